Source: an optimization exercise on an open RTL-to-GDS flow (aim: small area and a short achievable clock period). Production flows keep margins and buffers that such runs may drop.
Where RTL was checked, it was by simulation tests only, not by an equivalence proof against the original.
Runs are listed by start time; runs that overlapped did not see each other's results, and the first one shown may already differ from the original design.
The series may have gaps, and a smaller design here may also do less where the tests do not look.
Function not checked in runs 3 to 9: the RTL went through the layout flow alone.
Power and IR drop assume default switching activity.

## run.sh

```bash
#!/bin/bash
# synth_recipe.tcl (not shown) runs the flow's synth.tcl, then flattens the netlist and writes it again
# the make line also repeats each setting of config.mk as NAME=value (left out here)
make -C /OpenROAD-flow-scripts/flow DESIGN_CONFIG=/design/flow/config.mk WORK_HOME=/design/flow/orfs CLKGATE_MAP_FILE= SYNTH_SCRIPT=/design/flow/synth_recipe.tcl finish
```

## config.mk

```make
export PLATFORM = sky130hd
export DESIGN_NAME = exec_stage
export DESIGN_NICKNAME = exec_stage
export VERILOG_FILES = /design/flow/design.v
export SDC_FILE = /design/flow/constraint.sdc
export NUM_CORES = 4
export LEC_CHECK = 0
export CAP_MARGIN = 20
export CELL_PAD_IN_SITES_DETAIL_PLACEMENT = 2
export CELL_PAD_IN_SITES_GLOBAL_PLACEMENT = 2
export CORE_MARGIN = 2
export CORE_UTILIZATION = 25
export PLACE_DENSITY = 0.45
export SETUP_SLACK_MARGIN = 0.3
export SLEW_MARGIN = 20
```

## constraint.sdc

```tcl
create_clock -name core_clock -period 13.0 [get_ports {clk}]
set_input_delay 2.6000 -clock core_clock [delete_from_list [all_inputs] [get_ports {clk}]]
set_output_delay 2.6000 -clock core_clock [all_outputs]
set_load 0.01 [all_outputs]
```

## design.v

```verilog
module exec_stage #(
  parameter int N = 24,
  parameter int M = 6
) (
  input  logic                clk,
  input  logic                rst,
  input  logic                en,
  input  logic [N-1:0]        rd1, rd2, rd3, pc, imm,
  input  logic [N*M-1:0]      rdv1, rdv2, rdv3,
  input  logic [N*M-1:0]      Forward1, Forward2, Forward3,
  input  logic                Fa, Fb, Fc,
  input  logic [3:0]          aluControl, Rc, opCode,
  input  logic                immSrc, branchFlag, memWrite, memToReg, regWrite, modeSel,
  input  logic [1:0]          opType,
  output logic [17+2*N*M-1:0] bufferOut
);
  localparam int NM = N * M;
  localparam int BW = 17 + 2 * NM;
  function automatic logic signed [N-1:0] aluLane(input logic [3:0] op,
                                                  input logic [N-1:0] a,
                                                  input logic [N-1:0] b);
    logic signed [N-1:0] r;
    logic [4:0] sh;
    sh = b[4:0];
    r  = '0;
    case (op)
      4'b0000: r = a + b;
      4'b0001: r = a - b;
      4'b0010: r = a & b;
      4'b0011: r = a | b;
      4'b0100: r = a ^ b;
      4'b0101: r = ({27'd0, sh} >= N) ? '0 : (a << sh);
      4'b0110: r = ({27'd0, sh} >= N) ? '0 : (a >> sh);
      4'b0111: r = a * b;
      4'b1000: r = b;
      4'b1001: r = a;
      default: r = '0;
    endcase
    aluLane = r;
  endfunction
  logic [NM-1:0]       opA, opB, opThird, aluResult;
  logic [N-1:0]        cmpB;
  logic signed [N-1:0] cmpDiff;
  logic                isCtrl, zeroFlag, negFlag;
  logic [BW-1:0]       nextBuffer, bufferOut_p1;
  assign isCtrl = (opType == 2'b10);
  always_comb begin
    opA     = '0;
    opB     = '0;
    opThird = '0;
    if (modeSel) begin
      opA     = Fa ? Forward1 : rdv1;
      opB     = immSrc ? {M{imm}} : (Fb ? Forward2 : rdv2);
      opThird = Fc ? Forward3 : rdv3;
    end else begin
      opA[N-1:0]     = Fa ? Forward1[N-1:0] : rd1;
      opB[N-1:0]     = immSrc ? imm : (Fb ? Forward2[N-1:0] : rd2);
      opThird[N-1:0] = Fc ? Forward3[N-1:0] : rd3;
    end
  end
  assign cmpB    = Fb ? Forward2[N-1:0] : (modeSel ? rdv2[N-1:0] : rd2);
  assign cmpDiff = opA[N-1:0] - cmpB;
  always_comb begin
    aluResult = '0;
    if (isCtrl) begin
      aluResult[N-1:0] = pc + imm;
    end else begin
      for (int k = 0; k < M; k++) begin
        if (modeSel || k == 0)
          aluResult[k*N +: N] = aluLane(aluControl, opA[k*N +: N], opB[k*N +: N]);
      end
    end
  end
  assign zeroFlag = isCtrl ? (cmpDiff == '0) : (aluResult == '0);
  assign negFlag  = isCtrl ? cmpDiff[N-1]    : aluResult[N-1];
  assign nextBuffer = {modeSel, opType, opCode, aluResult, zeroFlag, negFlag,
                       branchFlag, memWrite, memToReg, regWrite, Rc,
                       opThird};
  always_ff @(posedge clk) begin
    if (!rst)
      bufferOut_p1 <= '0;
    else if (en)
      bufferOut_p1 <= nextBuffer;
  end
  assign bufferOut = bufferOut_p1;
endmodule
```

==> results.txt, run 1 <==
* Setup crit end kind: flop
* Dpl hpwl at 772 mm
* Most frequent CP cell: fa_1
* Initial Util at 0.251
* Worst R2R Setup Slack at 11,910 ps
* Clock power frac at 0.039
* Minimum clock period at 12,660 ps
* Fraction of registers with async set/reset at 0
* Max FFs per register at 305
* Worst Tran Pin Value at 1360 ps
* Pint at 12.7 mW
* Hold Path Origin: bufferOut_p1[169]
* Detail Route Antenna Nets at 0
* Worst skew pair latency at 620 ps
* RSZ-0062 raised after global routing: false
* Input/output buffers at 1,314
* Number of buffers created by CTS at 40
* Final period utilization at 0.974
* Yosys reg bits at 305
* Worst hold stages at 1
* Global route overflow at 0
* CP Class: input port to flop
* CTS root buf: clkbuf_16
* Placer Congestion at 1.05
* Setup violations, final at 0
* Top reg by flops: bufferOut_p1
* Capture point of the worst reg-to-reg path: bufferOut_p1[153]
* Commonest register cell after synthesis: dfxtp_1
* Worst min path class: flop to flop
* Synth Area per Inst at 7.57 sq um
* Clock transition at the registers of the reported paths at 60 ps
* Distinct cell type count after synthesis at 108
* Post-CTS resize count at 0
* Outcome: no timing/DRC/antenna violations
* Setup Fix Bufs, Post-CTS at 0
* First-pass GRT wire length at 1220 mm
* Slowest stage delay, CP at 550 ps
* Net Sw Power at 20.4 mW
* Largest registers: bufferOut_p1: 305 flops
* Largest net degree at the start of global routing at 85
* CP max-delay cell: fa_1
* Max Root-Sink Buffers at 3
* Reg2reg path depth at 1
* Cells after Synth at 14,300
* Synth-to-layout area growth at 25.1%
* Worst Path Required at 13,650 ps
* Final Util at 0.314
* Die W at 663 microns
* Peak supply drop at 674 uV
* Achievable Freq at 0.0790 GHz
* Switching part of the total at 0.617
* Die height at 663 microns
* Area post-placement at 0.134 sq mm
* Crit-path leading delay family: adder cells
* GRT Overall Usage at 0.402
* Combinational power share at 0.930
* CP Launch Type: input port
* Final hold vios at 0
* Max cap viols at 0
* Avg WL per Cell at 42.1 microns
* DR vias at 124,000
* Cell area power density at 244 mW/mm^2
* IO Pins at 1,315
* CTS H-tree lvls at 2
* CTS Hold Buffers Added at 0
* CTS tree: built
* Fin worst setup slack at 338 ps
* Slew headroom at 0.0839
* DIE AREA at 0.440 sq mm
* Max Slew Vio Count at 0
* Leakage at 61.4 nW
* Post-Syn Area at 0.109 sq mm
* Number of synthesized flops with an enable pin at 0
* Hold endpoint: bufferOut_p1[169]
* Ys Warns at 1
* Crit path buf inv count at 11
* CORE AREA at 0.434 sq mm
* Final instance area at 0.136 sq mm
* CP Max Fanout at 33
* Reg2Reg Launch Point: bufferOut_p1[153]
* Final TNS setup at 0 ps
* Critical Path AT at 13,310 ps
* Antenna violations before repair at 169
* Sequential element share of the synthesized area at 0.0562
* Vias in the first global route at 134,000
* CTS Sinks at 305
* Drt first pass iters at 8
* Clock skew at 0 ps
* Cell Rows at 242
* Initial detailed-routing violation count at 11,700
* Share of layout cells above drive strength 1 at 0.0999
* Vias per cell at 5.72
* Total Wirelength at 914 mm
* Sequential power share at 0.031
* Final #Nets at 19,200
* Drt drc at 0
* Placement Setup Slack at -375 ps
## worst max-delay path by stage
stage	start	end	slack, ps	cells after the start
detailed placement	Fb	bufferOut_p1[153]	-370	38
CTS	Fb	bufferOut_p1[153]	350	38
global placement	Fb	bufferOut_p1[153]	-250	38
finish	immSrc	bufferOut_p1[153]	340	36
global route	Fb	bufferOut_p1[153]	300	35
floorplan	modeSel	bufferOut_p1[153]	420	41
## cells by family after synthesis
| family | after synthesis | synth area share |
|---|---|---|
| compound gates | 3039 | 0.189 |
| fa+ha+maj | 2267 | 0.350 |
| simple gates | 4510 | 0.183 |
| xor+xnor | 590 | 0.0479 |
| mux | 730 | 0.0704 |
| flops | 305 | 0.0562 |
| buf+inv | 2906 | 0.104 |
## cell usage in the layout, fill, tap and decap left out, types with 40 or more instances in the layout
cell type / synthesis / final
inv_1: 1991 / 1991
nor2_1: 1910 / 1892
nand2_1: 1314 / 1308
clkdlybuf4s50_1: 0 / 1303
fa_1: 1285 / 1285
buf_4: 22 / 1023
ha_1: 982 / 982
a21oi_1: 627 / 623
o21ai_0: 612 / 599
mux2i_1: 532 / 530
xnor2_1: 469 / 469
nor2b_1: 325 / 313
dfxtp_1: 305 / 305
nor3_1: 233 / 230
o22ai_1: 211 / 211
mux2_2: 182 / 182
o211ai_1: 174 / 174
nand3_1: 172 / 171
a211oi_1: 142 / 135
a22oi_1: 124 / 124
xor2_1: 118 / 118
o221ai_1: 116 / 114
a221oi_1: 113 / 112
nand2b_1: 113 / 103
o21a_1: 105 / 103
a31oi_1: 103 / 100
and2_1: 87 / 86
a21o_1: 84 / 84
or2_2: 75 / 75
diode_2: 0 / 63
o31ai_1: 61 / 60
o21ai_1: 49 / 51
o211a_1: 51 / 51
nand4_1: 49 / 49
o2111ai_1: 48 / 48
clkinv_1: 49 / 47
or3_1: 42 / 41
clkbuf_16: 0 / 40
## layout make-up
class | count | area [sq um]
flip-flops and latches | 305 | 6110
diodes | 63 | 158
fillers | 50000 | 298000
clock inverters | 15 | 244
well taps | 5734 | 7170
clock buffers | 55 | 1160
multi-input cells | 11100 | 91800
repair buffers | 2371 | 21500
inverters | 2065 | 7770
## layer usage
metal | global-route usage | routed length (microns)
met3 | 0.0742 | 64100
met4 | 0.265 | 72000
met5 | 0 | 465
met1 | 0.493 | 367000
met2 | 0.644 | 411000
## Yosys cell counts (116+ instances only)
cell type,count,area share
a211oi_1,142,0.0098
a21oi_1,627,0.029
a22oi_1,124,0.0086
buf_1,129,0.0045
buf_2,123,0.0057
clkbuf_1,541,0.019
dfxtp_1,305,0.056
fa_1,1285,0.24
ha_1,982,0.11
inv_1,1991,0.069
mux2_2,182,0.019
mux2i_1,532,0.049
nand2_1,1314,0.045
nand3_1,172,0.0079
nor2_1,1910,0.066
nor2b_1,325,0.019
nor3_1,233,0.011
o211ai_1,174,0.012
o21ai_0,612,0.028
o221ai_1,116,0.0094
o22ai_1,211,0.012
xnor2_1,469,0.038
xor2_1,118,0.0095
## through the flow
step / power (mW) / instances / hold slack (ps)
6_report: 33.1 / 21700 / 481
5_1_grt: 35.3 / 21700 / 500
4_1_cts: 32.8 / 21700 / 483
3_5_place_dp: 31.2 / 21600 / 470
3_3_place_gp: 30.6 / 21600 / 464
2_1_floorplan: 17.4 / 14300 / 495
## power groups by stage
stage	Clock, mW	Sequential, mW	Combinational, mW
after floorplan	0	1.06	16.4
after global placement	0	1.04	29.5
after detailed placement	0	1.04	30.1
after CTS	1.32	1.02	30.4
after global routing	1.34	1.03	32.9
final	1.28	1.02	30.8
==> inputs of run 2 (changes only) <==
==> design.v (replaced) <==
module exec_stage #(
  parameter int N = 24,
  parameter int M = 6
) (
  input  logic                clk,
  input  logic                rst,
  input  logic                en,
  input  logic [N-1:0]        rd1, rd2, rd3, pc, imm,
  input  logic [N*M-1:0]      rdv1, rdv2, rdv3,
  input  logic [N*M-1:0]      Forward1, Forward2, Forward3,
  input  logic                Fa, Fb, Fc,
  input  logic [3:0]          aluControl, Rc, opCode,
  input  logic                immSrc, branchFlag, memWrite, memToReg, regWrite, modeSel,
  input  logic [1:0]          opType,
  output logic [17+2*N*M-1:0] bufferOut
);
  localparam int NM = N * M;
  localparam int BW = 17 + 2 * NM;
  logic          isCtrl, ld, hold;
  logic [BW-1:0] q, d;
  assign isCtrl = (opType == 2'b10);
  assign ld     = rst & en;
  assign hold   = rst & ~en;
  logic opAdd, opSub, opAnd, opOr, opXor, opShl, opShr, opMul, opB, opA;
  assign opAdd = (aluControl == 4'b0000);
  assign opSub = (aluControl == 4'b0001);
  assign opAnd = (aluControl == 4'b0010);
  assign opOr  = (aluControl == 4'b0011);
  assign opXor = (aluControl == 4'b0100);
  assign opShl = (aluControl == 4'b0101);
  assign opShr = (aluControl == 4'b0110);
  assign opMul = (aluControl == 4'b0111);
  assign opB   = (aluControl == 4'b1000);
  assign opA   = (aluControl == 4'b1001);
  logic [N-1:0] a   [M];
  logic [N-1:0] b   [M];
  logic [N-1:0] t   [M];
  logic [N-1:0] cmpB, a0x;
  assign cmpB = Fb ? Forward2[N-1:0] : (modeSel ? rdv2[N-1:0] : rd2);
  assign a[0] = Fa ? Forward1[N-1:0] : (modeSel ? rdv1[N-1:0] : rd1);
  assign b[0] = (immSrc | isCtrl) ? imm : cmpB;
  assign t[0] = Fc ? Forward3[N-1:0] : (modeSel ? rdv3[N-1:0] : rd3);
  assign a0x  = isCtrl ? pc : a[0];
  for (genvar k = 1; k < M; k++) begin : g_ops
    assign a[k] = Fa ? Forward1[k*N +: N] : rdv1[k*N +: N];
    assign b[k] = immSrc ? imm : (Fb ? Forward2[k*N +: N] : rdv2[k*N +: N]);
    assign t[k] = {N{modeSel}} & (Fc ? Forward3[k*N +: N] : rdv3[k*N +: N]);
  end
  logic [N-1:0] r [M];
  for (genvar k = 0; k < M; k++) begin : g_lane
    logic on;
    if (k == 0) begin : g_l0
      assign on = ld;
      exec_lane u_lane (
        .a(a0x), .b(b[0]),
        .mul(opMul & ~isCtrl), .shl(opShl & ~isCtrl), .shr(opShr & ~isCtrl),
        .add(opAdd | isCtrl), .sub(opSub & ~isCtrl), .pa(opA & ~isCtrl), .pb(opB & ~isCtrl),
        .land(opAnd & ~isCtrl), .lor(opOr & ~isCtrl), .lxor(opXor & ~isCtrl),
        .on(on), .r(r[k]));
    end else begin : g_ln
      assign on = ld & modeSel & ~isCtrl;
      exec_lane u_lane (
        .a(a[k]), .b(b[k]),
        .mul(opMul), .shl(opShl), .shr(opShr), .add(opAdd), .sub(opSub), .pa(opA), .pb(opB),
        .land(opAnd), .lor(opOr), .lxor(opXor),
        .on(on), .r(r[k]));
    end
  end
  logic [N-1:0] cmpDiff;
  logic         cmpEq;
  assign cmpDiff = a[0] - cmpB;
  assign cmpEq   = (a[0] == cmpB);
  logic anyR, zeroFlag, negFlag;
  assign anyR     = |{r[5], r[4], r[3], r[2], r[1], r[0]};
  assign zeroFlag = isCtrl ? (ld & cmpEq) : (ld & ~anyR);
  assign negFlag  = isCtrl ? (ld & cmpDiff[N-1]) : r[0][N-1];
  logic [BW-1:0] nx;
  assign nx = {{7{ld}} & {modeSel, opType, opCode},
               r[5], r[4], r[3], r[2], r[1], r[0], zeroFlag, negFlag,
               {8{ld}} & {branchFlag, memWrite, memToReg, regWrite, Rc},
               {NM{ld}} & {t[5], t[4], t[3], t[2], t[1], t[0]}};
  assign d = nx | ({BW{hold}} & q);
  always_ff @(posedge clk) q <= d;
  assign bufferOut = q;
endmodule
module exec_lane (
  input  logic [23:0] a, b,
  input  logic        mul, shl, shr, add, sub, pa, pb, land, lor, lxor,
  input  logic        on,
  output logic [23:0] r
);
  logic [23:0] ar, x, z, p, pr;
  logic [4:0]  s;
  logic [11:0] one, two, neg, bone, btwo, sone, stwo;
  logic [24:0] bx;
  logic        c0;
  for (genvar j = 0; j < 24; j++) begin : g_rev
    assign ar[j] = a[23-j];
    assign pr[j] = p[23-j];
  end
  assign x = shr ? ar : a;
  assign s  = b[4:0];
  assign bx = {b, 1'b0};
  for (genvar i = 0; i < 12; i++) begin : g_booth
    assign bone[i] = bx[2*i+1] ^ bx[2*i];
    assign btwo[i] = (bx[2*i+2] & ~bx[2*i+1] & ~bx[2*i]) | (~bx[2*i+2] & bx[2*i+1] & bx[2*i]);
    assign sone[i] = (s == 5'(2*i));
    assign stwo[i] = (s == 5'(2*i+1));
    if (i == 0) begin : g_d0
      assign one[i] = (mul & bone[i]) | ((shl | shr) & sone[i]) | add | sub | pa;
    end else begin : g_dn
      assign one[i] = (mul & bone[i]) | ((shl | shr) & sone[i]);
    end
    assign two[i] = (mul & btwo[i]) | ((shl | shr) & stwo[i]);
    assign neg[i] = mul & bx[2*i+2];
  end
  assign c0 = (mul & b[1]) | sub;
  assign z  = {24{add | sub | pb}} & (b ^ {24{sub}});
  exec_mac24 u_mac (.x(x), .one(one), .two(two), .neg(neg), .c0(c0), .z(z), .p(p));
  logic gp, gr, ga, go, gx;
  assign gp = on & (mul | shl | add | sub | pa | pb);
  assign gr = on & shr;
  assign ga = on & land;
  assign go = on & lor;
  assign gx = on & lxor;
  assign r = ({24{gp}} & p) | ({24{gr}} & pr) | ({24{ga}} & (a & b)) |
             ({24{go}} & (a | b)) | ({24{gx}} & (a ^ b));
endmodule
module exec_mac24 (
  input  logic [23:0] x,
  input  logic [11:0] one, two, neg,
  input  logic        c0,
  input  logic [23:0] z,
  output logic [23:0] p
);
  logic [23:0] pp0;
  assign pp0[0] = (one[0] & x[0]) ^ neg[0];
  assign pp0[1] = ((one[0] & x[1]) | (two[0] & x[0])) ^ neg[0];
  assign pp0[2] = ((one[0] & x[2]) | (two[0] & x[1])) ^ neg[0];
  assign pp0[3] = ((one[0] & x[3]) | (two[0] & x[2])) ^ neg[0];
  assign pp0[4] = ((one[0] & x[4]) | (two[0] & x[3])) ^ neg[0];
  assign pp0[5] = ((one[0] & x[5]) | (two[0] & x[4])) ^ neg[0];
  assign pp0[6] = ((one[0] & x[6]) | (two[0] & x[5])) ^ neg[0];
  assign pp0[7] = ((one[0] & x[7]) | (two[0] & x[6])) ^ neg[0];
  assign pp0[8] = ((one[0] & x[8]) | (two[0] & x[7])) ^ neg[0];
  assign pp0[9] = ((one[0] & x[9]) | (two[0] & x[8])) ^ neg[0];
  assign pp0[10] = ((one[0] & x[10]) | (two[0] & x[9])) ^ neg[0];
  assign pp0[11] = ((one[0] & x[11]) | (two[0] & x[10])) ^ neg[0];
  assign pp0[12] = ((one[0] & x[12]) | (two[0] & x[11])) ^ neg[0];
  assign pp0[13] = ((one[0] & x[13]) | (two[0] & x[12])) ^ neg[0];
  assign pp0[14] = ((one[0] & x[14]) | (two[0] & x[13])) ^ neg[0];
  assign pp0[15] = ((one[0] & x[15]) | (two[0] & x[14])) ^ neg[0];
  assign pp0[16] = ((one[0] & x[16]) | (two[0] & x[15])) ^ neg[0];
  assign pp0[17] = ((one[0] & x[17]) | (two[0] & x[16])) ^ neg[0];
  assign pp0[18] = ((one[0] & x[18]) | (two[0] & x[17])) ^ neg[0];
  assign pp0[19] = ((one[0] & x[19]) | (two[0] & x[18])) ^ neg[0];
  assign pp0[20] = ((one[0] & x[20]) | (two[0] & x[19])) ^ neg[0];
  assign pp0[21] = ((one[0] & x[21]) | (two[0] & x[20])) ^ neg[0];
  assign pp0[22] = ((one[0] & x[22]) | (two[0] & x[21])) ^ neg[0];
  assign pp0[23] = ((one[0] & x[23]) | (two[0] & x[22])) ^ neg[0];
  logic [21:0] pp1;
  assign pp1[0] = ((one[1] & x[0]) ^ neg[1]) | z[2];
  assign pp1[1] = (((one[1] & x[1]) | (two[1] & x[0])) ^ neg[1]) | z[3];
  assign pp1[2] = (((one[1] & x[2]) | (two[1] & x[1])) ^ neg[1]) | z[4];
  assign pp1[3] = (((one[1] & x[3]) | (two[1] & x[2])) ^ neg[1]) | z[5];
  assign pp1[4] = (((one[1] & x[4]) | (two[1] & x[3])) ^ neg[1]) | z[6];
  assign pp1[5] = (((one[1] & x[5]) | (two[1] & x[4])) ^ neg[1]) | z[7];
  assign pp1[6] = (((one[1] & x[6]) | (two[1] & x[5])) ^ neg[1]) | z[8];
  assign pp1[7] = (((one[1] & x[7]) | (two[1] & x[6])) ^ neg[1]) | z[9];
  assign pp1[8] = (((one[1] & x[8]) | (two[1] & x[7])) ^ neg[1]) | z[10];
  assign pp1[9] = (((one[1] & x[9]) | (two[1] & x[8])) ^ neg[1]) | z[11];
  assign pp1[10] = (((one[1] & x[10]) | (two[1] & x[9])) ^ neg[1]) | z[12];
  assign pp1[11] = (((one[1] & x[11]) | (two[1] & x[10])) ^ neg[1]) | z[13];
  assign pp1[12] = (((one[1] & x[12]) | (two[1] & x[11])) ^ neg[1]) | z[14];
  assign pp1[13] = (((one[1] & x[13]) | (two[1] & x[12])) ^ neg[1]) | z[15];
  assign pp1[14] = (((one[1] & x[14]) | (two[1] & x[13])) ^ neg[1]) | z[16];
  assign pp1[15] = (((one[1] & x[15]) | (two[1] & x[14])) ^ neg[1]) | z[17];
  assign pp1[16] = (((one[1] & x[16]) | (two[1] & x[15])) ^ neg[1]) | z[18];
  assign pp1[17] = (((one[1] & x[17]) | (two[1] & x[16])) ^ neg[1]) | z[19];
  assign pp1[18] = (((one[1] & x[18]) | (two[1] & x[17])) ^ neg[1]) | z[20];
  assign pp1[19] = (((one[1] & x[19]) | (two[1] & x[18])) ^ neg[1]) | z[21];
  assign pp1[20] = (((one[1] & x[20]) | (two[1] & x[19])) ^ neg[1]) | z[22];
  assign pp1[21] = (((one[1] & x[21]) | (two[1] & x[20])) ^ neg[1]) | z[23];
  logic [19:0] pp2;
  assign pp2[0] = (one[2] & x[0]) ^ neg[2];
  assign pp2[1] = ((one[2] & x[1]) | (two[2] & x[0])) ^ neg[2];
  assign pp2[2] = ((one[2] & x[2]) | (two[2] & x[1])) ^ neg[2];
  assign pp2[3] = ((one[2] & x[3]) | (two[2] & x[2])) ^ neg[2];
  assign pp2[4] = ((one[2] & x[4]) | (two[2] & x[3])) ^ neg[2];
  assign pp2[5] = ((one[2] & x[5]) | (two[2] & x[4])) ^ neg[2];
  assign pp2[6] = ((one[2] & x[6]) | (two[2] & x[5])) ^ neg[2];
  assign pp2[7] = ((one[2] & x[7]) | (two[2] & x[6])) ^ neg[2];
  assign pp2[8] = ((one[2] & x[8]) | (two[2] & x[7])) ^ neg[2];
  assign pp2[9] = ((one[2] & x[9]) | (two[2] & x[8])) ^ neg[2];
  assign pp2[10] = ((one[2] & x[10]) | (two[2] & x[9])) ^ neg[2];
  assign pp2[11] = ((one[2] & x[11]) | (two[2] & x[10])) ^ neg[2];
  assign pp2[12] = ((one[2] & x[12]) | (two[2] & x[11])) ^ neg[2];
  assign pp2[13] = ((one[2] & x[13]) | (two[2] & x[12])) ^ neg[2];
  assign pp2[14] = ((one[2] & x[14]) | (two[2] & x[13])) ^ neg[2];
  assign pp2[15] = ((one[2] & x[15]) | (two[2] & x[14])) ^ neg[2];
  assign pp2[16] = ((one[2] & x[16]) | (two[2] & x[15])) ^ neg[2];
  assign pp2[17] = ((one[2] & x[17]) | (two[2] & x[16])) ^ neg[2];
  assign pp2[18] = ((one[2] & x[18]) | (two[2] & x[17])) ^ neg[2];
  assign pp2[19] = ((one[2] & x[19]) | (two[2] & x[18])) ^ neg[2];
  logic [17:0] pp3;
  assign pp3[0] = (one[3] & x[0]) ^ neg[3];
  assign pp3[1] = ((one[3] & x[1]) | (two[3] & x[0])) ^ neg[3];
  assign pp3[2] = ((one[3] & x[2]) | (two[3] & x[1])) ^ neg[3];
  assign pp3[3] = ((one[3] & x[3]) | (two[3] & x[2])) ^ neg[3];
  assign pp3[4] = ((one[3] & x[4]) | (two[3] & x[3])) ^ neg[3];
  assign pp3[5] = ((one[3] & x[5]) | (two[3] & x[4])) ^ neg[3];
  assign pp3[6] = ((one[3] & x[6]) | (two[3] & x[5])) ^ neg[3];
  assign pp3[7] = ((one[3] & x[7]) | (two[3] & x[6])) ^ neg[3];
  assign pp3[8] = ((one[3] & x[8]) | (two[3] & x[7])) ^ neg[3];
  assign pp3[9] = ((one[3] & x[9]) | (two[3] & x[8])) ^ neg[3];
  assign pp3[10] = ((one[3] & x[10]) | (two[3] & x[9])) ^ neg[3];
  assign pp3[11] = ((one[3] & x[11]) | (two[3] & x[10])) ^ neg[3];
  assign pp3[12] = ((one[3] & x[12]) | (two[3] & x[11])) ^ neg[3];
  assign pp3[13] = ((one[3] & x[13]) | (two[3] & x[12])) ^ neg[3];
  assign pp3[14] = ((one[3] & x[14]) | (two[3] & x[13])) ^ neg[3];
  assign pp3[15] = ((one[3] & x[15]) | (two[3] & x[14])) ^ neg[3];
  assign pp3[16] = ((one[3] & x[16]) | (two[3] & x[15])) ^ neg[3];
  assign pp3[17] = ((one[3] & x[17]) | (two[3] & x[16])) ^ neg[3];
  logic [15:0] pp4;
  assign pp4[0] = (one[4] & x[0]) ^ neg[4];
  assign pp4[1] = ((one[4] & x[1]) | (two[4] & x[0])) ^ neg[4];
  assign pp4[2] = ((one[4] & x[2]) | (two[4] & x[1])) ^ neg[4];
  assign pp4[3] = ((one[4] & x[3]) | (two[4] & x[2])) ^ neg[4];
  assign pp4[4] = ((one[4] & x[4]) | (two[4] & x[3])) ^ neg[4];
  assign pp4[5] = ((one[4] & x[5]) | (two[4] & x[4])) ^ neg[4];
  assign pp4[6] = ((one[4] & x[6]) | (two[4] & x[5])) ^ neg[4];
  assign pp4[7] = ((one[4] & x[7]) | (two[4] & x[6])) ^ neg[4];
  assign pp4[8] = ((one[4] & x[8]) | (two[4] & x[7])) ^ neg[4];
  assign pp4[9] = ((one[4] & x[9]) | (two[4] & x[8])) ^ neg[4];
  assign pp4[10] = ((one[4] & x[10]) | (two[4] & x[9])) ^ neg[4];
  assign pp4[11] = ((one[4] & x[11]) | (two[4] & x[10])) ^ neg[4];
  assign pp4[12] = ((one[4] & x[12]) | (two[4] & x[11])) ^ neg[4];
  assign pp4[13] = ((one[4] & x[13]) | (two[4] & x[12])) ^ neg[4];
  assign pp4[14] = ((one[4] & x[14]) | (two[4] & x[13])) ^ neg[4];
  assign pp4[15] = ((one[4] & x[15]) | (two[4] & x[14])) ^ neg[4];
  logic [13:0] pp5;
  assign pp5[0] = (one[5] & x[0]) ^ neg[5];
  assign pp5[1] = ((one[5] & x[1]) | (two[5] & x[0])) ^ neg[5];
  assign pp5[2] = ((one[5] & x[2]) | (two[5] & x[1])) ^ neg[5];
  assign pp5[3] = ((one[5] & x[3]) | (two[5] & x[2])) ^ neg[5];
  assign pp5[4] = ((one[5] & x[4]) | (two[5] & x[3])) ^ neg[5];
  assign pp5[5] = ((one[5] & x[5]) | (two[5] & x[4])) ^ neg[5];
  assign pp5[6] = ((one[5] & x[6]) | (two[5] & x[5])) ^ neg[5];
  assign pp5[7] = ((one[5] & x[7]) | (two[5] & x[6])) ^ neg[5];
  assign pp5[8] = ((one[5] & x[8]) | (two[5] & x[7])) ^ neg[5];
  assign pp5[9] = ((one[5] & x[9]) | (two[5] & x[8])) ^ neg[5];
  assign pp5[10] = ((one[5] & x[10]) | (two[5] & x[9])) ^ neg[5];
  assign pp5[11] = ((one[5] & x[11]) | (two[5] & x[10])) ^ neg[5];
  assign pp5[12] = ((one[5] & x[12]) | (two[5] & x[11])) ^ neg[5];
  assign pp5[13] = ((one[5] & x[13]) | (two[5] & x[12])) ^ neg[5];
  logic [11:0] pp6;
  assign pp6[0] = (one[6] & x[0]) ^ neg[6];
  assign pp6[1] = ((one[6] & x[1]) | (two[6] & x[0])) ^ neg[6];
  assign pp6[2] = ((one[6] & x[2]) | (two[6] & x[1])) ^ neg[6];
  assign pp6[3] = ((one[6] & x[3]) | (two[6] & x[2])) ^ neg[6];
  assign pp6[4] = ((one[6] & x[4]) | (two[6] & x[3])) ^ neg[6];
  assign pp6[5] = ((one[6] & x[5]) | (two[6] & x[4])) ^ neg[6];
  assign pp6[6] = ((one[6] & x[6]) | (two[6] & x[5])) ^ neg[6];
  assign pp6[7] = ((one[6] & x[7]) | (two[6] & x[6])) ^ neg[6];
  assign pp6[8] = ((one[6] & x[8]) | (two[6] & x[7])) ^ neg[6];
  assign pp6[9] = ((one[6] & x[9]) | (two[6] & x[8])) ^ neg[6];
  assign pp6[10] = ((one[6] & x[10]) | (two[6] & x[9])) ^ neg[6];
  assign pp6[11] = ((one[6] & x[11]) | (two[6] & x[10])) ^ neg[6];
  logic [9:0] pp7;
  assign pp7[0] = (one[7] & x[0]) ^ neg[7];
  assign pp7[1] = ((one[7] & x[1]) | (two[7] & x[0])) ^ neg[7];
  assign pp7[2] = ((one[7] & x[2]) | (two[7] & x[1])) ^ neg[7];
  assign pp7[3] = ((one[7] & x[3]) | (two[7] & x[2])) ^ neg[7];
  assign pp7[4] = ((one[7] & x[4]) | (two[7] & x[3])) ^ neg[7];
  assign pp7[5] = ((one[7] & x[5]) | (two[7] & x[4])) ^ neg[7];
  assign pp7[6] = ((one[7] & x[6]) | (two[7] & x[5])) ^ neg[7];
  assign pp7[7] = ((one[7] & x[7]) | (two[7] & x[6])) ^ neg[7];
  assign pp7[8] = ((one[7] & x[8]) | (two[7] & x[7])) ^ neg[7];
  assign pp7[9] = ((one[7] & x[9]) | (two[7] & x[8])) ^ neg[7];
  logic [7:0] pp8;
  assign pp8[0] = (one[8] & x[0]) ^ neg[8];
  assign pp8[1] = ((one[8] & x[1]) | (two[8] & x[0])) ^ neg[8];
  assign pp8[2] = ((one[8] & x[2]) | (two[8] & x[1])) ^ neg[8];
  assign pp8[3] = ((one[8] & x[3]) | (two[8] & x[2])) ^ neg[8];
  assign pp8[4] = ((one[8] & x[4]) | (two[8] & x[3])) ^ neg[8];
  assign pp8[5] = ((one[8] & x[5]) | (two[8] & x[4])) ^ neg[8];
  assign pp8[6] = ((one[8] & x[6]) | (two[8] & x[5])) ^ neg[8];
  assign pp8[7] = ((one[8] & x[7]) | (two[8] & x[6])) ^ neg[8];
  logic [5:0] pp9;
  assign pp9[0] = (one[9] & x[0]) ^ neg[9];
  assign pp9[1] = ((one[9] & x[1]) | (two[9] & x[0])) ^ neg[9];
  assign pp9[2] = ((one[9] & x[2]) | (two[9] & x[1])) ^ neg[9];
  assign pp9[3] = ((one[9] & x[3]) | (two[9] & x[2])) ^ neg[9];
  assign pp9[4] = ((one[9] & x[4]) | (two[9] & x[3])) ^ neg[9];
  assign pp9[5] = ((one[9] & x[5]) | (two[9] & x[4])) ^ neg[9];
  logic [3:0] pp10;
  assign pp10[0] = (one[10] & x[0]) ^ neg[10];
  assign pp10[1] = ((one[10] & x[1]) | (two[10] & x[0])) ^ neg[10];
  assign pp10[2] = ((one[10] & x[2]) | (two[10] & x[1])) ^ neg[10];
  assign pp10[3] = ((one[10] & x[3]) | (two[10] & x[2])) ^ neg[10];
  logic [1:0] pp11;
  assign pp11[0] = (one[11] & x[0]) ^ neg[11];
  assign pp11[1] = ((one[11] & x[1]) | (two[11] & x[0])) ^ neg[11];
  logic s0;
  logic co0;
  logic s1, co1;
  logic s2;
  logic co2;
  logic s3, co3;
  logic s4;
  logic co4;
  logic s5;
  logic co5;
  logic s6;
  logic co6;
  logic s7, co7;
  logic s8;
  logic co8;
  logic s9;
  logic co9;
  logic s10;
  logic co10;
  logic s11;
  logic co11;
  logic s12;
  logic co12;
  logic s13, co13;
  logic s14;
  logic co14;
  logic s15;
  logic co15;
  logic s16;
  logic co16;
  logic s17;
  logic co17;
  logic s18;
  logic co18;
  logic s19;
  logic co19;
  logic s20;
  logic co20;
  logic s21;
  logic co21;
  logic s22;
  logic co22;
  logic s23;
  logic co23;
  logic s24;
  logic co24;
  logic s25;
  logic co25;
  logic s26, co26;
  logic s27;
  logic co27;
  logic s28;
  logic co28;
  logic s29;
  logic co29;
  logic s30;
  logic co30;
  logic s31;
  logic co31;
  logic s32;
  logic co32;
  logic s33;
  logic co33;
  logic s34;
  logic co34;
  logic s35;
  logic co35;
  logic s36;
  logic co36;
  logic s37, co37;
  logic s38;
  logic co38;
  logic s39;
  logic co39;
  logic s40;
  logic co40;
  logic s41;
  logic co41;
  logic s42;
  logic co42;
  logic s43;
  logic co43;
  logic s44;
  logic co44;
  logic s45;
  logic co45;
  logic s46;
  logic co46;
  logic s47;
  logic co47;
  logic s48;
  logic co48;
  logic s49;
  logic co49;
  logic s50, co50;
  logic s51;
  logic co51;
  logic s52;
  logic co52;
  logic s53;
  logic co53;
  logic s54;
  logic co54;
  logic s55;
  logic co55;
  logic s56;
  logic co56;
  logic s57;
  logic co57;
  logic s58;
  logic co58;
  logic s59;
  logic co59;
  logic s60;
  logic co60;
  logic s61;
  logic co61;
  logic s62;
  logic co62;
  logic s63;
  logic co63;
  logic s64;
  logic co64;
  logic s65, co65;
  logic s66;
  logic co66;
  logic s67;
  logic co67;
  logic s68;
  logic co68;
  logic s69;
  logic co69;
  logic s70;
  logic co70;
  logic s71;
  logic co71;
  logic s72;
  logic co72;
  logic s73;
  logic co73;
  logic s74;
  logic co74;
  logic s75;
  logic co75;
  logic s76;
  logic co76;
  logic s77;
  logic co77;
  logic s78;
  logic co78;
  logic s79;
  logic co79;
  logic s80;
  logic co80;
  logic s81;
  logic co81;
  logic s82, co82;
  logic s83;
  logic co83;
  logic s84;
  logic co84;
  logic s85;
  logic co85;
  logic s86;
  logic co86;
  logic s87;
  logic co87;
  logic s88;
  logic co88;
  logic s89;
  logic co89;
  logic s90;
  logic co90;
  logic s91;
  logic co91;
  logic s92;
  logic co92;
  logic s93;
  logic co93;
  logic s94;
  logic co94;
  logic s95;
  logic co95;
  logic s96;
  logic co96;
  logic s97;
  logic co97;
  logic s98;
  logic co98;
  logic s99;
  logic co99;
  logic s100;
  logic co100;
  logic s101, co101;
  logic s102;
  logic co102;
  logic s103;
  logic co103;
  logic s104;
  logic co104;
  logic s105;
  logic co105;
  logic s106;
  logic co106;
  logic s107;
  logic co107;
  logic s108;
  logic co108;
  logic s109;
  logic co109;
  logic s110;
  logic co110;
  logic s111;
  logic co111;
  logic s112;
  logic co112;
  logic s113;
  logic co113;
  logic s114;
  logic co114;
  logic s115;
  logic co115;
  logic s116;
  logic co116;
  logic s117;
  logic co117;
  logic s118;
  logic co118;
  logic s119;
  logic co119;
  logic s120;
  logic co120;
  logic s121;
  logic co121;
  logic s122, co122;
  logic s123;
  logic s124;
  logic s125;
  logic s126;
  logic s127;
  logic s128;
  logic s129;
  logic s130;
  logic s131;
  logic s132;
  logic s133;
  assign {co0, s0} = c0 + z[0] + pp0[0];
  assign {co1, s1} = z[1] + pp0[1];
  assign {co2, s2} = neg[1] + pp0[2] + pp1[0];
  assign {co3, s3} = pp0[3] + pp1[1];
  assign {co4, s4} = neg[2] + pp0[4] + pp1[2];
  assign {co5, s5} = pp2[0] + co3 + s4;
  assign {co6, s6} = pp0[5] + pp1[3] + pp2[1];
  assign {co7, s7} = co4 + s6;
  assign {co8, s8} = neg[3] + pp0[6] + pp1[4];
  assign {co9, s9} = pp2[2] + pp3[0] + co6;
  assign {co10, s10} = s8 + co7 + s9;
  assign {co11, s11} = pp0[7] + pp1[5] + pp2[3];
  assign {co12, s12} = pp3[1] + co8 + s11;
  assign {co13, s13} = co9 + s12;
  assign {co14, s14} = neg[4] + pp0[8] + pp1[6];
  assign {co15, s15} = pp2[4] + pp3[2] + pp4[0];
  assign {co16, s16} = co11 + s14 + s15;
  assign {co17, s17} = co12 + s16 + co13;
  assign {co18, s18} = pp0[9] + pp1[7] + pp2[5];
  assign {co19, s19} = pp3[3] + pp4[1] + co14;
  assign {co20, s20} = co15 + s18 + s19;
  assign {co21, s21} = co16 + s20 + co17;
  assign {co22, s22} = neg[5] + pp0[10] + pp1[8];
  assign {co23, s23} = pp2[6] + pp3[4] + pp4[2];
  assign {co24, s24} = pp5[0] + co18 + s22;
  assign {co25, s25} = s23 + co19 + s24;
  assign {co26, s26} = co20 + s25;
  assign {co27, s27} = pp0[11] + pp1[9] + pp2[7];
  assign {co28, s28} = pp3[5] + pp4[3] + pp5[1];
  assign {co29, s29} = co22 + co23 + s27;
  assign {co30, s30} = s28 + co24 + s29;
  assign {co31, s31} = co25 + s30 + co26;
  assign {co32, s32} = neg[6] + pp0[12] + pp1[10];
  assign {co33, s33} = pp2[8] + pp3[6] + pp4[4];
  assign {co34, s34} = pp5[2] + pp6[0] + co27;
  assign {co35, s35} = co28 + s32 + s33;
  assign {co36, s36} = s34 + co29 + s35;
  assign {co37, s37} = co30 + s36;
  assign {co38, s38} = pp0[13] + pp1[11] + pp2[9];
  assign {co39, s39} = pp3[7] + pp4[5] + pp5[3];
  assign {co40, s40} = pp6[1] + co32 + co33;
  assign {co41, s41} = s38 + s39 + co34;
  assign {co42, s42} = s40 + co35 + s41;
  assign {co43, s43} = co36 + co37 + s42;
  assign {co44, s44} = neg[7] + pp0[14] + pp1[12];
  assign {co45, s45} = pp2[10] + pp3[8] + pp4[6];
  assign {co46, s46} = pp5[4] + pp6[2] + pp7[0];
  assign {co47, s47} = co38 + co39 + s44;
  assign {co48, s48} = s45 + s46 + co40;
  assign {co49, s49} = s47 + co41 + s48;
  assign {co50, s50} = co42 + s49;
  assign {co51, s51} = pp0[15] + pp1[13] + pp2[11];
  assign {co52, s52} = pp3[9] + pp4[7] + pp5[5];
  assign {co53, s53} = pp6[3] + pp7[1] + co44;
  assign {co54, s54} = co45 + co46 + s51;
  assign {co55, s55} = s52 + s53 + co47;
  assign {co56, s56} = s54 + co48 + s55;
  assign {co57, s57} = co49 + s56 + co50;
  assign {co58, s58} = neg[8] + pp0[16] + pp1[14];
  assign {co59, s59} = pp2[12] + pp3[10] + pp4[8];
  assign {co60, s60} = pp5[6] + pp6[4] + pp7[2];
  assign {co61, s61} = pp8[0] + co51 + co52;
  assign {co62, s62} = s58 + s59 + s60;
  assign {co63, s63} = co53 + s61 + co54;
  assign {co64, s64} = s62 + co55 + s63;
  assign {co65, s65} = co56 + s64;
  assign {co66, s66} = pp0[17] + pp1[15] + pp2[13];
  assign {co67, s67} = pp3[11] + pp4[9] + pp5[7];
  assign {co68, s68} = pp6[5] + pp7[3] + pp8[1];
  assign {co69, s69} = co58 + co59 + co60;
  assign {co70, s70} = s66 + s67 + s68;
  assign {co71, s71} = co61 + s69 + co62;
  assign {co72, s72} = s70 + co63 + s71;
  assign {co73, s73} = co64 + s72 + co65;
  assign {co74, s74} = neg[9] + pp0[18] + pp1[16];
  assign {co75, s75} = pp2[14] + pp3[12] + pp4[10];
  assign {co76, s76} = pp5[8] + pp6[6] + pp7[4];
  assign {co77, s77} = pp8[2] + pp9[0] + co66;
  assign {co78, s78} = co67 + co68 + s74;
  assign {co79, s79} = s75 + s76 + co69;
  assign {co80, s80} = s77 + co70 + s78;
  assign {co81, s81} = co71 + s79 + s80;
  assign {co82, s82} = co72 + s81;
  assign {co83, s83} = pp0[19] + pp1[17] + pp2[15];
  assign {co84, s84} = pp3[13] + pp4[11] + pp5[9];
  assign {co85, s85} = pp6[7] + pp7[5] + pp8[3];
  assign {co86, s86} = pp9[1] + co74 + co75;
  assign {co87, s87} = co76 + s83 + s84;
  assign {co88, s88} = s85 + co77 + s86;
  assign {co89, s89} = co78 + s87 + co79;
  assign {co90, s90} = co80 + s88 + s89;
  assign {co91, s91} = co81 + s90 + co82;
  assign {co92, s92} = neg[10] + pp0[20] + pp1[18];
  assign {co93, s93} = pp2[16] + pp3[14] + pp4[12];
  assign {co94, s94} = pp5[10] + pp6[8] + pp7[6];
  assign {co95, s95} = pp8[4] + pp9[2] + pp10[0];
  assign {co96, s96} = co83 + co84 + co85;
  assign {co97, s97} = s92 + s93 + s94;
  assign {co98, s98} = s95 + co86 + s96;
  assign {co99, s99} = co87 + s97 + co88;
  assign {co100, s100} = s98 + co89 + s99;
  assign {co101, s101} = co90 + s100;
  assign {co102, s102} = pp0[21] + pp1[19] + pp2[17];
  assign {co103, s103} = pp3[15] + pp4[13] + pp5[11];
  assign {co104, s104} = pp6[9] + pp7[7] + pp8[5];
  assign {co105, s105} = pp9[3] + pp10[1] + co92;
  assign {co106, s106} = co93 + co94 + co95;
  assign {co107, s107} = s102 + s103 + s104;
  assign {co108, s108} = co96 + s105 + s106;
  assign {co109, s109} = co97 + s107 + co98;
  assign {co110, s110} = s108 + co99 + s109;
  assign {co111, s111} = co100 + s110 + co101;
  assign {co112, s112} = neg[11] + pp0[22] + pp1[20];
  assign {co113, s113} = pp2[18] + pp3[16] + pp4[14];
  assign {co114, s114} = pp5[12] + pp6[10] + pp7[8];
  assign {co115, s115} = pp8[6] + pp9[4] + pp10[2];
  assign {co116, s116} = pp11[0] + co102 + co103;
  assign {co117, s117} = co104 + s112 + s113;
  assign {co118, s118} = s114 + s115 + co105;
  assign {co119, s119} = co106 + s116 + co107;
  assign {co120, s120} = s117 + co108 + s118;
  assign {co121, s121} = s119 + co109 + s120;
  assign {co122, s122} = co110 + s121;
  assign s123 = pp0[23] ^ pp1[21] ^ pp2[19];
  assign s124 = pp3[17] ^ pp4[15] ^ pp5[13];
  assign s125 = pp6[11] ^ pp7[9] ^ pp8[7];
  assign s126 = pp9[5] ^ pp10[3] ^ pp11[1];
  assign s127 = co112 ^ co113 ^ co114;
  assign s128 = co115 ^ s123 ^ s124;
  assign s129 = s125 ^ s126 ^ co116;
  assign s130 = s127 ^ co117 ^ s128;
  assign s131 = co118 ^ co119 ^ s129;
  assign s132 = s130 ^ co120 ^ s131;
  assign s133 = co121 ^ s132 ^ co122;
  logic [23:0] ra, rb;
  assign ra[0] = s0;
  assign rb[0] = 1'b0;
  assign ra[1] = co0;
  assign rb[1] = s1;
  assign ra[2] = co1;
  assign rb[2] = s2;
  assign ra[3] = co2;
  assign rb[3] = s3;
  assign ra[4] = s5;
  assign rb[4] = 1'b0;
  assign ra[5] = co5;
  assign rb[5] = s7;
  assign ra[6] = s10;
  assign rb[6] = 1'b0;
  assign ra[7] = co10;
  assign rb[7] = s13;
  assign ra[8] = s17;
  assign rb[8] = 1'b0;
  assign ra[9] = s21;
  assign rb[9] = 1'b0;
  assign ra[10] = co21;
  assign rb[10] = s26;
  assign ra[11] = s31;
  assign rb[11] = 1'b0;
  assign ra[12] = co31;
  assign rb[12] = s37;
  assign ra[13] = s43;
  assign rb[13] = 1'b0;
  assign ra[14] = co43;
  assign rb[14] = s50;
  assign ra[15] = s57;
  assign rb[15] = 1'b0;
  assign ra[16] = co57;
  assign rb[16] = s65;
  assign ra[17] = s73;
  assign rb[17] = 1'b0;
  assign ra[18] = co73;
  assign rb[18] = s82;
  assign ra[19] = s91;
  assign rb[19] = 1'b0;
  assign ra[20] = co91;
  assign rb[20] = s101;
  assign ra[21] = s111;
  assign rb[21] = 1'b0;
  assign ra[22] = co111;
  assign rb[22] = s122;
  assign ra[23] = s133;
  assign rb[23] = 1'b0;
  assign p = ra + rb;
endmodule
==> run 2 against run 1 <==
  * Via count shrank 37%
  * Critical path type unchanged
  * Global-route usage is 4.6 points lower
  * Design area fell by 31%
  * Count of clock-buffer cells in the layout unchanged
==> results.txt, run 2 <==
* Cells after Synth at 8,852
* Largest family of logic cells by synthesized area: adder cells
* RSZ-0062 raised after global routing: false
* Outcome: no timing/DRC/antenna violations
* Synth Area per Inst at 8.19 sq um
* Most frequent CP cell: fa_1
* CP Class: input port to flop
* Setup violations, final at 0
* Critical Path AT at 12,740 ps
* CTS root buf: clkbuf_16
* Worst Path Required at 13,570 ps
* DIE AREA at 0.294 sq mm
* Leakage at 35.6 nW
* Number of buffers created by CTS at 42
* Commonest non-fill, non-tap cell in the layout: clkdlybuf4s50_1
* Cell area power density at 96.2 mW/mm^2
* Number of synthesized flops with an enable pin at 0
* Initial detailed-routing violation count at 7,033
* Post-Syn Area at 0.0725 sq mm
* Synth cell count leaders: 1,025 x xnor2_1, 760 x inv_1, 720 x o22ai_1, 672 x fa_1, 667 x nand2_1
* Compound-Gate Fraction of Synth Area at 0.239
* Worst hold stages at 2
* Final #Nets at 12,300
* Detail Route Antenna Nets at 0
* Antenna violations before repair at 58
* Setup Fix Bufs, Post-CTS at 0
* Worst Tran Pin Value at 1300 ps
* Input/output buffers at 1,314
* Distinct cell type count after synthesis at 113
* CP max-delay cell: a211oi_2
* Reg2reg path depth at 2
* Worst R2R Setup Slack at 11,930 ps
* Ys Warns at 8
* Worst min path class: flop to flop
* CORE AREA at 0.288 sq mm
* Simple-gate share of the synthesized area at 0.0931
* Final period utilization at 0.936
* Max FFs per register at 305
* Vias per cell at 5.63
* CTS Hold Buffers Added at 0
* Final TNS setup at 0 ps
* Placer Congestion at 0.963
* Clock skew at 0 ps
* Synth area leader: fa_1
* Largest registers: q: 305 flops
* Total Wirelength at 542 mm
* DR vias at 78,700
* Post-CTS resize count at 0
* Share of layout cells above drive strength 1 at 0.107
* IO Pins at 1,315
* Global route overflow at 0
* Top reg by flops: q
* Initial Util at 0.252
* Synth-to-layout area growth at 29.7%
* Max cap viols at 0
* Max Slew Vio Count at 0
* CTS H-tree lvls at 2
* Dpl hpwl at 448 mm
* CTS tree: built
* CTS Sinks at 305
* Fraction of registers with async set/reset at 0
* GRT Overall Usage at 0.356
* Largest net degree at the start of global routing at 120
* CP Launch Type: input port
* Die height at 542 microns
* Cell Rows at 197
* Worst skew pair latency at 680 ps
* Peak supply drop at 165 uV
* Commonest non-fill, non-tap cells in the layout: 1,307 x clkdlybuf4s50_1, 1,024 x xnor2_1, 759 x inv_1
* Drt drc at 0
* Setup crit end kind: flop
* CP Max Fanout at 10
* Achievable Freq at 0.0822 GHz
* Most common cell in the netlist: xnor2_1
* Adder-Cell Fraction of Synth Area at 0.264
* First-pass GRT wire length at 729 mm
* Minimum clock period at 12,170 ps
* Multiplexer area fraction after synthesis at 0.0741
* Slowest stage delay, CP at 950 ps
* Final instance area at 0.0940 sq mm
* Area post-placement at 0.0924 sq mm
* Commonest register cell after synthesis: dfxtp_1
* Max Root-Sink Buffers at 3
* Drt first pass iters at 5
* Final hold vios at 0
* Top cells by area, synth: fa_1 19%, xnor2_1 12%, dfxtp_1 8.4%
* Clock transition at the registers of the reported paths at 60 ps
* Vias in the first global route at 82,800
* Yosys reg bits at 305
* XOR/XNOR Fraction of Synth Area at 0.164
* Slew headroom at 0.124
* Avg WL per Cell at 38.8 microns
* Die W at 542 microns
* Sequential element share of the synthesized area at 0.0842
* Area share of the largest cell type after synthesis at 0.186
[run 2: worst max-delay path: cells and delay by family]
| kind | cells | cell delay (ps) |
|---|---|---|
| buffers and inverters | 3 | 970 |
| and+or+nand+nor | 9 | 2170 |
| AOI/OAI and AO/OA | 10 | 3530 |
| xor gates and xnor gates | 1 | 210 |
| adders and majority gates | 7 | 3220 |
[run 2: stage by stage]
step	setup slack [ps]	total power, mW	utilization	std cells	hold slack [ps]
4_1_cts	1120	9.02	0.326	13900	447
6_report	834	9.04	0.326	14000	442
3_3_place_gp	178	7.46	0.320	13900	433
3_5_place_dp	397	7.55	0.321	13900	436
2_1_floorplan	2380	4.34	-	8852	467
5_1_grt	625	9.43	0.326	14000	470
[run 2: power breakdown]
group	switching (mW)	internal (mW)
Clock	0.589	0.812
Sequential	0.0705	1.00
Combinational	4.26	2.31
Total	4.92	4.12
[run 2: final cells by class]
| class | instances | area [sq um] |
|---|---|---|
| repair buffers | 1875 | 17600 |
| clock inverters | 20 | 380 |
| diodes | 24 | 60.1 |
| well taps | 3781 | 4730 |
| clock buffers | 55 | 1190 |
| multi-input cells | 7076 | 60800 |
| fillers | 32400 | 194000 |
| inverters | 834 | 3140 |
| flip-flops and latches | 305 | 6110 |
[run 2: metal layers]
layer  part of all wire  global-route usage  vias to the layer above
li1                   -                   -                    33400
met1               0.42               0.460                    41300
met2               0.46               0.578                     3284
met3              0.067              0.0598                      678
met4              0.054               0.163                       24
met5            0.00029                   0                        -
[run 2: logic make-up after synthesis]
family / after synthesis
xor gates and xnor gates: 1334
AOI/OAI and AO/OA: 2613
muxes: 509
DFF: 305
buffers and inverters: 1471
adders and majority gates: 1127
and+or+nand+nor: 1493
[run 2: path summary, 6_finish.rpt]
kind,from,to
worst max-delay path,imm[3],q[153]
worst min-delay path,q[190],q[190]
worst max register to register,q[292],q[292]
worst min register to register,q[190],q[190]
==> inputs of run 3 (changes only) <==
--- a/design.v
+++ b/design.v
@@ -49,2 +49,3 @@
   logic [N-1:0] r [M];
+  logic [M-1:0] nz;
   for (genvar k = 0; k < M; k++) begin : g_lane
@@ -58,3 +59,3 @@
         .land(opAnd & ~isCtrl), .lor(opOr & ~isCtrl), .lxor(opXor & ~isCtrl),
-        .on(on), .r(r[k]));
+        .on(on), .r(r[k]), .nz(nz[k]));
     end else begin : g_ln
@@ -65,3 +66,3 @@
         .land(opAnd), .lor(opOr), .lxor(opXor),
-        .on(on), .r(r[k]));
+        .on(on), .r(r[k]), .nz(nz[k]));
     end
@@ -73,3 +74,3 @@
   logic anyR, zeroFlag, negFlag;
-  assign anyR     = |{r[5], r[4], r[3], r[2], r[1], r[0]};
+  assign anyR     = |nz;
   assign zeroFlag = isCtrl ? (ld & cmpEq) : (ld & ~anyR);
@@ -89,5 +90,7 @@
   input  logic        on,
-  output logic [23:0] r
+  output logic [23:0] r,
+  output logic        nz
 );
-  logic [23:0] ar, x, z, p, pr;
+  logic [23:0] ar, x, z, p, pr, rl;
+  logic        pz;
   logic [4:0]  s;
@@ -118,3 +121,3 @@
   assign z  = {24{add | sub | pb}} & (b ^ {24{sub}});
-  exec_mac24 u_mac (.x(x), .one(one), .two(two), .neg(neg), .c0(c0), .z(z), .p(p));
+  exec_mac24 u_mac (.x(x), .one(one), .two(two), .neg(neg), .c0(c0), .z(z), .p(p), .pz(pz));
   logic gp, gr, ga, go, gx;
@@ -125,4 +128,5 @@
   assign gx = on & lxor;
-  assign r = ({24{gp}} & p) | ({24{gr}} & pr) | ({24{ga}} & (a & b)) |
-             ({24{go}} & (a | b)) | ({24{gx}} & (a ^ b));
+  assign rl = ({24{ga}} & (a & b)) | ({24{go}} & (a | b)) | ({24{gx}} & (a ^ b));
+  assign r  = ({24{gp}} & p) | ({24{gr}} & pr) | rl;
+  assign nz = ((gp | gr) & ~pz) | (|rl);
 endmodule
@@ -133,3 +137,4 @@
   input  logic [23:0] z,
-  output logic [23:0] p
+  output logic [23:0] p,
+  output logic        pz
 );
@@ -303,432 +308,321 @@
   assign pp11[1] = ((one[11] & x[1]) | (two[11] & x[0])) ^ neg[11];
-  logic s0;
-  logic co0;
+  logic s0, co0;
   logic s1, co1;
-  logic s2;
-  logic co2;
+  logic s2, co2;
   logic s3, co3;
-  logic s4;
-  logic co4;
-  logic s5;
-  logic co5;
-  logic s6;
-  logic co6;
+  logic s4, co4;
+  logic s5, co5;
+  logic s6, co6;
   logic s7, co7;
-  logic s8;
-  logic co8;
-  logic s9;
-  logic co9;
-  logic s10;
-  logic co10;
-  logic s11;
-  logic co11;
-  logic s12;
-  logic co12;
+  logic s8, co8;
+  logic s9, co9;
+  logic s10, co10;
+  logic s11, co11;
+  logic s12, co12;
   logic s13, co13;
-  logic s14;
-  logic co14;
-  logic s15;
-  logic co15;
+  logic s14, co14;
+  logic s15, co15;
   logic s16;
-  logic co16;
   logic s17;
-  logic co17;
   logic s18;
-  logic co18;
   logic s19;
-  logic co19;
-  logic s20;
-  logic co20;
-  logic s21;
-  logic co21;
-  logic s22;
-  logic co22;
-  logic s23;
-  logic co23;
-  logic s24;
-  logic co24;
-  logic s25;
-  logic co25;
+  logic s20, co20;
+  logic s21, co21;
+  logic s22, co22;
+  logic s23, co23;
+  logic s24, co24;
+  logic s25, co25;
   logic s26, co26;
-  logic s27;
-  logic co27;
-  logic s28;
-  logic co28;
-  logic s29;
-  logic co29;
-  logic s30;
-  logic co30;
-  logic s31;
-  logic co31;
-  logic s32;
-  logic co32;
-  logic s33;
-  logic co33;
-  logic s34;
-  logic co34;
-  logic s35;
-  logic co35;
-  logic s36;
-  logic co36;
+  logic s27, co27;
+  logic s28, co28;
+  logic s29, co29;
+  logic s30, co30;
+  logic s31, co31;
+  logic s32, co32;
+  logic s33, co33;
+  logic s34, co34;
+  logic s35, co35;
+  logic s36, co36;
   logic s37, co37;
-  logic s38;
-  logic co38;
-  logic s39;
-  logic co39;
-  logic s40;
-  logic co40;
-  logic s41;
-  logic co41;
-  logic s42;
-  logic co42;
-  logic s43;
-  logic co43;
-  logic s44;
-  logic co44;
-  logic s45;
-  logic co45;
-  logic s46;
-  logic co46;
-  logic s47;
-  logic co47;
-  logic s48;
-  logic co48;
-  logic s49;
-  logic co49;
+  logic s38, co38;
+  logic s39, co39;
+  logic s40, co40;
+  logic s41, co41;
+  logic s42, co42;
+  logic s43, co43;
+  logic s44, co44;
+  logic s45, co45;
+  logic s46, co46;
+  logic s47, co47;
+  logic s48, co48;
+  logic s49, co49;
   logic s50, co50;
-  logic s51;
-  logic co51;
-  logic s52;
-  logic co52;
+  logic s51, co51;
+  logic s52, co52;
   logic s53;
-  logic co53;
   logic s54;
-  logic co54;
   logic s55;
-  logic co55;
-  logic s56;
-  logic co56;
-  logic s57;
-  logic co57;
-  logic s58;
-  logic co58;
-  logic s59;
-  logic co59;
-  logic s60;
-  logic co60;
-  logic s61;
-  logic co61;
-  logic s62;
-  logic co62;
-  logic s63;
-  logic co63;
-  logic s64;
-  logic co64;
+  logic s56, co56;
+  logic s57, co57;
+  logic s58, co58;
+  logic s59, co59;
+  logic s60, co60;
+  logic s61, co61;
+  logic s62, co62;
+  logic s63, co63;
+  logic s64, co64;
   logic s65, co65;
-  logic s66;
-  logic co66;
-  logic s67;
-  logic co67;
-  logic s68;
-  logic co68;
-  logic s69;
-  logic co69;
-  logic s70;
-  logic co70;
-  logic s71;
-  logic co71;
-  logic s72;
-  logic co72;
-  logic s73;
-  logic co73;
-  logic s74;
-  logic co74;
-  logic s75;
-  logic co75;
-  logic s76;
-  logic co76;
-  logic s77;
-  logic co77;
-  logic s78;
-  logic co78;
-  logic s79;
-  logic co79;
-  logic s80;
-  logic co80;
-  logic s81;
-  logic co81;
+  logic s66, co66;
+  logic s67, co67;
+  logic s68, co68;
+  logic s69, co69;
+  logic s70, co70;
+  logic s71, co71;
+  logic s72, co72;
+  logic s73, co73;
+  logic s74, co74;
+  logic s75, co75;
+  logic s76, co76;
+  logic s77, co77;
+  logic s78, co78;
+  logic s79, co79;
+  logic s80, co80;
+  logic s81, co81;
   logic s82, co82;
-  logic s83;
-  logic co83;
-  logic s84;
-  logic co84;
-  logic s85;
-  logic co85;
-  logic s86;
-  logic co86;
-  logic s87;
-  logic co87;
+  logic s83, co83;
+  logic s84, co84;
+  logic s85, co85;
+  logic s86, co86;
+  logic s87, co87;
   logic s88;
-  logic co88;
   logic s89;
-  logic co89;
-  logic s90;
-  logic co90;
-  logic s91;
-  logic co91;
-  logic s92;
-  logic co92;
-  logic s93;
-  logic co93;
-  logic s94;
-  logic co94;
-  logic s95;
-  logic co95;
-  logic s96;
-  logic co96;
-  logic s97;
-  logic co97;
-  logic s98;
-  logic co98;
-  logic s99;
-  logic co99;
-  logic s100;
-  logic co100;
+  logic s90, co90;
+  logic s91, co91;
+  logic s92, co92;
+  logic s93, co93;
+  logic s94, co94;
+  logic s95, co95;
+  logic s96, co96;
+  logic s97, co97;
+  logic s98, co98;
+  logic s99, co99;
+  logic s100, co100;
   logic s101, co101;
-  logic s102;
-  logic co102;
-  logic s103;
-  logic co103;
-  logic s104;
-  logic co104;
-  logic s105;
-  logic co105;
-  logic s106;
-  logic co106;
-  logic s107;
-  logic co107;
-  logic s108;
-  logic co108;
+  logic s102, co102;
+  logic s103, co103;
+  logic s104, co104;
+  logic s105, co105;
+  logic s106, co106;
+  logic s107, co107;
+  logic s108, co108;
   logic s109;
-  logic co109;
-  logic s110;
-  logic co110;
-  logic s111;
-  logic co111;
-  logic s112;
-  logic co112;
-  logic s113;
-  logic co113;
-  logic s114;
-  logic co114;
-  logic s115;
-  logic co115;
-  logic s116;
-  logic co116;
-  logic s117;
-  logic co117;
-  logic s118;
-  logic co118;
-  logic s119;
-  logic co119;
-  logic s120;
-  logic co120;
-  logic s121;
-  logic co121;
+  logic s110, co110;
+  logic s111, co111;
+  logic s112, co112;
+  logic s113, co113;
+  logic s114, co114;
+  logic s115, co115;
+  logic s116, co116;
+  logic s117, co117;
+  logic s118, co118;
+  logic s119, co119;
+  logic s120, co120;
+  logic s121, co121;
   logic s122, co122;
-  logic s123;
-  logic s124;
-  logic s125;
-  logic s126;
-  logic s127;
-  logic s128;
-  logic s129;
-  logic s130;
-  logic s131;
-  logic s132;
+  logic s123, co123;
+  logic s124, co124;
+  logic s125, co125;
+  logic s126, co126;
+  logic s127, co127;
+  logic s128, co128;
+  logic s129, co129;
+  logic s130, co130;
+  logic s131, co131;
+  logic s132, co132;
   logic s133;
-  assign {co0, s0} = c0 + z[0] + pp0[0];
-  assign {co1, s1} = z[1] + pp0[1];
-  assign {co2, s2} = neg[1] + pp0[2] + pp1[0];
-  assign {co3, s3} = pp0[3] + pp1[1];
-  assign {co4, s4} = neg[2] + pp0[4] + pp1[2];
-  assign {co5, s5} = pp2[0] + co3 + s4;
-  assign {co6, s6} = pp0[5] + pp1[3] + pp2[1];
-  assign {co7, s7} = co4 + s6;
-  assign {co8, s8} = neg[3] + pp0[6] + pp1[4];
-  assign {co9, s9} = pp2[2] + pp3[0] + co6;
-  assign {co10, s10} = s8 + co7 + s9;
-  assign {co11, s11} = pp0[7] + pp1[5] + pp2[3];
-  assign {co12, s12} = pp3[1] + co8 + s11;
-  assign {co13, s13} = co9 + s12;
-  assign {co14, s14} = neg[4] + pp0[8] + pp1[6];
-  assign {co15, s15} = pp2[4] + pp3[2] + pp4[0];
-  assign {co16, s16} = co11 + s14 + s15;
-  assign {co17, s17} = co12 + s16 + co13;
-  assign {co18, s18} = pp0[9] + pp1[7] + pp2[5];
-  assign {co19, s19} = pp3[3] + pp4[1] + co14;
-  assign {co20, s20} = co15 + s18 + s19;
-  assign {co21, s21} = co16 + s20 + co17;
-  assign {co22, s22} = neg[5] + pp0[10] + pp1[8];
-  assign {co23, s23} = pp2[6] + pp3[4] + pp4[2];
-  assign {co24, s24} = pp5[0] + co18 + s22;
-  assign {co25, s25} = s23 + co19 + s24;
-  assign {co26, s26} = co20 + s25;
-  assign {co27, s27} = pp0[11] + pp1[9] + pp2[7];
-  assign {co28, s28} = pp3[5] + pp4[3] + pp5[1];
-  assign {co29, s29} = co22 + co23 + s27;
-  assign {co30, s30} = s28 + co24 + s29;
-  assign {co31, s31} = co25 + s30 + co26;
-  assign {co32, s32} = neg[6] + pp0[12] + pp1[10];
-  assign {co33, s33} = pp2[8] + pp3[6] + pp4[4];
-  assign {co34, s34} = pp5[2] + pp6[0] + co27;
-  assign {co35, s35} = co28 + s32 + s33;
-  assign {co36, s36} = s34 + co29 + s35;
-  assign {co37, s37} = co30 + s36;
-  assign {co38, s38} = pp0[13] + pp1[11] + pp2[9];
-  assign {co39, s39} = pp3[7] + pp4[5] + pp5[3];
-  assign {co40, s40} = pp6[1] + co32 + co33;
-  assign {co41, s41} = s38 + s39 + co34;
-  assign {co42, s42} = s40 + co35 + s41;
-  assign {co43, s43} = co36 + co37 + s42;
-  assign {co44, s44} = neg[7] + pp0[14] + pp1[12];
-  assign {co45, s45} = pp2[10] + pp3[8] + pp4[6];
-  assign {co46, s46} = pp5[4] + pp6[2] + pp7[0];
-  assign {co47, s47} = co38 + co39 + s44;
-  assign {co48, s48} = s45 + s46 + co40;
-  assign {co49, s49} = s47 + co41 + s48;
-  assign {co50, s50} = co42 + s49;
-  assign {co51, s51} = pp0[15] + pp1[13] + pp2[11];
-  assign {co52, s52} = pp3[9] + pp4[7] + pp5[5];
-  assign {co53, s53} = pp6[3] + pp7[1] + co44;
-  assign {co54, s54} = co45 + co46 + s51;
-  assign {co55, s55} = s52 + s53 + co47;
-  assign {co56, s56} = s54 + co48 + s55;
-  assign {co57, s57} = co49 + s56 + co50;
-  assign {co58, s58} = neg[8] + pp0[16] + pp1[14];
-  assign {co59, s59} = pp2[12] + pp3[10] + pp4[8];
-  assign {co60, s60} = pp5[6] + pp6[4] + pp7[2];
-  assign {co61, s61} = pp8[0] + co51 + co52;
-  assign {co62, s62} = s58 + s59 + s60;
-  assign {co63, s63} = co53 + s61 + co54;
-  assign {co64, s64} = s62 + co55 + s63;
-  assign {co65, s65} = co56 + s64;
-  assign {co66, s66} = pp0[17] + pp1[15] + pp2[13];
-  assign {co67, s67} = pp3[11] + pp4[9] + pp5[7];
-  assign {co68, s68} = pp6[5] + pp7[3] + pp8[1];
-  assign {co69, s69} = co58 + co59 + co60;
-  assign {co70, s70} = s66 + s67 + s68;
-  assign {co71, s71} = co61 + s69 + co62;
-  assign {co72, s72} = s70 + co63 + s71;
-  assign {co73, s73} = co64 + s72 + co65;
-  assign {co74, s74} = neg[9] + pp0[18] + pp1[16];
-  assign {co75, s75} = pp2[14] + pp3[12] + pp4[10];
-  assign {co76, s76} = pp5[8] + pp6[6] + pp7[4];
-  assign {co77, s77} = pp8[2] + pp9[0] + co66;
-  assign {co78, s78} = co67 + co68 + s74;
-  assign {co79, s79} = s75 + s76 + co69;
-  assign {co80, s80} = s77 + co70 + s78;
-  assign {co81, s81} = co71 + s79 + s80;
-  assign {co82, s82} = co72 + s81;
-  assign {co83, s83} = pp0[19] + pp1[17] + pp2[15];
-  assign {co84, s84} = pp3[13] + pp4[11] + pp5[9];
-  assign {co85, s85} = pp6[7] + pp7[5] + pp8[3];
-  assign {co86, s86} = pp9[1] + co74 + co75;
-  assign {co87, s87} = co76 + s83 + s84;
-  assign {co88, s88} = s85 + co77 + s86;
-  assign {co89, s89} = co78 + s87 + co79;
-  assign {co90, s90} = co80 + s88 + s89;
-  assign {co91, s91} = co81 + s90 + co82;
-  assign {co92, s92} = neg[10] + pp0[20] + pp1[18];
-  assign {co93, s93} = pp2[16] + pp3[14] + pp4[12];
-  assign {co94, s94} = pp5[10] + pp6[8] + pp7[6];
-  assign {co95, s95} = pp8[4] + pp9[2] + pp10[0];
-  assign {co96, s96} = co83 + co84 + co85;
-  assign {co97, s97} = s92 + s93 + s94;
-  assign {co98, s98} = s95 + co86 + s96;
-  assign {co99, s99} = co87 + s97 + co88;
-  assign {co100, s100} = s98 + co89 + s99;
-  assign {co101, s101} = co90 + s100;
-  assign {co102, s102} = pp0[21] + pp1[19] + pp2[17];
-  assign {co103, s103} = pp3[15] + pp4[13] + pp5[11];
-  assign {co104, s104} = pp6[9] + pp7[7] + pp8[5];
-  assign {co105, s105} = pp9[3] + pp10[1] + co92;
-  assign {co106, s106} = co93 + co94 + co95;
-  assign {co107, s107} = s102 + s103 + s104;
-  assign {co108, s108} = co96 + s105 + s106;
-  assign {co109, s109} = co97 + s107 + co98;
-  assign {co110, s110} = s108 + co99 + s109;
-  assign {co111, s111} = co100 + s110 + co101;
-  assign {co112, s112} = neg[11] + pp0[22] + pp1[20];
-  assign {co113, s113} = pp2[18] + pp3[16] + pp4[14];
-  assign {co114, s114} = pp5[12] + pp6[10] + pp7[8];
-  assign {co115, s115} = pp8[6] + pp9[4] + pp10[2];
-  assign {co116, s116} = pp11[0] + co102 + co103;
-  assign {co117, s117} = co104 + s112 + s113;
-  assign {co118, s118} = s114 + s115 + co105;
-  assign {co119, s119} = co106 + s116 + co107;
-  assign {co120, s120} = s117 + co108 + s118;
-  assign {co121, s121} = s119 + co109 + s120;
-  assign {co122, s122} = co110 + s121;
-  assign s123 = pp0[23] ^ pp1[21] ^ pp2[19];
-  assign s124 = pp3[17] ^ pp4[15] ^ pp5[13];
-  assign s125 = pp6[11] ^ pp7[9] ^ pp8[7];
-  assign s126 = pp9[5] ^ pp10[3] ^ pp11[1];
-  assign s127 = co112 ^ co113 ^ co114;
-  assign s128 = co115 ^ s123 ^ s124;
-  assign s129 = s125 ^ s126 ^ co116;
-  assign s130 = s127 ^ co117 ^ s128;
-  assign s131 = co118 ^ co119 ^ s129;
-  assign s132 = s130 ^ co120 ^ s131;
-  assign s133 = co121 ^ s132 ^ co122;
+  assign {co0, s0} = neg[8] + pp0[16];
+  assign {co1, s1} = pp0[17] + pp1[15];
+  assign {co2, s2} = neg[9] + pp0[18] + pp1[16];
+  assign {co3, s3} = pp2[14] + pp3[12];
+  assign {co4, s4} = pp0[19] + pp1[17] + pp2[15];
+  assign {co5, s5} = pp3[13] + pp4[11];
+  assign {co6, s6} = neg[10] + pp0[20] + pp1[18];
+  assign {co7, s7} = pp2[16] + pp3[14] + pp4[12];
+  assign {co8, s8} = pp5[10] + pp6[8];
+  assign {co9, s9} = pp0[21] + pp1[19] + pp2[17];
+  assign {co10, s10} = pp3[15] + pp4[13] + pp5[11];
+  assign {co11, s11} = pp6[9] + pp7[7];
+  assign {co12, s12} = neg[11] + pp0[22] + pp1[20];
+  assign {co13, s13} = pp2[18] + pp3[16] + pp4[14];
+  assign {co14, s14} = pp5[12] + pp6[10] + pp7[8];
+  assign {co15, s15} = pp8[6] + pp9[4];
+  assign s16 = pp0[23] ^ pp1[21] ^ pp2[19];
+  assign s17 = pp3[17] ^ pp4[15] ^ pp5[13];
+  assign s18 = pp6[11] ^ pp7[9] ^ pp8[7];
+  assign s19 = pp9[5] ^ pp10[3];
+  assign {co20, s20} = neg[5] + pp0[10];
+  assign {co21, s21} = pp0[11] + pp1[9];
+  assign {co22, s22} = neg[6] + pp0[12] + pp1[10];
+  assign {co23, s23} = pp2[8] + pp3[6];
+  assign {co24, s24} = pp0[13] + pp1[11] + pp2[9];
+  assign {co25, s25} = pp3[7] + pp4[5];
+  assign {co26, s26} = neg[7] + pp0[14] + pp1[12];
+  assign {co27, s27} = pp2[10] + pp3[8] + pp4[6];
+  assign {co28, s28} = pp5[4] + pp6[2];
+  assign {co29, s29} = pp0[15] + pp1[13] + pp2[11];
+  assign {co30, s30} = pp3[9] + pp4[7] + pp5[5];
+  assign {co31, s31} = pp6[3] + pp7[1];
+  assign {co32, s32} = pp1[14] + pp2[12] + pp3[10];
+  assign {co33, s33} = pp4[8] + pp5[6] + pp6[4];
+  assign {co34, s34} = pp7[2] + pp8[0] + s0;
+  assign {co35, s35} = pp2[13] + pp3[11] + pp4[9];
+  assign {co36, s36} = pp5[7] + pp6[5] + pp7[3];
+  assign {co37, s37} = pp8[1] + co0 + s1;
+  assign {co38, s38} = pp4[10] + pp5[8] + pp6[6];
+  assign {co39, s39} = pp7[4] + pp8[2] + pp9[0];
+  assign {co40, s40} = co1 + s3 + s2;
+  assign {co41, s41} = pp5[9] + pp6[7] + pp7[5];
+  assign {co42, s42} = pp8[3] + pp9[1] + co3;
+  assign {co43, s43} = s5 + co2 + s4;
+  assign {co44, s44} = pp7[6] + pp8[4] + pp9[2];
+  assign {co45, s45} = pp10[0] + co5 + s8;
+  assign {co46, s46} = co4 + s6 + s7;
+  assign {co47, s47} = pp8[5] + pp9[3] + pp10[1];
+  assign {co48, s48} = co8 + s11 + co6;
+  assign {co49, s49} = co7 + s9 + s10;
+  assign {co50, s50} = pp10[2] + pp11[0] + co11;
+  assign {co51, s51} = s15 + co9 + co10;
+  assign {co52, s52} = s12 + s13 + s14;
+  assign s53 = pp11[1] ^ co15 ^ s19;
+  assign s54 = co12 ^ co13 ^ co14;
+  assign s55 = s16 ^ s17 ^ s18;
+  assign {co56, s56} = neg[3] + pp0[6];
+  assign {co57, s57} = pp0[7] + pp1[5];
+  assign {co58, s58} = neg[4] + pp0[8] + pp1[6];
+  assign {co59, s59} = pp2[4] + pp3[2];
+  assign {co60, s60} = pp0[9] + pp1[7] + pp2[5];
+  assign {co61, s61} = pp3[3] + pp4[1];
+  assign {co62, s62} = pp1[8] + pp2[6] + pp3[4];
+  assign {co63, s63} = pp4[2] + pp5[0] + s20;
+  assign {co64, s64} = pp2[7] + pp3[5] + pp4[3];
+  assign {co65, s65} = pp5[1] + co20 + s21;
+  assign {co66, s66} = pp4[4] + pp5[2] + pp6[0];
+  assign {co67, s67} = co21 + s23 + s22;
+  assign {co68, s68} = pp5[3] + pp6[1] + co23;
+  assign {co69, s69} = s25 + co22 + s24;
+  assign {co70, s70} = pp7[0] + co25 + s28;
+  assign {co71, s71} = co24 + s26 + s27;
+  assign {co72, s72} = co28 + s31 + co26;
+  assign {co73, s73} = co27 + s29 + s30;
+  assign {co74, s74} = co31 + co29 + co30;
+  assign {co75, s75} = s32 + s33 + s34;
+  assign {co76, s76} = co32 + co33 + s35;
+  assign {co77, s77} = s36 + co34 + s37;
+  assign {co78, s78} = co35 + co36 + s38;
+  assign {co79, s79} = s39 + co37 + s40;
+  assign {co80, s80} = co38 + co39 + s41;
+  assign {co81, s81} = s42 + co40 + s43;
+  assign {co82, s82} = co41 + s44 + co42;
+  assign {co83, s83} = s45 + co43 + s46;
+  assign {co84, s84} = co44 + s47 + co45;
+  assign {co85, s85} = s48 + co46 + s49;
+  assign {co86, s86} = co47 + s50 + co48;
+  assign {co87, s87} = s51 + co49 + s52;
+  assign s88 = co50 ^ s53 ^ co51;
+  assign s89 = s54 ^ co52 ^ s55;
+  assign {co90, s90} = neg[2] + pp0[4];
+  assign {co91, s91} = pp0[5] + pp1[3];
+  assign {co92, s92} = pp1[4] + pp2[2] + pp3[0];
+  assign {co93, s93} = pp2[3] + pp3[1] + co56;
+  assign {co94, s94} = pp4[0] + co57 + s59;
+  assign {co95, s95} = co59 + s61 + co58;
+  assign {co96, s96} = co61 + co60 + s62;
+  assign {co97, s97} = co62 + s64 + co63;
+  assign {co98, s98} = co64 + s66 + co65;
+  assign {co99, s99} = co66 + s68 + co67;
+  assign {co100, s100} = co68 + s70 + co69;
+  assign {co101, s101} = co70 + s72 + co71;
+  assign {co102, s102} = co72 + s74 + co73;
+  assign {co103, s103} = co74 + s76 + co75;
+  assign {co104, s104} = co76 + s78 + co77;
+  assign {co105, s105} = co78 + s80 + co79;
+  assign {co106, s106} = co80 + s82 + co81;
+  assign {co107, s107} = co82 + s84 + co83;
+  assign {co108, s108} = co84 + s86 + co85;
+  assign s109 = co86 ^ s88 ^ co87;
+  assign {co110, s110} = c0 + z[0];
+  assign {co111, s111} = z[1] + pp0[1];
+  assign {co112, s112} = neg[1] + pp0[2] + pp1[0];
+  assign {co113, s113} = pp0[3] + pp1[1];
+  assign {co114, s114} = pp1[2] + pp2[0] + s90;
+  assign {co115, s115} = pp2[1] + co90 + s91;
+  assign {co116, s116} = co91 + s56 + s92;
+  assign {co117, s117} = s57 + co92 + s93;
+  assign {co118, s118} = s58 + co93 + s94;
+  assign {co119, s119} = s60 + co94 + s95;
+  assign {co120, s120} = s63 + co95 + s96;
+  assign {co121, s121} = s65 + co96 + s97;
+  assign {co122, s122} = s67 + co97 + s98;
+  assign {co123, s123} = s69 + co98 + s99;
+  assign {co124, s124} = s71 + co99 + s100;
+  assign {co125, s125} = s73 + co100 + s101;
+  assign {co126, s126} = s75 + co101 + s102;
+  assign {co127, s127} = s77 + co102 + s103;
+  assign {co128, s128} = s79 + co103 + s104;
+  assign {co129, s129} = s81 + co104 + s105;
+  assign {co130, s130} = s83 + co105 + s106;
+  assign {co131, s131} = s85 + co106 + s107;
+  assign {co132, s132} = s87 + co107 + s108;
+  assign s133 = s89 ^ co108 ^ s109;
   logic [23:0] ra, rb;
-  assign ra[0] = s0;
-  assign rb[0] = 1'b0;
-  assign ra[1] = co0;
-  assign rb[1] = s1;
-  assign ra[2] = co1;
-  assign rb[2] = s2;
-  assign ra[3] = co2;
-  assign rb[3] = s3;
-  assign ra[4] = s5;
-  assign rb[4] = 1'b0;
-  assign ra[5] = co5;
-  assign rb[5] = s7;
-  assign ra[6] = s10;
-  assign rb[6] = 1'b0;
-  assign ra[7] = co10;
-  assign rb[7] = s13;
-  assign ra[8] = s17;
-  assign rb[8] = 1'b0;
-  assign ra[9] = s21;
-  assign rb[9] = 1'b0;
-  assign ra[10] = co21;
-  assign rb[10] = s26;
-  assign ra[11] = s31;
-  assign rb[11] = 1'b0;
-  assign ra[12] = co31;
-  assign rb[12] = s37;
-  assign ra[13] = s43;
-  assign rb[13] = 1'b0;
-  assign ra[14] = co43;
-  assign rb[14] = s50;
-  assign ra[15] = s57;
-  assign rb[15] = 1'b0;
-  assign ra[16] = co57;
-  assign rb[16] = s65;
-  assign ra[17] = s73;
-  assign rb[17] = 1'b0;
-  assign ra[18] = co73;
-  assign rb[18] = s82;
-  assign ra[19] = s91;
-  assign rb[19] = 1'b0;
-  assign ra[20] = co91;
-  assign rb[20] = s101;
-  assign ra[21] = s111;
-  assign rb[21] = 1'b0;
-  assign ra[22] = co111;
-  assign rb[22] = s122;
-  assign ra[23] = s133;
-  assign rb[23] = 1'b0;
+  assign ra[0] = pp0[0];
+  assign rb[0] = s110;
+  assign ra[1] = co110;
+  assign rb[1] = s111;
+  assign ra[2] = co111;
+  assign rb[2] = s112;
+  assign ra[3] = co112;
+  assign rb[3] = s113;
+  assign ra[4] = co113;
+  assign rb[4] = s114;
+  assign ra[5] = co114;
+  assign rb[5] = s115;
+  assign ra[6] = co115;
+  assign rb[6] = s116;
+  assign ra[7] = co116;
+  assign rb[7] = s117;
+  assign ra[8] = co117;
+  assign rb[8] = s118;
+  assign ra[9] = co118;
+  assign rb[9] = s119;
+  assign ra[10] = co119;
+  assign rb[10] = s120;
+  assign ra[11] = co120;
+  assign rb[11] = s121;
+  assign ra[12] = co121;
+  assign rb[12] = s122;
+  assign ra[13] = co122;
+  assign rb[13] = s123;
+  assign ra[14] = co123;
+  assign rb[14] = s124;
+  assign ra[15] = co124;
+  assign rb[15] = s125;
+  assign ra[16] = co125;
+  assign rb[16] = s126;
+  assign ra[17] = co126;
+  assign rb[17] = s127;
+  assign ra[18] = co127;
+  assign rb[18] = s128;
+  assign ra[19] = co128;
+  assign rb[19] = s129;
+  assign ra[20] = co129;
+  assign rb[20] = s130;
+  assign ra[21] = co130;
+  assign rb[21] = s131;
+  assign ra[22] = co131;
+  assign rb[22] = s132;
+  assign ra[23] = co132;
+  assign rb[23] = s133;
   assign p = ra + rb;
+  assign pz = &((ra ^ rb) ~^ {ra[22:0] | rb[22:0], 1'b0});
 endmodule
==> flow/run.sh (new file) <==
#!/bin/bash
set -euo pipefail
export BUFFER_PORTS_ARGS="-buffer_cell sky130_fd_sc_hd__buf_1"
bash standard.sh > standard.log 2>&1
==> standard.sh (new file) <==
#!/bin/bash
# synth_recipe.tcl (not shown) runs the flow's synth.tcl, then flattens the netlist and writes it again
# the make line also repeats each setting of config.mk as NAME=value (left out here)
make -C /OpenROAD-flow-scripts/flow DESIGN_CONFIG=/design/flow/config.mk WORK_HOME=/design/flow/orfs CLKGATE_MAP_FILE= SYNTH_SCRIPT=/design/flow/synth_recipe.tcl "${@:-finish}"
removed: run.sh
==> run 3 against run 2 <==
  * Sequential cell count unchanged
  * Utilization decreased by 3.3 points
  * Sequential share of layout area increased by 0.31 points
  * Fmax decreased by 2.2%
  * Power increased by 19%
  * Register-to-register slack got worse by 420 ps
  * Clock power increased by 9%
  * Combinational power increased by 24%
  * Still clean
  * Area after synthesis increased by 5.7%
==> results.txt, run 3 <==
* Outcome: no timing/DRC/antenna violations
* Top cells by area, synth: fa_1 16%, xnor2_1 13%, ha_1 12%
* Synth cell count leaders: 1,163 x xnor2_1, 883 x inv_1, 719 x ha_1, 665 x o22ai_1, 659 x nand2_1
* Worst hold margin at 454 ps
* CTS Hold Buffers Added at 0
* Cell area power density at 120 mW/mm^2
* Commonest non-fill, non-tap cells in the layout: 1,302 x buf_1, 1,162 x xnor2_1, 882 x inv_1
* Vias per cell at 5.94
* Final Total Pwr at 10.8 mW
* Crit path buf inv count at 7
* Post-Syn Area at 0.0766 sq mm
* Cell Rows at 203
* Clock power frac at 0.142
* First-pass GRT wire length at 892 mm
* Final instance area at 0.0897 sq mm
* CTS root buf: clkbuf_16
* Commonest register cell after synthesis: dfxtp_1
* Most common cell in the netlist: xnor2_1
* Switching part of the total at 0.614
* Most frequent CP cell: fa_1
* CTS tree: built
* Fillers at 35,600
* GRT Overall Usage at 0.434
* Area post-placement at 0.0875 sq mm
* CTS H-tree lvls at 2
* Number of synthesized flops with an enable pin at 0
* CORE AREA at 0.305 sq mm
* Input/output buffers at 1,314
* Final period utilization at 0.957
* Worst min path class: flop to flop
* Total Wirelength at 697 mm
* Commonest non-fill, non-tap cell in the layout: buf_1
* Combinational power share at 0.756
* Max Root-Sink Buffers at 3
* Setup Fix Bufs, Post-CTS at 0
* Dpl hpwl at 592 mm
* Max Slew Vio Count at 0
* Clock transition at the registers of the reported paths at 70 ps
* Worst Tran Pin Value at 1410 ps
* Largest net degree at the start of global routing at 146
* CP Max Fanout at 29
* Area share of the largest cell type after synthesis at 0.160
* Fraction of registers with async set/reset at 0
* RSZ-0062 raised after global routing: false
* Final hold vios at 0
* Share of layout cells above drive strength 1 at 0.0954
* Die W at 558 microns
* Antenna violations before repair at 352
* Synth area leader: fa_1
* Top reg by flops: q
* Peak supply drop at 140 uV
* Synth Area per Inst at 8.22 sq um
* Number of buffers created by CTS at 47
* Placer Congestion at 1.16
* Worst skew pair latency at 740 ps
* Initial detailed-routing violation count at 11,000
* Largest registers: q: 305 flops
* Drt drc at 0
* IO Pins at 1,315
* Initial Util at 0.251
* Drt first pass iters at 6
* DR vias at 87,700
* Slew headroom at 0.0505
* Slowest stage delay, CP at 980 ps
* Cells after Synth at 9,320
* Sequential element share of the synthesized area at 0.0797
* CP max-delay cell: xor2_1
* CTS Sinks at 305
* Final TNS setup at 0 ps
* Detail Route Antenna Nets at 0
* Critical Path AT at 13,090 ps
* Synth-to-layout area growth at 17.1%
* Die height at 558 microns
* Net Sw Power at 6.61 mW
* Leakage at 34.1 nW
* Ys Warns at 8
* Worst Path Required at 13,650 ps
* CP Class: input port to flop
* Setup violations, final at 0
* Global route overflow at 0
* Clock skew at 0 ps
* DIE AREA at 0.311 sq mm
* Vias in the first global route at 87,300
* Achievable Freq at 0.0804 GHz
* Final #Nets at 12,800
* Crit-path leading delay family: adder cells
* Setup crit end kind: flop
* Pint at 4.16 mW
* Minimum clock period at 12,440 ps
* Max cap viols at 0
* Max FFs per register at 305
* CP Launch Type: input port
* Yosys reg bits at 305
* Sequential power share at 0.103
* Distinct cell type count after synthesis at 102
* Avg WL per Cell at 47.2 microns
* Post-CTS resize count at 0
## run 3: changes by cell type after synthesis, moves of 24 or more
cell / change
ha_1: +264
xnor2_1: +138
inv_1: +123
nor2_1: -89
fa_1: -60
a221oi_1: +58
o22ai_1: -55
a22oi_1: +54
mux2_2: +33
a21oi_1: -32
nor2b_1: +32
a21boi_0: -24
mux2i_1: +24
## run 3: kinds of logic after synthesis
group | count (synthesis) | synth area share
compound gates | 2586 | 0.226
buf+inv | 1610 | 0.0840
simple gates | 1478 | 0.0897
xor+xnor | 1472 | 0.170
fa+ha+maj | 1331 | 0.277
mux | 538 | 0.0734
flops | 305 | 0.0797
## run 3: final cells by class
cell class	count	area, sq um	area share
Sequential cell	305	6110	0.0681
Antenna cell	163	408	0.00455
Multi-Input combinational cell	7405	64500	0.719
Timing Repair Buffer	1725	8190	0.0913
Clock inverter	31	434	0.00484
Tap cell	4100	5130	0.0572
Inverter	971	3650	0.0407
Clock buffer	56	1270	0.0142
## run 3: worst min-delay path, cell delays in order (launching register included)
cell and delay, ps:
dfxtp_1 320, nand2_1 50, o21ai_0 50
## run 3: worst paths after layout
path | from | to | slack [ps] | depth (start not counted)
worst min-delay path | q[33] | q[33] | 450 | 2
worst max-delay path | Fb | q[153] | 560 | 27
worst max register to register | q[216] | q[216] | 11510 | 2
worst min register to register | q[33] | q[33] | 450 | 2
## run 3: power by group through the flow
stage	logic, mW	clock network, mW	registers (mW)
floorplan	3.81	0	1.09
global placement	7.61	0	1.12
detailed placement	7.77	0	1.12
CTS	7.83	1.54	1.10
global route	8.34	1.57	1.11
finish	8.13	1.52	1.11
## run 3: per-layer routing
metal / up-vias / GRT usage / routed length, microns
met3: 1211 / 0.120 / 68400
met2: 5420 / 0.626 / 288000
met1: 46100 / 0.565 / 289000
met5: - / 0 / 408
li1: 34900 / - / -
met4: 64 / 0.280 / 51700
## run 3: through the flow
step / std cells / utilization / setup WS, ps
3_5_place_dp: 14500 / 0.287 / 215
3_3_place_gp: 14500 / 0.286 / 337
5_1_grt: 14700 / 0.293 / 655
4_1_cts: 14600 / 0.292 / 965
6_report: 14800 / 0.294 / 557
2_1_floorplan: 9320 / - / 2740
==> inputs of run 4 (changes only) <==
--- a/design.v
+++ b/design.v
@@ -625,3 +625,140 @@
   assign rb[23] = s133;
-  assign p = ra + rb;
+  logic [23:0] p_g, p_p;
+  assign p_g = ra & rb;
+  assign p_p = ra ^ rb;
+  logic p_G0, p_P0;
+  assign p_G0 = p_g[1] | (p_p[1] & p_g[0]);
+  assign p_P0 = p_p[1] & p_p[0];
+  logic p_G1, p_P1;
+  assign p_G1 = p_g[3] | (p_p[3] & p_g[2]);
+  assign p_P1 = p_p[3] & p_p[2];
+  logic p_G2, p_P2;
+  assign p_G2 = p_g[5] | (p_p[5] & p_g[4]);
+  assign p_P2 = p_p[5] & p_p[4];
+  logic p_G3, p_P3;
+  assign p_G3 = p_g[7] | (p_p[7] & p_g[6]);
+  assign p_P3 = p_p[7] & p_p[6];
+  logic p_G4, p_P4;
+  assign p_G4 = p_g[9] | (p_p[9] & p_g[8]);
+  assign p_P4 = p_p[9] & p_p[8];
+  logic p_G5, p_P5;
+  assign p_G5 = p_g[11] | (p_p[11] & p_g[10]);
+  assign p_P5 = p_p[11] & p_p[10];
+  logic p_G6, p_P6;
+  assign p_G6 = p_g[13] | (p_p[13] & p_g[12]);
+  assign p_P6 = p_p[13] & p_p[12];
+  logic p_G7, p_P7;
+  assign p_G7 = p_g[15] | (p_p[15] & p_g[14]);
+  assign p_P7 = p_p[15] & p_p[14];
+  logic p_G8, p_P8;
+  assign p_G8 = p_g[17] | (p_p[17] & p_g[16]);
+  assign p_P8 = p_p[17] & p_p[16];
+  logic p_G9, p_P9;
+  assign p_G9 = p_g[19] | (p_p[19] & p_g[18]);
+  assign p_P9 = p_p[19] & p_p[18];
+  logic p_G10, p_P10;
+  assign p_G10 = p_g[21] | (p_p[21] & p_g[20]);
+  assign p_P10 = p_p[21] & p_p[20];
+  logic p_G11, p_P11;
+  assign p_G11 = p_G1 | (p_P1 & p_G0);
+  assign p_P11 = p_P1 & p_P0;
+  logic p_G12, p_P12;
+  assign p_G12 = p_G3 | (p_P3 & p_G2);
+  assign p_P12 = p_P3 & p_P2;
+  logic p_G13, p_P13;
+  assign p_G13 = p_G5 | (p_P5 & p_G4);
+  assign p_P13 = p_P5 & p_P4;
+  logic p_G14, p_P14;
+  assign p_G14 = p_G7 | (p_P7 & p_G6);
+  assign p_P14 = p_P7 & p_P6;
+  logic p_G15, p_P15;
+  assign p_G15 = p_G9 | (p_P9 & p_G8);
+  assign p_P15 = p_P9 & p_P8;
+  logic p_G16, p_P16;
+  assign p_G16 = p_G12 | (p_P12 & p_G11);
+  assign p_P16 = p_P12 & p_P11;
+  logic p_G17, p_P17;
+  assign p_G17 = p_G14 | (p_P14 & p_G13);
+  assign p_P17 = p_P14 & p_P13;
+  logic p_G18, p_P18;
+  assign p_G18 = p_G17 | (p_P17 & p_G16);
+  assign p_P18 = p_P17 & p_P16;
+  logic p_G19, p_P19;
+  assign p_G19 = p_G13 | (p_P13 & p_G16);
+  assign p_P19 = p_P13 & p_P16;
+  logic p_G20, p_P20;
+  assign p_G20 = p_G15 | (p_P15 & p_G18);
+  assign p_P20 = p_P15 & p_P18;
+  logic p_G21, p_P21;
+  assign p_G21 = p_G2 | (p_P2 & p_G11);
+  assign p_P21 = p_P2 & p_P11;
+  logic p_G22, p_P22;
+  assign p_G22 = p_G4 | (p_P4 & p_G16);
+  assign p_P22 = p_P4 & p_P16;
+  logic p_G23, p_P23;
+  assign p_G23 = p_G6 | (p_P6 & p_G19);
+  assign p_P23 = p_P6 & p_P19;
+  logic p_G24, p_P24;
+  assign p_G24 = p_G8 | (p_P8 & p_G18);
+  assign p_P24 = p_P8 & p_P18;
+  logic p_G25, p_P25;
+  assign p_G25 = p_G10 | (p_P10 & p_G20);
+  assign p_P25 = p_P10 & p_P20;
+  logic p_G26, p_P26;
+  assign p_G26 = p_g[2] | (p_p[2] & p_G0);
+  assign p_P26 = p_p[2] & p_P0;
+  logic p_G27, p_P27;
+  assign p_G27 = p_g[4] | (p_p[4] & p_G11);
+  assign p_P27 = p_p[4] & p_P11;
+  logic p_G28, p_P28;
+  assign p_G28 = p_g[6] | (p_p[6] & p_G21);
+  assign p_P28 = p_p[6] & p_P21;
+  logic p_G29, p_P29;
+  assign p_G29 = p_g[8] | (p_p[8] & p_G16);
+  assign p_P29 = p_p[8] & p_P16;
+  logic p_G30, p_P30;
+  assign p_G30 = p_g[10] | (p_p[10] & p_G22);
+  assign p_P30 = p_p[10] & p_P22;
+  logic p_G31, p_P31;
+  assign p_G31 = p_g[12] | (p_p[12] & p_G19);
+  assign p_P31 = p_p[12] & p_P19;
+  logic p_G32, p_P32;
+  assign p_G32 = p_g[14] | (p_p[14] & p_G23);
+  assign p_P32 = p_p[14] & p_P23;
+  logic p_G33, p_P33;
+  assign p_G33 = p_g[16] | (p_p[16] & p_G18);
+  assign p_P33 = p_p[16] & p_P18;
+  logic p_G34, p_P34;
+  assign p_G34 = p_g[18] | (p_p[18] & p_G24);
+  assign p_P34 = p_p[18] & p_P24;
+  logic p_G35, p_P35;
+  assign p_G35 = p_g[20] | (p_p[20] & p_G20);
+  assign p_P35 = p_p[20] & p_P20;
+  logic p_G36, p_P36;
+  assign p_G36 = p_g[22] | (p_p[22] & p_G25);
+  assign p_P36 = p_p[22] & p_P25;
+  assign p[0] = p_p[0];
+  assign p[1] = p_p[1] ^ p_g[0];
+  assign p[2] = p_p[2] ^ p_G0;
+  assign p[3] = p_p[3] ^ p_G26;
+  assign p[4] = p_p[4] ^ p_G11;
+  assign p[5] = p_p[5] ^ p_G27;
+  assign p[6] = p_p[6] ^ p_G21;
+  assign p[7] = p_p[7] ^ p_G28;
+  assign p[8] = p_p[8] ^ p_G16;
+  assign p[9] = p_p[9] ^ p_G29;
+  assign p[10] = p_p[10] ^ p_G22;
+  assign p[11] = p_p[11] ^ p_G30;
+  assign p[12] = p_p[12] ^ p_G19;
+  assign p[13] = p_p[13] ^ p_G31;
+  assign p[14] = p_p[14] ^ p_G23;
+  assign p[15] = p_p[15] ^ p_G32;
+  assign p[16] = p_p[16] ^ p_G18;
+  assign p[17] = p_p[17] ^ p_G33;
+  assign p[18] = p_p[18] ^ p_G24;
+  assign p[19] = p_p[19] ^ p_G34;
+  assign p[20] = p_p[20] ^ p_G20;
+  assign p[21] = p_p[21] ^ p_G35;
+  assign p[22] = p_p[22] ^ p_G25;
+  assign p[23] = p_p[23] ^ p_G36;
   assign pz = &((ra ^ rb) ~^ {ra[22:0] | rb[22:0], 1'b0});
--- a/config.mk
+++ b/config.mk
@@ -7,2 +7,3 @@
 export LEC_CHECK = 0
+export ABC_AREA = 1
 export CAP_MARGIN = 20
@@ -11,4 +12,4 @@
 export CORE_MARGIN = 2
-export CORE_UTILIZATION = 25
-export PLACE_DENSITY = 0.45
+export CORE_UTILIZATION = 50
+export PLACE_DENSITY = 0.6
 export SETUP_SLACK_MARGIN = 0.3
==> run 4 against run 3 <==
  * The run now fails in 3_3_place_gp
  * Synthesized cell count increased by 21%
  * Area after synthesis is 0.39% higher
==> results.txt, run 4 <==
* Initial Util at 0.505
* Die height at 396 microns
* Sequential element share of the synthesized area at 0.0794
* Cells after Synth at 11,300
* Synth area leader: fa_1
* Synth Area per Inst at 6.84 sq um
* Ys Warns at 8
* Number of synthesized flops with an enable pin at 0
* Post-Syn Area at 0.0769 sq mm
* Commonest register cell after synthesis: dfxtp_1
* Err: [ERROR GPL-0301] Utilization 102.014 % exceeds 100%.
* Synth cell count leaders: 2,587 x nand2_1, 1,433 x inv_1, 883 x xor2_1, 743 x o22ai_1, 713 x ha_1
* Yosys reg bits at 305
* Top cells by area, synth: fa_1 18%, nand2_1 13%, ha_1 12%
* Input/output buffers at 1,314
* Die W at 396 microns
* Last stage reached: 3_3_place_gp
* Area share of the largest cell type after synthesis at 0.176
* Most common cell in the netlist: nand2_1
* IO Pins at 1,315
* Cell Rows at 143
* Fraction of registers with async set/reset at 0
* Distinct cell type count after synthesis at 59
* Outcome: aborted with a tool error
[run 4: cells by family after synthesis]
| kind of cell | Yosys count | synth area share |
|---|---|---|
| AND/OR/NAND/NOR | 4223 | 0.229 |
| flip-flops | 305 | 0.0794 |
| adder cells (fa/ha/maj) | 1391 | 0.292 |
| XOR/XNOR | 1021 | 0.116 |
| AO/OA/AOI/OAI | 2126 | 0.173 |
| buffers and inverters | 2188 | 0.109 |
==> inputs of run 5 (changes only) <==
--- a/config.mk
+++ b/config.mk
@@ -14,3 +14,3 @@
 export PLACE_DENSITY = 0.6
-export SETUP_SLACK_MARGIN = 0.3
+export SETUP_SLACK_MARGIN = 5
 export SLEW_MARGIN = 20
==> run 5 against run 4 <==
  * The flow again stops in 3_3_place_gp
  * Area after synthesis unchanged
  * Synthesized cell count unchanged
==> results.txt, run 5 <==
* Outcome: aborted with a tool error
* Last stage reached: 3_3_place_gp
* Err: [ERROR GPL-0301] Utilization 103.069 % exceeds 100%.
* Cells after Synth at 11,300
* Input/output buffers at 1,314
* IO Pins at 1,315
* Synth area leader: fa_1
* Ys Warns at 8
* Adder-Cell Fraction of Synth Area at 0.292
* Die height at 396 microns
* Number of synthesized flops with an enable pin at 0
* Post-Syn Area at 0.0769 sq mm
* Commonest register cell after synthesis: dfxtp_1
* Cell Rows at 143
* Die W at 396 microns
* Synth Area per Inst at 6.84 sq um
* Most common cell in the netlist: nand2_1
* Sequential element share of the synthesized area at 0.0794
* Top cells by area, synth: fa_1 18%, nand2_1 13%, ha_1 12%
* Fraction of registers with async set/reset at 0
* Initial Util at 0.505
* Multiplexer area fraction after synthesis at 0
* Synth cell count leaders: 2,587 x nand2_1, 1,433 x inv_1, 883 x xor2_1, 743 x o22ai_1, 713 x ha_1
* Area share of the largest cell type after synthesis at 0.176
* Simple-gate share of the synthesized area at 0.229
* Largest family of logic cells by synthesized area: adder cells
* Distinct cell type count after synthesis at 59
* Compound-Gate Fraction of Synth Area at 0.173
* XOR/XNOR Fraction of Synth Area at 0.116
* Yosys reg bits at 305
[run 5: cell counts after synthesis]
No cell type changed its count.
[run 5: kinds of logic after synthesis]
| kind of cell | Yosys count |
|---|---|
| AND/OR/NAND/NOR | 4223 |
| buffers and inverters | 2188 |
| AO/OA/AOI/OAI | 2126 |
| adder cells (fa/ha/maj) | 1391 |
| XOR/XNOR | 1021 |
| flip-flops | 305 |
==> inputs of run 6 (changes only) <==
--- a/config.mk
+++ b/config.mk
@@ -9,7 +9,7 @@
 export CAP_MARGIN = 20
-export CELL_PAD_IN_SITES_DETAIL_PLACEMENT = 2
-export CELL_PAD_IN_SITES_GLOBAL_PLACEMENT = 2
+export CELL_PAD_IN_SITES_DETAIL_PLACEMENT = 1
+export CELL_PAD_IN_SITES_GLOBAL_PLACEMENT = 1
 export CORE_MARGIN = 2
-export CORE_UTILIZATION = 50
-export PLACE_DENSITY = 0.6
+export CORE_UTILIZATION = 45
+export PLACE_DENSITY = 0.65
 export SETUP_SLACK_MARGIN = 5
==> run 6 against run 5 <==
  * The flow stops in 5_1_grt
  * Synthesized cell count did not move
  * Area after synthesis is the same
==> results.txt, run 6 <==
* Fraction of registers with async set/reset at 0
* Commonest register cell after synthesis: dfxtp_1
* IO Pins at 1,315
* Dpl hpwl at 419 mm
* Max Root-Sink Buffers at 3
* Synth cell count leaders: 2,587 x nand2_1, 1,433 x inv_1, 883 x xor2_1, 743 x o22ai_1, 713 x ha_1
* Number of synthesized flops with an enable pin at 0
* Post-Syn Area at 0.0769 sq mm
* Input/output buffers at 1,314
* Cell Rows at 151
* GRT Overall Usage at 0.776
* Placement Setup Slack at 1290 ps
* Synth area leader: fa_1
* CTS Hold Buffers Added at 0
* Distinct cell type count after synthesis at 59
* Number of buffers created by CTS at 41
* Placer Congestion at 1.13
* Yosys reg bits at 305
* Global route overflow at 316
* Top cells by area, synth: fa_1 18%, nand2_1 13%, ha_1 12%
* Most common cell in the netlist: nand2_1
* Sequential element share of the synthesized area at 0.0794
* Cells after DPL at 14,300
* First-pass GRT wire length at 975 mm
* Die W at 417 microns
* CTS H-tree lvls at 2
* Largest net degree at the start of global routing at 105
* Ys Warns at 8
* Vias in the first global route at 119,000
* Die height at 417 microns
* Outcome: aborted with a tool error
* Initial Util at 0.453
* Cells after Synth at 11,300
* Err: [ERROR GRT-0116] Global routing finished with congestion. Check the congestion regions in the DRC Viewer.
* Area share of the largest cell type after synthesis at 0.176
* CTS Sinks at 305
* CTS root buf: clkbuf_16
* Last stage reached: 5_1_grt
* Synth Area per Inst at 6.84 sq um
## run 6: cell counts after synthesis
No cell type changed its count.
## run 6: worst max path at each step
stage | cells after the start | end | slack (ps) | startpoint
after floorplan | 32 | q[153] | 4750 | Fb
after global placement | 33 | q[153] | 1430 | immSrc
after detailed placement | 32 | q[153] | 1290 | immSrc
after CTS | 39 | q[153] | 4180 | Fb
## run 6: routing by layer
| layer | overflow | global-route usage |
|---|---|---|
| met2 | 145 | 0.929 |
| met4 | 165 | 0.733 |
| met3 | 2 | 0.655 |
| met5 | 2 | 0.326 |
| met1 | 2 | 0.780 |
## run 6: power groups by stage
stage	combinational, mW	sequential [mW]	clock (mW)
floorplan	3.72	1.09	0
global placement	5.93	1.08	0
detailed placement	6.26	1.08	0
CTS	7.40	1.06	1.25
## run 6: logic make-up after synthesis
family | after synthesis | synth area share
AND/OR/NAND/NOR | 4223 | 0.229
buffers and inverters | 2188 | 0.109
AO/OA/AOI/OAI | 2126 | 0.173
adder cells (fa/ha/maj) | 1391 | 0.292
XOR/XNOR | 1021 | 0.116
flip-flops | 305 | 0.0794
## run 6: timing repair
| action | 4_1_cts |
|---|---|
| resized for setup | 1371 |
| setup buffers | 591 |
| pin swaps | 308 |
| cloned | 63 |
| endpoints found under the setup margin | 146 |
## run 6: through the flow
| step | cell area (sq um) | total power [mW] |
|---|---|---|
| detailed placement | 85100 | 7.34 |
| global placement | 85000 | 7.00 |
| floorplan | 79300 | 4.81 |
| CTS | 97700 | 9.72 |
==> inputs of run 7 (changes only) <==
--- a/design.v
+++ b/design.v
@@ -141,3 +141,3 @@
   logic [23:0] pp0;
-  assign pp0[0] = (one[0] & x[0]) ^ neg[0];
+  assign pp0[0] = ((one[0] & x[0])) ^ neg[0];
   assign pp0[1] = ((one[0] & x[1]) | (two[0] & x[0])) ^ neg[0];
@@ -166,26 +166,26 @@
   logic [21:0] pp1;
-  assign pp1[0] = ((one[1] & x[0]) ^ neg[1]) | z[2];
-  assign pp1[1] = (((one[1] & x[1]) | (two[1] & x[0])) ^ neg[1]) | z[3];
-  assign pp1[2] = (((one[1] & x[2]) | (two[1] & x[1])) ^ neg[1]) | z[4];
-  assign pp1[3] = (((one[1] & x[3]) | (two[1] & x[2])) ^ neg[1]) | z[5];
-  assign pp1[4] = (((one[1] & x[4]) | (two[1] & x[3])) ^ neg[1]) | z[6];
-  assign pp1[5] = (((one[1] & x[5]) | (two[1] & x[4])) ^ neg[1]) | z[7];
-  assign pp1[6] = (((one[1] & x[6]) | (two[1] & x[5])) ^ neg[1]) | z[8];
-  assign pp1[7] = (((one[1] & x[7]) | (two[1] & x[6])) ^ neg[1]) | z[9];
-  assign pp1[8] = (((one[1] & x[8]) | (two[1] & x[7])) ^ neg[1]) | z[10];
-  assign pp1[9] = (((one[1] & x[9]) | (two[1] & x[8])) ^ neg[1]) | z[11];
-  assign pp1[10] = (((one[1] & x[10]) | (two[1] & x[9])) ^ neg[1]) | z[12];
-  assign pp1[11] = (((one[1] & x[11]) | (two[1] & x[10])) ^ neg[1]) | z[13];
-  assign pp1[12] = (((one[1] & x[12]) | (two[1] & x[11])) ^ neg[1]) | z[14];
-  assign pp1[13] = (((one[1] & x[13]) | (two[1] & x[12])) ^ neg[1]) | z[15];
-  assign pp1[14] = (((one[1] & x[14]) | (two[1] & x[13])) ^ neg[1]) | z[16];
-  assign pp1[15] = (((one[1] & x[15]) | (two[1] & x[14])) ^ neg[1]) | z[17];
-  assign pp1[16] = (((one[1] & x[16]) | (two[1] & x[15])) ^ neg[1]) | z[18];
-  assign pp1[17] = (((one[1] & x[17]) | (two[1] & x[16])) ^ neg[1]) | z[19];
-  assign pp1[18] = (((one[1] & x[18]) | (two[1] & x[17])) ^ neg[1]) | z[20];
-  assign pp1[19] = (((one[1] & x[19]) | (two[1] & x[18])) ^ neg[1]) | z[21];
-  assign pp1[20] = (((one[1] & x[20]) | (two[1] & x[19])) ^ neg[1]) | z[22];
-  assign pp1[21] = (((one[1] & x[21]) | (two[1] & x[20])) ^ neg[1]) | z[23];
+  assign pp1[0] = ((one[1] & x[0]) | z[2]) ^ neg[1];
+  assign pp1[1] = ((one[1] & x[1]) | (two[1] & x[0]) | z[3]) ^ neg[1];
+  assign pp1[2] = ((one[1] & x[2]) | (two[1] & x[1]) | z[4]) ^ neg[1];
+  assign pp1[3] = ((one[1] & x[3]) | (two[1] & x[2]) | z[5]) ^ neg[1];
+  assign pp1[4] = ((one[1] & x[4]) | (two[1] & x[3]) | z[6]) ^ neg[1];
+  assign pp1[5] = ((one[1] & x[5]) | (two[1] & x[4]) | z[7]) ^ neg[1];
+  assign pp1[6] = ((one[1] & x[6]) | (two[1] & x[5]) | z[8]) ^ neg[1];
+  assign pp1[7] = ((one[1] & x[7]) | (two[1] & x[6]) | z[9]) ^ neg[1];
+  assign pp1[8] = ((one[1] & x[8]) | (two[1] & x[7]) | z[10]) ^ neg[1];
+  assign pp1[9] = ((one[1] & x[9]) | (two[1] & x[8]) | z[11]) ^ neg[1];
+  assign pp1[10] = ((one[1] & x[10]) | (two[1] & x[9]) | z[12]) ^ neg[1];
+  assign pp1[11] = ((one[1] & x[11]) | (two[1] & x[10]) | z[13]) ^ neg[1];
+  assign pp1[12] = ((one[1] & x[12]) | (two[1] & x[11]) | z[14]) ^ neg[1];
+  assign pp1[13] = ((one[1] & x[13]) | (two[1] & x[12]) | z[15]) ^ neg[1];
+  assign pp1[14] = ((one[1] & x[14]) | (two[1] & x[13]) | z[16]) ^ neg[1];
+  assign pp1[15] = ((one[1] & x[15]) | (two[1] & x[14]) | z[17]) ^ neg[1];
+  assign pp1[16] = ((one[1] & x[16]) | (two[1] & x[15]) | z[18]) ^ neg[1];
+  assign pp1[17] = ((one[1] & x[17]) | (two[1] & x[16]) | z[19]) ^ neg[1];
+  assign pp1[18] = ((one[1] & x[18]) | (two[1] & x[17]) | z[20]) ^ neg[1];
+  assign pp1[19] = ((one[1] & x[19]) | (two[1] & x[18]) | z[21]) ^ neg[1];
+  assign pp1[20] = ((one[1] & x[20]) | (two[1] & x[19]) | z[22]) ^ neg[1];
+  assign pp1[21] = ((one[1] & x[21]) | (two[1] & x[20]) | z[23]) ^ neg[1];
   logic [19:0] pp2;
-  assign pp2[0] = (one[2] & x[0]) ^ neg[2];
+  assign pp2[0] = ((one[2] & x[0])) ^ neg[2];
   assign pp2[1] = ((one[2] & x[1]) | (two[2] & x[0])) ^ neg[2];
@@ -210,3 +210,3 @@
   logic [17:0] pp3;
-  assign pp3[0] = (one[3] & x[0]) ^ neg[3];
+  assign pp3[0] = ((one[3] & x[0])) ^ neg[3];
   assign pp3[1] = ((one[3] & x[1]) | (two[3] & x[0])) ^ neg[3];
@@ -229,3 +229,3 @@
   logic [15:0] pp4;
-  assign pp4[0] = (one[4] & x[0]) ^ neg[4];
+  assign pp4[0] = ((one[4] & x[0])) ^ neg[4];
   assign pp4[1] = ((one[4] & x[1]) | (two[4] & x[0])) ^ neg[4];
@@ -246,3 +246,3 @@
   logic [13:0] pp5;
-  assign pp5[0] = (one[5] & x[0]) ^ neg[5];
+  assign pp5[0] = ((one[5] & x[0])) ^ neg[5];
   assign pp5[1] = ((one[5] & x[1]) | (two[5] & x[0])) ^ neg[5];
@@ -261,3 +261,3 @@
   logic [11:0] pp6;
-  assign pp6[0] = (one[6] & x[0]) ^ neg[6];
+  assign pp6[0] = ((one[6] & x[0])) ^ neg[6];
   assign pp6[1] = ((one[6] & x[1]) | (two[6] & x[0])) ^ neg[6];
@@ -274,3 +274,3 @@
   logic [9:0] pp7;
-  assign pp7[0] = (one[7] & x[0]) ^ neg[7];
+  assign pp7[0] = ((one[7] & x[0])) ^ neg[7];
   assign pp7[1] = ((one[7] & x[1]) | (two[7] & x[0])) ^ neg[7];
@@ -285,3 +285,3 @@
   logic [7:0] pp8;
-  assign pp8[0] = (one[8] & x[0]) ^ neg[8];
+  assign pp8[0] = ((one[8] & x[0])) ^ neg[8];
   assign pp8[1] = ((one[8] & x[1]) | (two[8] & x[0])) ^ neg[8];
@@ -294,3 +294,3 @@
   logic [5:0] pp9;
-  assign pp9[0] = (one[9] & x[0]) ^ neg[9];
+  assign pp9[0] = ((one[9] & x[0])) ^ neg[9];
   assign pp9[1] = ((one[9] & x[1]) | (two[9] & x[0])) ^ neg[9];
@@ -301,3 +301,3 @@
   logic [3:0] pp10;
-  assign pp10[0] = (one[10] & x[0]) ^ neg[10];
+  assign pp10[0] = ((one[10] & x[0])) ^ neg[10];
   assign pp10[1] = ((one[10] & x[1]) | (two[10] & x[0])) ^ neg[10];
@@ -306,4 +306,4 @@
   logic [1:0] pp11;
-  assign pp11[0] = (one[11] & x[0]) ^ neg[11];
-  assign pp11[1] = ((one[11] & x[1]) | (two[11] & x[0])) ^ neg[11];
+  assign pp11[0] = one[11] & x[0];
+  assign pp11[1] = (one[11] & (x[1] ^ (neg[11] & x[0]))) | (two[11] & x[0]);
   logic s0, co0;
@@ -323,7 +323,7 @@
   logic s14, co14;
-  logic s15, co15;
+  logic s15;
   logic s16;
   logic s17;
-  logic s18;
-  logic s19;
+  logic s18, co18;
+  logic s19, co19;
   logic s20, co20;
@@ -359,7 +359,7 @@
   logic s50, co50;
-  logic s51, co51;
-  logic s52, co52;
+  logic s51;
+  logic s52;
   logic s53;
-  logic s54;
-  logic s55;
+  logic s54, co54;
+  logic s55, co55;
   logic s56, co56;
@@ -394,6 +394,6 @@
   logic s85, co85;
-  logic s86, co86;
-  logic s87, co87;
-  logic s88;
-  logic s89;
+  logic s86;
+  logic s87;
+  logic s88, co88;
+  logic s89, co89;
   logic s90, co90;
@@ -415,5 +415,5 @@
   logic s106, co106;
-  logic s107, co107;
+  logic s107;
   logic s108, co108;
-  logic s109;
+  logic s109, co109;
   logic s110, co110;
@@ -439,188 +439,184 @@
   logic s130, co130;
-  logic s131, co131;
-  logic s132, co132;
-  logic s133;
-  assign {co0, s0} = neg[8] + pp0[16];
-  assign {co1, s1} = pp0[17] + pp1[15];
-  assign {co2, s2} = neg[9] + pp0[18] + pp1[16];
-  assign {co3, s3} = pp2[14] + pp3[12];
-  assign {co4, s4} = pp0[19] + pp1[17] + pp2[15];
-  assign {co5, s5} = pp3[13] + pp4[11];
-  assign {co6, s6} = neg[10] + pp0[20] + pp1[18];
-  assign {co7, s7} = pp2[16] + pp3[14] + pp4[12];
-  assign {co8, s8} = pp5[10] + pp6[8];
-  assign {co9, s9} = pp0[21] + pp1[19] + pp2[17];
-  assign {co10, s10} = pp3[15] + pp4[13] + pp5[11];
-  assign {co11, s11} = pp6[9] + pp7[7];
-  assign {co12, s12} = neg[11] + pp0[22] + pp1[20];
-  assign {co13, s13} = pp2[18] + pp3[16] + pp4[14];
-  assign {co14, s14} = pp5[12] + pp6[10] + pp7[8];
-  assign {co15, s15} = pp8[6] + pp9[4];
-  assign s16 = pp0[23] ^ pp1[21] ^ pp2[19];
-  assign s17 = pp3[17] ^ pp4[15] ^ pp5[13];
-  assign s18 = pp6[11] ^ pp7[9] ^ pp8[7];
-  assign s19 = pp9[5] ^ pp10[3];
-  assign {co20, s20} = neg[5] + pp0[10];
-  assign {co21, s21} = pp0[11] + pp1[9];
-  assign {co22, s22} = neg[6] + pp0[12] + pp1[10];
-  assign {co23, s23} = pp2[8] + pp3[6];
-  assign {co24, s24} = pp0[13] + pp1[11] + pp2[9];
-  assign {co25, s25} = pp3[7] + pp4[5];
-  assign {co26, s26} = neg[7] + pp0[14] + pp1[12];
-  assign {co27, s27} = pp2[10] + pp3[8] + pp4[6];
-  assign {co28, s28} = pp5[4] + pp6[2];
-  assign {co29, s29} = pp0[15] + pp1[13] + pp2[11];
-  assign {co30, s30} = pp3[9] + pp4[7] + pp5[5];
-  assign {co31, s31} = pp6[3] + pp7[1];
-  assign {co32, s32} = pp1[14] + pp2[12] + pp3[10];
-  assign {co33, s33} = pp4[8] + pp5[6] + pp6[4];
-  assign {co34, s34} = pp7[2] + pp8[0] + s0;
-  assign {co35, s35} = pp2[13] + pp3[11] + pp4[9];
-  assign {co36, s36} = pp5[7] + pp6[5] + pp7[3];
-  assign {co37, s37} = pp8[1] + co0 + s1;
-  assign {co38, s38} = pp4[10] + pp5[8] + pp6[6];
-  assign {co39, s39} = pp7[4] + pp8[2] + pp9[0];
-  assign {co40, s40} = co1 + s3 + s2;
-  assign {co41, s41} = pp5[9] + pp6[7] + pp7[5];
-  assign {co42, s42} = pp8[3] + pp9[1] + co3;
-  assign {co43, s43} = s5 + co2 + s4;
-  assign {co44, s44} = pp7[6] + pp8[4] + pp9[2];
-  assign {co45, s45} = pp10[0] + co5 + s8;
-  assign {co46, s46} = co4 + s6 + s7;
-  assign {co47, s47} = pp8[5] + pp9[3] + pp10[1];
-  assign {co48, s48} = co8 + s11 + co6;
-  assign {co49, s49} = co7 + s9 + s10;
-  assign {co50, s50} = pp10[2] + pp11[0] + co11;
-  assign {co51, s51} = s15 + co9 + co10;
-  assign {co52, s52} = s12 + s13 + s14;
-  assign s53 = pp11[1] ^ co15 ^ s19;
-  assign s54 = co12 ^ co13 ^ co14;
-  assign s55 = s16 ^ s17 ^ s18;
-  assign {co56, s56} = neg[3] + pp0[6];
-  assign {co57, s57} = pp0[7] + pp1[5];
-  assign {co58, s58} = neg[4] + pp0[8] + pp1[6];
-  assign {co59, s59} = pp2[4] + pp3[2];
-  assign {co60, s60} = pp0[9] + pp1[7] + pp2[5];
-  assign {co61, s61} = pp3[3] + pp4[1];
-  assign {co62, s62} = pp1[8] + pp2[6] + pp3[4];
-  assign {co63, s63} = pp4[2] + pp5[0] + s20;
-  assign {co64, s64} = pp2[7] + pp3[5] + pp4[3];
-  assign {co65, s65} = pp5[1] + co20 + s21;
-  assign {co66, s66} = pp4[4] + pp5[2] + pp6[0];
-  assign {co67, s67} = co21 + s23 + s22;
-  assign {co68, s68} = pp5[3] + pp6[1] + co23;
-  assign {co69, s69} = s25 + co22 + s24;
-  assign {co70, s70} = pp7[0] + co25 + s28;
-  assign {co71, s71} = co24 + s26 + s27;
-  assign {co72, s72} = co28 + s31 + co26;
-  assign {co73, s73} = co27 + s29 + s30;
-  assign {co74, s74} = co31 + co29 + co30;
-  assign {co75, s75} = s32 + s33 + s34;
-  assign {co76, s76} = co32 + co33 + s35;
-  assign {co77, s77} = s36 + co34 + s37;
-  assign {co78, s78} = co35 + co36 + s38;
-  assign {co79, s79} = s39 + co37 + s40;
-  assign {co80, s80} = co38 + co39 + s41;
-  assign {co81, s81} = s42 + co40 + s43;
-  assign {co82, s82} = co41 + s44 + co42;
-  assign {co83, s83} = s45 + co43 + s46;
-  assign {co84, s84} = co44 + s47 + co45;
-  assign {co85, s85} = s48 + co46 + s49;
-  assign {co86, s86} = co47 + s50 + co48;
-  assign {co87, s87} = s51 + co49 + s52;
-  assign s88 = co50 ^ s53 ^ co51;
-  assign s89 = s54 ^ co52 ^ s55;
-  assign {co90, s90} = neg[2] + pp0[4];
-  assign {co91, s91} = pp0[5] + pp1[3];
-  assign {co92, s92} = pp1[4] + pp2[2] + pp3[0];
-  assign {co93, s93} = pp2[3] + pp3[1] + co56;
-  assign {co94, s94} = pp4[0] + co57 + s59;
-  assign {co95, s95} = co59 + s61 + co58;
-  assign {co96, s96} = co61 + co60 + s62;
-  assign {co97, s97} = co62 + s64 + co63;
-  assign {co98, s98} = co64 + s66 + co65;
-  assign {co99, s99} = co66 + s68 + co67;
-  assign {co100, s100} = co68 + s70 + co69;
-  assign {co101, s101} = co70 + s72 + co71;
-  assign {co102, s102} = co72 + s74 + co73;
-  assign {co103, s103} = co74 + s76 + co75;
-  assign {co104, s104} = co76 + s78 + co77;
-  assign {co105, s105} = co78 + s80 + co79;
-  assign {co106, s106} = co80 + s82 + co81;
-  assign {co107, s107} = co82 + s84 + co83;
-  assign {co108, s108} = co84 + s86 + co85;
-  assign s109 = co86 ^ s88 ^ co87;
-  assign {co110, s110} = c0 + z[0];
-  assign {co111, s111} = z[1] + pp0[1];
-  assign {co112, s112} = neg[1] + pp0[2] + pp1[0];
-  assign {co113, s113} = pp0[3] + pp1[1];
-  assign {co114, s114} = pp1[2] + pp2[0] + s90;
-  assign {co115, s115} = pp2[1] + co90 + s91;
-  assign {co116, s116} = co91 + s56 + s92;
-  assign {co117, s117} = s57 + co92 + s93;
-  assign {co118, s118} = s58 + co93 + s94;
-  assign {co119, s119} = s60 + co94 + s95;
-  assign {co120, s120} = s63 + co95 + s96;
-  assign {co121, s121} = s65 + co96 + s97;
-  assign {co122, s122} = s67 + co97 + s98;
-  assign {co123, s123} = s69 + co98 + s99;
-  assign {co124, s124} = s71 + co99 + s100;
-  assign {co125, s125} = s73 + co100 + s101;
-  assign {co126, s126} = s75 + co101 + s102;
-  assign {co127, s127} = s77 + co102 + s103;
-  assign {co128, s128} = s79 + co103 + s104;
-  assign {co129, s129} = s81 + co104 + s105;
-  assign {co130, s130} = s83 + co105 + s106;
-  assign {co131, s131} = s85 + co106 + s107;
-  assign {co132, s132} = s87 + co107 + s108;
-  assign s133 = s89 ^ co108 ^ s109;
+  logic s131;
+  exec_ha u_s0 (.a(neg[8]), .b(pp0[16]), .s(s0), .co(co0));
+  exec_ha u_s1 (.a(pp0[17]), .b(pp1[15]), .s(s1), .co(co1));
+  exec_fa u_s2 (.a(neg[9]), .b(pp0[18]), .c(pp1[16]), .s(s2), .co(co2));
+  exec_ha u_s3 (.a(pp2[14]), .b(pp3[12]), .s(s3), .co(co3));
+  exec_fa u_s4 (.a(pp0[19]), .b(pp1[17]), .c(pp2[15]), .s(s4), .co(co4));
+  exec_ha u_s5 (.a(pp3[13]), .b(pp4[11]), .s(s5), .co(co5));
+  exec_fa u_s6 (.a(neg[10]), .b(pp0[20]), .c(pp1[18]), .s(s6), .co(co6));
+  exec_fa u_s7 (.a(pp2[16]), .b(pp3[14]), .c(pp4[12]), .s(s7), .co(co7));
+  exec_ha u_s8 (.a(pp5[10]), .b(pp6[8]), .s(s8), .co(co8));
+  exec_fa u_s9 (.a(pp0[21]), .b(pp1[19]), .c(pp2[17]), .s(s9), .co(co9));
+  exec_fa u_s10 (.a(pp3[15]), .b(pp4[13]), .c(pp5[11]), .s(s10), .co(co10));
+  exec_ha u_s11 (.a(pp6[9]), .b(pp7[7]), .s(s11), .co(co11));
+  exec_fa u_s12 (.a(pp0[22]), .b(pp1[20]), .c(pp2[18]), .s(s12), .co(co12));
+  exec_fa u_s13 (.a(pp3[16]), .b(pp4[14]), .c(pp5[12]), .s(s13), .co(co13));
+  exec_fa u_s14 (.a(pp6[10]), .b(pp7[8]), .c(pp8[6]), .s(s14), .co(co14));
+  assign s15 = pp0[23] ^ pp1[21] ^ pp2[19];
+  assign s16 = pp3[17] ^ pp4[15] ^ pp5[13];
+  assign s17 = pp6[11] ^ pp7[9] ^ pp8[7];
+  exec_ha u_s18 (.a(neg[5]), .b(pp0[10]), .s(s18), .co(co18));
+  exec_ha u_s19 (.a(pp0[11]), .b(pp1[9]), .s(s19), .co(co19));
+  exec_fa u_s20 (.a(neg[6]), .b(pp0[12]), .c(pp1[10]), .s(s20), .co(co20));
+  exec_ha u_s21 (.a(pp2[8]), .b(pp3[6]), .s(s21), .co(co21));
+  exec_fa u_s22 (.a(pp0[13]), .b(pp1[11]), .c(pp2[9]), .s(s22), .co(co22));
+  exec_ha u_s23 (.a(pp3[7]), .b(pp4[5]), .s(s23), .co(co23));
+  exec_fa u_s24 (.a(neg[7]), .b(pp0[14]), .c(pp1[12]), .s(s24), .co(co24));
+  exec_fa u_s25 (.a(pp2[10]), .b(pp3[8]), .c(pp4[6]), .s(s25), .co(co25));
+  exec_ha u_s26 (.a(pp5[4]), .b(pp6[2]), .s(s26), .co(co26));
+  exec_fa u_s27 (.a(pp0[15]), .b(pp1[13]), .c(pp2[11]), .s(s27), .co(co27));
+  exec_fa u_s28 (.a(pp3[9]), .b(pp4[7]), .c(pp5[5]), .s(s28), .co(co28));
+  exec_ha u_s29 (.a(pp6[3]), .b(pp7[1]), .s(s29), .co(co29));
+  exec_fa u_s30 (.a(pp1[14]), .b(pp2[12]), .c(pp3[10]), .s(s30), .co(co30));
+  exec_fa u_s31 (.a(pp4[8]), .b(pp5[6]), .c(pp6[4]), .s(s31), .co(co31));
+  exec_fa u_s32 (.a(pp7[2]), .b(pp8[0]), .c(s0), .s(s32), .co(co32));
+  exec_fa u_s33 (.a(pp2[13]), .b(pp3[11]), .c(pp4[9]), .s(s33), .co(co33));
+  exec_fa u_s34 (.a(pp5[7]), .b(pp6[5]), .c(pp7[3]), .s(s34), .co(co34));
+  exec_fa u_s35 (.a(pp8[1]), .b(co0), .c(s1), .s(s35), .co(co35));
+  exec_fa u_s36 (.a(pp4[10]), .b(pp5[8]), .c(pp6[6]), .s(s36), .co(co36));
+  exec_fa u_s37 (.a(pp7[4]), .b(pp8[2]), .c(pp9[0]), .s(s37), .co(co37));
+  exec_fa u_s38 (.a(co1), .b(s3), .c(s2), .s(s38), .co(co38));
+  exec_fa u_s39 (.a(pp5[9]), .b(pp6[7]), .c(pp7[5]), .s(s39), .co(co39));
+  exec_fa u_s40 (.a(pp8[3]), .b(pp9[1]), .c(co3), .s(s40), .co(co40));
+  exec_fa u_s41 (.a(s5), .b(co2), .c(s4), .s(s41), .co(co41));
+  exec_fa u_s42 (.a(pp7[6]), .b(pp8[4]), .c(pp9[2]), .s(s42), .co(co42));
+  exec_fa u_s43 (.a(pp10[0]), .b(co5), .c(s8), .s(s43), .co(co43));
+  exec_fa u_s44 (.a(co4), .b(s6), .c(s7), .s(s44), .co(co44));
+  exec_fa u_s45 (.a(pp8[5]), .b(pp9[3]), .c(pp10[1]), .s(s45), .co(co45));
+  exec_fa u_s46 (.a(co8), .b(s11), .c(co6), .s(s46), .co(co46));
+  exec_fa u_s47 (.a(co7), .b(s9), .c(s10), .s(s47), .co(co47));
+  exec_fa u_s48 (.a(pp9[4]), .b(pp10[2]), .c(pp11[0]), .s(s48), .co(co48));
+  exec_fa u_s49 (.a(co11), .b(co9), .c(co10), .s(s49), .co(co49));
+  exec_fa u_s50 (.a(s12), .b(s13), .c(s14), .s(s50), .co(co50));
+  assign s51 = pp9[5] ^ pp10[3] ^ pp11[1];
+  assign s52 = co12 ^ co13 ^ co14;
+  assign s53 = s15 ^ s16 ^ s17;
+  exec_ha u_s54 (.a(neg[3]), .b(pp0[6]), .s(s54), .co(co54));
+  exec_ha u_s55 (.a(pp0[7]), .b(pp1[5]), .s(s55), .co(co55));
+  exec_fa u_s56 (.a(neg[4]), .b(pp0[8]), .c(pp1[6]), .s(s56), .co(co56));
+  exec_ha u_s57 (.a(pp2[4]), .b(pp3[2]), .s(s57), .co(co57));
+  exec_fa u_s58 (.a(pp0[9]), .b(pp1[7]), .c(pp2[5]), .s(s58), .co(co58));
+  exec_ha u_s59 (.a(pp3[3]), .b(pp4[1]), .s(s59), .co(co59));
+  exec_fa u_s60 (.a(pp1[8]), .b(pp2[6]), .c(pp3[4]), .s(s60), .co(co60));
+  exec_fa u_s61 (.a(pp4[2]), .b(pp5[0]), .c(s18), .s(s61), .co(co61));
+  exec_fa u_s62 (.a(pp2[7]), .b(pp3[5]), .c(pp4[3]), .s(s62), .co(co62));
+  exec_fa u_s63 (.a(pp5[1]), .b(co18), .c(s19), .s(s63), .co(co63));
+  exec_fa u_s64 (.a(pp4[4]), .b(pp5[2]), .c(pp6[0]), .s(s64), .co(co64));
+  exec_fa u_s65 (.a(co19), .b(s21), .c(s20), .s(s65), .co(co65));
+  exec_fa u_s66 (.a(pp5[3]), .b(pp6[1]), .c(co21), .s(s66), .co(co66));
+  exec_fa u_s67 (.a(s23), .b(co20), .c(s22), .s(s67), .co(co67));
+  exec_fa u_s68 (.a(pp7[0]), .b(co23), .c(s26), .s(s68), .co(co68));
+  exec_fa u_s69 (.a(co22), .b(s24), .c(s25), .s(s69), .co(co69));
+  exec_fa u_s70 (.a(co26), .b(s29), .c(co24), .s(s70), .co(co70));
+  exec_fa u_s71 (.a(co25), .b(s27), .c(s28), .s(s71), .co(co71));
+  exec_fa u_s72 (.a(co29), .b(co27), .c(co28), .s(s72), .co(co72));
+  exec_fa u_s73 (.a(s30), .b(s31), .c(s32), .s(s73), .co(co73));
+  exec_fa u_s74 (.a(co30), .b(co31), .c(s33), .s(s74), .co(co74));
+  exec_fa u_s75 (.a(s34), .b(co32), .c(s35), .s(s75), .co(co75));
+  exec_fa u_s76 (.a(co33), .b(co34), .c(s36), .s(s76), .co(co76));
+  exec_fa u_s77 (.a(s37), .b(co35), .c(s38), .s(s77), .co(co77));
+  exec_fa u_s78 (.a(co36), .b(co37), .c(s39), .s(s78), .co(co78));
+  exec_fa u_s79 (.a(s40), .b(co38), .c(s41), .s(s79), .co(co79));
+  exec_fa u_s80 (.a(co39), .b(s42), .c(co40), .s(s80), .co(co80));
+  exec_fa u_s81 (.a(s43), .b(co41), .c(s44), .s(s81), .co(co81));
+  exec_fa u_s82 (.a(co42), .b(s45), .c(co43), .s(s82), .co(co82));
+  exec_fa u_s83 (.a(s46), .b(co44), .c(s47), .s(s83), .co(co83));
+  exec_fa u_s84 (.a(co45), .b(s48), .c(co46), .s(s84), .co(co84));
+  exec_fa u_s85 (.a(s49), .b(co47), .c(s50), .s(s85), .co(co85));
+  assign s86 = co48 ^ s51 ^ co49;
+  assign s87 = s52 ^ co50 ^ s53;
+  exec_ha u_s88 (.a(neg[2]), .b(pp0[4]), .s(s88), .co(co88));
+  exec_ha u_s89 (.a(pp0[5]), .b(pp1[3]), .s(s89), .co(co89));
+  exec_fa u_s90 (.a(pp1[4]), .b(pp2[2]), .c(pp3[0]), .s(s90), .co(co90));
+  exec_fa u_s91 (.a(pp2[3]), .b(pp3[1]), .c(co54), .s(s91), .co(co91));
+  exec_fa u_s92 (.a(pp4[0]), .b(co55), .c(s57), .s(s92), .co(co92));
+  exec_fa u_s93 (.a(co57), .b(s59), .c(co56), .s(s93), .co(co93));
+  exec_fa u_s94 (.a(co59), .b(co58), .c(s60), .s(s94), .co(co94));
+  exec_fa u_s95 (.a(co60), .b(s62), .c(co61), .s(s95), .co(co95));
+  exec_fa u_s96 (.a(co62), .b(s64), .c(co63), .s(s96), .co(co96));
+  exec_fa u_s97 (.a(co64), .b(s66), .c(co65), .s(s97), .co(co97));
+  exec_fa u_s98 (.a(co66), .b(s68), .c(co67), .s(s98), .co(co98));
+  exec_fa u_s99 (.a(co68), .b(s70), .c(co69), .s(s99), .co(co99));
+  exec_fa u_s100 (.a(co70), .b(s72), .c(co71), .s(s100), .co(co100));
+  exec_fa u_s101 (.a(co72), .b(s74), .c(co73), .s(s101), .co(co101));
+  exec_fa u_s102 (.a(co74), .b(s76), .c(co75), .s(s102), .co(co102));
+  exec_fa u_s103 (.a(co76), .b(s78), .c(co77), .s(s103), .co(co103));
+  exec_fa u_s104 (.a(co78), .b(s80), .c(co79), .s(s104), .co(co104));
+  exec_fa u_s105 (.a(co80), .b(s82), .c(co81), .s(s105), .co(co105));
+  exec_fa u_s106 (.a(co82), .b(s84), .c(co83), .s(s106), .co(co106));
+  assign s107 = co84 ^ s86 ^ co85;
+  exec_ha u_s108 (.a(c0), .b(z[0]), .s(s108), .co(co108));
+  exec_ha u_s109 (.a(z[1]), .b(pp0[1]), .s(s109), .co(co109));
+  exec_fa u_s110 (.a(neg[1]), .b(pp0[2]), .c(pp1[0]), .s(s110), .co(co110));
+  exec_ha u_s111 (.a(pp0[3]), .b(pp1[1]), .s(s111), .co(co111));
+  exec_fa u_s112 (.a(pp1[2]), .b(pp2[0]), .c(s88), .s(s112), .co(co112));
+  exec_fa u_s113 (.a(pp2[1]), .b(co88), .c(s89), .s(s113), .co(co113));
+  exec_fa u_s114 (.a(co89), .b(s54), .c(s90), .s(s114), .co(co114));
+  exec_fa u_s115 (.a(s55), .b(co90), .c(s91), .s(s115), .co(co115));
+  exec_fa u_s116 (.a(s56), .b(co91), .c(s92), .s(s116), .co(co116));
+  exec_fa u_s117 (.a(s58), .b(co92), .c(s93), .s(s117), .co(co117));
+  exec_fa u_s118 (.a(s61), .b(co93), .c(s94), .s(s118), .co(co118));
+  exec_fa u_s119 (.a(s63), .b(co94), .c(s95), .s(s119), .co(co119));
+  exec_fa u_s120 (.a(s65), .b(co95), .c(s96), .s(s120), .co(co120));
+  exec_fa u_s121 (.a(s67), .b(co96), .c(s97), .s(s121), .co(co121));
+  exec_fa u_s122 (.a(s69), .b(co97), .c(s98), .s(s122), .co(co122));
+  exec_fa u_s123 (.a(s71), .b(co98), .c(s99), .s(s123), .co(co123));
+  exec_fa u_s124 (.a(s73), .b(co99), .c(s100), .s(s124), .co(co124));
+  exec_fa u_s125 (.a(s75), .b(co100), .c(s101), .s(s125), .co(co125));
+  exec_fa u_s126 (.a(s77), .b(co101), .c(s102), .s(s126), .co(co126));
+  exec_fa u_s127 (.a(s79), .b(co102), .c(s103), .s(s127), .co(co127));
+  exec_fa u_s128 (.a(s81), .b(co103), .c(s104), .s(s128), .co(co128));
+  exec_fa u_s129 (.a(s83), .b(co104), .c(s105), .s(s129), .co(co129));
+  exec_fa u_s130 (.a(s85), .b(co105), .c(s106), .s(s130), .co(co130));
+  assign s131 = s87 ^ co106 ^ s107;
   logic [23:0] ra, rb;
   assign ra[0] = pp0[0];
-  assign rb[0] = s110;
-  assign ra[1] = co110;
-  assign rb[1] = s111;
-  assign ra[2] = co111;
-  assign rb[2] = s112;
-  assign ra[3] = co112;
-  assign rb[3] = s113;
-  assign ra[4] = co113;
-  assign rb[4] = s114;
-  assign ra[5] = co114;
-  assign rb[5] = s115;
-  assign ra[6] = co115;
-  assign rb[6] = s116;
-  assign ra[7] = co116;
-  assign rb[7] = s117;
-  assign ra[8] = co117;
-  assign rb[8] = s118;
-  assign ra[9] = co118;
-  assign rb[9] = s119;
-  assign ra[10] = co119;
-  assign rb[10] = s120;
-  assign ra[11] = co120;
-  assign rb[11] = s121;
-  assign ra[12] = co121;
-  assign rb[12] = s122;
-  assign ra[13] = co122;
-  assign rb[13] = s123;
-  assign ra[14] = co123;
-  assign rb[14] = s124;
-  assign ra[15] = co124;
-  assign rb[15] = s125;
-  assign ra[16] = co125;
-  assign rb[16] = s126;
-  assign ra[17] = co126;
-  assign rb[17] = s127;
-  assign ra[18] = co127;
-  assign rb[18] = s128;
-  assign ra[19] = co128;
-  assign rb[19] = s129;
-  assign ra[20] = co129;
-  assign rb[20] = s130;
-  assign ra[21] = co130;
-  assign rb[21] = s131;
-  assign ra[22] = co131;
-  assign rb[22] = s132;
-  assign ra[23] = co132;
-  assign rb[23] = s133;
+  assign rb[0] = s108;
+  assign ra[1] = co108;
+  assign rb[1] = s109;
+  assign ra[2] = co109;
+  assign rb[2] = s110;
+  assign ra[3] = co110;
+  assign rb[3] = s111;
+  assign ra[4] = co111;
+  assign rb[4] = s112;
+  assign ra[5] = co112;
+  assign rb[5] = s113;
+  assign ra[6] = co113;
+  assign rb[6] = s114;
+  assign ra[7] = co114;
+  assign rb[7] = s115;
+  assign ra[8] = co115;
+  assign rb[8] = s116;
+  assign ra[9] = co116;
+  assign rb[9] = s117;
+  assign ra[10] = co117;
+  assign rb[10] = s118;
+  assign ra[11] = co118;
+  assign rb[11] = s119;
+  assign ra[12] = co119;
+  assign rb[12] = s120;
+  assign ra[13] = co120;
+  assign rb[13] = s121;
+  assign ra[14] = co121;
+  assign rb[14] = s122;
+  assign ra[15] = co122;
+  assign rb[15] = s123;
+  assign ra[16] = co123;
+  assign rb[16] = s124;
+  assign ra[17] = co124;
+  assign rb[17] = s125;
+  assign ra[18] = co125;
+  assign rb[18] = s126;
+  assign ra[19] = co126;
+  assign rb[19] = s127;
+  assign ra[20] = co127;
+  assign rb[20] = s128;
+  assign ra[21] = co128;
+  assign rb[21] = s129;
+  assign ra[22] = co129;
+  assign rb[22] = s130;
+  assign ra[23] = co130;
+  assign rb[23] = s131;
   logic [23:0] p_g, p_p;
@@ -765 +761,7 @@
 endmodule
+module exec_fa (input logic a, b, c, output logic s, co);
+  assign {co, s} = a + b + c;
+endmodule
+module exec_ha (input logic a, b, output logic s, co);
+  assign {co, s} = a + b;
+endmodule
--- a/config.mk
+++ b/config.mk
@@ -14,3 +14,3 @@
 export PLACE_DENSITY = 0.65
-export SETUP_SLACK_MARGIN = 5
+export SETUP_SLACK_MARGIN = 4
 export SLEW_MARGIN = 20
==> run 7 against run 6 <==
  * The run again fails in 5_1_grt
  * Area after synthesis is 0.62% higher
  * Synthesized cell count is 0.31% lower
==> results.txt, run 7 <==
* Outcome: aborted with a tool error
* Last stage reached: 5_1_grt
* Err: [ERROR GRT-0232] Routing congestion too high. Check the congestion heatmap in the GUI.
* Area share of the largest cell type after synthesis at 0.174
* CTS Sinks at 305
* Fraction of registers with async set/reset at 0
* Top cells by area, synth: fa_1 17%, nand2_1 12%, ha_1 11%
* CTS root buf: clkbuf_16
* Synth cell count leaders: 2,557 x nand2_1, 1,373 x inv_1, 905 x xor2_1, 707 x ha_1, 695 x nor2_1
* CTS H-tree lvls at 2
* Initial Util at 0.452
* Compound-Gate Fraction of Synth Area at 0.172
* Global route overflow at 1
* Multiplexer area fraction after synthesis at 0
* Largest net degree at the start of global routing at 178
* Cells after DPL at 14,400
* Synth Area per Inst at 6.90 sq um
* Synth area leader: fa_1
* Ys Warns at 8
* Commonest register cell after synthesis: dfxtp_1
* Placer Congestion at 1.19
* GRT Overall Usage at 0.697
* IO Pins at 1,315
* Largest family of logic cells by synthesized area: adder cells
* CTS Hold Buffers Added at 0
* XOR/XNOR Fraction of Synth Area at 0.116
* Most common cell in the netlist: nand2_1
* Number of synthesized flops with an enable pin at 0
* Max Root-Sink Buffers at 3
* Simple-gate share of the synthesized area at 0.233
* Die height at 419 microns
* Post-Syn Area at 0.0774 sq mm
* Placement Setup Slack at 1350 ps
* Dpl hpwl at 472 mm
* Cell Rows at 152
* Distinct cell type count after synthesis at 67
* Cells after Synth at 11,200
* Adder-Cell Fraction of Synth Area at 0.288
* Die W at 419 microns
* Number of buffers created by CTS at 41
* Input/output buffers at 1,314
* Sequential element share of the synthesized area at 0.0789
* Yosys reg bits at 305
==> run 7: cell count changes after synthesis, moves of 31 or more <==
| cell | delta |
|---|---|
| o21ai_0 | -83 |
| o22ai_1 | -79 |
| or2_2 | -79 |
| o21ai_1 | +74 |
| clkbuf_1 | -70 |
| inv_1 | -60 |
| inv_2 | +52 |
| or2_1 | +45 |
| buf_6 | +32 |
| nand2_2 | +31 |
| o21ai_2 | +31 |
==> run 7: logic make-up after synthesis <==
family,Yosys count
and+or+nand+nor,4234
AOI/OAI and AO/OA,2108
DFF,305
buffers and inverters,2167
xor gates and xnor gates,1026
adders and majority gates,1379
==> run 7: power by group through the flow <==
| stage | combinational, mW | clock, mW | sequential, mW |
|---|---|---|---|
| after global placement | 6.19 | 0 | 1.09 |
| after floorplan | 3.51 | 0 | 1.09 |
| after CTS | 6.81 | 1.33 | 1.08 |
| after detailed placement | 6.35 | 0 | 1.09 |
==> run 7: worst max path at each step <==
stage / from / end / slack, ps / cells past startpoint
after global placement: Fb / q[153] / 1400 / 34
after floorplan: Fb / q[273] / 4130 / 39
after CTS: Fa / q[200] / 3930 / 30
after detailed placement: immSrc / q[251] / 1350 / 31
==> run 7: repair_timing <==
action,4_1_cts
setup endpoints to repair,140
setup buffers,232
gates cloned,41
gates resized for setup,762
pin swaps,94
==> run 7: metal layers <==
metal / GRT overflow / track usage
met4: 0 / 0.735
met5: 0 / 0.176
met2: 0 / 0.871
met1: 1 / 0.706
met3: 0 / 0.499
==> run 7: metrics by stage <==
stage | instance area (sq um) | hold slack, ps | utilization
global placement | 84300 | 431 | 0.493
CTS | 91200 | 459 | 0.533
floorplan | 77400 | 472 | -
detailed placement | 84300 | 444 | 0.493
==> inputs of run 8 (changes only) <==
--- a/config.mk
+++ b/config.mk
@@ -7,3 +7,3 @@
 export LEC_CHECK = 0
-export ABC_AREA = 1
+export ABC_AREA = 0
 export CAP_MARGIN = 20
==> run 8 against run 7 <==
  * The run again fails in 5_1_grt
  * Synthesized cell count decreased by 19%
  * Area after synthesis is 1.4% lower
==> results.txt, run 8 <==
* Global route overflow at 95
* Initial Util at 0.452
* IO Pins at 1,315
* First-pass GRT wire length at 905 mm
* Synth area leader: fa_1
* Ys Warns at 8
* Post-Syn Area at 0.0763 sq mm
* CTS Sinks at 305
* Input/output buffers at 1,314
* Placement Setup Slack at 1260 ps
* Die W at 416 microns
* Cell Rows at 151
* Commonest register cell after synthesis: dfxtp_1
* Number of buffers created by CTS at 44
* Vias in the first global route at 101,000
* Most common cell in the netlist: xnor2_1
* Sequential element share of the synthesized area at 0.0800
* Number of synthesized flops with an enable pin at 0
* Outcome: aborted with a tool error
* Last stage reached: 5_1_grt
* GRT Overall Usage at 0.759
* Fraction of registers with async set/reset at 0
* Max Root-Sink Buffers at 3
* Synth cell count leaders: 1,019 x xnor2_1, 887 x inv_1, 707 x ha_1, 672 x fa_1, 667 x o22ai_1
* Cells after Synth at 9,107
* CTS H-tree lvls at 2
* Dpl hpwl at 479 mm
* Placer Congestion at 1.20
* Synth Area per Inst at 8.38 sq um
* CTS Hold Buffers Added at 0
* Top cells by area, synth: fa_1 18%, xnor2_1 12%, ha_1 12%
* Area share of the largest cell type after synthesis at 0.176
* Yosys reg bits at 305
* Die height at 416 microns
* Err: [ERROR GRT-0116] Global routing finished with congestion. Check the congestion regions in the DRC Viewer.
* CTS root buf: clkbuf_16
* Largest net degree at the start of global routing at 104
* Distinct cell type count after synthesis at 117
==> run 8: cell families after synthesis <==
kind of cell,synth area share
AOI/OAI and AO/OA,0.222
xor gates and xnor gates,0.161
adders and majority gates,0.292
buffers and inverters,0.0836
DFF,0.0800
muxes,0.0730
and+or+nand+nor,0.0889
==> run 8: how the worst min path moves through the flow <==
| stage | from | endpoint | depth (start not counted) |
|---|---|---|---|
| 2_1_floorplan | q[177] | q[177] | 2 |
| 3_3_place_gp | q[63] | q[63] | 2 |
| 3_5_place_dp | q[99] | q[99] | 2 |
| 4_1_cts | q[177] | q[177] | 2 |
==> run 8: power groups by stage <==
stage	Combinational [mW]	Sequential (mW)	Clock [mW]
CTS	7.47	1.09	1.33
global placement	6.53	1.10	0
detailed placement	6.71	1.11	0
floorplan	3.60	1.08	0
==> run 8: per-layer routing <==
layer / track usage / GRT overflow
met2: 0.918 / 60
met1: 0.767 / 0
met3: 0.598 / 0
met4: 0.771 / 35
met5: 0.258 / 0
==> run 8: per-stage QoR <==
step / hold slack [ps] / std cells / instance area [sq um]
4_1_cts: 455 / 12800 / 94000
3_5_place_dp: 440 / 12300 / 84600
3_3_place_gp: 432 / 12300 / 84500
2_1_floorplan: 467 / 9107 / 77400
==> run 8: repair_timing <==
action	4_1_cts
gates cloned	42
pin swaps	275
endpoints found under the setup margin	146
gates resized for setup	851
setup buffers	358
==> inputs of run 9 (changes only) <==
--- a/config.mk
+++ b/config.mk
@@ -7,3 +7,3 @@
 export LEC_CHECK = 0
-export ABC_AREA = 0
+export ABC_AREA = 1
 export CAP_MARGIN = 20
@@ -12,5 +12,6 @@
 export CORE_MARGIN = 2
-export CORE_UTILIZATION = 45
-export PLACE_DENSITY = 0.65
+export CORE_UTILIZATION = 38
+export PLACE_DENSITY = 0.6
 export SETUP_SLACK_MARGIN = 4
 export SLEW_MARGIN = 20
+export SYNTH_HIERARCHICAL = 1
==> run 9 against run 8 <==
  * The run now finishes clean
  * Synthesized cell count up 25%
  * Area after synthesis up 2.0%
==> results.txt, run 9 <==
* Final #Nets at 15,000
* Final TNS setup at 0 ps
* Synth Area per Inst at 6.86 sq um
* Critical Path AT at 10,240 ps
* Commonest register cell after synthesis: dfxtp_1
* Commonest non-fill, non-tap cells in the layout: 2,776 x nand2_1, 1,299 x buf_1, 1,052 x inv_1
* RSZ-0062 raised after global routing: true
* Non-Filler Instances at 15,400
* CP Class: input port to flop
* Crit path buf inv count at 10
* CP max-delay cell: fa_1
* Top cells by area, synth: fa_1 17%, nand2_1 14%, ha_1 11%
* Worst R2R Setup Slack at 11,970 ps
* Drt drc at 0
* First-pass GRT wire length at 755 mm
* Commonest non-fill, non-tap cell in the layout: nand2_1
* Final period utilization at 0.736
* CTS Sinks at 305
* Vias in the first global route at 94,800
* Achievable Freq at 0.105 GHz
* Max cap viols at 0
* Setup violations, final at 0
* Clock transition at the registers of the reported paths at 50 ps
* Distinct cell type count after synthesis at 46
* Initial detailed-routing violation count at 12,500
* Avg WL per Cell at 36.1 microns
* Worst Path Required at 13,680 ps
* Share of layout cells above drive strength 1 at 0.120
* Max Slew Vio Count at 0
* CTS H-tree lvls at 2
* Yosys reg bits at 305
* Cells after DPL at 15,000
* Most common cell in the netlist: nand2_1
* DR vias at 96,000
* Hold endpoint: q[213]
* Post-Syn Area at 0.0778 sq mm
* Capture point of the worst reg-to-reg path: q[153]
* Max FFs per register at 305
* Placer Congestion at 1.25
* Worst hold stages at 1
* Cell area power density at 89.9 mW/mm^2
* Slowest stage delay, CP at 600 ps
* Largest registers: q: 305 flops
* Number of synthesized flops with an enable pin at 0
* Initial Util at 0.381
* Cells after Synth at 11,300
* Number of buffers created by CTS at 44
* Leakage at 48.7 nW
* Global route overflow at 0
* Worst Tran Pin Value at 1270 ps
* Setup crit end kind: flop
* Total Wirelength at 557 mm
* Max Root-Sink Buffers at 3
* CP Max Fanout at 22
* IO Pins at 1,315
* CTS tree: built
* DIE AREA at 0.208 sq mm
* Synth area leader: fa_1
* Worst skew pair latency at 660 ps
* Area post-placement at 0.0852 sq mm
* Worst min path class: flop to flop
* Peak supply drop at 159 uV
* Cell Rows at 166
* Drt first pass iters at 8
* Clock skew at 0 ps
* CTS root buf: clkbuf_16
* GRT Overall Usage at 0.513
* Reg2reg path depth at 2
* CORE AREA at 0.204 sq mm
* Synth-to-layout area growth at 20.6%
* Input/output buffers at 1,314
* Slew headroom at 0.146
* Ys Warns at 14
* Die W at 457 microns
* Hold Path Origin: q[213]
* Top reg by flops: q
* Sequential element share of the synthesized area at 0.0784
* Largest net degree at the start of global routing at 154
* Crit-path leading delay family: adder cells
* Die height at 457 microns
* Vias per cell at 6.23
* Final instance area at 0.0939 sq mm
* Dpl hpwl at 449 mm
* Detail Route Antenna Nets at 0
* CP Launch Type: input port
* Fraction of registers with async set/reset at 0
* Synth cell count leaders: 2,821 x nand2_1, 1,169 x inv_1, 1,030 x nor2_1, 792 x xor2_1, 750 x o22ai_1
* Final hold vios at 0
* Minimum clock period at 9560 ps
* Reg2Reg Launch Point: q[153]
* Antenna violations before repair at 137
* Outcome: no timing/DRC/antenna violations
* Area share of the largest cell type after synthesis at 0.174
## run 9: cell types whose count changed after synthesis, sizes merged, moves of 206 or more
cell,delta
buf,+206
o21ai,-331
nand3,+559
o31ai,+226
inv,+266
nand2,+2208
mux2i,-354
a22oi,-284
nor2,+654
xor2,+459
xnor2,-803
## run 9: repair_timing
| action | CTS | global route |
|---|---|---|
| gates resized for setup | 832 | 172 |
| hold buffers | 0 | 0 |
| setup buffers | 210 | 33 |
| endpoints found under the setup margin | 146 | 108 |
| endpoints found under the hold margin | 0 | 0 |
| gates cloned | 55 | 1 |
| pin swaps | 98 | 42 |
## run 9: per-layer routing
metal,wire [microns],share of wire,track usage,up-vias
met5,446,0.00080,0.00712,-
met4,59000,0.11,0.442,68
met3,74000,0.13,0.200,1776
met2,222000,0.40,0.720,6817
met1,201000,0.36,0.607,47600
li1,-,-,-,39700
## run 9: cell families after synthesis
family,count (synthesis),synth area share
adder cells (fa/ha/maj),1379,0.287
buffers and inverters,1946,0.105
flip-flops,305,0.0784
AND/OR/NAND/NOR,4676,0.242
XOR/XNOR,1008,0.115
AO/OA/AOI/OAI,2031,0.173
## run 9: worst reg2reg max path: stages, from the launching register on
cell	delay (ps)
dfxtp_1	740
nand2_1	140
nand2_1	100
## run 9: how the worst max path moves through the flow
| stage | end | from | slack [ps] | cells past startpoint |
|---|---|---|---|---|
| detailed placement | q[153] | immSrc | 1050 | 30 |
| CTS | q[153] | aluControl[3] | 3920 | 35 |
| floorplan | q[153] | Fb | 3960 | 35 |
| global placement | q[153] | immSrc | 1320 | 30 |
| global route | q[153] | Fb | 3380 | 34 |
| finish | q[153] | opType[1] | 3440 | 35 |
## run 9: layout make-up
type	instances	area (sq um)
Antenna cell	80	200
Clock buffer	62	1270
Clock inverter	18	308
Fill cell	26400	110000
Inverter	1272	5170
Multi-Input combinational cell	9095	66800
Sequential cell	305	6110
Tap cell	2688	3360
Timing Repair Buffer	1868	10500
Timing Repair inverter	23	176
## run 9: metrics by stage
stage	total power [mW]	utilization	worst slack [ps]	hold WS [ps]
finish	8.44	0.460	3440	452
global route	8.73	0.459	3380	461
CTS	8.00	0.454	3920	453
detailed placement	6.24	0.417	1050	440
global placement	6.06	0.417	1320	436
floorplan	4.11	-	3960	470
## run 9: power by group
part	total, mW	leakage, nW	internal (mW)	switching, mW
registers	1.05	2.49	0.996	0.0547
logic	6.01	45.5	2.02	3.98
clock network	1.38	0.753	0.787	0.595
## run 9: Yosys stat by module (local to each module, per instance)
module,copies in the design,cells inside
exec_stage,1,2507
exec_lane,6,608
exec_ha,126,1
exec_mac24,6,743
exec_fa,606,1
==> inputs of run 10 (changes only) <==
--- a/design.v
+++ b/design.v
@@ -37,8 +37,7 @@
   logic [N-1:0] t   [M];
-  logic [N-1:0] cmpB, a0x;
+  logic [N-1:0] cmpB, pcImm;
   assign cmpB = Fb ? Forward2[N-1:0] : (modeSel ? rdv2[N-1:0] : rd2);
   assign a[0] = Fa ? Forward1[N-1:0] : (modeSel ? rdv1[N-1:0] : rd1);
-  assign b[0] = (immSrc | isCtrl) ? imm : cmpB;
+  assign b[0] = immSrc ? imm : cmpB;
   assign t[0] = Fc ? Forward3[N-1:0] : (modeSel ? rdv3[N-1:0] : rd3);
-  assign a0x  = isCtrl ? pc : a[0];
   for (genvar k = 1; k < M; k++) begin : g_ops
@@ -55,6 +54,7 @@
       exec_lane u_lane (
-        .a(a0x), .b(b[0]),
+        .a(a[0]), .b(b[0]),
         .mul(opMul & ~isCtrl), .shl(opShl & ~isCtrl), .shr(opShr & ~isCtrl),
-        .add(opAdd | isCtrl), .sub(opSub & ~isCtrl), .pa(opA & ~isCtrl), .pb(opB & ~isCtrl),
+        .add(opAdd & ~isCtrl), .sub(opSub & ~isCtrl), .pa(opA & ~isCtrl), .pb(opB & ~isCtrl),
         .land(opAnd & ~isCtrl), .lor(opOr & ~isCtrl), .lxor(opXor & ~isCtrl),
+        .ext(pcImm), .gext(isCtrl),
         .on(on), .r(r[k]), .nz(nz[k]));
@@ -66,2 +66,3 @@
         .land(opAnd), .lor(opOr), .lxor(opXor),
+        .ext('0), .gext(1'b0),
         .on(on), .r(r[k]), .nz(nz[k]));
@@ -71,3 +72,4 @@
   logic         cmpEq;
-  assign cmpDiff = a[0] - cmpB;
+  exec_add24 u_pcimm (.a(pc), .b(imm), .ci(1'b0), .y(pcImm));
+  exec_add24 u_cmp (.a(a[0]), .b(~cmpB), .ci(1'b1), .y(cmpDiff));
   assign cmpEq   = (a[0] == cmpB);
@@ -89,2 +91,4 @@
   input  logic        mul, shl, shr, add, sub, pa, pb, land, lor, lxor,
+  input  logic [23:0] ext,
+  input  logic        gext,
   input  logic        on,
@@ -128,3 +132,4 @@
   assign gx = on & lxor;
-  assign rl = ({24{ga}} & (a & b)) | ({24{go}} & (a | b)) | ({24{gx}} & (a ^ b));
+  assign rl = ({24{ga}} & (a & b)) | ({24{go}} & (a | b)) | ({24{gx}} & (a ^ b)) |
+              ({24{on & gext}} & ext);
   assign r  = ({24{gp}} & p) | ({24{gr}} & pr) | rl;
@@ -767 +772,160 @@
 endmodule
+module exec_add24 (
+  input  logic [23:0] a, b,
+  input  logic        ci,
+  output logic [23:0] y
+);
+  logic [24:0] s;
+  logic [24:0] s_g, s_p;
+  assign s_g = {a, ci} & {b, ci};
+  assign s_p = {a, ci} ^ {b, ci};
+  logic s_G0, s_P0;
+  assign s_G0 = s_g[1] | (s_p[1] & s_g[0]);
+  assign s_P0 = s_p[1] & s_p[0];
+  logic s_G1, s_P1;
+  assign s_G1 = s_g[3] | (s_p[3] & s_g[2]);
+  assign s_P1 = s_p[3] & s_p[2];
+  logic s_G2, s_P2;
+  assign s_G2 = s_g[5] | (s_p[5] & s_g[4]);
+  assign s_P2 = s_p[5] & s_p[4];
+  logic s_G3, s_P3;
+  assign s_G3 = s_g[7] | (s_p[7] & s_g[6]);
+  assign s_P3 = s_p[7] & s_p[6];
+  logic s_G4, s_P4;
+  assign s_G4 = s_g[9] | (s_p[9] & s_g[8]);
+  assign s_P4 = s_p[9] & s_p[8];
+  logic s_G5, s_P5;
+  assign s_G5 = s_g[11] | (s_p[11] & s_g[10]);
+  assign s_P5 = s_p[11] & s_p[10];
+  logic s_G6, s_P6;
+  assign s_G6 = s_g[13] | (s_p[13] & s_g[12]);
+  assign s_P6 = s_p[13] & s_p[12];
+  logic s_G7, s_P7;
+  assign s_G7 = s_g[15] | (s_p[15] & s_g[14]);
+  assign s_P7 = s_p[15] & s_p[14];
+  logic s_G8, s_P8;
+  assign s_G8 = s_g[17] | (s_p[17] & s_g[16]);
+  assign s_P8 = s_p[17] & s_p[16];
+  logic s_G9, s_P9;
+  assign s_G9 = s_g[19] | (s_p[19] & s_g[18]);
+  assign s_P9 = s_p[19] & s_p[18];
+  logic s_G10, s_P10;
+  assign s_G10 = s_g[21] | (s_p[21] & s_g[20]);
+  assign s_P10 = s_p[21] & s_p[20];
+  logic s_G11, s_P11;
+  assign s_G11 = s_g[23] | (s_p[23] & s_g[22]);
+  assign s_P11 = s_p[23] & s_p[22];
+  logic s_G12, s_P12;
+  assign s_G12 = s_G1 | (s_P1 & s_G0);
+  assign s_P12 = s_P1 & s_P0;
+  logic s_G13, s_P13;
+  assign s_G13 = s_G3 | (s_P3 & s_G2);
+  assign s_P13 = s_P3 & s_P2;
+  logic s_G14, s_P14;
+  assign s_G14 = s_G5 | (s_P5 & s_G4);
+  assign s_P14 = s_P5 & s_P4;
+  logic s_G15, s_P15;
+  assign s_G15 = s_G7 | (s_P7 & s_G6);
+  assign s_P15 = s_P7 & s_P6;
+  logic s_G16, s_P16;
+  assign s_G16 = s_G9 | (s_P9 & s_G8);
+  assign s_P16 = s_P9 & s_P8;
+  logic s_G17, s_P17;
+  assign s_G17 = s_G11 | (s_P11 & s_G10);
+  assign s_P17 = s_P11 & s_P10;
+  logic s_G18, s_P18;
+  assign s_G18 = s_G13 | (s_P13 & s_G12);
+  assign s_P18 = s_P13 & s_P12;
+  logic s_G19, s_P19;
+  assign s_G19 = s_G15 | (s_P15 & s_G14);
+  assign s_P19 = s_P15 & s_P14;
+  logic s_G20, s_P20;
+  assign s_G20 = s_G17 | (s_P17 & s_G16);
+  assign s_P20 = s_P17 & s_P16;
+  logic s_G21, s_P21;
+  assign s_G21 = s_G19 | (s_P19 & s_G18);
+  assign s_P21 = s_P19 & s_P18;
+  logic s_G22, s_P22;
+  assign s_G22 = s_G20 | (s_P20 & s_G21);
+  assign s_P22 = s_P20 & s_P21;
+  logic s_G23, s_P23;
+  assign s_G23 = s_G14 | (s_P14 & s_G18);
+  assign s_P23 = s_P14 & s_P18;
+  logic s_G24, s_P24;
+  assign s_G24 = s_G16 | (s_P16 & s_G21);
+  assign s_P24 = s_P16 & s_P21;
+  logic s_G25, s_P25;
+  assign s_G25 = s_G2 | (s_P2 & s_G12);
+  assign s_P25 = s_P2 & s_P12;
+  logic s_G26, s_P26;
+  assign s_G26 = s_G4 | (s_P4 & s_G18);
+  assign s_P26 = s_P4 & s_P18;
+  logic s_G27, s_P27;
+  assign s_G27 = s_G6 | (s_P6 & s_G23);
+  assign s_P27 = s_P6 & s_P23;
+  logic s_G28, s_P28;
+  assign s_G28 = s_G8 | (s_P8 & s_G21);
+  assign s_P28 = s_P8 & s_P21;
+  logic s_G29, s_P29;
+  assign s_G29 = s_G10 | (s_P10 & s_G24);
+  assign s_P29 = s_P10 & s_P24;
+  logic s_G30, s_P30;
+  assign s_G30 = s_g[2] | (s_p[2] & s_G0);
+  assign s_P30 = s_p[2] & s_P0;
+  logic s_G31, s_P31;
+  assign s_G31 = s_g[4] | (s_p[4] & s_G12);
+  assign s_P31 = s_p[4] & s_P12;
+  logic s_G32, s_P32;
+  assign s_G32 = s_g[6] | (s_p[6] & s_G25);
+  assign s_P32 = s_p[6] & s_P25;
+  logic s_G33, s_P33;
+  assign s_G33 = s_g[8] | (s_p[8] & s_G18);
+  assign s_P33 = s_p[8] & s_P18;
+  logic s_G34, s_P34;
+  assign s_G34 = s_g[10] | (s_p[10] & s_G26);
+  assign s_P34 = s_p[10] & s_P26;
+  logic s_G35, s_P35;
+  assign s_G35 = s_g[12] | (s_p[12] & s_G23);
+  assign s_P35 = s_p[12] & s_P23;
+  logic s_G36, s_P36;
+  assign s_G36 = s_g[14] | (s_p[14] & s_G27);
+  assign s_P36 = s_p[14] & s_P27;
+  logic s_G37, s_P37;
+  assign s_G37 = s_g[16] | (s_p[16] & s_G21);
+  assign s_P37 = s_p[16] & s_P21;
+  logic s_G38, s_P38;
+  assign s_G38 = s_g[18] | (s_p[18] & s_G28);
+  assign s_P38 = s_p[18] & s_P28;
+  logic s_G39, s_P39;
+  assign s_G39 = s_g[20] | (s_p[20] & s_G24);
+  assign s_P39 = s_p[20] & s_P24;
+  logic s_G40, s_P40;
+  assign s_G40 = s_g[22] | (s_p[22] & s_G29);
+  assign s_P40 = s_p[22] & s_P29;
+  assign s[0] = s_p[0];
+  assign s[1] = s_p[1] ^ s_g[0];
+  assign s[2] = s_p[2] ^ s_G0;
+  assign s[3] = s_p[3] ^ s_G30;
+  assign s[4] = s_p[4] ^ s_G12;
+  assign s[5] = s_p[5] ^ s_G31;
+  assign s[6] = s_p[6] ^ s_G25;
+  assign s[7] = s_p[7] ^ s_G32;
+  assign s[8] = s_p[8] ^ s_G18;
+  assign s[9] = s_p[9] ^ s_G33;
+  assign s[10] = s_p[10] ^ s_G26;
+  assign s[11] = s_p[11] ^ s_G34;
+  assign s[12] = s_p[12] ^ s_G23;
+  assign s[13] = s_p[13] ^ s_G35;
+  assign s[14] = s_p[14] ^ s_G27;
+  assign s[15] = s_p[15] ^ s_G36;
+  assign s[16] = s_p[16] ^ s_G21;
+  assign s[17] = s_p[17] ^ s_G37;
+  assign s[18] = s_p[18] ^ s_G28;
+  assign s[19] = s_p[19] ^ s_G38;
+  assign s[20] = s_p[20] ^ s_G24;
+  assign s[21] = s_p[21] ^ s_G39;
+  assign s[22] = s_p[22] ^ s_G29;
+  assign s[23] = s_p[23] ^ s_G40;
+  assign s[24] = s_p[24] ^ s_G22;
+  assign y = s[24:1];
+endmodule
--- a/config.mk
+++ b/config.mk
@@ -16,2 +16 @@
 export SLEW_MARGIN = 20
-export SYNTH_HIERARCHICAL = 1
==> run 10 against run 9 <==
  * Global-route usage grew 5.4 points
  * Design area grew 0.47%
  * Clock skew is the same
  * Worst setup slack lost 78 ps
  * Power grew 25%
  * Area after synthesis shrank 0.68%
  * First-iteration DRC count grew 23%
  * Non-clock buffer count grew 66
  * Combinational power grew 36%
  * Clock power shrank 6%
  * Sequential cell count is the same
  * Routed wire length grew 11%
  * Largest cell class unchanged
==> results.txt, run 10 <==
* Final Util at 0.467
* Top reg by flops: q
* Setup violations, final at 0
* CP Launch Type: input port
* Clock power frac at 0.123
* Worst Tran Pin Value at 1380 ps
* Area share of the largest cell type after synthesis at 0.177
* Slew headroom at 0.0802
* Cell area power density at 112 mW/mm^2
* Number of buffers created by CTS at 39
* Drt drc at 0
* Pint at 4.26 mW
* Worst R2R Setup Slack at 11,900 ps
* Share of layout cells above drive strength 1 at 0.143
* First-pass GRT wire length at 809 mm
* Drt first pass iters at 12
* Initial Util at 0.383
* Vias in the first global route at 97,200
* Sequential element share of the synthesized area at 0.0790
* Commonest register cell after synthesis: dfxtp_1
* Critical Path AT at 10,260 ps
* Input/output buffers at 1,314
* CP max-delay cell: a221oi_1
* Fraction of registers with async set/reset at 0
* Fillers at 25,900
* Synth area leader: fa_1
* Ys Warns at 8
* CP Max Fanout at 3
* Die height at 455 microns
* CP Class: input port to flop
* Largest net degree at the start of global routing at 164
* Synth Area per Inst at 6.99 sq um
* RSZ-0062 raised after global routing: true
* Worst Path Required at 13,610 ps
* Area of the multi-input gates at 0.0656 sq mm
* Clock skew at 0 ps
* Yosys reg bits at 305
* Max FFs per register at 305
* Clock transition at the registers of the reported paths at 70 ps
* Max Root-Sink Buffers at 3
* Final hold vios at 0
* Outcome: no timing/DRC/antenna violations
* Achievable Freq at 0.104 GHz
* Vias per cell at 6.55
* IO Pins at 1,315
* Worst min path class: flop to flop
* Detail Route Antenna Nets at 0
* Die W at 455 microns
* Total Wirelength at 619 mm
* Placer Congestion at 1.17
* Synth cell count leaders: 2,433 x nand2_1, 1,383 x inv_1, 889 x xor2_1, 730 x ha_1, 683 x fa_1
* Final Total Pwr at 10.5 mW
* Distinct cell type count after synthesis at 69
* Worst skew pair latency at 680 ps
* Most common cell in the netlist: nand2_1
* Initial detailed-routing violation count at 15,400
* Max cap viols at 0
* Largest registers: q: 305 flops
* CTS tree: built
* Leakage at 41.3 nW
* Post-Syn Area at 0.0773 sq mm
* Dpl hpwl at 479 mm
* Setup crit end kind: flop
* Switching part of the total at 0.595
* Most frequent CP cell: nand2_1
* Antenna violations before repair at 120
* Final TNS setup at 0 ps
* Avg WL per Cell at 40.5 microns
* CTS Hold Buffers Added at 0
* Final period utilization at 0.742
* Commonest non-fill, non-tap cells in the layout: 2,318 x nand2_1, 1,292 x buf_1, 1,265 x inv_1
* CORE AREA at 0.202 sq mm
* CTS H-tree lvls at 2
* Top cells by area, synth: fa_1 18%, ha_1 12%, nand2_1 12%
* CTS root buf: clkbuf_16
* Combinational power share at 0.773
* Slowest stage delay, CP at 790 ps
* Cells after Synth at 11,100
* Max Slew Vio Count at 0
* Commonest non-fill, non-tap cell in the layout: nand2_1
* Peak supply drop at 97.9 uV
* Register cell area after layout at 0.00611 sq mm
* Global route overflow at 0
* Synth-to-layout area growth at 22.0%
* CTS Sinks at 305
* Number of synthesized flops with an enable pin at 0
* DR vias at 100,000
* Sequential power share at 0.103
* Minimum clock period at 9640 ps
* Cell Rows at 165
* Final #Nets at 14,900
* DIE AREA at 0.207 sq mm
* GRT Overall Usage at 0.567
* Net Sw Power at 6.28 mW
[run 10: changes by cell type after synthesis, moves of 101 or more]
| cell | previous run | this run |
|---|---|---|
| a21o_1 | 149 | 23 |
| buf_2 | 261 | 67 |
| inv_1 | 1169 | 1383 |
| nand2_1 | 2821 | 2433 |
| nand3_1 | 635 | 457 |
| nor2_1 | 1030 | 609 |
| o2111ai_1 | 6 | 107 |
| o21ai_0 | 265 | 583 |
| o22ai_1 | 750 | 611 |
| or2_2 | 1 | 142 |
[run 10: final timing paths]
kind         startpoint      to  cells past startpoint
max reg2reg      q[247]  q[247]                      2
min              q[302]  q[302]                      2
max               pc[1]  q[153]                     29
min reg2reg      q[302]  q[302]                      2
[run 10: power by group through the flow]
stage	registers, mW	logic [mW]	clock network [mW]
3_3_place_gp	1.09	6.58	0
2_1_floorplan	1.08	3.69	0
5_1_grt	1.08	8.24	1.31
6_report	1.09	8.15	1.30
4_1_cts	1.08	7.26	1.28
3_5_place_dp	1.09	6.74	0
[run 10: metrics by stage]
step / instance area, sq um / setup slack, ps / hold WS, ps / cells
final: 94300 / 3360 / 458 / 15300
after global routing: 94200 / 3330 / 475 / 15200
after CTS: 91800 / 3920 / 453 / 15100
after detailed placement: 84800 / 715 / 439 / 14700
after global placement: 84700 / 916 / 431 / 14700
after floorplan: 77300 / 4090 / 472 / 11100
[run 10: layout make-up]
cell class	instances	share of cell area
Clock inverter	21	0.00326
Sequential cell	305	0.0647
Clock buffer	49	0.0113
Tap cell	2672	0.0354
Timing Repair Buffer	1934	0.119
Antenna cell	85	0.00225
Multi-Input combinational cell	8650	0.695
Inverter	1563	0.0681
Timing Repair inverter	7	0.000836
[run 10: cell families after synthesis]
logic type                 Yosys count  share of synthesized area
and+or+nand+nor                   4049                      0.226
AOI/OAI and AO/OA                 2164                      0.176
DFF                                305                     0.0790
adders and majority gates         1413                      0.295
buffers and inverters             2107                      0.109
xor gates and xnor gates          1020                      0.116
[run 10: layer usage]
metal  vias up  share of wire  GRT usage
met5         -         0.0014     0.0159
met4        60           0.12      0.526
met3      2890           0.16      0.278
met2      9165           0.38      0.770
met1     48800           0.34      0.641
li1      39200              -          -
[run 10: worst max-delay path, delay by kind of cell]
family,cells,cell delay [ps]
buffers and inverters,2,470
AOI/OAI and AO/OA,6,2170
and+or+nand+nor,19,4140
adders and majority gates,2,840
[run 10: timing repair]
action	in CTS	in global routing
setup endpoints to repair	146	76
pin swaps	73	61
gates cloned	31	6
setup buffers	283	105
endpoints found under the hold margin	0	0
gates resized for setup	806	268
==> inputs of run 11 (changes only) <==
--- a/config.mk
+++ b/config.mk
@@ -16 +16,2 @@
 export SLEW_MARGIN = 20
+export SYNTH_HIERARCHICAL = 1
==> run 11 against run 10 <==
  * Area after synthesis increased by 4.2%
  * Count of clock-buffer cells in the layout increased by 1
  * Cell count rose by 5.7%
  * Die area grew 4.2%
  * Worst setup slack gained 110 ps
  * Sequential cell count unchanged
  * Sequential power is 5% lower
  * Worst hold slack got worse by 7.4 ps
  * Global-route usage shrank 8.7 points
  * Sequential share of layout area decreased by 0.14 points
  * Fmax up 1.2%
  * Register-to-register slack improved by 150 ps
  * Critical endpoint unchanged
  * Largest power group unchanged
==> results.txt, run 11 <==
* Vias per cell at 6.09
* Detail Route Antenna Nets at 0
* Final TNS setup at 0 ps
* Fin worst setup slack at 3470 ps
* Drt first pass iters at 6
* CTS Sinks at 305
* Final period utilization at 0.733
* Final #Nets at 15,700
* Die height at 464 microns
* Minimum clock period at 9530 ps
* Largest net degree at the start of global routing at 167
* Clock skew at 0 ps
* CP Max Fanout at 51
* Max Slew Vio Count at 0
* CTS H-tree lvls at 2
* CTS Hold Buffers Added at 0
* Drt drc at 0
* Leakage at 50.1 nW
* Worst hold margin at 451 ps
* Worst Path Required at 13,620 ps
* Synth-to-layout area growth at 19.8%
* CTS root buf: clkbuf_16
* CP max-delay cell: fa_1
* Top reg by flops: q
* Final Util at 0.456
* Final instance area at 0.0965 sq mm
* Share of layout cells above drive strength 1 at 0.105
* Setup violations, final at 0
* Capture point of the worst reg-to-reg path: q[148]
* Number of buffers created by CTS at 42
* DIE AREA at 0.216 sq mm
* CP Launch Type: input port
* GRT Overall Usage at 0.479
* Input/output buffers at 1,314
* CORE AREA at 0.211 sq mm
* Die W at 464 microns
* Dpl hpwl at 431 mm
* Placer Congestion at 1.13
* Commonest non-fill, non-tap cell in the layout: nand2_1
* Synth Area per Inst at 6.77 sq um
* CTS tree: built
* Worst Setup SP: Fa
* Fillers at 27,500
* Post-Syn Area at 0.0806 sq mm
* Avg WL per Cell at 33.4 microns
* Cell area power density at 85.5 mW/mm^2
* Cells after Synth at 11,900
* Commonest non-fill, non-tap cells in the layout: 2,971 x nand2_1, 1,302 x buf_1, 1,140 x inv_1
* Slowest stage delay, CP at 550 ps
* Cell Rows at 169
* Max cap viols at 0
* Area of the multi-input gates at 0.0693 sq mm
* Antenna violations before repair at 119
* Setup crit end kind: flop
* Clock transition at the registers of the reported paths at 60 ps
* IO Pins at 1,315
* CP endpoint: q[153]
* Non-Filler Instances at 16,200
* Worst min path class: flop to flop
* Worst R2R Setup Slack at 12,050 ps
* Global route overflow at 0
* Max FFs per register at 305
* Initial Util at 0.381
* Outcome: no timing/DRC/antenna violations
* DR vias at 98,300
* Cells after DPL at 15,700
* Reg2Reg Launch Point: q[148]
* Initial detailed-routing violation count at 10,900
* Most frequent CP cell: nand2_1
* Final Total Pwr at 8.25 mW
* Achievable Freq at 0.105 GHz
* Area post-placement at 0.0887 sq mm
* Vias in the first global route at 98,600
* CP Class: input port to flop
* Reg2reg path depth at 1
* Slew headroom at 0.155
* Total Wirelength at 540 mm
* Largest registers: q: 305 flops
* Final hold vios at 0
* Peak supply drop at 107 uV
* First-pass GRT wire length at 743 mm
* Placement Setup Slack at 803 ps
* Ys Warns at 14
* Register cell area after layout at 0.00611 sq mm
* RSZ-0062 raised after global routing: true
* Max Root-Sink Buffers at 3
* Worst skew pair latency at 680 ps
* Critical Path AT at 10,150 ps
* Worst Tran Pin Value at 1260 ps
[run 11: worst min-delay path by stage]
stage	slack, ps	to	start	depth (start not counted)
after floorplan	470	q[302]	q[302]	2
after global placement	430	q[304]	q[304]	2
after detailed placement	430	q[304]	q[304]	2
after CTS	450	q[302]	q[302]	2
after global routing	470	q[219]	q[219]	1
final	450	q[302]	q[302]	2
[run 11: repair_timing]
item / CTS / global route
setup buffers: 190 / 34
hold endpoints to repair: 0 / 0
endpoints found under the setup margin: 146 / 98
cloned: 42 / 3
pin swaps: 86 / 56
resized for setup: 699 / 184
[run 11: metal layers]
metal  share of wire  vias to the layer above  GRT usage
met5         0.00058                        -          0
met4            0.10                       14      0.382
met3            0.11                     1822      0.131
met2            0.42                     6263      0.722
met1            0.37                    48700      0.573
li1                -                    41600          -
[run 11: report_power, final]
group          switching [mW]  total [mW]  internal, mW  leakage [nW]
registers              0.0409        1.04         0.998          2.49
logic                    3.85        5.79          1.94          46.9
clock network           0.595        1.42         0.822         0.777
[run 11: area by class of cell]
class / instances / share of cell area
clock buffers: 50 / 0.0118
inverters: 1361 / 0.0565
repair inverters: 15 / 0.00114
multi-input cells: 9680 / 0.718
flip-flops and latches: 305 / 0.0633
repair buffers: 1834 / 0.106
clock inverters: 28 / 0.00499
diodes: 63 / 0.00163
well taps: 2821 / 0.0366
[run 11: critical path, delay by kind of cell]
family                     cells  cell delay, ps
buffers and inverters          7            1510
adders and majority gates      5            2410
and+or+nand+nor               14            2430
AOI/OAI and AO/OA              4             600
xor gates and xnor gates       2             390
==> inputs of run 12 (changes only) <==
--- a/config.mk
+++ b/config.mk
@@ -12,6 +12,5 @@
 export CORE_MARGIN = 2
-export CORE_UTILIZATION = 38
-export PLACE_DENSITY = 0.6
+export CORE_UTILIZATION = 32
+export PLACE_DENSITY = 0.55
 export SETUP_SLACK_MARGIN = 4
 export SLEW_MARGIN = 20
-export SYNTH_HIERARCHICAL = 1
==> run 12 against run 11 <==
  * Critical path depth decreased by 6
  * Combinational power up about 50%
  * Cell count shrank 0.56%
  * Count of clock-buffer cells in the layout grew 13
  * Die area grew 14%
  * Design area grew 3.3%
  * Sequential share of layout area down 0.20 points
  * Largest power group unchanged
  * Synthesized cell count is 7.1% lower
  * Critical endpoint unchanged
==> results.txt, run 12 <==
* CTS H-tree lvls at 2
* CTS tree: built
* Sequential element share of the synthesized area at 0.0790
* Leakage at 43.3 nW
* Cell area power density at 112 mW/mm^2
* Synth area leader: fa_1
* Reg2Reg Launch Point: q[248]
* Commonest non-fill, non-tap cells in the layout: 2,266 x nand2_1, 1,291 x buf_1, 1,238 x inv_1
* CORE AREA at 0.240 sq mm
* Antenna violations before repair at 225
* Final period utilization at 0.718
* CP Max Fanout at 3
* CP Launch Type: input port
* Worst hold margin at 451 ps
* Distinct cell type count after synthesis at 69
* Slew headroom at 0.110
* Post-Syn Area at 0.0773 sq mm
* Cells after Synth at 11,100
* Final TNS setup at 0 ps
* Avg WL per Cell at 38.7 microns
* Slowest stage delay, CP at 1060 ps
* Worst Setup SP: imm[1]
* Commonest register cell after synthesis: dfxtp_1
* Number of buffers created by CTS at 48
* Top cells by area, synth: fa_1 18%, ha_1 12%, nand2_1 12%
* Max Root-Sink Buffers at 3
* CP Class: input port to flop
* RSZ-0062 raised after global routing: true
* Final Total Pwr at 11.2 mW
* Outcome: no timing/DRC/antenna violations
* Share of layout cells above drive strength 1 at 0.179
* DIE AREA at 0.246 sq mm
* Achievable Freq at 0.107 GHz
* IO Pins at 1,315
* Clock transition at the registers of the reported paths at 70 ps
* Initial detailed-routing violation count at 12,800
* Max FFs per register at 305
* Most frequent CP cell: nand2_1
* Initial Util at 0.322
* Max Slew Vio Count at 0
* Minimum clock period at 9330 ps
* Area post-placement at 0.0859 sq mm
* CTS Sinks at 305
* Commonest non-fill, non-tap cell in the layout: nand2_1
* Critical Path AT at 10,020 ps
* Largest net degree at the start of global routing at 80
* CTS Hold Buffers Added at 0
* Final #Nets at 15,200
* Area share of the largest cell type after synthesis at 0.177
* GRT Overall Usage at 0.486
* Input/output buffers at 1,314
* Largest registers: q: 305 flops
* Max cap viols at 0
* Die height at 496 microns
* Final hold vios at 0
* Ys Warns at 8
* Synth Area per Inst at 6.99 sq um
* Synth-to-layout area growth at 28.9%
* Drt first pass iters at 6
* Worst min path class: flop to flop
* CP endpoint: q[153]
* First-pass GRT wire length at 820 mm
* Clock skew at 0 ps
* Number of synthesized flops with an enable pin at 0
* Worst Path Required at 13,690 ps
* Synth cell count leaders: 2,433 x nand2_1, 1,383 x inv_1, 889 x xor2_1, 730 x ha_1, 683 x fa_1
* Dpl hpwl at 496 mm
* Total Wirelength at 622 mm
* Final instance area at 0.0996 sq mm
* DR vias at 97,200
* Vias in the first global route at 95,100
* Worst Tran Pin Value at 1340 ps
* Top reg by flops: q
* Placer Congestion at 1.13
* Global route overflow at 0
* Worst skew pair latency at 740 ps
* Setup violations, final at 0
* Detail Route Antenna Nets at 0
* CTS root buf: clkbuf_16
* Reg2reg path depth at 2
* Yosys reg bits at 305
* Die W at 496 microns
* CP max-delay cell: nor4_4
* Fraction of registers with async set/reset at 0
* Most common cell in the netlist: nand2_1
* Cell Rows at 180
* Capture point of the worst reg-to-reg path: q[248]
* Peak supply drop at 128 uV
* Worst R2R Setup Slack at 12,000 ps
* Setup crit end kind: flop
* Vias per cell at 6.05
* Drt drc at 0
[run 12: changes by cell type in the layout (fill, tap and decap cells not counted), sizes merged, moves of 152 or more]
cell	delta
conb	-152
nand2	-530
o21ai	+345
nand3	-395
nor2	-228
buf	+348
[run 12: worst max-delay path: cells and delay by family]
| kind | cells | cell delay (ps) |
|---|---|---|
| AND/OR/NAND/NOR | 15 | 4480 |
| adder cells (fa/ha/maj) | 2 | 850 |
| buffers and inverters | 1 | 190 |
| AO/OA/AOI/OAI | 8 | 1840 |
[run 12: how the worst min path moves through the flow]
stage               startpoint  endpoint  slack, ps  cells after the start
finish                  q[304]    q[304]        450                      2
global route            q[304]    q[304]        470                      2
CTS                     q[304]    q[304]        450                      2
detailed placement      q[304]    q[304]        430                      2
global placement        q[304]    q[304]        430                      2
floorplan               q[302]    q[302]        470                      2
[run 12: metal layers]
layer	routed length (microns)	up-vias	GRT usage
met5	500	-	0
met3	79700	1791	0.170
li1	-	39800	-
met1	241000	48700	0.620
met4	52900	66	0.318
met2	248000	6818	0.691
[run 12: final cells by class]
type	instances	area, sq um
Multi-Input combinational cell	8650	67500
Timing Repair inverter	15	165
Clock buffer	63	1360
Sequential cell	305	6110
Inverter	1563	6510
Timing Repair Buffer	2183	13600
Fill cell	30200	141000
Clock inverter	24	268
Tap cell	3185	3990
Antenna cell	78	195
[run 12: what timing repair did]
item / in CTS / in global routing
setup buffers: 421 / 161
setup endpoints to repair: 141 / 69
pin swaps: 238 / 209
cloned: 44 / 6
resized for setup: 1165 / 402
[run 12: metrics by stage]
| step | utilization | cells | worst slack (ps) |
|---|---|---|---|
| after floorplan | - | 11100 | 4090 |
| after global placement | 0.357 | 15300 | 920 |
| after detailed placement | 0.357 | 15300 | 722 |
| after CTS | 0.401 | 15800 | 3960 |
| after global routing | 0.414 | 16000 | 3670 |
| final | 0.415 | 16100 | 3670 |
[run 12: power breakdown]
part | switching (mW) | internal (mW)
sequential | 0.0681 | 1.00
clock | 0.659 | 0.782
combinational | 5.83 | 2.85
total | 6.56 | 4.63
[run 12: cell families (layout without fill, tap and decap cells)]
family                   count (synthesis)  count (layout)  share of synthesized area
buffers and inverters                 2107            3848                      0.109
AND/OR/NAND/NOR                       4049            4053                      0.226
adder cells (fa/ha/maj)               1413            1413                      0.295
XOR/XNOR                              1020            1020                      0.116
flip-flops                             305             305                     0.0790
AO/OA/AOI/OAI                         2164            2164                      0.176
other                                    0              78                          0
==> inputs of run 13 (changes only) <==
--- a/design.v
+++ b/design.v
@@ -52,9 +52,8 @@
     if (k == 0) begin : g_l0
-      assign on = ld;
+      assign on = ld & ~isCtrl;
       exec_lane u_lane (
         .a(a[0]), .b(b[0]),
-        .mul(opMul & ~isCtrl), .shl(opShl & ~isCtrl), .shr(opShr & ~isCtrl),
-        .add(opAdd & ~isCtrl), .sub(opSub & ~isCtrl), .pa(opA & ~isCtrl), .pb(opB & ~isCtrl),
-        .land(opAnd & ~isCtrl), .lor(opOr & ~isCtrl), .lxor(opXor & ~isCtrl),
-        .ext(pcImm), .gext(isCtrl),
+        .mul(opMul), .shl(opShl), .shr(opShr), .add(opAdd), .sub(opSub), .pa(opA), .pb(opB),
+        .land(opAnd), .lor(opOr), .lxor(opXor),
+        .ext(pcImm), .gext(ld & isCtrl),
         .on(on), .r(r[k]), .nz(nz[k]));
@@ -133,3 +132,3 @@
   assign rl = ({24{ga}} & (a & b)) | ({24{go}} & (a | b)) | ({24{gx}} & (a ^ b)) |
-              ({24{on & gext}} & ext);
+              ({24{gext}} & ext);
   assign r  = ({24{gp}} & p) | ({24{gr}} & pr) | rl;
@@ -626,5 +625,29 @@
   assign rb[23] = s131;
-  logic [23:0] p_g, p_p;
-  assign p_g = ra & rb;
-  assign p_p = ra ^ rb;
+  logic [23:0] p_g, p_p, p_a, p_b;
+  assign p_a = ra;
+  assign p_b = rb;
+  exec_ha u_p_p_0_ (.a(p_a[0]), .b(p_b[0]), .s(p_p[0]), .co(p_g[0]));
+  exec_ha u_p_p_1_ (.a(p_a[1]), .b(p_b[1]), .s(p_p[1]), .co(p_g[1]));
+  exec_ha u_p_p_2_ (.a(p_a[2]), .b(p_b[2]), .s(p_p[2]), .co(p_g[2]));
+  exec_ha u_p_p_3_ (.a(p_a[3]), .b(p_b[3]), .s(p_p[3]), .co(p_g[3]));
+  exec_ha u_p_p_4_ (.a(p_a[4]), .b(p_b[4]), .s(p_p[4]), .co(p_g[4]));
+  exec_ha u_p_p_5_ (.a(p_a[5]), .b(p_b[5]), .s(p_p[5]), .co(p_g[5]));
+  exec_ha u_p_p_6_ (.a(p_a[6]), .b(p_b[6]), .s(p_p[6]), .co(p_g[6]));
+  exec_ha u_p_p_7_ (.a(p_a[7]), .b(p_b[7]), .s(p_p[7]), .co(p_g[7]));
+  exec_ha u_p_p_8_ (.a(p_a[8]), .b(p_b[8]), .s(p_p[8]), .co(p_g[8]));
+  exec_ha u_p_p_9_ (.a(p_a[9]), .b(p_b[9]), .s(p_p[9]), .co(p_g[9]));
+  exec_ha u_p_p_10_ (.a(p_a[10]), .b(p_b[10]), .s(p_p[10]), .co(p_g[10]));
+  exec_ha u_p_p_11_ (.a(p_a[11]), .b(p_b[11]), .s(p_p[11]), .co(p_g[11]));
+  exec_ha u_p_p_12_ (.a(p_a[12]), .b(p_b[12]), .s(p_p[12]), .co(p_g[12]));
+  exec_ha u_p_p_13_ (.a(p_a[13]), .b(p_b[13]), .s(p_p[13]), .co(p_g[13]));
+  exec_ha u_p_p_14_ (.a(p_a[14]), .b(p_b[14]), .s(p_p[14]), .co(p_g[14]));
+  exec_ha u_p_p_15_ (.a(p_a[15]), .b(p_b[15]), .s(p_p[15]), .co(p_g[15]));
+  exec_ha u_p_p_16_ (.a(p_a[16]), .b(p_b[16]), .s(p_p[16]), .co(p_g[16]));
+  exec_ha u_p_p_17_ (.a(p_a[17]), .b(p_b[17]), .s(p_p[17]), .co(p_g[17]));
+  exec_ha u_p_p_18_ (.a(p_a[18]), .b(p_b[18]), .s(p_p[18]), .co(p_g[18]));
+  exec_ha u_p_p_19_ (.a(p_a[19]), .b(p_b[19]), .s(p_p[19]), .co(p_g[19]));
+  exec_ha u_p_p_20_ (.a(p_a[20]), .b(p_b[20]), .s(p_p[20]), .co(p_g[20]));
+  exec_ha u_p_p_21_ (.a(p_a[21]), .b(p_b[21]), .s(p_p[21]), .co(p_g[21]));
+  exec_ha u_p_p_22_ (.a(p_a[22]), .b(p_b[22]), .s(p_p[22]), .co(p_g[22]));
+  exec_ha u_p_p_23_ (.a(p_a[23]), .b(p_b[23]), .s(p_p[23]), .co(p_g[23]));
   logic p_G0, p_P0;
@@ -778,5 +801,30 @@
   logic [24:0] s;
-  logic [24:0] s_g, s_p;
-  assign s_g = {a, ci} & {b, ci};
-  assign s_p = {a, ci} ^ {b, ci};
+  logic [24:0] s_g, s_p, s_a, s_b;
+  assign s_a = {a, ci};
+  assign s_b = {b, ci};
+  exec_ha u_s_p_0_ (.a(s_a[0]), .b(s_b[0]), .s(s_p[0]), .co(s_g[0]));
+  exec_ha u_s_p_1_ (.a(s_a[1]), .b(s_b[1]), .s(s_p[1]), .co(s_g[1]));
+  exec_ha u_s_p_2_ (.a(s_a[2]), .b(s_b[2]), .s(s_p[2]), .co(s_g[2]));
+  exec_ha u_s_p_3_ (.a(s_a[3]), .b(s_b[3]), .s(s_p[3]), .co(s_g[3]));
+  exec_ha u_s_p_4_ (.a(s_a[4]), .b(s_b[4]), .s(s_p[4]), .co(s_g[4]));
+  exec_ha u_s_p_5_ (.a(s_a[5]), .b(s_b[5]), .s(s_p[5]), .co(s_g[5]));
+  exec_ha u_s_p_6_ (.a(s_a[6]), .b(s_b[6]), .s(s_p[6]), .co(s_g[6]));
+  exec_ha u_s_p_7_ (.a(s_a[7]), .b(s_b[7]), .s(s_p[7]), .co(s_g[7]));
+  exec_ha u_s_p_8_ (.a(s_a[8]), .b(s_b[8]), .s(s_p[8]), .co(s_g[8]));
+  exec_ha u_s_p_9_ (.a(s_a[9]), .b(s_b[9]), .s(s_p[9]), .co(s_g[9]));
+  exec_ha u_s_p_10_ (.a(s_a[10]), .b(s_b[10]), .s(s_p[10]), .co(s_g[10]));
+  exec_ha u_s_p_11_ (.a(s_a[11]), .b(s_b[11]), .s(s_p[11]), .co(s_g[11]));
+  exec_ha u_s_p_12_ (.a(s_a[12]), .b(s_b[12]), .s(s_p[12]), .co(s_g[12]));
+  exec_ha u_s_p_13_ (.a(s_a[13]), .b(s_b[13]), .s(s_p[13]), .co(s_g[13]));
+  exec_ha u_s_p_14_ (.a(s_a[14]), .b(s_b[14]), .s(s_p[14]), .co(s_g[14]));
+  exec_ha u_s_p_15_ (.a(s_a[15]), .b(s_b[15]), .s(s_p[15]), .co(s_g[15]));
+  exec_ha u_s_p_16_ (.a(s_a[16]), .b(s_b[16]), .s(s_p[16]), .co(s_g[16]));
+  exec_ha u_s_p_17_ (.a(s_a[17]), .b(s_b[17]), .s(s_p[17]), .co(s_g[17]));
+  exec_ha u_s_p_18_ (.a(s_a[18]), .b(s_b[18]), .s(s_p[18]), .co(s_g[18]));
+  exec_ha u_s_p_19_ (.a(s_a[19]), .b(s_b[19]), .s(s_p[19]), .co(s_g[19]));
+  exec_ha u_s_p_20_ (.a(s_a[20]), .b(s_b[20]), .s(s_p[20]), .co(s_g[20]));
+  exec_ha u_s_p_21_ (.a(s_a[21]), .b(s_b[21]), .s(s_p[21]), .co(s_g[21]));
+  exec_ha u_s_p_22_ (.a(s_a[22]), .b(s_b[22]), .s(s_p[22]), .co(s_g[22]));
+  exec_ha u_s_p_23_ (.a(s_a[23]), .b(s_b[23]), .s(s_p[23]), .co(s_g[23]));
+  exec_ha u_s_p_24_ (.a(s_a[24]), .b(s_b[24]), .s(s_p[24]), .co(s_g[24]));
   logic s_G0, s_P0;
--- a/config.mk
+++ b/config.mk
@@ -8,3 +8,3 @@
 export ABC_AREA = 1
-export CAP_MARGIN = 20
+export CAP_MARGIN = 30
 export CELL_PAD_IN_SITES_DETAIL_PLACEMENT = 1
@@ -12,5 +12,6 @@
 export CORE_MARGIN = 2
-export CORE_UTILIZATION = 32
-export PLACE_DENSITY = 0.55
+export CORE_UTILIZATION = 38
+export PLACE_DENSITY = 0.6
 export SETUP_SLACK_MARGIN = 4
-export SLEW_MARGIN = 20
+export SLEW_MARGIN = 30
+export SYNTH_HIERARCHICAL = 1
==> run 13 against run 12 <==
  * Sequential power about the same
  * Sequential cell count unchanged
  * Synthesized cell count up 7.2%
  * Design area is 3.6% lower
  * Critical path type unchanged
==> results.txt, run 13 <==
* Outcome: no timing/DRC/antenna violations
* Setup crit end kind: flop
* First-pass GRT wire length at 733 mm
* Max Root-Sink Buffers at 3
* Worst min path class: flop to flop
* Placer Congestion at 1.09
* Detail Route Antenna Nets at 0
* Input/output buffers at 1,314
* Hold Path Origin: q[302]
* Die W at 462 microns
* Dpl hpwl at 426 mm
* Cells after Synth at 11,900
* IO Pins at 1,315
* Final Util at 0.459
* Reg2Reg Launch Point: q[153]
* Achievable Freq at 0.108 GHz
* Largest registers: q: 305 flops
* Initial detailed-routing violation count at 9,765
* Worst Path Required at 13,650 ps
* CP Max Fanout at 19
* Max cap viols at 0
* Worst skew pair latency at 690 ps
* Area post-placement at 0.0879 sq mm
* Slew headroom at 0.245
* GRT Overall Usage at 0.485
* Drt first pass iters at 6
* Cell Rows at 168
* Max FFs per register at 305
* Final #Nets at 15,700
* Number of buffers created by CTS at 41
* Top reg by flops: q
* CP Class: input port to flop
* CP endpoint: q[153]
* DIE AREA at 0.214 sq mm
* Commonest non-fill, non-tap cell in the layout: nand2_1
* Max Slew Vio Count at 0
* Ys Warns at 14
* Final Total Pwr at 8.21 mW
* Global route overflow at 0
* Worst Tran Pin Value at 1130 ps
* CTS H-tree lvls at 2
* Capture point of the worst reg-to-reg path: q[153]
* Clock skew at 0 ps
* Reg2reg path depth at 2
* Final hold vios at 0
* Post-Syn Area at 0.0798 sq mm
* Share of layout cells above drive strength 1 at 0.110
* Synth Area per Inst at 6.73 sq um
* CTS Hold Buffers Added at 0
* CTS Sinks at 305
* CORE AREA at 0.209 sq mm
* Leakage at 49.2 nW
* Worst hold stages at 2
* Initial Util at 0.382
* CTS tree: built
* Commonest non-fill, non-tap cells in the layout: 3,047 x nand2_1, 1,298 x buf_1, 1,004 x inv_1
* Drt drc at 0
* RSZ-0062 raised after global routing: true
* Largest net degree at the start of global routing at 101
* Peak supply drop at 111 uV
* Synth-to-layout area growth at 20.4%
* DR vias at 97,700
* Minimum clock period at 9260 ps
* Setup violations, final at 0
* Critical Path AT at 9910 ps
* Antenna violations before repair at 96
* Fillers at 27,300
* Worst Setup SP: immSrc
* Worst R2R Setup Slack at 12,020 ps
* Die height at 462 microns
* Avg WL per Cell at 33.9 microns
* Cell area power density at 85.5 mW/mm^2
* Vias in the first global route at 96,000
* Final period utilization at 0.712
* Clock transition at the registers of the reported paths at 80 ps
* CTS root buf: clkbuf_16
* Vias per cell at 6.04
* CP Launch Type: input port
* Final TNS setup at 0 ps
* Final instance area at 0.0961 sq mm
* Total Wirelength at 548 mm
==> run 13: changes by cell type in the layout (fill, tap and decap cells not counted), moves of 124 or more <==
| cell | change |
|---|---|
| buf_4 | -244 |
| nand2_1 | +781 |
| ha_1 | +150 |
| nand3_1 | +246 |
| nor2_1 | +342 |
| or2_2 | -124 |
| inv_1 | -234 |
| o21ai_0 | -207 |
| a21o_1 | +135 |
| conb_1 | +154 |
==> run 13: worst min-delay path by stage <==
stage             end
2_1_floorplan  q[302]
3_3_place_gp   q[304]
3_5_place_dp   q[238]
4_1_cts        q[302]
5_1_grt         q[51]
6_report       q[302]
==> run 13: layer usage <==
layer / vias to the layer above / wire length, microns / track usage
met5: - / 409 / 0.0154
met4: 42 / 63800 / 0.471
met3: 1705 / 60600 / 0.171
met2: 5792 / 228000 / 0.712
met1: 48400 / 195000 / 0.538
li1: 41700 / - / -
==> run 13: per-stage QoR <==
| step | worst slack (ps) | hold slack [ps] | instances |
|---|---|---|---|
| after floorplan | 4000 | 472 | 12000 |
| after global placement | 1430 | 427 | 15700 |
| after detailed placement | 1310 | 442 | 15700 |
| after CTS | 3930 | 456 | 15900 |
| after global routing | 3710 | 474 | 16100 |
| final | 3740 | 457 | 16200 |
==> run 13: final cells by class <==
cell class,instances,area [sq um],area share
multi-input cells,9716,68700,0.715
repair buffers,1877,10600,0.110
flip-flops and latches,305,6110,0.0636
inverters,1276,5230,0.0545
well taps,2805,3510,0.0365
clock buffers,54,1120,0.0117
clock inverters,21,333,0.00346
diodes,100,250,0.00260
repair inverters,18,188,0.00195
==> run 13: timing repair <==
action | CTS | global route
endpoints found under the setup margin | 137 | 64
hold endpoints to repair | 0 | 0
pin swaps | 26 | 70
gates cloned | 28 | 20
resized for setup | 526 | 416
setup buffers | 117 | 136
==> run 13: worst max-delay path: stages <==
cell       delay [ps]
clkbuf_16         260
clkbuf_16         320
nand2_4           400
o31ai_1           320
buf_4             270
nand2_1            80
o311ai_1          450
inv_1             270
o22ai_1           220
xor2_1            200
fa_1              480
fa_1              540
fa_1              480
fa_2              640
inv_1              60
ha_1              310
xor2_2            250
nand4_1           150
nor4_2            160
nand4_1           230
a21oi_2           260
a21oi_1            80
nor2_1            140
nand2_2           150
nor2_2            200
a32oi_1           120
nand2_1           110
==> run 13: report_power, final <==
part | leakage [nW] | switching [mW] | internal, mW
Combinational | 45.9 | 3.84 | 1.98
Sequential | 2.52 | 0.0533 | 1.01
Clock | 0.706 | 0.591 | 0.739
Total | 49.2 | 4.48 | 3.73
==> inputs of run 14 (changes only) <==
--- a/config.mk
+++ b/config.mk
@@ -14,3 +14,3 @@
 export PLACE_DENSITY = 0.6
-export SETUP_SLACK_MARGIN = 4
+export SETUP_SLACK_MARGIN = 4.5
 export SLEW_MARGIN = 30
==> run 14 against run 13 <==
  * Design area up 4.6%
  * Register-to-register slack better by 120 ps
  * Sequential share of layout area fell by 0.28 points
  * Count of clock-buffer cells in the layout grew 5
  * Via count rose by 3.3%
  * Largest cell class unchanged
==> results.txt, run 14 <==
* Max cap viols at 0
* Placer Congestion at 1.12
* Ys Warns at 14
* Peak supply drop at 121 uV
* CP Launch Type: input port
* Worst hold margin at 452 ps
* Final #Nets at 15,800
* IO Pins at 1,315
* Dpl hpwl at 444 mm
* First-pass GRT wire length at 770 mm
* Share of layout cells above drive strength 1 at 0.152
* Achievable Freq at 0.109 GHz
* Worst Tran Pin Value at 1220 ps
* Drt drc at 0
* Outcome: no timing/DRC/antenna violations
* Cells after Synth at 11,900
* Largest net degree at the start of global routing at 125
* Vias per cell at 6.17
* Slowest stage delay, CP at 530 ps
* Cell Rows at 168
* CTS root buf: clkbuf_16
* Drt first pass iters at 9
* Top reg by flops: q
* Worst Path Required at 13,730 ps
* Clock skew at 0 ps
* Post-Syn Area at 0.0798 sq mm
* Avg WL per Cell at 35.3 microns
* Setup violations, final at 0
* Final period utilization at 0.709
* Worst min path class: flop to flop
* CTS tree: built
* Max Root-Sink Buffers at 3
* Antenna violations before repair at 123
* Non-Filler Instances at 16,300
* Area post-placement at 0.0885 sq mm
* Input/output buffers at 1,314
* Initial detailed-routing violation count at 11,400
* Slew headroom at 0.183
* Largest registers: q: 305 flops
* Initial Util at 0.382
* Critical Path AT at 9940 ps
* Die W at 462 microns
* Total Wirelength at 578 mm
* CP max-delay cell: fa_1
* Clock transition at the registers of the reported paths at 70 ps
* Cells after DPL at 15,700
* Max Slew Vio Count at 0
* GRT Overall Usage at 0.512
* Final Util at 0.481
* Leakage at 50.7 nW
* Cell area power density at 88.1 mW/mm^2
* Fin worst setup slack at 3790 ps
* Global route overflow at 0
* CTS H-tree lvls at 2
* Final Total Pwr at 8.86 mW
* Die height at 462 microns
* Minimum clock period at 9210 ps
* Final instance area at 0.101 sq mm
* Commonest non-fill, non-tap cell in the layout: nand2_1
* Commonest non-fill, non-tap cells in the layout: 3,011 x nand2_1, 1,288 x buf_1, 972 x inv_1
* CP Max Fanout at 12
* Number of buffers created by CTS at 43
* Final hold vios at 0
* Final TNS setup at 0 ps
* Worst skew pair latency at 680 ps
* Detail Route Antenna Nets at 0
* Setup crit end kind: flop
* Most frequent CP cell: fa_1
* DR vias at 101,000
* Synth-to-layout area growth at 26.0%
* Max FFs per register at 305
* Synth Area per Inst at 6.73 sq um
* RSZ-0062 raised after global routing: true
* CORE AREA at 0.209 sq mm
* Vias in the first global route at 98,300
* DIE AREA at 0.214 sq mm
* CTS Sinks at 305
* Placement Setup Slack at 1390 ps
* CP Class: input port to flop
run 14: worst max-delay path: cells and delay by family:
kind / cells / cell delay, ps
AOI/OAI and AO/OA: 6 / 1160
xor gates and xnor gates: 2 / 440
adders and majority gates: 6 / 2730
buffers and inverters: 8 / 1280
and+or+nand+nor: 9 / 1670
run 14: worst paths after layout:
path / start / endpoint / slack, ps / cells past startpoint
min reg2reg: q[284] / q[284] / 450 / 1
max reg2reg: q[16] / q[16] / 12140 / 2
max: Fb / q[153] / 3790 / 31
min: q[284] / q[284] / 450 / 1
run 14: area by class of cell:
| cell class | instances | area [sq um] |
|---|---|---|
| Antenna cell | 120 | 300 |
| Clock buffer | 59 | 1220 |
| Clock inverter | 15 | 210 |
| Fill cell | 27000 | 109000 |
| Inverter | 1276 | 5290 |
| Multi-Input combinational cell | 9716 | 71300 |
| Sequential cell | 305 | 6110 |
| Tap cell | 2805 | 3510 |
| Timing Repair Buffer | 2028 | 12400 |
| Timing Repair inverter | 19 | 199 |
run 14: routing by layer:
layer,vias up,track usage,share of wire
li1,42000,-,-
met1,49700,0.572,0.35
met2,6904,0.735,0.41
met3,2173,0.198,0.12
met4,82,0.500,0.12
met5,-,0.00837,0.0019
run 14: timing repair:
item	in CTS	in global routing
endpoints found under the setup margin	146	100
gates resized for setup	791	591
gates cloned	46	13
setup buffers	230	178
pin swaps	91	209
hold buffers	0	0
hold endpoints to repair	0	0
run 14: power breakdown:
group / switching (mW) / leakage (nW) / internal, mW
clock network: 0.604 / 0.704 / 0.703
registers: 0.0517 / 2.52 / 1.01
logic: 4.17 / 47.5 / 2.31
==> inputs of run 15 (changes only) <==
--- a/config.mk
+++ b/config.mk
@@ -12,5 +12,5 @@
 export CORE_MARGIN = 2
-export CORE_UTILIZATION = 38
-export PLACE_DENSITY = 0.6
-export SETUP_SLACK_MARGIN = 4.5
+export CORE_UTILIZATION = 42
+export PLACE_DENSITY = 0.64
+export SETUP_SLACK_MARGIN = 4
 export SLEW_MARGIN = 30
==> run 15 against run 14 <==
  * Area after synthesis unchanged
  * Cell count decreased by 3.4%
  * Non-clock buffer count decreased by 265
  * Fmax decreased by 1.1%
  * Sequential power about the same
  * Routed wire length decreased by 5.3%
  * Synthesized cell count unchanged
  * Via count increased by 0.29%
  * Die area decreased by 9.4%
  * Utilization increased by 1.6 points
  * Worst hold slack improved by 1.4 ps
  * Critical path type unchanged
  * Largest cell class unchanged
==> results.txt, run 15 <==
* Final Util at 0.497
* Net Sw Power at 4.62 mW
* Drt first pass iters at 8
* IO Pins at 1,315
* Clock transition at the registers of the reported paths at 80 ps
* Top reg by flops: q
* Slew headroom at 0.183
* CTS Hold Buffers Added at 0
* RSZ-0062 raised after global routing: true
* Reg2Reg Launch Point: q[153]
* Placer Congestion at 1.17
* Most frequent CP cell: fa_1
* Avg WL per Cell at 34.6 microns
* Commonest non-fill, non-tap cell in the layout: nand2_1
* Drt drc at 0
* Final hold vios at 0
* Worst Path Required at 13,680 ps
* Achievable Freq at 0.107 GHz
* CTS H-tree lvls at 2
* Final #Nets at 15,600
* Slowest stage delay, CP at 540 ps
* Cell Rows at 160
* Worst skew pair latency at 710 ps
* Clock power frac at 0.163
* CTS tree: built
* Detail Route Antenna Nets at 0
* Post-Syn Area at 0.0798 sq mm
* Cells after DPL at 15,400
* DIE AREA at 0.194 sq mm
* First-pass GRT wire length at 738 mm
* Switching part of the total at 0.553
* CP Max Fanout at 10
* GRT Overall Usage at 0.533
* CP max-delay cell: fa_1
* Worst R2R Setup Slack at 12,040 ps
* Largest registers: q: 305 flops
* CP Launch Type: input port
* Peak supply drop at 101 uV
* Clock skew at 0 ps
* Synth Area per Inst at 6.73 sq um
* CP Class: input port to flop
* Number of buffers created by CTS at 42
* Cell area power density at 88.8 mW/mm^2
* Total Wirelength at 547 mm
* Worst Tran Pin Value at 1230 ps
* Combinational power share at 0.708
* Share of layout cells above drive strength 1 at 0.0964
* Max cap viols at 0
* Initial Util at 0.421
* Dpl hpwl at 428 mm
* Largest net degree at the start of global routing at 191
* Max Root-Sink Buffers at 3
* Leakage at 48.6 nW
* Minimum clock period at 9320 ps
* Non-Filler Instances at 15,800
* Hold endpoint: q[291]
* Setup violations, final at 0
* Input/output buffers at 1,314
* Critical Path AT at 9990 ps
* Outcome: no timing/DRC/antenna violations
* CTS Sinks at 305
* Final period utilization at 0.717
* CTS root buf: clkbuf_16
* Sequential power share at 0.128
* Cells after Synth at 11,900
* Max Slew Vio Count at 0
* Initial detailed-routing violation count at 12,600
* Capture point of the worst reg-to-reg path: q[153]
* Ys Warns at 14
* Commonest non-fill, non-tap cells in the layout: 3,069 x nand2_1, 1,296 x buf_1, 1,031 x inv_1
* Vias per cell at 6.41
* Reg2reg path depth at 2
* CORE AREA at 0.190 sq mm
* Die W at 440 microns
* Hold Path Origin: q[291]
* DR vias at 101,000
* Global route overflow at 0
* Pint at 3.73 mW
* Antenna violations before repair at 140
* Final TNS setup at 0 ps
* Max FFs per register at 305
* Worst min path class: flop to flop
* Setup crit end kind: flop
* Synth-to-layout area growth at 18.0%
* Worst hold stages at 1
* Vias in the first global route at 99,600
* Die height at 440 microns
-- run 15: metrics by stage --
stage                     power [mW]  hold WS, ps  cell area [sq um]  worst slack, ps
after floorplan                 4.23          472              80400             4000
after global placement          6.13          429              87300             1380
after detailed placement        6.35          436              87400             1220
after CTS                       7.86          451              91900             3960
after global routing            8.62          464              93900             3490
final                           8.36          453              94100             3680
-- run 15: area by class of cell --
cell class,instances,area [sq um]
multi-input cells,9715,68200
flip-flops and latches,305,6110
fillers,25000,95400
clock buffers,47,1110
clock inverters,29,404
repair inverters,18,156
diodes,126,315
inverters,1276,5180
repair buffers,1763,9530
well taps,2511,3140
-- run 15: layer usage --
layer	vias to the layer above	part of all wire	wire length (microns)	global-route usage
li1	41500	-	-	-
met1	49600	0.34	188000	0.596
met2	7667	0.40	219000	0.762
met3	2433	0.14	73900	0.229
met4	58	0.12	64300	0.488
met5	-	0.0020	1090	0.0231
-- run 15: worst max path at each step --
stage / from / endpoint / cells after the start
floorplan: aluControl[3] / q[153] / 29
global placement: Fb / q[153] / 34
detailed placement: Fb / q[153] / 34
CTS: Fa / q[153] / 28
global route: Fa / q[153] / 29
finish: imm[12] / q[153] / 29
-- run 15: power by group through the flow --
stage                     logic, mW  registers (mW)  clock network, mW
after floorplan                3.13            1.11                  0
after global placement         5.05            1.08                  0
after detailed placement       5.26            1.09                  0
after CTS                      5.44            1.07               1.36
after global routing           6.15            1.08               1.39
final                          5.92            1.07               1.37
-- run 15: critical path: cells and delay by family --
family          cells  cell delay (ps)
simple gates       10             2000
fa+ha+maj           6             2580
xor+xnor            2              420
buf+inv             4             1050
compound gates      7             1330
-- run 15: repair_timing --
item                                    CTS  global route
resized for setup                       507           238
setup buffers                            94            65
endpoints found under the setup margin  142            68
pin swaps                                33            36
gates cloned                             22            19
==> inputs of run 16 (changes only) <==
--- a/design.v
+++ b/design.v
@@ -57,3 +57,2 @@
         .land(opAnd), .lor(opOr), .lxor(opXor),
-        .ext(pcImm), .gext(ld & isCtrl),
         .on(on), .r(r[k]), .nz(nz[k]));
@@ -65,3 +64,2 @@
         .land(opAnd), .lor(opOr), .lxor(opXor),
-        .ext('0), .gext(1'b0),
         .on(on), .r(r[k]), .nz(nz[k]));
@@ -72,3 +70,3 @@
   exec_add24 u_pcimm (.a(pc), .b(imm), .ci(1'b0), .y(pcImm));
-  exec_add24 u_cmp (.a(a[0]), .b(~cmpB), .ci(1'b1), .y(cmpDiff));
+  assign cmpDiff = a[0] - cmpB;
   assign cmpEq   = (a[0] == cmpB);
@@ -80,3 +78,3 @@
   assign nx = {{7{ld}} & {modeSel, opType, opCode},
-               r[5], r[4], r[3], r[2], r[1], r[0], zeroFlag, negFlag,
+               r[5], r[4], r[3], r[2], r[1], r[0] | ({N{ld & isCtrl}} & pcImm), zeroFlag, negFlag,
                {8{ld}} & {branchFlag, memWrite, memToReg, regWrite, Rc},
@@ -90,4 +88,2 @@
   input  logic        mul, shl, shr, add, sub, pa, pb, land, lor, lxor,
-  input  logic [23:0] ext,
-  input  logic        gext,
   input  logic        on,
@@ -131,4 +127,3 @@
   assign gx = on & lxor;
-  assign rl = ({24{ga}} & (a & b)) | ({24{go}} & (a | b)) | ({24{gx}} & (a ^ b)) |
-              ({24{gext}} & ext);
+  assign rl = ({24{ga}} & (a & b)) | ({24{go}} & (a | b)) | ({24{gx}} & (a ^ b));
   assign r  = ({24{gp}} & p) | ({24{gr}} & pr) | rl;
--- a/config.mk
+++ b/config.mk
@@ -12,4 +12,4 @@
 export CORE_MARGIN = 2
-export CORE_UTILIZATION = 42
-export PLACE_DENSITY = 0.64
+export CORE_UTILIZATION = 38
+export PLACE_DENSITY = 0.6
 export SETUP_SLACK_MARGIN = 4
==> run 16 against run 15 <==
  * Still clean on timing, DRC and antenna
  * Synthesized cell count shrank 3.0%
  * Via count grew 0.68%
  * Sequential power is essentially flat
  * Sequential share of layout area shrank 0.18 points
  * Cell count is essentially flat
  * Fmax shrank 1.5%
  * Worst hold slack gained 27 ps
  * Global-route usage grew 0.51 points
  * Non-clock buffer count grew 228
  * Register-to-register slack lost 60 ps
  * Die area grew 9.5%
  * Critical path type unchanged
  * Largest cell class unchanged
==> results.txt, run 16 <==
* Total Wirelength at 614 mm
* CTS H-tree lvls at 2
* Dpl hpwl at 478 mm
* CP Class: input port to flop
* Final hold vios at 0
* Largest family of logic cells by synthesized area: adder cells
* Detail Route Antenna Nets at 0
* GRT Overall Usage at 0.538
* Commonest non-fill, non-tap cell in the layout: nand2_1
* Largest registers: q: 305 flops
* Most common cell in the netlist: nand2_1
* Area share of the largest cell type after synthesis at 0.153
* Capture point of the worst reg-to-reg path: q[175]
* Max Slew Vio Count at 0
* Share of layout cells above drive strength 1 at 0.149
* Achievable Freq at 0.106 GHz
* First-pass GRT wire length at 795 mm
* Setup crit end kind: flop
* Distinct cell type count after synthesis at 52
* Final period utilization at 0.727
* CTS root buf: clkbuf_16
* Outcome: no timing/DRC/antenna violations
* Vias per cell at 6.46
* Final TNS setup at 0 ps
* Post-Syn Area at 0.0791 sq mm
* Largest net degree at the start of global routing at 143
* CTS Sinks at 305
* Final #Nets at 15,300
* Vias in the first global route at 97,900
* CTS tree: built
* Commonest non-fill, non-tap cells in the layout: 2,614 x nand2_1, 1,282 x buf_1, 910 x inv_1
* Commonest register cell after synthesis: dfxtp_1
* Worst Path Required at 13,580 ps
* Max Root-Sink Buffers at 3
* Multiplexer area fraction after synthesis at 0
* XOR/XNOR Fraction of Synth Area at 0.113
* CP Launch Type: input port
* Placer Congestion at 1.12
* Initial Util at 0.382
* Cell Rows at 167
* Clock skew at 0 ps
* Die height at 460 microns
* Top reg by flops: q
* Non-Filler Instances at 15,800
* Synth-to-layout area growth at 22.4%
* Worst R2R Setup Slack at 11,980 ps
* Crit path buf inv count at 3
* Number of buffers created by CTS at 44
* Critical Path AT at 10,030 ps
* Compound-Gate Fraction of Synth Area at 0.181
* CP Max Fanout at 6
* Cells after Synth at 11,500
* Die W at 460 microns
* Reg2Reg Launch Point: q[175]
* Top cells by area, synth: fa_1 15%, ha_1 13%, nand2_1 13%
* Sequential element share of the synthesized area at 0.0772
* DIE AREA at 0.212 sq mm
* Drt drc at 0
* Setup violations, final at 0
* Most frequent CP cell: fa_1
* Input/output buffers at 1,314
* CTS Hold Buffers Added at 0
* CP endpoint: q[153]
* Worst path depth at 25
* Drt first pass iters at 7
* Number of synthesized flops with an enable pin at 0
* IO Pins at 1,315
* Slowest stage delay, CP at 890 ps
* Slew headroom at 0.102
* Reg2reg path depth at 2
* Clock transition at the registers of the reported paths at 60 ps
* Yosys reg bits at 305
* Crit-path leading delay family: adder cells
* Max cap viols at 0
* Minimum clock period at 9460 ps
* Fraction of registers with async set/reset at 0
* Worst Setup SP: imm[22]
* Cell area power density at 86.7 mW/mm^2
* Simple-gate share of the synthesized area at 0.242
* Adder-Cell Fraction of Synth Area at 0.284
* Ys Warns at 14
* Synth area leader: fa_1
* DR vias at 102,000
* Synth Area per Inst at 6.88 sq um
* Synth cell count leaders: 2,672 x nand2_1, 1,071 x inv_1, 996 x nor2_1, 882 x xor2_1, 828 x ha_1
* Peak supply drop at 108 uV
* Worst Tran Pin Value at 1330 ps
* Cells after DPL at 15,100
* Avg WL per Cell at 38.9 microns
* Initial detailed-routing violation count at 14,100
* Worst min path class: flop to flop
* CORE AREA at 0.207 sq mm
* Antenna violations before repair at 138
* Worst skew pair latency at 720 ps
* RSZ-0062 raised after global routing: true
* CP max-delay cell: nand2_1
* Global route overflow at 0
* Leakage at 48.6 nW
* Max FFs per register at 305
run 16: worst register-to-register path, stage by stage, from the launching register on:
cell      delay (ps)
dfxtp_1          630
nand3_1          160
nand3b_1         160
run 16: how the worst min path moves through the flow:
stage	slack [ps]	to	cells past startpoint	from
floorplan	490	q[144]	2	q[144]
global placement	460	q[145]	2	q[145]
detailed placement	460	q[145]	2	q[145]
CTS	480	q[145]	2	q[145]
global route	500	q[272]	1	q[272]
finish	480	q[149]	2	q[149]
run 16: final cells by class:
cell class | instances | area [sq um]
multi-input combinational | 9269 | 68400
antenna | 118 | 295
clock inverter | 26 | 325
clock buffer | 53 | 1170
timing repair inverter | 24 | 231
timing repair buffer | 1991 | 11600
sequential | 305 | 6110
fill | 26500 | 110000
tap | 2788 | 3490
inverter | 1205 | 5120
run 16: routing by layer:
| metal | routed length, microns | vias to the layer above | global-route usage |
|---|---|---|---|
| met5 | 832 | - | 0.00781 |
| met2 | 234000 | 8193 | 0.728 |
| li1 | - | 40900 | - |
| met3 | 93800 | 2528 | 0.257 |
| met4 | 71500 | 68 | 0.481 |
| met1 | 214000 | 50200 | 0.624 |
run 16: modules after synthesis (local to each module, per instance):
module      cell area (sq um)  flops+latches  times used  cells inside
exec_lane                3020              0           6           608
exec_ha                  12.5              0         295             1
exec_mac24               4420              0           6           718
exec_add24                892              0           1           141
exec_stage              17700            305           1          2498
exec_fa                  20.0              0         606             1
run 16: cells by family (layout without fill, tap and decap cells):
kind of cell / count (synthesis) / after routing
AO/OA/AOI/OAI: 2134 / 2134
XOR/XNOR: 1025 / 1025
adder cells (fa/ha/maj): 1434 / 1434
buffers and inverters: 1923 / 3299
flip-flops: 305 / 305
other: 1 / 120
AND/OR/NAND/NOR: 4674 / 4674
run 16: stage by stage:
step / area [sq um] / total power [mW] / util / setup slack [ps] / hold slack [ps]
floorplan: 79100 / 4.14 / - / 4010 / 495
global placement: 86200 / 6.04 / 0.416 / 1300 / 460
detailed placement: 86300 / 6.19 / 0.417 / 1370 / 463
CTS: 91100 / 7.71 / 0.440 / 3980 / 480
global route: 96700 / 8.65 / 0.467 / 3520 / 502
finish: 96800 / 8.39 / 0.468 / 3540 / 481
run 16: repair_timing:
item                       4_1_cts  5_1_grt
setup buffers                  134      244
setup endpoints to repair      146       64
pin swaps                       35      135
cloned                          30       30
resized for setup              661      728
run 16: power by group:
part	internal [mW]	leakage (nW)	switching, mW
logic	2.00	45.4	3.99
clock network	0.718	0.730	0.633
registers	0.993	2.49	0.0545
==> inputs of run 17 (changes only) <==
--- a/config.mk
+++ b/config.mk
@@ -12,4 +12,4 @@
 export CORE_MARGIN = 2
-export CORE_UTILIZATION = 38
-export PLACE_DENSITY = 0.6
+export CORE_UTILIZATION = 42
+export PLACE_DENSITY = 0.64
 export SETUP_SLACK_MARGIN = 4
==> run 17 against run 16 <==
  * Critical path depth up 2
  * Largest power group unchanged
  * Synthesized cell count stayed put
  * Via count is 0.33% lower
  * Register-to-register slack gained 70 ps
  * Worst hold slack got worse by 3.2 ps
  * Clock skew stayed put
  * Count of clock-buffer cells in the layout increased by 1
  * First-iteration DRC count is 4.0% lower
  * Sequential power is essentially flat
  * Still clean
  * Global-route usage rose by 2.4 points
  * Utilization increased by 2.8 points
==> results.txt, run 17 <==
* CP Launch Type: input port
* Leakage at 47.3 nW
* Area of the multi-input gates at 0.0669 sq mm
* Global route overflow at 0
* Slowest stage delay, CP at 560 ps
* Drt first pass iters at 8
* Setup crit end kind: flop
* Setup violations, final at 0
* Ys Warns at 14
* Peak supply drop at 127 uV
* Critical Path AT at 10,450 ps
* CP Class: input port to flop
* First-pass GRT wire length at 767 mm
* Final instance area at 0.0928 sq mm
* Area share of the largest cell type after synthesis at 0.153
* Die height at 438 microns
* Max FFs per register at 305
* Sequential element share of the synthesized area at 0.0772
* Achievable Freq at 0.102 GHz
* Worst Setup SP: Fa
* DIE AREA at 0.192 sq mm
* Number of buffers created by CTS at 43
* Register cell area after layout at 0.00611 sq mm
* Synth area leader: fa_1
* Top reg by flops: q
* Dpl hpwl at 450 mm
* Die W at 438 microns
* Worst min path class: flop to flop
* Worst R2R Setup Slack at 12,050 ps
* Worst Path Required at 13,620 ps
* Antenna violations before repair at 189
* CTS root buf: clkbuf_16
* Vias in the first global route at 99,000
* IO Pins at 1,315
* CTS Hold Buffers Added at 0
* CORE AREA at 0.187 sq mm
* Share of layout cells above drive strength 1 at 0.112
* Outcome: no timing/DRC/antenna violations
* CTS Sinks at 305
* Area post-placement at 0.0858 sq mm
* Avg WL per Cell at 37.2 microns
* CTS tree: built
* Post-Syn Area at 0.0791 sq mm
* Synth cell count leaders: 2,672 x nand2_1, 1,071 x inv_1, 996 x nor2_1, 882 x xor2_1, 828 x ha_1
* Detail Route Antenna Nets at 0
* GRT Overall Usage at 0.562
* Synth Area per Inst at 6.88 sq um
* Yosys reg bits at 305
* Cell area power density at 91.6 mW/mm^2
* Clock skew at 0 ps
* Most frequent CP cell: fa_1
* Slew headroom at 0.140
* Total Wirelength at 570 mm
* Initial Util at 0.422
* Largest net degree at the start of global routing at 160
* Worst skew pair latency at 680 ps
* Max Root-Sink Buffers at 3
* DR vias at 102,000
* CP max-delay cell: fa_1
* Worst Tran Pin Value at 1290 ps
* Reg2reg path depth at 2
* Commonest non-fill, non-tap cell in the layout: nand2_1
* Minimum clock period at 9830 ps
* Initial detailed-routing violation count at 13,500
* Max cap viols at 0
* Synth-to-layout area growth at 17.3%
* Most common cell in the netlist: nand2_1
* Final TNS setup at 0 ps
* Cell Rows at 159
* Vias per cell at 6.62
* RSZ-0062 raised after global routing: true
* Input/output buffers at 1,314
* Placer Congestion at 1.25
* Number of synthesized flops with an enable pin at 0
* Final hold vios at 0
* Final Util at 0.495
* Final #Nets at 15,100
* Drt drc at 0
* Commonest register cell after synthesis: dfxtp_1
* CP Max Fanout at 58
* CTS H-tree lvls at 2
* Reg2Reg Launch Point: q[153]
* Final period utilization at 0.756
* Fillers at 24,600
* Hold Path Origin: q[151]
* Top cells by area, synth: fa_1 15%, ha_1 13%, nand2_1 13%
* Distinct cell type count after synthesis at 52
* Cells after Synth at 11,500
* Commonest non-fill, non-tap cells in the layout: 2,629 x nand2_1, 1,285 x buf_1, 968 x inv_1
* Clock transition at the registers of the reported paths at 70 ps
* Max Slew Vio Count at 0
* Worst hold stages at 2
* Fraction of registers with async set/reset at 0
* Largest registers: q: 305 flops
[run 17: final cells by class]
| type | count | area share |
|---|---|---|
| multi-input combinational | 9270 | 0.721 |
| antenna | 168 | 0.00453 |
| tap | 2495 | 0.0336 |
| sequential | 305 | 0.0658 |
| clock buffer | 54 | 0.0127 |
| timing repair buffer | 1788 | 0.103 |
| clock inverter | 26 | 0.00395 |
| inverter | 1205 | 0.0530 |
| timing repair inverter | 20 | 0.00174 |
[run 17: cell families after synthesis]
logic type | count (synthesis) | synth area share
DFF | 305 | 0.0772
xor gates and xnor gates | 1025 | 0.113
buffers and inverters | 1923 | 0.101
adders and majority gates | 1434 | 0.284
AOI/OAI and AO/OA | 2134 | 0.181
and+or+nand+nor | 4674 | 0.242
other | 1 | 0.0000474
[run 17: worst paths after layout]
path	to
worst max-delay path	q[153]
worst min-delay path	q[151]
worst max register to register	q[153]
worst min register to register	q[151]
[run 17: what timing repair did]
item                                    in CTS  in global routing
setup buffers                              106                 99
endpoints found under the setup margin     146                 92
cloned                                      22                 14
gates resized for setup                    563                266
pin swaps                                   31                 31
[run 17: where the power goes]
part           internal (mW)  leakage [nW]  switching (mW)  total, mW
Sequential             0.993          2.49          0.0498       1.04
Clock                  0.775         0.747           0.615       1.39
Combinational           1.99          44.0            4.08       6.07
Total                   3.76          47.3            4.74       8.50
[run 17: worst max-delay path, delay by kind of cell]
kind	cells	cell delay (ps)
AO/OA/AOI/OAI	6	1300
adder cells (fa/ha/maj)	6	2730
buffers and inverters	4	1130
XOR/XNOR	2	530
AND/OR/NAND/NOR	9	2030
[run 17: per-module statistics from Yosys (local to each module, per instance)]
module | cells | flops+latches | cell area, sq um
exec_lane | 608 | 0 | 3020
exec_fa | 1 | 0 | 20.0
exec_mac24 | 718 | 0 | 4420
exec_add24 | 141 | 0 | 892
exec_stage | 2498 | 305 | 17700
exec_ha | 1 | 0 | 12.5
[run 17: through the flow]
stage	instances	setup slack, ps	power [mW]	hold WS, ps
2_1_floorplan	11500	4010	4.14	495
6_report	15300	3170	8.50	477
4_1_cts	15000	3840	7.89	479
3_3_place_gp	14800	1070	6.15	460
3_5_place_dp	14800	1090	6.35	462
5_1_grt	15200	3150	8.70	502
[run 17: per-layer routing]
layer  GRT usage  wire length [microns]  up-vias
met1       0.604                 188000    49500
met5      0.0630                   1880        -
li1            -                      -    40500
met4       0.552                  71900       70
met3       0.279                  83900     3025
met2       0.783                 224000     8462

==> static timing again, ports no longer ideal <==
The results above use ideal ports. As a check the final layouts listed here were re-extracted and re-timed, cells and wires unchanged.
Step 1, drivers: a clkbuf_16 drives clk and a buf_2 each remaining input, both assumed.
Step 2 adds t to the input delays and takes it off the output delays; t is the mean of the earliest and latest rising clock arrival at the registers after step 1. Input paths then give back, and output paths get back, about the clock's delay inside the block.
Slacks: no drivers / after step 1 / after step 2; pairs: no drivers / after step 1.
run | shift t [ns] | slack for setup (ns) | worst hold slack (ns) | clock arrival spread, ns | worst register clock-pin slew, ns
run 1 | 0.774 | 0.338 / 0.389 / -0.385 | 0.481 / 0.481 / 0.481 | 0.091 / 0.092 | 0.07 / 0.07
run 2 | 0.772 | 0.834 / 0.863 / 0.090 | 0.442 / 0.442 / 0.442 | 0.037 / 0.037 | 0.08 / 0.08
run 3 | 0.812 | 0.557 / 0.619 / -0.194 | 0.454 / 0.454 / 0.454 | 0.046 / 0.047 | 0.07 / 0.07
run 9 | 0.815 | 3.435 / 3.246 / 2.431 | 0.452 / 0.452 / 0.452 | 0.096 / 0.096 | 0.07 / 0.07
run 10 | 0.780 | 3.357 / 3.189 / 2.409 | 0.458 / 0.458 / 0.458 | 0.065 / 0.065 | 0.08 / 0.08
run 11 | 0.800 | 3.469 / 3.502 / 2.701 | 0.451 / 0.451 / 0.451 | 0.030 / 0.031 | 0.07 / 0.07
run 12 | 0.818 | 3.671 / 3.534 / 2.717 | 0.451 / 0.451 / 0.451 | 0.065 / 0.065 | 0.07 / 0.07
run 13 | 0.869 | 3.742 / 3.688 / 2.820 | 0.457 / 0.457 / 0.457 | 0.122 / 0.123 | 0.08 / 0.08
run 14 | 0.843 | 3.787 / 3.572 / 2.729 | 0.452 / 0.452 / 0.452 | 0.100 / 0.100 | 0.08 / 0.08
run 15 | 0.820 | 3.681 / 3.530 / 2.711 | 0.453 / 0.453 / 0.453 | 0.081 / 0.081 | 0.11 / 0.11
run 16 | 0.829 | 3.543 / 3.474 / 2.645 | 0.481 / 0.481 / 0.481 | 0.072 / 0.072 | 0.08 / 0.08
run 17 | 0.799 | 3.170 / 3.115 / 2.315 | 0.477 / 0.477 / 0.477 | 0.045 / 0.045 | 0.08 / 0.08
Met with ideal ports but missed after step 2: setup timing in run 1 and run 3. For run 14, which loses most, drivers alone change the setup slack by -0.215 ns; drivers and shift together by -1.058 ns.
